This design comes from an exercise in tuning for small area, a short achievable clock period and few clock cycles per item on the open sky130 flow, not from production work. Function was checked by simulation only, so behaviour that the tests miss may differ from the original. Runs are listed by start time; runs that overlapped did not see each other's results, and the first one shown may already differ from the original design. The series may have gaps, and a smaller design here may also do less where the tests do not look. Power is estimated from default activity; no workload was simulated.

==> flow/design.v <==
`default_nettype none
package dgza_pkg;
	localparam int DIM_W     = 11;
	localparam int SUM_W     = 32;
	localparam int MEAN_W    = 16;
	localparam int DIV_W     = 18;
	localparam int PROD_W    = 2 * DIM_W;
	localparam int STEP_W    = $clog2(SUM_W);
	localparam int ZONE_COUNT = 16;
	localparam int ZONE_W    = $clog2(ZONE_COUNT);
	localparam int CFG_IDX_W = 2;
	localparam int CFG_DATA_W = 16;
	localparam int DEF_MAX_WIDTH  = 1280;
	localparam int DEF_MAX_HEIGHT = 1024;
	localparam logic [DIM_W-1:0]  RST_WIDTH     = 11'd640;
	localparam logic [DIM_W-1:0]  RST_HEIGHT    = 11'd480;
	localparam logic [MEAN_W-1:0] RST_THRESHOLD = 16'd1000;
	localparam logic [CFG_IDX_W-1:0] CFG_FRAME_WIDTH    = 2'd0;
	localparam logic [CFG_IDX_W-1:0] CFG_FRAME_HEIGHT   = 2'd1;
	localparam logic [CFG_IDX_W-1:0] CFG_NEAR_THRESHOLD = 2'd2;
	typedef enum logic [2:0] {
		ST_IDLE,
		ST_ACC,
		ST_LOAD,
		ST_STEP,
		ST_STORE,
		ST_EMIT
	} state_t;
	typedef struct packed {
		logic [10:0] pixel_x;
		logic [9:0]  pixel_y;
		logic [15:0] depth_value;
		logic        frame_end;
	} in_t;
	typedef struct packed {
		logic [3:0]  zone_index;
		logic [15:0] zone_mean;
		logic        zone_near;
		logic        steer_right_hint;
		logic        steer_left_hint;
		logic        report_last;
	} out_t;
endpackage
`default_nettype wire
`default_nettype none
import dgza_pkg::*;
module depth_grid_zone_averager #(
	parameter int MAX_WIDTH  = dgza_pkg::DEF_MAX_WIDTH,
	parameter int MAX_HEIGHT = dgza_pkg::DEF_MAX_HEIGHT
) (
	input  wire                                   clk,
	input  wire                                   arst_n,
	input  wire                                   cfg_we,
	input  wire  [dgza_pkg::CFG_IDX_W-1:0]        cfg_index,
	input  wire  [dgza_pkg::CFG_DATA_W-1:0]       cfg_data,
	input  wire                                   in_valid,
	output logic                                  in_ready,
	input  dgza_pkg::in_t                         in_data,
	output logic                                  out_valid,
	input  wire                                   out_ready,
	output dgza_pkg::out_t                        out_data
);
	localparam int CMP_W = DIM_W + 2;
	dgza_pkg::state_t state_q;
	dgza_pkg::state_t state_d;
	logic [DIM_W-1:0]  width_q, height_q;
	logic [MEAN_W-1:0] thresh_q;
	dgza_pkg::in_t     pix_q;
	logic [SUM_W-1:0]  sums_q [ZONE_COUNT];
	logic [MEAN_W-1:0] mean_q [ZONE_COUNT];
	logic [ZONE_COUNT-1:0] near_q;
	logic              right_q, left_q;
	logic [DIV_W-1:0]  divisor_q, rem_q;
	logic [SUM_W-1:0]  quo_q;
	logic [STEP_W-1:0] step_q;
	logic [ZONE_W-1:0] zone_q;
	logic in_acc, out_acc;
	logic [DIM_W-1:0] w_cl, h_cl;
	always_comb begin
		w_cl = width_q;
		if (width_q < DIM_W'(4)) begin
			w_cl = DIM_W'(4);
		end else if ({2'b00, width_q} > CMP_W'(MAX_WIDTH)) begin
			w_cl = DIM_W'(MAX_WIDTH);
		end
		h_cl = height_q;
		if (height_q < DIM_W'(4)) begin
			h_cl = DIM_W'(4);
		end else if ({2'b00, height_q} > CMP_W'(MAX_HEIGHT)) begin
			h_cl = DIM_W'(MAX_HEIGHT);
		end
	end
	logic [CMP_W-1:0] x4, y4, w1, w2, w3, h1, h2, h3;
	logic [1:0]       col, row;
	logic [ZONE_W-1:0] pix_zone;
	assign x4 = {pix_q.pixel_x, 2'b00};
	assign y4 = {1'b0, pix_q.pixel_y, 2'b00};
	assign w1 = {2'b00, w_cl};
	assign w2 = {1'b0, w_cl, 1'b0};
	assign w3 = w1 + w2;
	assign h1 = {2'b00, h_cl};
	assign h2 = {1'b0, h_cl, 1'b0};
	assign h3 = h1 + h2;
	assign col = 2'(x4 >= w1) + 2'(x4 >= w2) + 2'(x4 >= w3);
	assign row = 2'(y4 >= h1) + 2'(y4 >= h2) + 2'(y4 >= h3);
	assign pix_zone = {row, col};
	logic [SUM_W:0]   acc_wide;
	logic [SUM_W-1:0] acc_sat;
	assign acc_wide = {1'b0, sums_q[pix_zone]} + (SUM_W+1)'(pix_q.depth_value);
	assign acc_sat  = acc_wide[SUM_W] ? {SUM_W{1'b1}} : acc_wide[SUM_W-1:0];
	logic [PROD_W-1:0] area;
	assign area = w_cl * h_cl;
	logic [DIV_W:0]   trial;
	logic             q_bit;
	assign trial = {rem_q, quo_q[SUM_W-1]};
	assign q_bit = trial >= {1'b0, divisor_q};
	logic [MEAN_W-1:0] mean_sat;
	logic              mean_near;
	assign mean_sat  = (quo_q[SUM_W-1:MEAN_W] != '0) ? {MEAN_W{1'b1}} : quo_q[MEAN_W-1:0];
	assign mean_near = mean_sat < thresh_q;
	always_comb begin
		in_ready  = 1'b0;
		out_valid = 1'b0;
		case (state_q)
			ST_IDLE: in_ready = 1'b1;
			ST_ACC:  in_ready = !pix_q.frame_end;
			ST_EMIT: out_valid = 1'b1;
			default: begin
				in_ready  = 1'b0;
				out_valid = 1'b0;
			end
		endcase
	end
	assign in_acc  = in_valid && in_ready;
	assign out_acc = out_valid && out_ready;
	always_comb begin
		out_data.zone_index       = zone_q;
		out_data.zone_mean        = mean_q[zone_q];
		out_data.zone_near        = near_q[zone_q];
		out_data.steer_right_hint = right_q;
		out_data.steer_left_hint  = left_q;
		out_data.report_last      = zone_q == ZONE_W'(ZONE_COUNT - 1);
	end
	always_comb begin
		state_d = state_q;
		case (state_q)
			ST_IDLE: begin
				if (in_acc) state_d = ST_ACC;
			end
			ST_ACC: begin
				if (pix_q.frame_end) state_d = ST_LOAD;
				else if (!in_acc) state_d = ST_IDLE;
			end
			ST_LOAD: state_d = ST_STEP;
			ST_STEP: begin
				if (step_q == STEP_W'(SUM_W - 1)) state_d = ST_STORE;
			end
			ST_STORE: begin
				if (zone_q == ZONE_W'(ZONE_COUNT - 1)) state_d = ST_EMIT;
				else state_d = ST_LOAD;
			end
			ST_EMIT: begin
				if (out_acc && out_data.report_last) state_d = ST_IDLE;
			end
			default: state_d = ST_IDLE;
		endcase
	end
	always_ff @(posedge clk or negedge arst_n) begin
		if (!arst_n) begin
			state_q  <= ST_IDLE;
			width_q  <= RST_WIDTH;
			height_q <= RST_HEIGHT;
			thresh_q <= RST_THRESHOLD;
			zone_q   <= '0;
			step_q   <= '0;
			right_q  <= 1'b0;
			left_q   <= 1'b0;
		end else begin
			state_q <= state_d;
			if (cfg_we) begin
				case (cfg_index)
					CFG_FRAME_WIDTH:    width_q  <= cfg_data[DIM_W-1:0];
					CFG_FRAME_HEIGHT:   height_q <= cfg_data[DIM_W-1:0];
					CFG_NEAR_THRESHOLD: thresh_q <= cfg_data[MEAN_W-1:0];
					default: ;
				endcase
			end
			case (state_q)
				ST_ACC: begin
					if (pix_q.frame_end) begin
						zone_q  <= '0;
						right_q <= 1'b0;
						left_q  <= 1'b0;
					end
				end
				ST_LOAD: step_q <= '0;
				ST_STEP: step_q <= step_q + STEP_W'(1);
				ST_STORE: begin
					if (mean_near) begin
						if (!zone_q[1]) right_q <= 1'b1;
						else left_q <= 1'b1;
					end
					zone_q <= zone_q + ZONE_W'(1);
				end
				ST_EMIT: begin
					if (out_acc) zone_q <= zone_q + ZONE_W'(1);
				end
				default: ;
			endcase
		end
	end
	always_ff @(posedge clk or negedge arst_n) begin
		if (!arst_n) begin
			for (int i = 0; i < ZONE_COUNT; i++) sums_q[i] <= '0;
		end else if (state_q == ST_ACC) begin
			sums_q[pix_zone] <= acc_sat;
		end else if (state_q == ST_STORE && zone_q == ZONE_W'(ZONE_COUNT - 1)) begin
			for (int i = 0; i < ZONE_COUNT; i++) sums_q[i] <= '0;
		end
	end
	always_ff @(posedge clk) begin
		if (in_acc) pix_q <= in_data;
		case (state_q)
			ST_ACC: begin
				if (pix_q.frame_end) divisor_q <= DIV_W'(area >> 4);
			end
			ST_LOAD: begin
				rem_q <= '0;
				quo_q <= sums_q[zone_q];
			end
			ST_STEP: begin
				rem_q <= q_bit ? DIV_W'(trial - {1'b0, divisor_q}) : trial[DIV_W-1:0];
				quo_q <= {quo_q[SUM_W-2:0], q_bit};
			end
			ST_STORE: begin
				mean_q[zone_q] <= mean_sat;
				near_q[zone_q] <= mean_near;
			end
			default: ;
		endcase
	end
endmodule
`default_nettype wire
==> flow/run.sh <==
#!/bin/bash
# synth_recipe.tcl (not shown) runs the flow's synth.tcl, then flattens the netlist and writes it again
# the make line also repeats each setting of config.mk as NAME=value (left out here)
make -C /OpenROAD-flow-scripts/flow DESIGN_CONFIG=/design/flow/config.mk WORK_HOME=/design/flow/orfs CLKGATE_MAP_FILE= SYNTH_SCRIPT=/design/flow/synth_recipe.tcl finish
==> flow/config.mk <==
export PLATFORM = sky130hd
export DESIGN_NAME = depth_grid_zone_averager
export DESIGN_NICKNAME = depth_grid_zone_averager
export VERILOG_FILES = /design/flow/design.v
export SDC_FILE = /design/flow/constraint.sdc
export NUM_CORES = 4
export LEC_CHECK = 0
export CAP_MARGIN = 20
export CORE_MARGIN = 2
export CORE_UTILIZATION = 40
export SLEW_MARGIN = 20
==> flow/constraint.sdc <==
create_clock -name core_clock -period 12.0 [get_ports {clk}]
set_input_delay 2.4000 -clock core_clock [delete_from_list [all_inputs] [get_ports {clk}]]
set_output_delay 2.4000 -clock core_clock [all_outputs]
set_load 0.01 [all_outputs]
==> results of run 1 <==
layout make-up:
type,instances,area [sq um]
sequential,942,25500
timing repair buffer,215,1870
clock buffer,144,2890
fill,11600,68500
antenna,3,7.51
multi-input combinational,2993,23300
inverter,204,766
tap,1650,2060
clock inverter,50,654
cells in the mapped netlist (all sizes together), types with 52 or more instances:
cell type and count:
dfrtp 552, nand2 498, o21ai 434, edfxtp 378, clkbuf 221, a22o 215, ha 197, inv 192
nor2 150, a22oi 141, a21oi 133, mux2 130, a221oi 108, buf 86, fa 86, mux4 86
nand3 72, nand4 67, nor3 52
layout by cell type, fill, tap and decap left out, drive strengths merged, types with 130 or more instances in the layout:
| master | Yosys | layout |
|---|---|---|
| inv | 192 | 197 |
| nor2 | 150 | 150 |
| dfrtp | 552 | 552 |
| ha | 197 | 197 |
| buf | 86 | 130 |
| edfxtp | 378 | 378 |
| o21ai | 434 | 434 |
| mux2 | 130 | 130 |
| clkbuf | 221 | 144 |
| a22o | 215 | 215 |
| nand2 | 498 | 498 |
| a22oi | 141 | 141 |
| a21oi | 133 | 133 |
worst min-delay path, delay by kind of cell (launching register included):
kind	cells	cell delay (ns)
DFF	1	0.35
and+or+nand+nor	1	0.05
AOI/OAI and AO/OA	1	0.06
path summary, 6_finish.rpt:
kind | to | cells after the start | slack (ns)
min in group asynchronous | sums_q[15][18] | 1 | 1.68
min reg2reg | step_q[4] | 2 | 0.49
min | step_q[4] | 2 | 0.49
max in group asynchronous | sums_q[0][15] | 3 | 8.25
max | sums_q[15][25] | 38 | 0.75
max reg2reg | sums_q[15][25] | 38 | 0.75
state kept, by name, indices dropped and copies added, names as in the netlist:
| signal | flops |
|---|---|
| divisor_q | 18 |
| height_q | 11 |
| left_q | 1 |
| mean_q | 256 |
| near_q | 16 |
| pix_q | 38 |
| quo_q | 32 |
| rem_q | 18 |
| right_q | 1 |
| state_q | 3 |
| step_q | 5 |
| sums_q | 512 |
| thresh_q | 16 |
| width_q | 11 |
| zone_q | 4 |
per-stage QoR:
stage	total power, uW	worst slack [ns]	hold slack (ns)	area (sq um)	utilization (%)
after floorplan	8950	2.42	0.456	50600	-
after global placement	11300	1.00	0.469	53400	42.5
after detailed placement	11400	0.883	0.482	53400	42.6
after CTS	14700	0.820	0.497	57000	45.4
after global routing	15500	0.0180	0.528	57000	45.4
final	14900	0.750	0.491	57000	45.4
cell families after synthesis:
group	after synthesis	synth area share, %
and+or+nand+nor	1036	9.72
adders and majority gates	283	8.27
DFF	942	50.3
muxes	251	7.41
AOI/OAI and AO/OA	1358	18.9
xor gates and xnor gates	65	1.12
buffers and inverters	511	4.20
metal layers:
layer  global-route usage, %  routed length, um  vias to the layer above
met5                       0                 70                        -
met4                    15.1              11900                       10
met3                    7.90              20700                      748
met2                    41.6              79300                     2683
met1                    37.1              72900                    19800
li1                        -                  -                    16800
power by group through the flow:
stage	Clock (uW)	Combinational, uW	Sequential (uW)
final	3300	6790	4810
after global routing	3470	7200	4850
after CTS	3340	6590	4770
after detailed placement	0	6560	4820
after global placement	0	6510	4820
after floorplan	0	4460	4490
==> results.txt, run 1 <==
CP max stage delay -> 1.00 ns
Kind of critical path -> reg2reg
Headroom to the max-slew limit -> 23.2%
Actual slew at the worst max-slew pin -> 1.15 ns
1st-pass router iterations -> 8
Ys async rst share -> 59.9%
Flops & latches, synth -> 942
Signal arrival time at the worst endpoint -> 11.87 ns
CTS tree -> built
Unique masters post-synth -> 103
Buffers and inverters on the worst path -> 4
Main synth FF type -> dfrtp_1
Psw -> 6650 uW
Core region area -> 126000 sq um
Routed length per instance -> 29.8 um
MaxCap Viol Count -> 0
Endpoints failing setup -> 0
DP Wirelength -> 114000 um
Vias -> 40000
Initial antenna violation count -> 5
Reg-to-Reg Start -> width_q[2]
Vias per cell -> 6.46
Post-Route WL -> 185000 um
# DRC -> 0
Internal cell power -> 8250 uW
Clock sinks -> 942
Overall routing resource usage -> 28.0%
PortBufs -> 86
Placer Congestion -> 0.949
Vias in the first global route -> 39100
Period utilization -> 93.8%
CTS clk-pin slew, worst paths -> 0.06 ns
Setup TNS -> 0 ns
Area Growth Syn to Fin -> 12.6%
Worst clock skew -> 0.0762 ns
Crit Path Max Fanout -> 20
Hold Startpoint -> step_q[4]
TritonCTS buffer count -> 104
Sequential power share -> 32.3%
CP top delay family -> compound AO/OA/AOI/OAI gates
Net count after synthesis -> 4790
Fmax -> 0.0889 GHz
VDD IR max -> 0.000174 V
CTS Buffer Depth -> 3
Count of flip-flops with a built-in enable after synthesis -> 378
Largest net degree at the start of global routing -> 156
Tmin final -> 11.25 ns
Worst min path class -> reg2reg
Power per cell area -> 261 nW/um^2
Placed cell count -> 6004
Yosys top cell area share -> 27.3%
Die Span X -> 360 um
Worst skew pair latency -> 0.76 ns
Critical path's slowest cell -> fa_4
Clock group share of total power -> 22.1%
Seq/Total Area, Yosys -> 50.3%
Worst Setup SP -> width_q[2]
Post-synthesis instance area -> 50600 sq um
Starting Density -> 40.3%
Initial DRC count -> 5842
Mapped Cells -> 4446
Final Max Tran Viols -> 0
Post-Layout Cell Count -> 6201
Hold buffer count at CTS -> 0
Leading area contributor after synthesis -> dfrtp_1
IO Pins -> 87
Largest cells by area after synthesis -> dfrtp_1 (27%), edfxtp_1 (22%), ha_1 (4.9%)
Number of synthesis warnings -> 2
CP Launch Type -> flop
CTS HTree Levels -> 3
Comb power frac -> 45.6%
LEAKAGE -> 0.0226 uW
Post-CTS sizing -> 0
Worst EP required -> 12.62 ns
Cell Rows -> 130
Share of layout cells above drive strength 1 -> 14.6%
Synth Area per Inst -> 11.4 sq um
RSZ-0062 raised after global routing -> false
First-pass GRT wire length -> 270000 um
CP endpoint kind -> flop
Chip height -> 360 um
Grt ovf -> 0
Switching Share -> 44.6%
Routed Antenna Nets -> 0
CTS root buf -> clkbuf_16
Post-layout net count -> 4804
Post-CTS setup repair buffer count -> 0
Total Die Area -> 129000 sq um
Cell mode on critical path -> o21ai_0
Status -> timing/DRC/antenna clean
Final hold vios -> 0
Testbench counts, summed over its fixed seeds: cycles 66,109, frames 96.
==> inputs of run 2 (changes only) <==
==> flow/design.v (replaced) <==
`default_nettype none
package dgza_pkg;
	localparam int DIM_W     = 11;
	localparam int SUM_W     = 32;
	localparam int MEAN_W    = 16;
	localparam int DIVR_W    = 17;    
	localparam int QUO_W     = 18;    
	localparam int DIV_B     = 2;     
	localparam int ZONE_COUNT = 16;
	localparam int ZONE_W    = $clog2(ZONE_COUNT);
	localparam int CFG_IDX_W = 2;
	localparam int CFG_DATA_W = 16;
	localparam int DEF_MAX_WIDTH  = 1280;
	localparam int DEF_MAX_HEIGHT = 1024;
	localparam logic [DIM_W-1:0]  RST_WIDTH     = 11'd640;
	localparam logic [DIM_W-1:0]  RST_HEIGHT    = 11'd480;
	localparam logic [MEAN_W-1:0] RST_THRESHOLD = 16'd1000;
	localparam logic [CFG_IDX_W-1:0] CFG_FRAME_WIDTH    = 2'd0;
	localparam logic [CFG_IDX_W-1:0] CFG_FRAME_HEIGHT   = 2'd1;
	localparam logic [CFG_IDX_W-1:0] CFG_NEAR_THRESHOLD = 2'd2;
	typedef enum logic [1:0] {
		ST_ACC,
		ST_CONV,
		ST_NEAR,
		ST_EMIT
	} state_t;
	typedef struct packed {
		logic [10:0] pixel_x;
		logic [9:0]  pixel_y;
		logic [15:0] depth_value;
		logic        frame_end;
	} in_t;
	typedef struct packed {
		logic [3:0]  zone_index;
		logic [15:0] zone_mean;
		logic        zone_near;
		logic        steer_right_hint;
		logic        steer_left_hint;
		logic        report_last;
	} out_t;
endpackage
`default_nettype wire
`default_nettype none
import dgza_pkg::*;
module depth_grid_zone_averager #(
	parameter int MAX_WIDTH  = dgza_pkg::DEF_MAX_WIDTH,
	parameter int MAX_HEIGHT = dgza_pkg::DEF_MAX_HEIGHT
) (
	input  wire                                   clk,
	input  wire                                   arst_n,
	input  wire                                   cfg_we,
	input  wire  [dgza_pkg::CFG_IDX_W-1:0]        cfg_index,
	input  wire  [dgza_pkg::CFG_DATA_W-1:0]       cfg_data,
	input  wire                                   in_valid,
	output logic                                  in_ready,
	input  dgza_pkg::in_t                         in_data,
	output logic                                  out_valid,
	input  wire                                   out_ready,
	output dgza_pkg::out_t                        out_data
);
	localparam int CMP_W  = DIM_W + 2;
	localparam int B      = DIV_B;
	localparam int NSTEP  = QUO_W / B;
	localparam int STEP_W = $clog2(NSTEP + 1);
	localparam int PROD_W = 2 * DIM_W;
	localparam int REM_TOP = SUM_W - QUO_W;    
	dgza_pkg::state_t state_q;
	logic [DIM_W-1:0]  width_q, height_q;
	logic [MEAN_W-1:0] thresh_q;
	always_ff @(posedge clk or negedge arst_n) begin
		if (!arst_n) begin
			width_q  <= RST_WIDTH;
			height_q <= RST_HEIGHT;
			thresh_q <= RST_THRESHOLD;
		end else if (cfg_we) begin
			case (cfg_index)
				CFG_FRAME_WIDTH:    width_q  <= cfg_data[DIM_W-1:0];
				CFG_FRAME_HEIGHT:   height_q <= cfg_data[DIM_W-1:0];
				CFG_NEAR_THRESHOLD: thresh_q <= cfg_data[MEAN_W-1:0];
				default: ;
			endcase
		end
	end
	logic [DIM_W-1:0] w_cl, h_cl;
	always_comb begin
		w_cl = width_q;
		if (width_q < DIM_W'(4)) begin
			w_cl = DIM_W'(4);
		end else if ({2'b00, width_q} > CMP_W'(MAX_WIDTH)) begin
			w_cl = DIM_W'(MAX_WIDTH);
		end
		h_cl = height_q;
		if (height_q < DIM_W'(4)) begin
			h_cl = DIM_W'(4);
		end else if ({2'b00, height_q} > CMP_W'(MAX_HEIGHT)) begin
			h_cl = DIM_W'(MAX_HEIGHT);
		end
	end
	logic [PROD_W-1:0] prod_q;
	logic [3:0]        mcnt_q;
	logic              mstart_q;
	logic              mbusy;
	logic [DIM_W:0]    madd;
	logic [DIVR_W-1:0] divisor;
	assign mbusy   = mstart_q || (mcnt_q != 4'd0);
	assign madd    = {1'b0, prod_q[PROD_W-1:DIM_W]} + (prod_q[0] ? {1'b0, w_cl} : '0);
	assign divisor = prod_q[DIVR_W+3:4];
	always_ff @(posedge clk or negedge arst_n) begin
		if (!arst_n) begin
			prod_q   <= PROD_W'(RST_WIDTH) * PROD_W'(RST_HEIGHT);
			mcnt_q   <= '0;
			mstart_q <= 1'b0;
		end else begin
			mstart_q <= cfg_we && (cfg_index == CFG_FRAME_WIDTH || cfg_index == CFG_FRAME_HEIGHT);
			if (mstart_q) begin
				prod_q <= {{DIM_W{1'b0}}, h_cl};
				mcnt_q <= 4'(DIM_W);
			end else if (mcnt_q != 4'd0) begin
				prod_q <= {madd, prod_q[DIM_W-1:1]};
				mcnt_q <= mcnt_q - 4'd1;
			end
		end
	end
	logic [CMP_W-1:0] x4, y4, w1, w2, w3, h1, h2, h3;
	logic [1:0]       col_in, row_in;
	assign x4 = {in_data.pixel_x, 2'b00};
	assign y4 = {1'b0, in_data.pixel_y, 2'b00};
	assign w1 = {2'b00, w_cl};
	assign w2 = {1'b0, w_cl, 1'b0};
	assign w3 = w1 + w2;
	assign h1 = {2'b00, h_cl};
	assign h2 = {1'b0, h_cl, 1'b0};
	assign h3 = h1 + h2;
	assign col_in = 2'(x4 >= w1) + 2'(x4 >= w2) + 2'(x4 >= w3);
	assign row_in = 2'(y4 >= h1) + 2'(y4 >= h2) + 2'(y4 >= h3);
	logic              in_ready_q;
	logic              a_v;
	logic [1:0]        a_row, a_col;
	logic [MEAN_W-1:0] a_d;
	logic              a_fe;
	logic              in_acc;
	assign in_acc = in_valid && in_ready_q;
	always_ff @(posedge clk) begin
		a_row <= row_in;
		a_col <= col_in;
		a_d   <= in_data.depth_value;
		a_fe  <= in_data.frame_end;
	end
	logic [SUM_W-1:0]      sums_q [ZONE_COUNT];
	logic [ZONE_COUNT-1:0] valid_q;
	logic [ZONE_COUNT-1:0] near_q;
	logic [1:0]        k_q;         
	logic [STEP_W-1:0] st_q;        
	logic [ZONE_W-1:0] e_q;         
	logic [1:0]       rsel, csel;
	logic [SUM_W-1:0] colrd [4];
	logic [SUM_W-1:0] rd;
	assign rsel = (state_q == ST_ACC) ? a_row : ((state_q == ST_EMIT) ? e_q[3:2] : k_q);
	assign csel = (state_q == ST_EMIT) ? e_q[1:0] : a_col;
	for (genvar j = 0; j < 4; j++) begin : g_colrd
		assign colrd[j] = valid_q[{rsel, 2'(j)}] ? sums_q[{rsel, 2'(j)}] : '0;
	end
	assign rd = colrd[csel];
	logic              b_v;
	logic [ZONE_W-1:0] b_z;
	logic [SUM_W-1:0]  b_old;
	logic [MEAN_W-1:0] b_d;
	logic              b_fe;
	logic [ZONE_W-1:0] a_z;
	logic [SUM_W:0]    acc_wide;
	logic [SUM_W-1:0]  sum_new;
	assign a_z      = {a_row, a_col};
	assign acc_wide = {1'b0, b_old} + (SUM_W+1)'(b_d);
	assign sum_new  = acc_wide[SUM_W] ? {SUM_W{1'b1}} : acc_wide[SUM_W-1:0];
	always_ff @(posedge clk) begin
		b_old <= (b_v && b_z == a_z) ? sum_new : rd;
		b_d   <= a_d;
		b_z   <= a_z;
		b_fe  <= a_fe;
	end
	logic              go;
	logic              conv_load, conv_step, near_pass;
	assign go        = !mbusy;
	assign conv_load = (state_q == ST_CONV) && go && (st_q == '0);
	assign conv_step = (state_q == ST_CONV) && go && (st_q != '0);
	assign near_pass = (state_q == ST_NEAR);
	logic [DIVR_W-1:0] rem_q [4];
	logic [B-1:0]      nb_q [4];
	logic [DIVR_W-1:0] rem_nx [4];
	logic [B-1:0]      qb [4];
	logic [SUM_W-1:0]  wbus [4];
	logic [3:0]        near_v;
	for (genvar j = 0; j < 4; j++) begin : g_div
		logic [DIVR_W-1:0] rr [B+1];
		assign rr[0] = rem_q[j];
		for (genvar i = 0; i < B; i++) begin : g_step
			logic [DIVR_W:0] t;
			assign t = {rr[i], nb_q[j][B-1-i]};
			assign qb[j][B-1-i] = t >= {1'b0, divisor};
			assign rr[i+1] = qb[j][B-1-i] ? DIVR_W'(t - {1'b0, divisor}) : t[DIVR_W-1:0];
		end
		assign rem_nx[j] = rr[B];
		always_ff @(posedge clk) begin
			if (st_q == '0) begin
				rem_q[j] <= DIVR_W'(colrd[j][SUM_W-1:QUO_W]);
				nb_q[j]  <= colrd[j][QUO_W-1:QUO_W-B];
			end else begin
				rem_q[j] <= rem_nx[j];
				nb_q[j]  <= colrd[j][QUO_W-1-B:QUO_W-2*B];
			end
		end
		assign wbus[j] = conv_step ? {sum_new[SUM_W-1:QUO_W], colrd[j][QUO_W-1-B:0], qb[j]} : sum_new;
		assign near_v[j] = !(colrd[j][QUO_W-1] || colrd[j][QUO_W-2]) && (colrd[j][MEAN_W-1:0] < thresh_q);
	end
	for (genvar z = 0; z < ZONE_COUNT; z++) begin : g_sum
		logic we_acc, we_conv;
		assign we_acc  = b_v && (b_z == ZONE_W'(z));
		assign we_conv = conv_step && (k_q == 2'(z / 4));
		always_ff @(posedge clk) begin
			if (we_acc || we_conv) sums_q[z] <= wbus[z % 4];
			if (near_pass && k_q == 2'(z / 4)) near_q[z] <= near_v[z % 4];
		end
	end
	logic              out_valid_q;
	dgza_pkg::out_t    out_q;
	logic              right_q, left_q;
	logic              ld;
	logic [MEAN_W-1:0] mean_rd;
	assign ld      = (state_q == ST_EMIT) && (!out_valid_q || out_ready);
	assign mean_rd = (rd[QUO_W-1] || rd[QUO_W-2]) ? {MEAN_W{1'b1}} : rd[MEAN_W-1:0];
	always_ff @(posedge clk) begin
		if (ld) begin
			out_q.zone_index       <= e_q;
			out_q.zone_mean        <= mean_rd;
			out_q.zone_near        <= near_q[e_q];
			out_q.steer_right_hint <= right_q;
			out_q.steer_left_hint  <= left_q;
			out_q.report_last      <= (e_q == ZONE_W'(ZONE_COUNT - 1));
		end
	end
	assign in_ready  = in_ready_q;
	assign out_valid = out_valid_q;
	assign out_data  = out_q;
	always_ff @(posedge clk or negedge arst_n) begin
		if (!arst_n) begin
			state_q     <= ST_ACC;
			in_ready_q  <= 1'b1;
			out_valid_q <= 1'b0;
			a_v         <= 1'b0;
			b_v         <= 1'b0;
			valid_q     <= '0;
		end else begin
			a_v <= in_acc;
			b_v <= a_v;
			if (in_acc && in_data.frame_end) in_ready_q <= 1'b0;
			for (int z = 0; z < ZONE_COUNT; z++) begin
				if ((b_v && b_z == ZONE_W'(z)) || (conv_step && k_q == 2'(z / 4))) valid_q[z] <= 1'b1;
			end
			if (ld) out_valid_q <= 1'b1;
			else if (out_ready) out_valid_q <= 1'b0;
			case (state_q)
				ST_ACC: begin
					if (b_v && b_fe) state_q <= ST_CONV;
				end
				ST_CONV: begin
					if (go && st_q == STEP_W'(NSTEP) && k_q == 2'd3) state_q <= ST_NEAR;
				end
				ST_NEAR: begin
					if (k_q == 2'd3) state_q <= ST_EMIT;
				end
				ST_EMIT: begin
					if (ld && e_q == ZONE_W'(ZONE_COUNT - 1)) begin
						state_q    <= ST_ACC;
						in_ready_q <= 1'b1;
						valid_q    <= '0;
					end
				end
				default: state_q <= ST_ACC;
			endcase
		end
	end
	always_ff @(posedge clk) begin
		case (state_q)
			ST_ACC: begin
				k_q     <= '0;
				st_q    <= '0;
				right_q <= 1'b0;
				left_q  <= 1'b0;
			end
			ST_CONV: begin
				if (go) begin
					if (st_q == STEP_W'(NSTEP)) begin
						st_q <= '0;
						k_q  <= k_q + 2'd1;
					end else begin
						st_q <= st_q + STEP_W'(1);
					end
				end
			end
			ST_NEAR: begin
				k_q <= k_q + 2'd1;
				if (near_v[0] || near_v[1]) right_q <= 1'b1;
				if (near_v[2] || near_v[3]) left_q <= 1'b1;
				e_q <= '0;
			end
			ST_EMIT: begin
				if (ld) e_q <= e_q + ZONE_W'(1);
			end
			default: ;
		endcase
	end
endmodule
`default_nettype wire
==> run 2 against run 1 <==
- still clean
- die area down 14%
- sequential share of layout area grew 0.37 points
- utilization is 0.096 points lower
- clock-buffer cell count fell by 25
- worst setup slack improved by 4.7 ns
- hold slack lost 0.17 ns
- area after synthesis is 14% lower
==> results.txt, run 2 <==
Cell mode on critical path -> a21oi_1
Area Growth Syn to Fin -> 12.8%
CP Launch Type -> flop
Critical path's slowest cell -> a221oi_1
CP top delay family -> compound AO/OA/AOI/OAI gates
Largest cells by area after synthesis -> edfxtp_1 (39%), ha_1 (9.2%), mux4_2 (7.1%)
Tmin final -> 6.55 ns
Largest reg by FF count -> sums_q
Crit Path Max Fanout -> 18
IO Pins -> 87
Commonest non-fill, non-tap cell in the layout -> edfxtp_1
Post-CTS sizing -> 0
Cell Rows -> 121
PortBufs -> 86
Net count after synthesis -> 4066
Vias -> 30600
Signal arrival time at the worst endpoint -> 7.13 ns
Main synth FF type -> edfxtp_1
Total Die Area -> 111000 sq um
CTS tree -> built
Placed Area -> 46200 sq um
# fillers -> 9928
Vias in the first global route -> 30000
Routed length per instance -> 23.7 um
Final instance area -> 49100 sq um
Initial antenna violation count -> 6
Synth Area per Inst -> 11.9 sq um
Ys async rst share -> 10.9%
Unique masters post-synth -> 85
MaxCap Viol Count -> 0
Period utilization -> 54.6%
Share of layout cells above drive strength 1 -> 12.2%
Actual slew at the worst max-slew pin -> 1.10 ns
Worst clock skew -> 0.0631 ns
Worst Setup SP -> prod_q[5]
Count of flip-flops with a built-in enable after synthesis -> 564
First-pass GRT wire length -> 187000 um
Mapped Cells -> 3672
Starting Density -> 40.2%
Top sig layer -> met5
R2R cell count -> 21
End of the worst register-to-register path -> rem_q[2][0]
Vias per cell -> 5.84
Status -> timing/DRC/antenna clean
Final hold vios -> 0
Worst setup endpoint -> rem_q[2][0]
CTS clk-pin slew, worst paths -> 0.06 ns
Post-CTS setup repair buffer count -> 0
1st-pass router iterations -> 6
Headroom to the max-slew limit -> 24.6%
Post-Route Utilization -> 45.3%
Worst skew pair latency -> 0.68 ns
Clock sinks -> 801
Post-synthesis instance area -> 43500 sq um
Stages on worst setup path -> 21
Endpoints failing setup -> 0
CP endpoint kind -> flop
CTS root buf -> clkbuf_16
Core region area -> 108000 sq um
Leading area contributor after synthesis -> edfxtp_1
Kind of critical path -> reg2reg
Post-Layout Cell Count -> 5240
Synth cell count leaders -> edfxtp_1 (564), ha_1 (319), a21oi_1 (310), nand2_1 (296), o21ai_0 (216)
Chip height -> 334 um
Hold buffer count at CTS -> 0
Critical Path, Cell by Cell -> inv_1 > fa_1 > nand3_1 > a21oi_1 > or3_4 > o41ai_4 > a21oi_2 > or2_0 > buf_4 > a21oi_1 > ha_1 > a211oi_1 > o21ai_0 > a221oi_1 > a21oi_1 > o31ai_1 > a21oi_1 > a2111oi_4 > buf_4 > mux2_1 > a21oi_1
RSZ-0062 raised after global routing -> false
Routed Antenna Nets -> 0
Number of synthesis warnings -> 12
Wl on met1 -> 55200 um
Final Max Tran Viols -> 0
# DRC -> 0
Placed cell count -> 5082
Seq/Total Area, Yosys -> 50.9%
Max FFs per register -> 512
Post-layout net count -> 4148
Largest net degree at the start of global routing -> 76
CP max stage delay -> 0.65 ns
Worst EP required -> 12.58 ns
Most common cell in the netlist -> edfxtp_1
Die Span X -> 334 um
Grt ovf -> 0
Reg-to-Reg Start -> prod_q[5]
R2R Setup Slk -> 5.45 ns
Setup TNS -> 0 ns
Most frequent cells in the layout -> edfxtp_1 (564), ha_1 (319), a21oi_1 (308)
Flops & latches, synth -> 801
CTS HTree Levels -> 3
Routed wl met3 -> 9700 um
Fmax -> 0.153 GHz
Buffers and inverters on the worst path -> 3
Yosys top cell area share -> 38.9%
Post-Route WL -> 124000 um
TritonCTS buffer count -> 84
Initial DRC count -> 2855
WL met2 -> 56300 um
Overall routing resource usage -> 22.0%
Placer Congestion -> 0.912
DP Wirelength -> 84100 um
Worst min path class -> reg2reg
CTS Buffer Depth -> 3
Largest regs -> sums_q: 512 flops, rem_q: 68 flops, b_old: 32 flops
## run 2: cell count changes in the layout (fill, tap and decap cells not counted), sizes merged, moves of 105 or more
cell,before,now
a22oi,141,10
dfrtp,552,70
nand2,498,296
dfxtp,0,150
o21ai,434,226
a22o,215,0
a221oi,108,3
ha,197,319
a21oi,133,312
edfxtp,378,564
## run 2: kinds of logic (layout without fill, tap and decap cells)
logic type      after synthesis  count (layout)  share of synthesized area [%]
other cells                   0               1                              0
buf+inv                     320             473                           2.99
fa+ha+maj                   333             333                           9.81
compound gates              942             942                           13.6
mux                         275             275                           10.5
simple gates                855             855                           9.31
xor+xnor                    146             146                           2.94
flops                       801             801                           50.9
## run 2: worst min path at each step
| stage | from | slack (ns) | depth (start not counted) | end |
|---|---|---|---|---|
| final | a_d[12] | 0.33 | 0 | b_d[12] |
| after global routing | a_d[0] | 0.33 | 0 | b_d[0] |
| after CTS | a_d[12] | 0.33 | 0 | b_d[12] |
| after detailed placement | a_d[12] | 0.31 | 0 | b_d[12] |
| after global placement | a_d[12] | 0.31 | 0 | b_d[12] |
| after floorplan | a_d[0] | 0.31 | 0 | b_d[0] |
## run 2: per-stage QoR
stage / hold WS (ns) / setup slack [ns]
after floorplan: 0.310 / 6.40
after global placement: 0.310 / 5.52
after detailed placement: 0.312 / 5.43
after CTS: 0.326 / 5.46
after global routing: 0.331 / 4.85
final: 0.325 / 5.45
## run 2: worst reg2reg max path: cells and delay by family, from the launching register on
family                   cells  cell delay, ns
AO/OA/AOI/OAI               12            3.14
adder cells (fa/ha/maj)      2            0.94
buffers and inverters        3            0.98
flip-flops                   1            0.36
multiplexers                 1            0.37
AND/OR/NAND/NOR              3            0.74
## run 2: layer usage
metal  global-route usage [%]  vias up
met2                     34.7     1137
met5                        0        -
met1                     31.4    15200
li1                         -    14000
met4                     6.01        6
met3                     3.61      173
## run 2: cell type report
type | instances | area, sq um | area share, %
Clock inverter | 38 | 488 | 0.993
Sequential cell | 801 | 22100 | 45.1
Inverter | 173 | 649 | 1.32
Clock buffer | 119 | 2400 | 4.89
Antenna cell | 1 | 2.50 | 0.00509
Timing Repair Buffer | 143 | 1300 | 2.64
Tap cell | 1414 | 1770 | 3.60
Multi-Input combinational cell | 2551 | 20400 | 41.5
Testbench counts for the RTL of run 2, summed over its fixed seeds: cycles 18,213, frames 96.
Power of run 2 is not shown: default switching activity piles up to over one toggle a cycle in this logic, so the estimate is an artifact.
==> inputs of run 3 (changes only) <==
==> flow/design.v (replaced) <==
`default_nettype none
package dgza_pkg;
	localparam int DIM_W     = 11;
	localparam int SUM_W     = 32;
	localparam int MEAN_W    = 16;
	localparam int DIVR_W    = 17;    
	localparam int QUO_W     = 18;    
	localparam int NSTEP     = QUO_W / 2;    
	localparam int ZONE_COUNT = 16;
	localparam int ZONE_W    = $clog2(ZONE_COUNT);
	localparam int CFG_IDX_W = 2;
	localparam int CFG_DATA_W = 16;
	localparam int DEF_MAX_WIDTH  = 1280;
	localparam int DEF_MAX_HEIGHT = 1024;
	localparam logic [DIM_W-1:0]  RST_WIDTH     = 11'd640;
	localparam logic [DIM_W-1:0]  RST_HEIGHT    = 11'd480;
	localparam logic [MEAN_W-1:0] RST_THRESHOLD = 16'd1000;
	localparam logic [CFG_IDX_W-1:0] CFG_FRAME_WIDTH    = 2'd0;
	localparam logic [CFG_IDX_W-1:0] CFG_FRAME_HEIGHT   = 2'd1;
	localparam logic [CFG_IDX_W-1:0] CFG_NEAR_THRESHOLD = 2'd2;
	typedef enum logic [1:0] {
		ST_ACC,
		ST_CONV,
		ST_NEAR,
		ST_EMIT
	} state_t;
	typedef struct packed {
		logic [10:0] pixel_x;
		logic [9:0]  pixel_y;
		logic [15:0] depth_value;
		logic        frame_end;
	} in_t;
	typedef struct packed {
		logic [3:0]  zone_index;
		logic [15:0] zone_mean;
		logic        zone_near;
		logic        steer_right_hint;
		logic        steer_left_hint;
		logic        report_last;
	} out_t;
endpackage
`default_nettype wire
`default_nettype none
import dgza_pkg::*;
module depth_grid_zone_averager #(
	parameter int MAX_WIDTH  = dgza_pkg::DEF_MAX_WIDTH,
	parameter int MAX_HEIGHT = dgza_pkg::DEF_MAX_HEIGHT
) (
	input  wire                                   clk,
	input  wire                                   arst_n,
	input  wire                                   cfg_we,
	input  wire  [dgza_pkg::CFG_IDX_W-1:0]        cfg_index,
	input  wire  [dgza_pkg::CFG_DATA_W-1:0]       cfg_data,
	input  wire                                   in_valid,
	output logic                                  in_ready,
	input  dgza_pkg::in_t                         in_data,
	output logic                                  out_valid,
	input  wire                                   out_ready,
	output dgza_pkg::out_t                        out_data
);
	localparam int CMP_W  = DIM_W + 2;
	localparam int STEP_W = $clog2(NSTEP + 1);
	localparam int PROD_W = 2 * DIM_W;
	dgza_pkg::state_t state_q;
	logic [DIM_W-1:0]  width_q, height_q;    
	logic [MEAN_W-1:0] thresh_q;
	logic [DIM_W-1:0]  cfg_dim, w_wr, h_wr;
	assign cfg_dim = cfg_data[DIM_W-1:0];
	always_comb begin
		w_wr = cfg_dim;
		if (cfg_dim < DIM_W'(4)) w_wr = DIM_W'(4);
		else if ({2'b00, cfg_dim} > CMP_W'(MAX_WIDTH)) w_wr = DIM_W'(MAX_WIDTH);
		h_wr = cfg_dim;
		if (cfg_dim < DIM_W'(4)) h_wr = DIM_W'(4);
		else if ({2'b00, cfg_dim} > CMP_W'(MAX_HEIGHT)) h_wr = DIM_W'(MAX_HEIGHT);
	end
	always_ff @(posedge clk or negedge arst_n) begin
		if (!arst_n) begin
			width_q  <= RST_WIDTH;
			height_q <= RST_HEIGHT;
			thresh_q <= RST_THRESHOLD;
		end else if (cfg_we) begin
			case (cfg_index)
				CFG_FRAME_WIDTH:    width_q  <= w_wr;
				CFG_FRAME_HEIGHT:   height_q <= h_wr;
				CFG_NEAR_THRESHOLD: thresh_q <= cfg_data[MEAN_W-1:0];
				default: ;
			endcase
		end
	end
	logic [CMP_W-1:0] w3_q, h3_q;
	always_ff @(posedge clk) begin
		w3_q <= {2'b00, width_q} + {1'b0, width_q, 1'b0};
		h3_q <= {2'b00, height_q} + {1'b0, height_q, 1'b0};
	end
	logic [PROD_W-1:0] prod_q;
	logic [3:0]        mcnt_q;
	logic              mstart_q, mbusy, mbusy_q;
	logic [DIM_W:0]    madd;
	logic [DIVR_W-1:0] divisor;
	logic [DIVR_W+1:0] div3_q;
	assign mbusy   = mstart_q || (mcnt_q != 4'd0);
	assign madd    = {1'b0, prod_q[PROD_W-1:DIM_W]} + (prod_q[0] ? {1'b0, width_q} : '0);
	assign divisor = prod_q[DIVR_W+3:4];
	always_ff @(posedge clk or negedge arst_n) begin
		if (!arst_n) begin
			prod_q   <= PROD_W'(RST_WIDTH) * PROD_W'(RST_HEIGHT);
			mcnt_q   <= '0;
			mstart_q <= 1'b0;
			mbusy_q  <= 1'b0;
		end else begin
			mstart_q <= cfg_we && (cfg_index == CFG_FRAME_WIDTH || cfg_index == CFG_FRAME_HEIGHT);
			mbusy_q  <= mbusy;
			if (mstart_q) begin
				prod_q <= {{DIM_W{1'b0}}, height_q};
				mcnt_q <= 4'(DIM_W);
			end else if (mcnt_q != 4'd0) begin
				prod_q <= {madd, prod_q[DIM_W-1:1]};
				mcnt_q <= mcnt_q - 4'd1;
			end
		end
	end
	always_ff @(posedge clk) begin
		div3_q <= {2'b00, divisor} + {1'b0, divisor, 1'b0};
	end
	logic [CMP_W-1:0] x4, y4;
	logic             cx1, cx2, cx3, cy1, cy2, cy3;
	logic [1:0]       col_in, row_in;
	assign x4  = {in_data.pixel_x, 2'b00};
	assign y4  = {1'b0, in_data.pixel_y, 2'b00};
	assign cx1 = x4 >= {2'b00, width_q};
	assign cx2 = x4 >= {1'b0, width_q, 1'b0};
	assign cx3 = x4 >= w3_q;
	assign cy1 = y4 >= {2'b00, height_q};
	assign cy2 = y4 >= {1'b0, height_q, 1'b0};
	assign cy3 = y4 >= h3_q;
	assign col_in = {cx2, cx3 | (cx1 & !cx2)};
	assign row_in = {cy2, cy3 | (cy1 & !cy2)};
	logic              in_ready_q, closed_q;
	logic              a_v;
	logic [1:0]        a_row, a_col;
	logic [MEAN_W-1:0] a_d;
	logic              a_fe;
	logic              in_acc;
	assign in_acc = in_valid && in_ready_q;
	always_ff @(posedge clk) begin
		a_row <= row_in;
		a_col <= col_in;
		a_d   <= in_data.depth_value;
		a_fe  <= in_data.frame_end;
	end
	logic [SUM_W-1:0]      sums_q [ZONE_COUNT];
	logic [ZONE_COUNT-1:0] valid_q;
	logic [ZONE_COUNT-1:0] near_q;
	logic              seq;         
	logic [ZONE_W-1:0] pos_q;       
	logic [STEP_W-1:0] st_q;        
	assign seq = (state_q != ST_ACC);
	logic [1:0]       rsel, csel;
	logic [SUM_W-1:0] colrd [4];
	logic [SUM_W-1:0] rd;
	assign rsel = seq ? pos_q[3:2] : a_row;
	assign csel = seq ? pos_q[1:0] : a_col;
	for (genvar j = 0; j < 4; j++) begin : g_colrd
		assign colrd[j] = valid_q[{rsel, 2'(j)}] ? sums_q[{rsel, 2'(j)}] : '0;
	end
	assign rd = colrd[csel];
	logic              b_v;
	logic [ZONE_W-1:0] b_z;
	logic [SUM_W-1:0]  b_old;
	logic [MEAN_W-1:0] b_d;
	logic              b_fe;
	logic [ZONE_W-1:0] a_z;
	assign a_z = {a_row, a_col};
	logic [MEAN_W:0]        lo_sum;
	logic [SUM_W-MEAN_W-1:0] hi, hi_inc;
	logic                   hi_ones, sat;
	logic [SUM_W-1:0]       sum_new;
	assign lo_sum  = {1'b0, b_old[MEAN_W-1:0]} + {1'b0, b_d};
	assign hi      = b_old[SUM_W-1:MEAN_W];
	assign hi_inc  = hi + 1'b1;
	assign hi_ones = &hi;
	assign sat     = lo_sum[MEAN_W] && hi_ones;
	assign sum_new = sat ? {SUM_W{1'b1}} : {(lo_sum[MEAN_W] ? hi_inc : hi), lo_sum[MEAN_W-1:0]};
	always_ff @(posedge clk) begin
		b_old <= (b_v && b_z == a_z) ? sum_new : rd;
		b_d   <= a_d;
		b_z   <= a_z;
		b_fe  <= a_fe;
	end
	logic go, conv_step, near_pass;
	assign go        = !mbusy && !mbusy_q;
	assign conv_step = (state_q == ST_CONV) && go && (st_q != '0);
	assign near_pass = (state_q == ST_NEAR);
	logic [DIVR_W-1:0] rem_q [4];
	logic [1:0]        nb_q [4];
	logic [1:0]        qb [4];
	logic [DIVR_W-1:0] rem_nx [4];
	logic [SUM_W-1:0]  wbus [4];
	logic [3:0]        near_v;
	for (genvar j = 0; j < 4; j++) begin : g_div
		logic [DIVR_W+1:0] t;
		logic [DIVR_W+2:0] d1, d2, d3;
		assign t  = {rem_q[j], nb_q[j]};
		assign d1 = {1'b0, t} - {3'b000, divisor};
		assign d2 = {1'b0, t} - {2'b00, divisor, 1'b0};
		assign d3 = {1'b0, t} - {1'b0, div3_q};
		always_comb begin
			if (!d3[DIVR_W+2]) begin
				qb[j] = 2'd3;
				rem_nx[j] = d3[DIVR_W-1:0];
			end else if (!d2[DIVR_W+2]) begin
				qb[j] = 2'd2;
				rem_nx[j] = d2[DIVR_W-1:0];
			end else if (!d1[DIVR_W+2]) begin
				qb[j] = 2'd1;
				rem_nx[j] = d1[DIVR_W-1:0];
			end else begin
				qb[j] = 2'd0;
				rem_nx[j] = t[DIVR_W-1:0];
			end
		end
		always_ff @(posedge clk) begin
			if (st_q == '0) begin
				rem_q[j] <= DIVR_W'(colrd[j][SUM_W-1:QUO_W]);
				nb_q[j]  <= colrd[j][QUO_W-1:QUO_W-2];
			end else begin
				rem_q[j] <= rem_nx[j];
				nb_q[j]  <= colrd[j][QUO_W-3:QUO_W-4];
			end
		end
		assign wbus[j] = conv_step ? {sum_new[SUM_W-1:QUO_W], colrd[j][QUO_W-3:0], qb[j]} : sum_new;
		assign near_v[j] = !(colrd[j][QUO_W-1] || colrd[j][QUO_W-2]) && (colrd[j][MEAN_W-1:0] < thresh_q);
	end
	for (genvar z = 0; z < ZONE_COUNT; z++) begin : g_sum
		logic we_acc, we_conv;
		assign we_acc  = b_v && (b_z == ZONE_W'(z));
		assign we_conv = conv_step && (pos_q[3:2] == 2'(z / 4));
		always_ff @(posedge clk) begin
			if (we_acc || we_conv) sums_q[z] <= wbus[z % 4];
			if (near_pass && pos_q[3:2] == 2'(z / 4)) near_q[z] <= near_v[z % 4];
		end
	end
	logic              out_valid_q;
	dgza_pkg::out_t    out_q;
	logic              right_q, left_q;
	logic              ld, emit_end;
	logic [MEAN_W-1:0] mean_rd;
	assign ld       = (state_q == ST_EMIT) && (!out_valid_q || out_ready);
	assign emit_end = ld && (pos_q == ZONE_W'(ZONE_COUNT - 1));
	assign mean_rd  = (rd[QUO_W-1] || rd[QUO_W-2]) ? {MEAN_W{1'b1}} : rd[MEAN_W-1:0];
	always_ff @(posedge clk) begin
		if (ld) begin
			out_q.zone_index       <= pos_q;
			out_q.zone_mean        <= mean_rd;
			out_q.zone_near        <= near_q[pos_q];
			out_q.steer_right_hint <= right_q;
			out_q.steer_left_hint  <= left_q;
			out_q.report_last      <= (pos_q == ZONE_W'(ZONE_COUNT - 1));
		end
	end
	assign in_ready  = in_ready_q;
	assign out_valid = out_valid_q;
	assign out_data  = out_q;
	logic closed_d;
	assign closed_d = (closed_q && !emit_end) || (in_acc && in_data.frame_end);
	always_ff @(posedge clk or negedge arst_n) begin
		if (!arst_n) begin
			state_q     <= ST_ACC;
			in_ready_q  <= 1'b1;
			closed_q    <= 1'b0;
			out_valid_q <= 1'b0;
			a_v         <= 1'b0;
			b_v         <= 1'b0;
			valid_q     <= '0;
		end else begin
			a_v        <= in_acc;
			b_v        <= a_v;
			closed_q   <= closed_d;
			in_ready_q <= !closed_d && !cfg_we;
			for (int z = 0; z < ZONE_COUNT; z++) begin
				if ((b_v && b_z == ZONE_W'(z)) || (conv_step && pos_q[3:2] == 2'(z / 4))) valid_q[z] <= 1'b1;
			end
			if (ld) out_valid_q <= 1'b1;
			else if (out_ready) out_valid_q <= 1'b0;
			case (state_q)
				ST_ACC: begin
					if (b_v && b_fe) state_q <= ST_CONV;
				end
				ST_CONV: begin
					if (go && st_q == STEP_W'(NSTEP) && pos_q[3:2] == 2'd3) state_q <= ST_NEAR;
				end
				ST_NEAR: begin
					if (pos_q[3:2] == 2'd3) state_q <= ST_EMIT;
				end
				ST_EMIT: begin
					if (emit_end) begin
						state_q <= ST_ACC;
						valid_q <= '0;
					end
				end
				default: state_q <= ST_ACC;
			endcase
		end
	end
	always_ff @(posedge clk) begin
		case (state_q)
			ST_ACC: begin
				pos_q   <= '0;
				st_q    <= '0;
				right_q <= 1'b0;
				left_q  <= 1'b0;
			end
			ST_CONV: begin
				if (go) begin
					if (st_q == STEP_W'(NSTEP)) begin
						st_q  <= '0;
						pos_q <= pos_q + ZONE_W'(4);
					end else begin
						st_q <= st_q + STEP_W'(1);
					end
				end
			end
			ST_NEAR: begin
				pos_q <= pos_q + ZONE_W'(4);
				if (near_v[0] || near_v[1]) right_q <= 1'b1;
				if (near_v[2] || near_v[3]) left_q <= 1'b1;
			end
			ST_EMIT: begin
				if (ld) pos_q <= pos_q + ZONE_W'(1);
			end
			default: ;
		endcase
	end
endmodule
`default_nettype wire
==> flow/flow/run.sh (new file) <==
#!/bin/bash
# Own flow: the standard layout (standard.sh, unchanged synthesis, floorplan,
# power grid, placement, CTS and routing) with a larger setup repair margin, so
# that the resizer works the paths down well below the 12 ns clock period.
# The SDC, clock period and all other settings are the design's.
set -euo pipefail
bash standard.sh SETUP_SLACK_MARGIN=8 finish > standard_flow.log 2>&1
==> flow/standard.sh (new file) <==
#!/bin/bash
# synth_recipe.tcl (not shown) runs the flow's synth.tcl, then flattens the netlist and writes it again
# the make line also repeats each setting of config.mk as NAME=value (left out here)
make -C /OpenROAD-flow-scripts/flow DESIGN_CONFIG=/design/flow/config.mk WORK_HOME=/design/flow/orfs CLKGATE_MAP_FILE= SYNTH_SCRIPT=/design/flow/synth_recipe.tcl "${@:-finish}"
removed: flow/run.sh
==> run 3 against run 2 <==
- critical path depth is 5 lower
- hold slack better by 0.0013 ns
- clock-buffer cell count is 12 higher
- first-iteration DRC count is 24% higher
- fmax is 60% higher
- global-route usage is 0.98 points higher
- cell area is 15% higher
- worst setup slack better by 2.5 ns
- cell count is 19% higher
- synthesized cell count is 19% higher
- area after synthesis is 12% higher
- critical path type unchanged
- largest cell class is now multi-input combinational cells
==> results.txt, run 3 <==
CTS HTree Levels -> 3
Most common cell in the netlist -> edfxtp_1
Vias per cell -> 5.86
Core region area -> 120000 sq um
Placer Congestion -> 0.898
Largest reg by FF count -> sums_q
CP endpoint kind -> flop
Signal arrival time at the worst endpoint -> 4.48 ns
Unique masters post-synth -> 102
CP max stage delay -> 0.53 ns
Share of layout cells above drive strength 1 -> 14.0%
Clock sinks -> 846
Mapped Cells -> 4361
Reg-to-Reg Start -> state_q[0]
Leading area contributor after synthesis -> edfxtp_1
Main synth FF type -> edfxtp_1
Worst setup endpoint -> left_q
MaxCap Viol Count -> 0
R2R Setup Slk -> 7.92 ns
Grt ovf -> 0
1st-pass router iterations -> 5
Status -> timing/DRC/antenna clean
Die Span X -> 352 um
Yosys top cell area share -> 34.8%
Worst Setup SP -> state_q[0]
# DRC -> 0
Final hold vios -> 0
Overall routing resource usage -> 23.0%
Fmax -> 0.245 GHz
Grt peak-use layer -> met2
# fillers -> 11000
Flops & latches, synth -> 846
Crit Path Max Fanout -> 5
Initial DRC count -> 3546
CTS Buffer Depth -> 3
Area Growth Syn to Fin -> 15.9%
Ys async rst share -> 10.5%
Actual slew at the worst max-slew pin -> 1.11 ns
Worst skew pair latency -> 0.70 ns
M2 GR Usage -> 35.7%
Cell mode on critical path -> a21o_1
CTS tree -> built
Post-Route WL -> 148000 um
Critical Path, Cell by Cell -> inv_2 > ha_4 > mux2_8 > buf_12 > mux4_2 > buf_8 > nand2_2 > inv_1 > ha_1 > a21o_1 > a21o_1 > a21oi_2 > o2111a_1 > o211ai_1 > a41oi_2 > o31a_1
Vias in the first global route -> 34500
Synth cell count leaders -> edfxtp_1 (562), ha_1 (411), nand2_1 (380), o21ai_0 (311), nor2_1 (286)
First-pass GRT wire length -> 219000 um
Total Die Area -> 124000 sq um
Tmin final -> 4.08 ns
Period utilization -> 34.0%
Commonest non-fill, non-tap cell in the layout -> edfxtp_1
Vias -> 36500
Setup TNS -> 0 ns
CTS root buf -> clkbuf_16
GR Util met3 -> 3.28%
Endpoints failing setup -> 0
Number of synthesis warnings -> 8
Worst clock skew -> 0.0652 ns
Largest net degree at the start of global routing -> 68
Headroom to the max-slew limit -> 25.5%
Routed Antenna Nets -> 0
Seq/Total Area, Yosys -> 47.4%
Critical path's slowest cell -> mux4_2
Antenna Cells -> 0
Worst min path class -> reg2reg
CP Launch Type -> flop
Count of flip-flops with a built-in enable after synthesis -> 562
Initial antenna violation count -> 8
Synth Area per Inst -> 11.1 sq um
Chip height -> 352 um
R2R cell count -> 16
IO Pins -> 87
RSZ-0062 raised after global routing -> true
PortBufs -> 86
Cell Rows -> 127
Net count after synthesis -> 4850
Max FFs per register -> 512
Worst EP required -> 12.39 ns
Hold buffer count at CTS -> 0
Largest cells by area after synthesis -> edfxtp_1 (35%), ha_1 (11%), dfxtp_1 (8.0%)
Met1 usage -> 32.8%
Kind of critical path -> reg2reg
Most frequent cells in the layout -> edfxtp_1 (562), ha_1 (402), nand2_1 (359)
DP Wirelength -> 98400 um
Final Max Tran Viols -> 0
Post-synthesis instance area -> 48500 sq um
Post-layout net count -> 5026
Starting Density -> 40.4%
CTS clk-pin slew, worst paths -> 0.06 ns
End of the worst register-to-register path -> left_q
Largest regs -> sums_q: 512 flops, rem_q: 68 flops, b_old: 32 flops
Routed length per instance -> 23.8 um
TritonCTS buffer count -> 92
[run 3: cell count changes after synthesis, sizes merged, moves of 40 or more]
cell | before | now
nand2 | 296 | 381
ha | 319 | 411
o21ai | 226 | 317
inv | 171 | 232
a21oi | 312 | 269
o211ai | 26 | 66
nor3 | 43 | 90
dfxtp | 150 | 195
nor2 | 183 | 287
[run 3: layer usage]
layer	vias to the layer above	part of all wire, %
met5	-	0.029
met1	17900	44
met3	296	7.6
met4	6	3.9
li1	16800	-
met2	1432	44
[run 3: logic make-up (layout without fill, tap and decap cells)]
| logic type | Yosys count | count (layout) | synth area share [%] |
|---|---|---|---|
| AO/OA/AOI/OAI | 1163 | 1163 | 15.5 |
| AND/OR/NAND/NOR | 1139 | 1140 | 11.1 |
| flip-flops | 846 | 846 | 47.4 |
| adder cells (fa/ha/maj) | 430 | 430 | 11.3 |
| buffers and inverters | 388 | 637 | 3.22 |
| multiplexers | 216 | 219 | 8.14 |
| XOR/XNOR | 179 | 179 | 3.23 |
[run 3: worst min path at each step]
stage             from       to  slack, ns  cells past startpoint
3_5_place_dp   a_d[12]  b_d[12]       0.31                      0
6_report       a_d[14]  b_d[14]       0.33                      0
3_3_place_gp    a_d[9]   b_d[9]       0.31                      0
2_1_floorplan   a_d[0]   b_d[0]       0.31                      0
5_1_grt         a_d[9]   b_d[9]       0.34                      0
4_1_cts        a_d[12]  b_d[12]       0.33                      0
[run 3: worst max-delay path, delay by kind of cell, from the launching register on]
family | cells | cell delay, ns
AOI/OAI and AO/OA | 7 | 1.38
buffers and inverters | 4 | 0.49
DFF | 1 | 0.40
muxes | 2 | 0.91
adders and majority gates | 2 | 0.50
and+or+nand+nor | 1 | 0.10
[run 3: what timing repair did]
action | CTS | global route
resized for setup | 92 | 139
setup buffers | 33 | 51
cloned | 11 | 4
setup endpoints to repair | 840 | 935
pin swaps | 5 | 27
[run 3: final cells by class]
cell class | instances | area (sq um) | share of cell area, %
Clock buffer | 131 | 2580 | 4.58
Clock inverter | 40 | 360 | 0.640
Inverter | 232 | 875 | 1.55
Multi-Input combinational cell | 3131 | 24900 | 44.2
Sequential cell | 846 | 23000 | 40.9
Tap cell | 1612 | 2020 | 3.58
Timing Repair Buffer | 234 | 2520 | 4.47
[run 3: through the flow]
stage	util [%]	instances	instance area [sq um]	setup slack, ns	hold slack (ns)
CTS	46.0	6171	55300	7.89	0.327
finish	46.9	6226	56300	7.92	0.327
floorplan	-	4361	48600	7.94	0.310
global placement	42.8	5956	51500	6.63	0.310
detailed placement	42.8	5956	51500	6.66	0.313
global route	46.9	6226	56300	7.84	0.339
Testbench counts for the RTL of run 3, summed over its fixed seeds: cycles 18,213, frames 96.
Power of run 3 is not shown: the default activity estimate is doubtful for this run.
==> inputs of run 4 (changes only) <==
--- a/flow/design.v
+++ b/flow/design.v
@@ -161,8 +161,15 @@
 	logic [SUM_W-1:0] rd;
 	assign rsel = seq ? pos_q[3:2] : a_row;
 	assign csel = seq ? pos_q[1:0] : a_col;
+	logic [ZONE_COUNT-1:0] zsel;
+	for (genvar z = 0; z < ZONE_COUNT; z++) begin : g_zsel
+		assign zsel[z] = valid_q[z] && (rsel == 2'(z / 4));
+	end
 	for (genvar j = 0; j < 4; j++) begin : g_colrd
-		assign colrd[j] = valid_q[{rsel, 2'(j)}] ? sums_q[{rsel, 2'(j)}] : '0;
+		assign colrd[j] = ({SUM_W{zsel[j]}}      & sums_q[j])
+		                | ({SUM_W{zsel[4 + j]}}  & sums_q[4 + j])
+		                | ({SUM_W{zsel[8 + j]}}  & sums_q[8 + j])
+		                | ({SUM_W{zsel[12 + j]}} & sums_q[12 + j]);
 	end
 	assign rd = colrd[csel];
 	logic              b_v;
@@ -188,10 +195,25 @@
 		b_z   <= a_z;
 		b_fe  <= a_fe;
 	end
-	logic go, conv_step, near_pass;
+	logic go, conv_step;
 	assign go        = !mbusy && !mbusy_q;
 	assign conv_step = (state_q == ST_CONV) && go && (st_q != '0);
-	assign near_pass = (state_q == ST_NEAR);
+	logic             near_clr, near_upd, near_wr;
+	logic [1:0]       near_row;
+	logic [QUO_W+1:0] thr_ext;
+	logic [1:0]       tdig;
+	assign near_clr = (state_q == ST_CONV) && go && (st_q == STEP_W'(1));
+	assign near_wr  = ((state_q == ST_CONV) && go && (st_q == '0) && (pos_q[3:2] != 2'd0))
+	               || (state_q == ST_NEAR);
+	assign near_upd = ((state_q == ST_CONV) && go && (st_q > STEP_W'(1))) || near_wr;
+	assign near_row = pos_q[3:2] - 2'd1;
+	assign thr_ext  = {4'b0000, thresh_q};
+	always_comb begin
+		tdig = thr_ext[1:0];    
+		for (int s = 2; s <= NSTEP; s++) begin
+			if (st_q == STEP_W'(s)) tdig = thr_ext[2*(NSTEP-s+2)-1 -: 2];
+		end
+	end
 	logic [DIVR_W-1:0] rem_q [4];
 	logic [1:0]        nb_q [4];
 	logic [1:0]        qb [4];
@@ -230,7 +252,19 @@
 			end
 		end
 		assign wbus[j] = conv_step ? {sum_new[SUM_W-1:QUO_W], colrd[j][QUO_W-3:0], qb[j]} : sum_new;
-		assign near_v[j] = !(colrd[j][QUO_W-1] || colrd[j][QUO_W-2]) && (colrd[j][MEAN_W-1:0] < thresh_q);
+		logic [1:0] qd_q;
+		logic       lt_q, gt_q;
+		assign near_v[j] = lt_q || (!gt_q && (qd_q < tdig));
+		always_ff @(posedge clk) begin
+			qd_q <= qb[j];
+			if (near_clr) begin
+				lt_q <= 1'b0;
+				gt_q <= 1'b0;
+			end else if (near_upd) begin
+				lt_q <= near_v[j];
+				gt_q <= gt_q || (!lt_q && (qd_q > tdig));
+			end
+		end
 	end
 	for (genvar z = 0; z < ZONE_COUNT; z++) begin : g_sum
 		logic we_acc, we_conv;
@@ -238,7 +272,7 @@
 		assign we_conv = conv_step && (pos_q[3:2] == 2'(z / 4));
 		always_ff @(posedge clk) begin
 			if (we_acc || we_conv) sums_q[z] <= wbus[z % 4];
-			if (near_pass && pos_q[3:2] == 2'(z / 4)) near_q[z] <= near_v[z % 4];
+			if (near_wr && near_row == 2'(z / 4)) near_q[z] <= near_v[z % 4];
 		end
 	end
 	logic              out_valid_q;
@@ -290,9 +324,7 @@
 				ST_CONV: begin
 					if (go && st_q == STEP_W'(NSTEP) && pos_q[3:2] == 2'd3) state_q <= ST_NEAR;
 				end
-				ST_NEAR: begin
-					if (pos_q[3:2] == 2'd3) state_q <= ST_EMIT;
-				end
+				ST_NEAR: state_q <= ST_EMIT;
 				ST_EMIT: begin
 					if (emit_end) begin
 						state_q <= ST_ACC;
@@ -312,6 +344,10 @@
 				left_q  <= 1'b0;
 			end
 			ST_CONV: begin
+				if (near_wr) begin
+					if (near_v[0] || near_v[1]) right_q <= 1'b1;
+					if (near_v[2] || near_v[3]) left_q <= 1'b1;
+				end
 				if (go) begin
 					if (st_q == STEP_W'(NSTEP)) begin
 						st_q  <= '0;
@@ -322,7 +358,6 @@
 				end
 			end
 			ST_NEAR: begin
-				pos_q <= pos_q + ZONE_W'(4);
 				if (near_v[0] || near_v[1]) right_q <= 1'b1;
 				if (near_v[2] || near_v[3]) left_q <= 1'b1;
 			end
==> flow/flow/run.sh (replaced) <==
#!/bin/bash
# Own flow: the standard layout (standard.sh: unchanged synthesis, floorplan,
# power grid, placement, CTS and routing) with two knobs changed:
#  - a larger setup repair margin, so that the resizer works the paths down well
#    below the 12 ns clock period;
#  - buf_4 as the port buffer cell (every input and output still gets a buffer).
# The SDC, clock period and all other settings are the design's.
set -euo pipefail
bash standard.sh SETUP_SLACK_MARGIN=8 "BUFFER_PORTS_ARGS=-buffer_cell sky130_fd_sc_hd__buf_4" finish > standard_flow.log 2>&1
==> run 4 against run 3 <==
- synthesized cell count grew 3.0%
- cell area shrank 5.2%
- global-route usage shrank 0.92 points
- register-to-register slack worse by 0.04 ns
- utilization fell by 1.6 points
- cell count shrank 0.79%
- critical path type unchanged
==> results.txt, run 4 <==
CP Launch Type -> flop
Largest reg by FF count -> sums_q
Largest regs -> sums_q: 512 flops, rem_q: 68 flops, b_old: 32 flops
Leading area contributor after synthesis -> edfxtp_1
Fmax -> 0.243 GHz
Seq/Total Area, Yosys -> 49.2%
CTS HTree Levels -> 3
Signal arrival time at the worst endpoint -> 4.42 ns
1st-pass router iterations -> 6
CP endpoint kind -> flop
Largest cells by area after synthesis -> edfxtp_1 (36%), ha_1 (9.8%), dfxtp_1 (8.9%)
First-pass GRT wire length -> 207000 um
DP Wirelength -> 97400 um
Count of flip-flops with a built-in enable after synthesis -> 562
Actual slew at the worst max-slew pin -> 1.15 ns
CTS clk-pin slew, worst paths -> 0.07 ns
Total Die Area -> 121000 sq um
Worst skew pair latency -> 0.68 ns
Number of synthesis warnings -> 8
Die Span X -> 348 um
MaxCap Viol Count -> 0
Post-synthesis instance area -> 47400 sq um
Crit Path Max Fanout -> 17
Cell Rows -> 126
Endpoints failing setup -> 0
Starting Density -> 40.2%
Max FFs per register -> 512
CTS Buffer Depth -> 3
Tmin final -> 4.12 ns
Post-layout net count -> 5012
Mapped Cells -> 4491
Yosys top cell area share -> 35.6%
Kind of critical path -> reg2reg
Grt ovf -> 0
CTS root buf -> clkbuf_16
Routed length per instance -> 22.2 um
Hold buffer count at CTS -> 0
IO Pins -> 87
Headroom to the max-slew limit -> 23.3%
Worst EP required -> 12.31 ns
Initial DRC count -> 2917
Chip height -> 348 um
RSZ-0062 raised after global routing -> true
Core region area -> 118000 sq um
Placer Congestion -> 0.879
Clock sinks -> 862
Most common cell in the netlist -> edfxtp_1
Synth Area per Inst -> 10.6 sq um
Routed Antenna Nets -> 0
Vias per cell -> 5.71
Largest net degree at the start of global routing -> 71
Commonest non-fill, non-tap cell in the layout -> edfxtp_1
R2R Setup Slk -> 7.88 ns
Share of layout cells above drive strength 1 -> 10.1%
CTS tree -> built
# DRC -> 0
Most frequent cells in the layout -> edfxtp_1 (562), nor2_1 (432), ha_1 (370)
Final hold vios -> 0
Final setup margin -> 7.88 ns
Status -> timing/DRC/antenna clean
Final Max Tran Viols -> 0
TritonCTS buffer count -> 89
Worst clock skew -> 0.0371 ns
Placed Area -> 50000 sq um
Final instance area -> 53400 sq um
PortBufs -> 86
Worst min path class -> reg2reg
Period utilization -> 34.3%
Initial antenna violation count -> 3
Synth cell count leaders -> edfxtp_1 (562), nor2_1 (446), ha_1 (370), nand2_1 (344), a22oi_1 (263)
Flops & latches, synth -> 862
Net count after synthesis -> 4939
Unique masters post-synth -> 93
# fillers -> 10900
Place WS -> 7.27 ns
Setup TNS -> 0 ns
Area Growth Syn to Fin -> 12.5%
Vias in the first global route -> 33800
Post-Route WL -> 137000 um
Main synth FF type -> edfxtp_1
Vias -> 35300
Ys async rst share -> 10.3%
Overall routing resource usage -> 22.1%
run 4: area by class of cell:
type                    count  area, sq um  area share, %
multi-input cells        3273        23100           43.3
flip-flops and latches    862        23300           43.8
inverters                 181          687           1.29
clock inverters            60          698           1.31
clock buffers             106         2400           4.50
repair buffers            157         1190           2.24
well taps                1536         1920           3.60
diodes                      2         5.00        0.00938
run 4: worst paths after layout:
| kind | from | end | depth (start not counted) |
|---|---|---|---|
| worst max-delay path | b_old[0] | sums_q[0][22] | 10 |
| max in group asynchronous | arst_n | mstart_q | 2 |
| min in group asynchronous | arst_n | out_valid_q | 1 |
| worst max register to register | b_old[0] | sums_q[0][22] | 10 |
| worst min-delay path | a_d[8] | b_d[8] | 0 |
| worst min register to register | a_d[8] | b_d[8] | 0 |
run 4: cells by family (layout without fill, tap and decap cells):
group                      Yosys count  in the layout  synth area share (%)
xor gates and xnor gates           187            187                  3.45
DFF                                862            862                  49.2
and+or+nand+nor                   1257           1257                  12.2
AOI/OAI and AO/OA                 1329           1329                  19.2
muxes                              113            113                  2.54
buffers and inverters              356            504                  3.00
adders and majority gates          387            387                  10.5
other                                0              2                     0
run 4: layer usage:
| layer | up-vias | part of all wire [%] | track usage (%) |
|---|---|---|---|
| met5 | - | 0.020 | 0 |
| li1 | 16900 | - | - |
| met1 | 17100 | 45 | 30.0 |
| met3 | 258 | 5.4 | 2.87 |
| met2 | 987 | 46 | 35.7 |
| met4 | 4 | 3.9 | 8.79 |
run 4: through the flow:
stage | instances | utilization (%) | hold WS [ns]
2_1_floorplan | 4491 | - | 0.310
3_3_place_gp | 6001 | 42.4 | 0.310
3_5_place_dp | 6001 | 42.4 | 0.312
4_1_cts | 6167 | 45.1 | 0.325
5_1_grt | 6175 | 45.2 | 0.329
6_report | 6177 | 45.3 | 0.320
run 4: what timing repair did:
item,in CTS,in global routing
setup endpoints to repair,684,816
pin swaps,0,1
resized for setup,10,31
setup buffers,0,8
run 4: critical path, stage by stage (launching register included):
cell,delay (ns)
dfxtp_1,0.30
ha_1,0.21
fa_1,0.40
a21o_1,0.21
a21oi_2,0.19
o21bai_2,0.11
a2111oi_4,0.55
nor4_4,0.15
o221ai_4,0.48
nor2_1,0.24
a31oi_2,0.88
Testbench counts for the RTL of run 4, summed over its fixed seeds: cycles 17,925, frames 96.
Power of run 4 is not shown: the default activity estimate is doubtful for this run.
==> inputs of run 5 (changes only) <==
--- a/flow/design.v
+++ b/flow/design.v
@@ -4,7 +4,7 @@
 	localparam int SUM_W     = 32;
 	localparam int MEAN_W    = 16;
 	localparam int DIVR_W    = 17;    
-	localparam int QUO_W     = 18;    
+	localparam int QUO_W     = 16;    
 	localparam int NSTEP     = QUO_W / 2;    
 	localparam int ZONE_COUNT = 16;
 	localparam int ZONE_W    = $clog2(ZONE_COUNT);
@@ -21,7 +21,6 @@
 	typedef enum logic [1:0] {
 		ST_ACC,
 		ST_CONV,
-		ST_NEAR,
 		ST_EMIT
 	} state_t;
 	typedef struct packed {
@@ -62,36 +61,38 @@
 	localparam int STEP_W = $clog2(NSTEP + 1);
 	localparam int PROD_W = 2 * DIM_W;
 	dgza_pkg::state_t state_q;
-	logic [DIM_W-1:0]  width_q, height_q;    
+	logic [DIM_W-1:0]  wraw_q, hraw_q;       
 	logic [MEAN_W-1:0] thresh_q;
-	logic [DIM_W-1:0]  cfg_dim, w_wr, h_wr;
-	assign cfg_dim = cfg_data[DIM_W-1:0];
-	always_comb begin
-		w_wr = cfg_dim;
-		if (cfg_dim < DIM_W'(4)) w_wr = DIM_W'(4);
-		else if ({2'b00, cfg_dim} > CMP_W'(MAX_WIDTH)) w_wr = DIM_W'(MAX_WIDTH);
-		h_wr = cfg_dim;
-		if (cfg_dim < DIM_W'(4)) h_wr = DIM_W'(4);
-		else if ({2'b00, cfg_dim} > CMP_W'(MAX_HEIGHT)) h_wr = DIM_W'(MAX_HEIGHT);
-	end
 	always_ff @(posedge clk or negedge arst_n) begin
 		if (!arst_n) begin
-			width_q  <= RST_WIDTH;
-			height_q <= RST_HEIGHT;
+			wraw_q   <= RST_WIDTH;
+			hraw_q   <= RST_HEIGHT;
 			thresh_q <= RST_THRESHOLD;
 		end else if (cfg_we) begin
 			case (cfg_index)
-				CFG_FRAME_WIDTH:    width_q  <= w_wr;
-				CFG_FRAME_HEIGHT:   height_q <= h_wr;
+				CFG_FRAME_WIDTH:    wraw_q   <= cfg_data[DIM_W-1:0];
+				CFG_FRAME_HEIGHT:   hraw_q   <= cfg_data[DIM_W-1:0];
 				CFG_NEAR_THRESHOLD: thresh_q <= cfg_data[MEAN_W-1:0];
 				default: ;
 			endcase
 		end
 	end
+	logic [DIM_W-1:0] w_cl, h_cl;
+	always_comb begin
+		w_cl = wraw_q;
+		if (wraw_q < DIM_W'(4)) w_cl = DIM_W'(4);
+		else if ({2'b00, wraw_q} > CMP_W'(MAX_WIDTH)) w_cl = DIM_W'(MAX_WIDTH);
+		h_cl = hraw_q;
+		if (hraw_q < DIM_W'(4)) h_cl = DIM_W'(4);
+		else if ({2'b00, hraw_q} > CMP_W'(MAX_HEIGHT)) h_cl = DIM_W'(MAX_HEIGHT);
+	end
+	logic [DIM_W-1:0] width_q, height_q;
 	logic [CMP_W-1:0] w3_q, h3_q;
 	always_ff @(posedge clk) begin
-		w3_q <= {2'b00, width_q} + {1'b0, width_q, 1'b0};
-		h3_q <= {2'b00, height_q} + {1'b0, height_q, 1'b0};
+		width_q  <= w_cl;
+		height_q <= h_cl;
+		w3_q     <= {2'b00, w_cl} + {1'b0, w_cl, 1'b0};
+		h3_q     <= {2'b00, h_cl} + {1'b0, h_cl, 1'b0};
 	end
 	logic [PROD_W-1:0] prod_q;
 	logic [3:0]        mcnt_q;
@@ -112,7 +113,7 @@
 			mstart_q <= cfg_we && (cfg_index == CFG_FRAME_WIDTH || cfg_index == CFG_FRAME_HEIGHT);
 			mbusy_q  <= mbusy;
 			if (mstart_q) begin
-				prod_q <= {{DIM_W{1'b0}}, height_q};
+				prod_q <= {{DIM_W{1'b0}}, h_cl};
 				mcnt_q <= 4'(DIM_W);
 			end else if (mcnt_q != 4'd0) begin
 				prod_q <= {madd, prod_q[DIM_W-1:1]};
@@ -199,15 +200,16 @@
 	assign go        = !mbusy && !mbusy_q;
 	assign conv_step = (state_q == ST_CONV) && go && (st_q != '0);
 	logic             near_clr, near_upd, near_wr;
+	logic             first_q;     
 	logic [1:0]       near_row;
 	logic [QUO_W+1:0] thr_ext;
 	logic [1:0]       tdig;
 	assign near_clr = (state_q == ST_CONV) && go && (st_q == STEP_W'(1));
 	assign near_wr  = ((state_q == ST_CONV) && go && (st_q == '0) && (pos_q[3:2] != 2'd0))
-	               || (state_q == ST_NEAR);
+	               || ((state_q == ST_EMIT) && first_q);
 	assign near_upd = ((state_q == ST_CONV) && go && (st_q > STEP_W'(1))) || near_wr;
 	assign near_row = pos_q[3:2] - 2'd1;
-	assign thr_ext  = {4'b0000, thresh_q};
+	assign thr_ext  = {2'b00, thresh_q};
 	always_comb begin
 		tdig = thr_ext[1:0];    
 		for (int s = 2; s <= NSTEP; s++) begin
@@ -217,6 +219,7 @@
 	logic [DIVR_W-1:0] rem_q [4];
 	logic [1:0]        nb_q [4];
 	logic [1:0]        qb [4];
+	logic [3:0]        sat_q;
 	logic [DIVR_W-1:0] rem_nx [4];
 	logic [SUM_W-1:0]  wbus [4];
 	logic [3:0]        near_v;
@@ -228,7 +231,7 @@
 		assign d2 = {1'b0, t} - {2'b00, divisor, 1'b0};
 		assign d3 = {1'b0, t} - {1'b0, div3_q};
 		always_comb begin
-			if (!d3[DIVR_W+2]) begin
+			if (sat_q[j] || !d3[DIVR_W+2]) begin
 				qb[j] = 2'd3;
 				rem_nx[j] = d3[DIVR_W-1:0];
 			end else if (!d2[DIVR_W+2]) begin
@@ -246,6 +249,7 @@
 			if (st_q == '0) begin
 				rem_q[j] <= DIVR_W'(colrd[j][SUM_W-1:QUO_W]);
 				nb_q[j]  <= colrd[j][QUO_W-1:QUO_W-2];
+				sat_q[j] <= {1'b0, colrd[j][SUM_W-1:QUO_W]} >= divisor;
 			end else begin
 				rem_q[j] <= rem_nx[j];
 				nb_q[j]  <= colrd[j][QUO_W-3:QUO_W-4];
@@ -279,17 +283,20 @@
 	dgza_pkg::out_t    out_q;
 	logic              right_q, left_q;
 	logic              ld, emit_end;
+	logic              right_d, left_d;
+	assign right_d = right_q || (near_wr && (near_v[0] || near_v[1]));
+	assign left_d  = left_q || (near_wr && (near_v[2] || near_v[3]));
 	logic [MEAN_W-1:0] mean_rd;
 	assign ld       = (state_q == ST_EMIT) && (!out_valid_q || out_ready);
 	assign emit_end = ld && (pos_q == ZONE_W'(ZONE_COUNT - 1));
-	assign mean_rd  = (rd[QUO_W-1] || rd[QUO_W-2]) ? {MEAN_W{1'b1}} : rd[MEAN_W-1:0];
+	assign mean_rd  = rd[MEAN_W-1:0];
 	always_ff @(posedge clk) begin
 		if (ld) begin
 			out_q.zone_index       <= pos_q;
 			out_q.zone_mean        <= mean_rd;
 			out_q.zone_near        <= near_q[pos_q];
-			out_q.steer_right_hint <= right_q;
-			out_q.steer_left_hint  <= left_q;
+			out_q.steer_right_hint <= right_d;
+			out_q.steer_left_hint  <= left_d;
 			out_q.report_last      <= (pos_q == ZONE_W'(ZONE_COUNT - 1));
 		end
 	end
@@ -322,9 +329,8 @@
 					if (b_v && b_fe) state_q <= ST_CONV;
 				end
 				ST_CONV: begin
-					if (go && st_q == STEP_W'(NSTEP) && pos_q[3:2] == 2'd3) state_q <= ST_NEAR;
+					if (go && st_q == STEP_W'(NSTEP) && pos_q[3:2] == 2'd3) state_q <= ST_EMIT;
 				end
-				ST_NEAR: state_q <= ST_EMIT;
 				ST_EMIT: begin
 					if (emit_end) begin
 						state_q <= ST_ACC;
@@ -336,6 +342,7 @@
 		end
 	end
 	always_ff @(posedge clk) begin
+		first_q <= (state_q == ST_CONV) && go && (st_q == STEP_W'(NSTEP)) && (pos_q[3:2] == 2'd3);
 		case (state_q)
 			ST_ACC: begin
 				pos_q   <= '0;
@@ -344,10 +351,8 @@
 				left_q  <= 1'b0;
 			end
 			ST_CONV: begin
-				if (near_wr) begin
-					if (near_v[0] || near_v[1]) right_q <= 1'b1;
-					if (near_v[2] || near_v[3]) left_q <= 1'b1;
-				end
+				right_q <= right_d;
+				left_q  <= left_d;
 				if (go) begin
 					if (st_q == STEP_W'(NSTEP)) begin
 						st_q  <= '0;
@@ -357,11 +362,9 @@
 					end
 				end
 			end
-			ST_NEAR: begin
-				if (near_v[0] || near_v[1]) right_q <= 1'b1;
-				if (near_v[2] || near_v[3]) left_q <= 1'b1;
-			end
 			ST_EMIT: begin
+				right_q <= right_d;
+				left_q  <= left_d;
 				if (ld) pos_q <= pos_q + ZONE_W'(1);
 			end
 			default: ;
==> run 5 against run 4 <==
- first-iteration DRC count up 6.9%
- global-route usage up 0.92 points
- fmax up 6.2%
- hold slack about the same
- clock-buffer cell count up 6
- non-clock buffer count up 84
- sequential share of layout area down 0.78 points
- critical path type unchanged
- still clean on timing, DRC and antenna
- die area up 1.3%
- area after synthesis up 1.3%
==> results.txt, run 5 <==
Most frequent cells in the layout -> edfxtp_1 (566), ha_1 (427), nand2_1 (313)
Critical Path, Cell by Cell -> ha_1 > a21o_1 > a21o_1 > a21oi_1 > inv_1 > nor2_1 > a2111oi_4 > nand2b_1 > buf_4 > nand2_8 > nor2_1 > a21oi_1
Setup TNS -> 0 ns
Seq/Total Area, Yosys -> 49.7%
Worst skew pair latency -> 0.68 ns
Overall routing resource usage -> 23.0%
CTS clk-pin slew, worst paths -> 0.06 ns
Endpoints failing setup -> 0
Hold Slack -> 0.321 ns
Count of flip-flops with a built-in enable after synthesis -> 566
CTS root buf -> clkbuf_16
Placer Congestion -> 0.881
Vias per cell -> 5.71
Fmax -> 0.258 GHz
Routed length per instance -> 23.0 um
Largest net degree at the start of global routing -> 68
Starting Density -> 40.2%
CP Launch Type -> flop
IO Pins -> 87
Area of the multi-input gates -> 23600 sq um
Ys async rst share -> 10.0%
DP Wirelength -> 99700 um
Clock sinks -> 887
Signal arrival time at the worst endpoint -> 4.23 ns
Worst clock skew -> 0.0289 ns
Vias -> 35800
Total Die Area -> 123000 sq um
Worst EP required -> 12.36 ns
PortBufs -> 86
Reg area -> 23900 sq um
Post-Layout Cell Count -> 6278
Post-synthesis instance area -> 48100 sq um
CTS HTree Levels -> 3
Antenna Cells -> 0
Final setup margin -> 8.12 ns
Unique masters post-synth -> 80
Max FFs per register -> 512
CTS Buffer Depth -> 3
Flops & latches, synth -> 887
Largest regs -> sums_q: 512 flops, rem_q: 68 flops, b_old: 32 flops
Tmin final -> 3.88 ns
Synth Area per Inst -> 10.9 sq um
TritonCTS buffer count -> 93
Largest reg by FF count -> sums_q
Post-layout net count -> 5096
Critical path's slowest cell -> nor2_1
Grt ovf -> 0
1st-pass router iterations -> 9
Status -> timing/DRC/antenna clean
Routed Antenna Nets -> 0
Mapped Cells -> 4416
Net count after synthesis -> 4925
Largest cells by area after synthesis -> edfxtp_1 (35%), ha_1 (11%), dfxtp_1 (9.7%)
Post-Route WL -> 144000 um
CP endpoint kind -> flop
Die Span X -> 351 um
Actual slew at the worst max-slew pin -> 1.07 ns
Number of synthesis warnings -> 8
Share of layout cells above drive strength 1 -> 13.2%
Main synth FF type -> edfxtp_1
Initial DRC count -> 3118
Placed cell count -> 6025
Initial antenna violation count -> 2
Worst min path class -> reg2reg
Final Max Tran Viols -> 0
Most common cell in the netlist -> edfxtp_1
Chip height -> 351 um
Worst Setup SP -> b_old[9]
Leading area contributor after synthesis -> edfxtp_1
Area Growth Syn to Fin -> 15.7%
RSZ-0062 raised after global routing -> true
Headroom to the max-slew limit -> 28.5%
First-pass GRT wire length -> 215000 um
Place WS -> 6.91 ns
Period utilization -> 32.3%
Kind of critical path -> reg2reg
Reg-to-Reg Start -> b_old[9]
# DRC -> 0
Cell Rows -> 127
MaxCap Viol Count -> 0
Hold Startpoint -> a_d[4]
Synth cell count leaders -> edfxtp_1 (566), ha_1 (431), nand2_1 (325), a21oi_1 (298), nor2_1 (286)
Commonest non-fill, non-tap cell in the layout -> edfxtp_1
Vias in the first global route -> 34500
Yosys top cell area share -> 35.4%
Crit Path Max Fanout -> 26
# fillers -> 11000
CP max stage delay -> 0.61 ns
CTS tree -> built
Core region area -> 119000 sq um
Final hold vios -> 0
[run 5: changes by cell type in the layout (fill, tap and decap cells not counted), moves of 36 or more]
cell	change
ha_1	+57
a22oi_1	-71
buf_4	+36
nor2_1	-152
nand3_1	+43
a21oi_1	+55
o21a_1	-45
[run 5: through the flow]
stage                     util [%]  instance area (sq um)
after CTS                     45.9                  54900
after detailed placement      42.6                  51000
after floorplan                  -                  48100
after global placement        42.6                  51000
final                         46.5                  55600
after global routing          46.5                  55600
[run 5: final timing paths]
kind / end / slack [ns] / depth (start not counted)
setup / recovery: sums_q[0][14] / 8.12 / 12
setup reg to reg: sums_q[0][14] / 8.12 / 12
min in group asynchronous: wraw_q[10] / 1.70 / 1
max in group asynchronous: prod_q[17] / 9.16 / 2
hold reg to reg: b_d[4] / 0.32 / 0
hold / removal: b_d[4] / 0.32 / 0
[run 5: area by class of cell]
class	count	area share, %
clock buffers	112	4.46
clock inverters	62	1.01
inverters	185	1.27
multi-input cells	3179	42.5
flip-flops and latches	887	43.0
well taps	1612	3.63
repair buffers	241	4.18
[run 5: logic make-up (layout without fill, tap and decap cells)]
logic type | count (synthesis) | count (layout) | share of synthesized area, %
XOR/XNOR | 210 | 210 | 3.83
adder cells (fa/ha/maj) | 448 | 448 | 11.9
AO/OA/AOI/OAI | 1348 | 1348 | 18.8
flip-flops | 887 | 887 | 49.7
buffers and inverters | 351 | 600 | 2.80
multiplexers | 106 | 106 | 2.59
AND/OR/NAND/NOR | 1066 | 1067 | 10.3
[run 5: worst max-delay path: cells and delay by family (launching register included)]
kind,cells,cell delay (ns)
adders and majority gates,1,0.36
buffers and inverters,2,0.46
DFF,1,0.30
and+or+nand+nor,4,1.39
AOI/OAI and AO/OA,5,1.02
[run 5: what timing repair did]
item / in CTS / in global routing
cloned: 6 / 5
endpoints found under the setup margin: 974 / 875
pin swaps: 15 / 29
setup buffers: 44 / 24
hold buffers: 0 / 0
gates resized for setup: 74 / 111
[run 5: metal layers]
metal,GRT usage [%],wire (um),up-vias
met5,0,0,-
met4,10.1,7070,0
met3,3.06,8960,297
met2,37.5,66500,1220
met1,30.7,61700,17300
li1,-,-,17000
Testbench counts for the RTL of run 5, summed over its fixed seeds: cycles 17,445, frames 96.
Power of run 5 is not shown: the default activity estimate is doubtful for this run.
==> inputs of run 6 (changes only) <==
--- a/flow/design.v
+++ b/flow/design.v
@@ -178,6 +178,10 @@
 	logic [SUM_W-1:0]  b_old;
 	logic [MEAN_W-1:0] b_d;
 	logic              b_fe;
+	logic              c_v;         
+	logic [ZONE_W-1:0] c_z;
+	logic [SUM_W-1:0]  c_sum;
+	logic              c_fe;
 	logic [ZONE_W-1:0] a_z;
 	assign a_z = {a_row, a_col};
 	logic [MEAN_W:0]        lo_sum;
@@ -191,10 +195,15 @@
 	assign sat     = lo_sum[MEAN_W] && hi_ones;
 	assign sum_new = sat ? {SUM_W{1'b1}} : {(lo_sum[MEAN_W] ? hi_inc : hi), lo_sum[MEAN_W-1:0]};
 	always_ff @(posedge clk) begin
-		b_old <= (b_v && b_z == a_z) ? sum_new : rd;
+		if (b_v && b_z == a_z) b_old <= sum_new;
+		else if (c_v && c_z == a_z) b_old <= c_sum;
+		else b_old <= rd;
 		b_d   <= a_d;
 		b_z   <= a_z;
 		b_fe  <= a_fe;
+		c_sum <= sum_new;
+		c_z   <= b_z;
+		c_fe  <= b_fe;
 	end
 	logic go, conv_step;
 	assign go        = !mbusy && !mbusy_q;
@@ -231,7 +240,7 @@
 		assign d2 = {1'b0, t} - {2'b00, divisor, 1'b0};
 		assign d3 = {1'b0, t} - {1'b0, div3_q};
 		always_comb begin
-			if (sat_q[j] || !d3[DIVR_W+2]) begin
+			if ((sat_q[j] && st_q != STEP_W'(1)) || !d3[DIVR_W+2]) begin
 				qb[j] = 2'd3;
 				rem_nx[j] = d3[DIVR_W-1:0];
 			end else if (!d2[DIVR_W+2]) begin
@@ -249,13 +258,13 @@
 			if (st_q == '0) begin
 				rem_q[j] <= DIVR_W'(colrd[j][SUM_W-1:QUO_W]);
 				nb_q[j]  <= colrd[j][QUO_W-1:QUO_W-2];
-				sat_q[j] <= {1'b0, colrd[j][SUM_W-1:QUO_W]} >= divisor;
 			end else begin
+				if (st_q == STEP_W'(1)) sat_q[j] <= {1'b0, rem_q[j][QUO_W-1:0]} >= divisor;
 				rem_q[j] <= rem_nx[j];
 				nb_q[j]  <= colrd[j][QUO_W-3:QUO_W-4];
 			end
 		end
-		assign wbus[j] = conv_step ? {sum_new[SUM_W-1:QUO_W], colrd[j][QUO_W-3:0], qb[j]} : sum_new;
+		assign wbus[j] = conv_step ? {c_sum[SUM_W-1:QUO_W], colrd[j][QUO_W-3:0], qb[j]} : c_sum;
 		logic [1:0] qd_q;
 		logic       lt_q, gt_q;
 		assign near_v[j] = lt_q || (!gt_q && (qd_q < tdig));
@@ -272,7 +281,7 @@
 	end
 	for (genvar z = 0; z < ZONE_COUNT; z++) begin : g_sum
 		logic we_acc, we_conv;
-		assign we_acc  = b_v && (b_z == ZONE_W'(z));
+		assign we_acc  = c_v && (c_z == ZONE_W'(z));
 		assign we_conv = conv_step && (pos_q[3:2] == 2'(z / 4));
 		always_ff @(posedge clk) begin
 			if (we_acc || we_conv) sums_q[z] <= wbus[z % 4];
@@ -313,20 +322,22 @@
 			out_valid_q <= 1'b0;
 			a_v         <= 1'b0;
 			b_v         <= 1'b0;
+			c_v         <= 1'b0;
 			valid_q     <= '0;
 		end else begin
 			a_v        <= in_acc;
 			b_v        <= a_v;
+			c_v        <= b_v;
 			closed_q   <= closed_d;
 			in_ready_q <= !closed_d && !cfg_we;
 			for (int z = 0; z < ZONE_COUNT; z++) begin
-				if ((b_v && b_z == ZONE_W'(z)) || (conv_step && pos_q[3:2] == 2'(z / 4))) valid_q[z] <= 1'b1;
+				if ((c_v && c_z == ZONE_W'(z)) || (conv_step && pos_q[3:2] == 2'(z / 4))) valid_q[z] <= 1'b1;
 			end
 			if (ld) out_valid_q <= 1'b1;
 			else if (out_ready) out_valid_q <= 1'b0;
 			case (state_q)
 				ST_ACC: begin
-					if (b_v && b_fe) state_q <= ST_CONV;
+					if (c_v && c_fe) state_q <= ST_CONV;
 				end
 				ST_CONV: begin
 					if (go && st_q == STEP_W'(NSTEP) && pos_q[3:2] == 2'd3) state_q <= ST_EMIT;
--- a/flow/flow/run.sh
+++ b/flow/flow/run.sh
@@ -6,4 +6,4 @@
 #  - buf_4 as the port buffer cell (every input and output still gets a buffer).
 # The SDC, clock period and all other settings are the design's.
 set -euo pipefail
-bash standard.sh SETUP_SLACK_MARGIN=8 "BUFFER_PORTS_ARGS=-buffer_cell sky130_fd_sc_hd__buf_4" finish > standard_flow.log 2>&1
+bash standard.sh SETUP_SLACK_MARGIN=8.5 "BUFFER_PORTS_ARGS=-buffer_cell sky130_fd_sc_hd__buf_4" finish > standard_flow.log 2>&1
==> run 6 against run 5 <==
- clock skew rose by 0.0050 ns
- sequential share of layout area fell by 0.27 points
- routed wire length rose by 4.9%
- hold slack got worse by 0.0041 ns
- global-route usage rose by 0.12 points
- worst setup slack improved by 0.17 ns
- via count rose by 4.5%
- synthesized cell count rose by 3.4%
- register-to-register slack improved by 0.44 ns
- die area rose by 3.4%
- sequential cell count rose by 38
- area after synthesis rose by 3.5%
==> results.txt, run 6 <==
Status -> timing/DRC/antenna clean
Critical Path, Cell by Cell -> buf_6
Commonest non-fill, non-tap cell in the layout -> edfxtp_1
Complex-gate fraction of the synthesized area -> 19.5%
Share of layout cells above drive strength 1 -> 13.9%
Largest reg by FF count -> sums_q
Net count after synthesis -> 5074
Largest regs -> sums_q: 512 flops, rem_q: 68 flops
Hold Slack -> 0.316 ns
Mux share of post-synthesis cell area -> 2.76%
PortBufs -> 86
Initial antenna violation count -> 3
Fmax -> 0.270 GHz
Worst EP required -> 9.60 ns
Actual slew at the worst max-slew pin -> 1.20 ns
Most frequent cells in the layout -> edfxtp_1 (566), ha_1 (423), nor2_1 (299)
Post-layout net count -> 5262
Period utilization -> 30.9%
Post-synthesis instance area -> 49700 sq um
TritonCTS buffer count -> 97
MaxCap Viol Count -> 0
Flops & latches, synth -> 925
Worst min path class -> reg2reg
# fillers -> 11300
Grt ovf -> 0
Synth cell count leaders -> edfxtp_1 (566), ha_1 (432), nand2_1 (306), nor2_1 (304), a21oi_1 (275)
Reg-to-Reg Start -> prod_q[4]
Routed length per instance -> 23.4 um
Vias in the first global route -> 36100
Simple-Gate Fraction of Synth Area -> 10.2%
Post-Route WL -> 151000 um
Worst skew pair latency -> 0.70 ns
Placer Congestion -> 0.897
First-pass GRT wire length -> 224000 um
Starting Density -> 40.3%
CTS Buffer Depth -> 3
Final hold vios -> 0
RSZ-0062 raised after global routing -> true
Worst Setup SP -> in_ready_q
Ys async rst share -> 9.73%
Kind of critical path -> reg2out
CTS HTree Levels -> 3
Endpoints failing setup -> 0
CTS clk-pin slew, worst paths -> 0.06 ns
Final setup margin -> 8.30 ns
Max FFs per register -> 512
Die Span X -> 357 um
Adder-cell share of the synthesized area -> 11.6%
Most common cell in the netlist -> edfxtp_1
Number of synthesis warnings -> 8
Clock sinks -> 925
Count of flip-flops with a built-in enable after synthesis -> 566
Routed Antenna Nets -> 0
Hold Startpoint -> a_d[15]
Seq/Total Area, Yosys -> 49.6%
Place WS -> 7.70 ns
CP top delay family -> flip-flops
Setup TNS -> 0 ns
Leading area contributor after synthesis -> edfxtp_1
Area Growth Syn to Fin -> 16.2%
Crit Path Max Fanout -> 2
Final Max Tran Viols -> 0
Tmin final -> 3.70 ns
Overall routing resource usage -> 23.1%
Signal arrival time at the worst endpoint -> 1.30 ns
Headroom to the max-slew limit -> 17.5%
1st-pass router iterations -> 5
Largest family of logic cells by synthesized area -> compound AO/OA/AOI/OAI gates
DP Wirelength -> 106000 um
CTS tree -> built
Critical path's slowest cell -> dfstp_2
Cell Rows -> 129
Antenna Cells -> 0
Core region area -> 123000 sq um
Yosys top cell area share -> 34.2%
# DRC -> 0
Xor/xnor share of the synthesized area -> 3.75%
CP endpoint kind -> output port
Mapped Cells -> 4564
Initial DRC count -> 3322
Synth Area per Inst -> 10.9 sq um
Largest cells by area after synthesis -> edfxtp_1 (34%), ha_1 (11%), dfxtp_1 (11%)
CP max stage delay -> 0.53 ns
Post-Layout Cell Count -> 6470
Vias -> 37500
Hold buffer count at CTS -> 0
Buffers and inverters on the worst path -> 1
Total Die Area -> 127000 sq um
CP Launch Type -> flop
Worst clock skew -> 0.0339 ns
IO Pins -> 87
Chip height -> 357 um
Main synth FF type -> edfxtp_1
CTS root buf -> clkbuf_16
Largest net degree at the start of global routing -> 66
Vias per cell -> 5.79
Unique masters post-synth -> 96
Placed cell count -> 6198
## run 6: cell type report
class	instances	area, sq um	share of cell area, %
Multi-Input combinational cell	3303	24700	42.8
Sequential cell	925	24700	42.7
Clock buffer	133	2760	4.78
Timing Repair Buffer	246	2380	4.12
Tap cell	1637	2050	3.55
Inverter	179	721	1.25
Clock inverter	47	464	0.804
## run 6: final timing paths
path,endpoint,slack [ns],depth (start not counted)
setup / recovery,in_ready,8.30,1
hold / removal,b_d[15],0.32,0
setup reg to reg,sums_q[8][1],8.56,12
hold reg to reg,b_d[15],0.32,0
max in group asynchronous,prod_q[5],9.04,2
min in group asynchronous,thresh_q[0],1.65,1
## run 6: timing repair
item | 4_1_cts | 5_1_grt
gates cloned | 3 | 5
pin swaps | 4 | 17
gates resized for setup | 123 | 142
endpoints found under the setup margin | 957 | 755
setup buffers | 50 | 34
## run 6: metrics by stage
stage / instance area [sq um] / util, %
after floorplan: 49800 / -
after global placement: 52600 / 42.6
after detailed placement: 52600 / 42.6
after CTS: 56800 / 46.0
after global routing: 57800 / 46.8
final: 57800 / 46.8
## run 6: logic make-up after synthesis
kind of cell | count (synthesis)
AO/OA/AOI/OAI | 1443
XOR/XNOR | 213
adder cells (fa/ha/maj) | 449
buffers and inverters | 340
flip-flops | 925
multiplexers | 125
AND/OR/NAND/NOR | 1069
## run 6: per-layer routing
layer	GRT usage [%]	part of all wire [%]
met2	38.4	47
met4	9.04	3.8
met3	3.25	6.2
met5	0	0.0059
met1	30.5	43
Testbench counts for the RTL of run 6, summed over its fixed seeds: cycles 17,541, frames 96.
Power of run 6 is not shown: the default activity estimate is doubtful for this run.
==> inputs of run 7 (changes only) <==
--- a/flow/design.v
+++ b/flow/design.v
@@ -317,7 +317,6 @@
 	always_ff @(posedge clk or negedge arst_n) begin
 		if (!arst_n) begin
 			state_q     <= ST_ACC;
-			in_ready_q  <= 1'b1;
 			closed_q    <= 1'b0;
 			out_valid_q <= 1'b0;
 			a_v         <= 1'b0;
@@ -329,7 +328,6 @@
 			b_v        <= a_v;
 			c_v        <= b_v;
 			closed_q   <= closed_d;
-			in_ready_q <= !closed_d && !cfg_we;
 			for (int z = 0; z < ZONE_COUNT; z++) begin
 				if ((c_v && c_z == ZONE_W'(z)) || (conv_step && pos_q[3:2] == 2'(z / 4))) valid_q[z] <= 1'b1;
 			end
@@ -353,6 +351,9 @@
 		end
 	end
 	always_ff @(posedge clk) begin
+		in_ready_q <= !closed_d && !cfg_we;
+	end
+	always_ff @(posedge clk) begin
 		first_q <= (state_q == ST_CONV) && go && (st_q == STEP_W'(NSTEP)) && (pos_q[3:2] == 2'd3);
 		case (state_q)
 			ST_ACC: begin
==> run 7 against run 6 <==
- still clean
- utilization is 0.059 points higher
- critical path depth is 10 higher
- via count rose by 3.0%
- worst setup slack worse by 0.086 ns
- synthesized cell count increased by 1.7%
- routed wire length up 3.9%
- sequential cell count is the same
- first-iteration DRC count is 12% higher
- hold slack gained 0.010 ns
- register-to-register slack got worse by 0.02 ns
- cell area rose by 1.4%
==> results.txt, run 7 <==
Status -> timing/DRC/antenna clean
Post-layout net count -> 5328
Die Span X -> 358 um
Grt ovf -> 0
Worst EP required -> 12.56 ns
Top sig layer -> met4
Wl on met1 -> 68600 um
Total Die Area -> 128000 sq um
Cell Rows -> 130
Actual slew at the worst max-slew pin -> 1.12 ns
DP Wirelength -> 109000 um
Period utilization -> 31.6%
CP Launch Type -> primary input
Largest regs -> sums_q: 512 flops, rem_q: 68 flops
Worst min path class -> reg2reg
1st-pass router iterations -> 6
Setup TNS -> 0 ns
Vias per cell -> 5.88
Ys async rst share -> 9.62%
Commonest non-fill, non-tap cell in the layout -> edfxtp_1
IO Pins -> 87
Final Max Tran Viols -> 0
RSZ-0062 raised after global routing -> true
Unique masters post-synth -> 98
Main synth FF type -> edfxtp_1
MaxCap Viol Count -> 0
Endpoints failing setup -> 0
Number of synthesis warnings -> 8
Largest reg by FF count -> sums_q
Starting Density -> 40.2%
First-pass GRT wire length -> 232000 um
Final hold vios -> 0
Antenna Cells -> 0
Vias in the first global route -> 36400
CTS root buf -> clkbuf_16
Routed length per instance -> 24.0 um
Worst clock skew -> 0.0607 ns
Initial antenna violation count -> 1
Routed Antenna Nets -> 0
Core region area -> 125000 sq um
Count of flip-flops with a built-in enable after synthesis -> 566
# fillers -> 11300
CTS tree -> built
CTS Buffer Depth -> 3
Tmin final -> 3.79 ns
TritonCTS buffer count -> 100
Placer Congestion -> 0.907
Post-Route WL -> 157000 um
Kind of critical path -> in2reg
Post-Layout Cell Count -> 6556
Headroom to the max-slew limit -> 25.5%
CP endpoint kind -> flop
Seq/Total Area, Yosys -> 49.1%
Mapped Cells -> 4640
Most common cell in the netlist -> edfxtp_1
Clock sinks -> 925
Routed wl met3 -> 9970 um
Crit Path Max Fanout -> 3
Signal arrival time at the worst endpoint -> 4.35 ns
Overall routing resource usage -> 23.9%
Synth cell count leaders -> edfxtp_1 (566), ha_1 (432), nor2_1 (285), a21oi_1 (274), dfxtp_1 (270)
Share of layout cells above drive strength 1 -> 15.0%
Leading area contributor after synthesis -> edfxtp_1
Yosys top cell area share -> 33.8%
CTS clk-pin slew, worst paths -> 0.06 ns
Worst skew pair latency -> 0.73 ns
Largest cells by area after synthesis -> edfxtp_1 (34%), dfxtp_1 (11%), ha_1 (11%)
Flops & latches, synth -> 925
# DRC -> 0
WL met2 -> 72600 um
Largest net degree at the start of global routing -> 75
Synth Area per Inst -> 10.8 sq um
Most frequent cells in the layout -> edfxtp_1 (566), ha_1 (417), nor2_1 (269)
Max FFs per register -> 512
PortBufs -> 86
Chip height -> 358 um
Vias -> 38600
Fmax -> 0.264 GHz
CTS HTree Levels -> 3
Net count after synthesis -> 5150
Area Growth Syn to Fin -> 16.6%
Placed cell count -> 6282
Initial DRC count -> 3706
Post-synthesis instance area -> 50300 sq um
## run 7: cell types whose count changed after synthesis, sizes merged, moves of 18 or more
| cell | before | now |
|---|---|---|
| nor3 | 57 | 92 |
| o21ai | 266 | 227 |
| a21o | 58 | 82 |
| nand2 | 308 | 249 |
| and3 | 26 | 58 |
| mux2 | 48 | 66 |
| nor2 | 306 | 287 |
| nand3 | 82 | 164 |
| xor2 | 75 | 56 |
| o211ai | 64 | 41 |
## run 7: worst paths after layout
kind                        startpoint          to  slack (ns)  depth (start not counted)
setup / recovery           in_data[17]    a_row[0]        8.21                         11
hold / removal                  a_d[4]      b_d[4]        0.33                          0
hold reg to reg                 a_d[4]      b_d[4]        0.33                          0
setup reg to reg             wraw_q[4]    w3_q[11]        8.54                         17
min in group asynchronous       arst_n  valid_q[0]        1.79                          1
max in group asynchronous       arst_n   prod_q[5]        9.09                          2
## run 7: cells by family after synthesis
group                    after synthesis  synth area share [%]
AO/OA/AOI/OAI                       1403                  18.9
AND/OR/NAND/NOR                     1180                  11.6
flip-flops                           925                  49.1
adder cells (fa/ha/maj)              449                  11.4
buffers and inverters                367                  2.86
XOR/XNOR                             184                  3.21
multiplexers                         132                  2.92
## run 7: final cells by class
type	count	area (sq um)	share of cell area, %
inverter	195	769	1.31
timing repair buffer	247	2310	3.95
sequential	925	24700	42.1
clock inverter	57	663	1.13
clock buffer	133	2810	4.79
tap	1650	2060	3.52
multi-input combinational	3349	25300	43.2
## run 7: metal layers
metal  global-route usage [%]  up-vias
met5                        0        -
met4                     8.79        0
met3                     3.25      288
met2                     38.4     1324
met1                     33.0    18900
li1                         -    18100
## run 7: repair_timing
action                     in CTS  in global routing
setup buffers                  45                 37
hold buffers                    0                  0
gates resized for setup       155                141
pin swaps                      33                 55
setup endpoints to repair     985                489
gates cloned                    2                  0
## run 7: metrics by stage
stage | util, % | cell area (sq um) | hold WS [ns] | setup slack (ns)
floorplan | - | 50300 | 0.310 | 7.97
global placement | 42.5 | 53100 | 0.313 | 6.89
detailed placement | 42.5 | 53100 | 0.315 | 6.94
CTS | 46.1 | 57700 | 0.330 | 8.13
global route | 46.8 | 58600 | 0.333 | 8.16
finish | 46.8 | 58600 | 0.327 | 8.21
## run 7: worst max-delay path, cell delays in order
cell and delay [ns]:
buf_8 0.10, ha_4 0.22, nor2b_1 0.12, o21a_1 0.16, o21a_1 0.16, o21a_1 0.16, o21a_1 0.17, o21ai_2 0.13
a21oi_2 0.08, o41a_1 0.36, o221ai_4 0.28
Testbench counts for the RTL of run 7, summed over its fixed seeds: cycles 17,541, frames 96.
Power of run 7 is not shown: the default activity estimate is doubtful for this run.
==> inputs of run 8 (changes only) <==
--- a/flow/design.v
+++ b/flow/design.v
@@ -87,13 +87,13 @@
 		else if ({2'b00, hraw_q} > CMP_W'(MAX_HEIGHT)) h_cl = DIM_W'(MAX_HEIGHT);
 	end
 	logic [DIM_W-1:0] width_q, height_q;
-	logic [CMP_W-1:0] w3_q, h3_q;
+	logic [CMP_W-1:0] w3, h3;
 	always_ff @(posedge clk) begin
 		width_q  <= w_cl;
 		height_q <= h_cl;
-		w3_q     <= {2'b00, w_cl} + {1'b0, w_cl, 1'b0};
-		h3_q     <= {2'b00, h_cl} + {1'b0, h_cl, 1'b0};
 	end
+	assign w3 = {2'b00, width_q} + {1'b0, width_q, 1'b0};
+	assign h3 = {2'b00, height_q} + {1'b0, height_q, 1'b0};
 	logic [PROD_W-1:0] prod_q;
 	logic [3:0]        mcnt_q;
 	logic              mstart_q, mbusy, mbusy_q;
@@ -124,31 +124,36 @@
 	always_ff @(posedge clk) begin
 		div3_q <= {2'b00, divisor} + {1'b0, divisor, 1'b0};
 	end
+	logic              in_ready_q, closed_q;
+	logic              in_acc;
+	logic              p_v;
+	dgza_pkg::in_t     p_q;
+	assign in_acc = in_valid && in_ready_q;
+	always_ff @(posedge clk) begin
+		p_q <= in_data;
+	end
 	logic [CMP_W-1:0] x4, y4;
 	logic             cx1, cx2, cx3, cy1, cy2, cy3;
 	logic [1:0]       col_in, row_in;
-	assign x4  = {in_data.pixel_x, 2'b00};
-	assign y4  = {1'b0, in_data.pixel_y, 2'b00};
+	assign x4  = {p_q.pixel_x, 2'b00};
+	assign y4  = {1'b0, p_q.pixel_y, 2'b00};
 	assign cx1 = x4 >= {2'b00, width_q};
 	assign cx2 = x4 >= {1'b0, width_q, 1'b0};
-	assign cx3 = x4 >= w3_q;
+	assign cx3 = x4 >= w3;
 	assign cy1 = y4 >= {2'b00, height_q};
 	assign cy2 = y4 >= {1'b0, height_q, 1'b0};
-	assign cy3 = y4 >= h3_q;
+	assign cy3 = y4 >= h3;
 	assign col_in = {cx2, cx3 | (cx1 & !cx2)};
 	assign row_in = {cy2, cy3 | (cy1 & !cy2)};
-	logic              in_ready_q, closed_q;
 	logic              a_v;
 	logic [1:0]        a_row, a_col;
 	logic [MEAN_W-1:0] a_d;
 	logic              a_fe;
-	logic              in_acc;
-	assign in_acc = in_valid && in_ready_q;
 	always_ff @(posedge clk) begin
 		a_row <= row_in;
 		a_col <= col_in;
-		a_d   <= in_data.depth_value;
-		a_fe  <= in_data.frame_end;
+		a_d   <= p_q.depth_value;
+		a_fe  <= p_q.frame_end;
 	end
 	logic [SUM_W-1:0]      sums_q [ZONE_COUNT];
 	logic [ZONE_COUNT-1:0] valid_q;
@@ -210,14 +215,16 @@
 	assign conv_step = (state_q == ST_CONV) && go && (st_q != '0);
 	logic             near_clr, near_upd, near_wr;
 	logic             first_q;     
+	logic [1:0]       grp_q;       
+	logic [1:0]       lrow_q;      
 	logic [1:0]       near_row;
 	logic [QUO_W+1:0] thr_ext;
 	logic [1:0]       tdig;
 	assign near_clr = (state_q == ST_CONV) && go && (st_q == STEP_W'(1));
-	assign near_wr  = ((state_q == ST_CONV) && go && (st_q == '0) && (pos_q[3:2] != 2'd0))
+	assign near_wr  = ((state_q == ST_CONV) && go && (st_q == '0) && (grp_q != 2'd0))
 	               || ((state_q == ST_EMIT) && first_q);
 	assign near_upd = ((state_q == ST_CONV) && go && (st_q > STEP_W'(1))) || near_wr;
-	assign near_row = pos_q[3:2] - 2'd1;
+	assign near_row = lrow_q;
 	assign thr_ext  = {2'b00, thresh_q};
 	always_comb begin
 		tdig = thr_ext[1:0];    
@@ -303,7 +310,7 @@
 		if (ld) begin
 			out_q.zone_index       <= pos_q;
 			out_q.zone_mean        <= mean_rd;
-			out_q.zone_near        <= near_q[pos_q];
+			out_q.zone_near        <= (first_q && lrow_q == 2'd0) ? near_v[0] : near_q[pos_q];
 			out_q.steer_right_hint <= right_d;
 			out_q.steer_left_hint  <= left_d;
 			out_q.report_last      <= (pos_q == ZONE_W'(ZONE_COUNT - 1));
@@ -319,12 +326,14 @@
 			state_q     <= ST_ACC;
 			closed_q    <= 1'b0;
 			out_valid_q <= 1'b0;
+			p_v         <= 1'b0;
 			a_v         <= 1'b0;
 			b_v         <= 1'b0;
 			c_v         <= 1'b0;
 			valid_q     <= '0;
 		end else begin
-			a_v        <= in_acc;
+			p_v        <= in_acc;
+			a_v        <= p_v;
 			b_v        <= a_v;
 			c_v        <= b_v;
 			closed_q   <= closed_d;
@@ -335,10 +344,10 @@
 			else if (out_ready) out_valid_q <= 1'b0;
 			case (state_q)
 				ST_ACC: begin
-					if (c_v && c_fe) state_q <= ST_CONV;
+					if (b_v && b_fe) state_q <= ST_CONV;
 				end
 				ST_CONV: begin
-					if (go && st_q == STEP_W'(NSTEP) && pos_q[3:2] == 2'd3) state_q <= ST_EMIT;
+					if (go && st_q == STEP_W'(NSTEP) && grp_q == 2'd3) state_q <= ST_EMIT;
 				end
 				ST_EMIT: begin
 					if (emit_end) begin
@@ -354,10 +363,11 @@
 		in_ready_q <= !closed_d && !cfg_we;
 	end
 	always_ff @(posedge clk) begin
-		first_q <= (state_q == ST_CONV) && go && (st_q == STEP_W'(NSTEP)) && (pos_q[3:2] == 2'd3);
+		first_q <= (state_q == ST_CONV) && go && (st_q == STEP_W'(NSTEP)) && (grp_q == 2'd3);
 		case (state_q)
 			ST_ACC: begin
-				pos_q   <= '0;
+				pos_q   <= {b_z[3:2] + 2'd1, 2'b00};
+				grp_q   <= '0;
 				st_q    <= '0;
 				right_q <= 1'b0;
 				left_q  <= 1'b0;
@@ -367,8 +377,10 @@
 				left_q  <= left_d;
 				if (go) begin
 					if (st_q == STEP_W'(NSTEP)) begin
-						st_q  <= '0;
-						pos_q <= pos_q + ZONE_W'(4);
+						st_q   <= '0;
+						grp_q  <= grp_q + 2'd1;
+						lrow_q <= pos_q[3:2];
+						pos_q  <= (grp_q == 2'd3) ? '0 : pos_q + ZONE_W'(4);
 					end else begin
 						st_q <= st_q + STEP_W'(1);
 					end
--- a/flow/flow/run.sh
+++ b/flow/flow/run.sh
@@ -6,4 +6,6 @@
 #  - buf_4 as the port buffer cell (every input and output still gets a buffer).
 # The SDC, clock period and all other settings are the design's.
 set -euo pipefail
-bash standard.sh SETUP_SLACK_MARGIN=8.5 "BUFFER_PORTS_ARGS=-buffer_cell sky130_fd_sc_hd__buf_4" finish > standard_flow.log 2>&1
+bash standard.sh SETUP_SLACK_MARGIN=8.3 \
+  "BUFFER_PORTS_ARGS=-buffer_cell sky130_fd_sc_hd__buf_4" \
+  finish > standard_flow.log 2>&1
==> run 8 against run 7 <==
- non-clock buffer count fell by 71
- register-to-register slack got worse by 0.16 ns
- via count fell by 3.2%
- still clean
- global-route usage fell by 0.68 points
- sequential share of layout area rose by 1.8 points
- largest cell class is now flip-flops and latches
- routed wire length fell by 3.9%
- die area barely moved
==> results.txt, run 8 <==
Status -> timing/DRC/antenna clean
Unique masters post-synth -> 104
Crit Path Max Fanout -> 1
Seq/Total Area, Yosys -> 49.9%
Synth Area per Inst -> 11.0 sq um
Most frequent cells in the layout -> edfxtp_1 (570), ha_1 (427), nor2_1 (322)
Critical Path, Cell by Cell -> buf_6
Kind of critical path -> reg2out
Largest regs -> sums_q: 512 flops, rem_q: 68 flops, p_q: 38 flops
Critical path's slowest cell -> edfxtp_1
Post-synthesis instance area -> 50200 sq um
Worst min path class -> reg2reg
DP Wirelength -> 107000 um
Die Span X -> 358 um
Commonest non-fill, non-tap cell in the layout -> edfxtp_1
PortBufs -> 86
Largest cells by area after synthesis -> edfxtp_1 (34%), dfxtp_1 (11%), ha_1 (11%)
CP max stage delay -> 0.50 ns
Main synth FF type -> edfxtp_1
Placer Congestion -> 0.902
Overall routing resource usage -> 23.2%
Flops & latches, synth -> 943
Period utilization -> 31.7%
Net count after synthesis -> 5061
Hold Startpoint -> a_d[0]
End of the worst register-to-register path -> sums_q[6][0]
Grt ovf -> 0
CTS clk-pin slew, worst paths -> 0.06 ns
Setup TNS -> 0 ns
Post-Route WL -> 151000 um
CP Launch Type -> flop
Share of layout cells above drive strength 1 -> 11.8%
Headroom to the max-slew limit -> 25.6%
Core region area -> 125000 sq um
Final instance area -> 57100 sq um
Ys async rst share -> 9.54%
Final hold vios -> 0
Worst EP required -> 9.60 ns
R2R cell count -> 9
Mapped Cells -> 4552
Worst hold path depth -> 0
First-pass GRT wire length -> 225000 um
Worst skew pair latency -> 0.73 ns
Vias in the first global route -> 35500
CTS tree -> built
Synth cell count leaders -> edfxtp_1 (570), ha_1 (431), nor2_1 (326), nand2_1 (291), dfxtp_1 (283)
RSZ-0062 raised after global routing -> true
Tmin final -> 3.80 ns
Largest reg by FF count -> sums_q
Number of synthesis warnings -> 8
TritonCTS buffer count -> 100
Starting Density -> 40.2%
Most common cell in the netlist -> edfxtp_1
Signal arrival time at the worst endpoint -> 1.40 ns
Clock sinks -> 943
Reg-to-Reg Start -> st_q[1]
Post-layout net count -> 5173
Vias per cell -> 5.83
Largest net degree at the start of global routing -> 71
Chip height -> 358 um
Hold Path End -> b_d[0]
Placed Area -> 53000 sq um
CTS HTree Levels -> 3
IO Pins -> 87
Fmax -> 0.263 GHz
CP top delay family -> flip-flops
MaxCap Viol Count -> 0
Yosys top cell area share -> 34.1%
Hold buffer count at CTS -> 0
Cell Rows -> 130
Final Max Tran Viols -> 0
CTS Buffer Depth -> 3
Routed Antenna Nets -> 0
Buffers and inverters on the worst path -> 1
R2R Setup Slk -> 8.38 ns
1st-pass router iterations -> 6
Endpoints failing setup -> 0
Worst clock skew -> 0.0583 ns
Initial DRC count -> 3236
Vias -> 37300
Stages on worst setup path -> 1
Area Growth Syn to Fin -> 13.7%
CTS root buf -> clkbuf_16
Max FFs per register -> 512
Total Die Area -> 128000 sq um
Routed length per instance -> 23.6 um
Leading area contributor after synthesis -> edfxtp_1
Actual slew at the worst max-slew pin -> 1.09 ns
CP endpoint kind -> output port
Initial antenna violation count -> 4
# DRC -> 0
Count of flip-flops with a built-in enable after synthesis -> 570
[run 8: worst reg2reg max path, delay by kind of cell, from the launching register on]
family | cells | cell delay, ns
AOI/OAI and AO/OA | 1 | 0.32
adders and majority gates | 1 | 0.36
buffers and inverters | 4 | 0.91
DFF | 1 | 0.49
and+or+nand+nor | 3 | 1.20
[run 8: logic make-up (layout without fill, tap and decap cells)]
group                      after synthesis  in the layout  share of synthesized area (%)
AOI/OAI and AO/OA                     1425           1425                           19.6
xor gates and xnor gates               210            210                           3.66
adders and majority gates              448            448                           11.4
buffers and inverters                  335            535                           2.67
DFF                                    943            943                           49.9
muxes                                  115            115                           2.57
other                                    0              3                              0
and+or+nand+nor                       1076           1076                           10.2
[run 8: per-layer routing]
metal	global-route usage [%]	routed length, um	vias up
met5	0	13	-
met4	7.88	5030	2
met3	3.35	8410	258
met2	37.7	70500	1118
met1	31.8	67100	18400
li1	-	-	17600
[run 8: area by class of cell]
cell class              count  area [sq um]
multi-input cells        3274         24400
inverters                 169           646
clock inverters            59           631
well taps                1650          2060
flip-flops and latches    943         25100
repair buffers            176          1570
fillers                 11500         68000
diodes                      3          7.51
clock buffers             131          2720
[run 8: worst max path at each step]
stage,startpoint,to,slack [ns]
after global placement,mstart_q,sums_q[3][6],7.45
final,out_q[13],out_data[13],8.20
after floorplan,c_v,sums_q[12][0],8.32
after CTS,out_q[8],out_data[8],8.15
after detailed placement,mstart_q,sums_q[12][22],7.33
after global routing,out_q[4],out_data[4],8.15
[run 8: per-stage QoR]
| step | cells | util, % | hold slack [ns] | setup WS (ns) |
|---|---|---|---|---|
| after detailed placement | 6194 | 42.4 | 0.312 | 7.33 |
| after floorplan | 4552 | - | 0.310 | 8.32 |
| after global routing | 6402 | 45.7 | 0.329 | 8.15 |
| final | 6405 | 45.7 | 0.323 | 8.20 |
| after CTS | 6392 | 45.3 | 0.321 | 8.15 |
| after global placement | 6194 | 42.4 | 0.310 | 7.45 |
[run 8: repair_timing]
action                                  4_1_cts  5_1_grt
setup buffers                                 8       10
pin swaps                                     2       13
gates cloned                                  0        0
endpoints found under the setup margin      900      631
resized for setup                            58       89
endpoints found under the hold margin         0        0
Testbench counts for the RTL of run 8, summed over its fixed seeds: cycles 17,541, frames 96.
Power of run 8 is not shown: the default activity estimate is doubtful for this run.
==> inputs of run 9 (changes only) <==
==> flow/design.v: back to that of run 6 <==
==> flow/flow/run.sh (replaced) <==
#!/bin/bash
# Own flow: the standard layout (standard.sh: unchanged synthesis, floorplan,
# power grid, placement, CTS and routing) with these knobs changed:
#  - a larger setup repair margin, so that the resizer works the paths down well
#    below the 12 ns clock period;
#  - buf_4 as the port buffer cell (every input and output still gets a buffer);
set -euo pipefail
bash standard.sh SETUP_SLACK_MARGIN=8.5 \
  "BUFFER_PORTS_ARGS=-buffer_cell sky130_fd_sc_hd__buf_4" \
  CTS_CLUSTER_SIZE=25 CTS_CLUSTER_DIAMETER=70 \
  finish > standard_flow.log 2>&1
==> run 9 against run 8 <==
- still clean on timing, DRC and antenna
- utilization is 0.23 points higher
- synthesized cell count is 0.26% higher
- area after synthesis is 1.0% lower
- register-to-register slack better by 0.22 ns
- hold slack better by 0.0054 ns
- die area is 0.99% lower
- critical path depth stayed put
- sequential share of layout area is 0.36 points lower
- cell count is 0.20% lower
- fmax is 1.2% higher
- clock skew is 0.0038 ns higher
- clock-buffer cell count is 53 lower
==> results.txt, run 9 <==
Status -> timing/DRC/antenna clean
Setup TNS -> 0 ns
Period utilization -> 31.3%
Tmin final -> 3.76 ns
CP top delay family -> flip-flops
Count of flip-flops with a built-in enable after synthesis -> 566
Placed cell count -> 6198
Die Span X -> 357 um
Initial antenna violation count -> 3
Placed Area -> 52600 sq um
Post-Layout Cell Count -> 6392
End of the worst register-to-register path -> sums_q[10][1]
Largest cells by area after synthesis -> edfxtp_1 (34%), ha_1 (11%), dfxtp_1 (11%)
Synth cell count leaders -> edfxtp_1 (566), ha_1 (432), nand2_1 (306), nor2_1 (304), a21oi_1 (275)
Stages on worst setup path -> 1
TritonCTS buffer count -> 61
Initial DRC count -> 3550
Seq/Total Area, Yosys -> 49.6%
Worst Setup SP -> in_ready_q
Post-layout net count -> 5212
Most frequent cells in the layout -> edfxtp_1 (566), ha_1 (424), nor2_1 (299)
Routed length per instance -> 23.4 um
CTS Buffer Depth -> 3
Most common cell in the netlist -> edfxtp_1
DP Wirelength -> 106000 um
Largest reg by FF count -> sums_q
GR Util met3 -> 2.72%
Antenna Cells -> 0
Headroom to the max-slew limit -> 26.4%
1st-pass router iterations -> 6
CP Launch Type -> flop
Cell Rows -> 129
Main synth FF type -> edfxtp_1
Routed Antenna Nets -> 0
Grt ovf -> 0
CP max stage delay -> 0.54 ns
Critical Path, Cell by Cell -> buf_6
Worst EP required -> 9.60 ns
Critical path's slowest cell -> dfstp_2
Net count after synthesis -> 5074
Vias in the first global route -> 35600
Final hold vios -> 0
CTS tree -> built
Unique masters post-synth -> 96
Total Die Area -> 127000 sq um
MaxCap Viol Count -> 0
R2R cell count -> 10
Post-synthesis instance area -> 49700 sq um
Final instance area -> 56700 sq um
Actual slew at the worst max-slew pin -> 1.07 ns
Share of layout cells above drive strength 1 -> 12.7%
Worst skew pair latency -> 0.74 ns
Synth Area per Inst -> 10.9 sq um
R2R Setup Slk -> 8.60 ns
Post-Route WL -> 150000 um
CTS clk-pin slew, worst paths -> 0.09 ns
CTS root buf -> clkbuf_16
Largest net degree at the start of global routing -> 66
Worst clock skew -> 0.0621 ns
Largest regs -> sums_q: 512 flops, rem_q: 68 flops
Commonest non-fill, non-tap cell in the layout -> edfxtp_1
Fmax -> 0.266 GHz
Max FFs per register -> 512
CTS HTree Levels -> 2
Ys async rst share -> 9.73%
Vias per cell -> 5.81
Kind of critical path -> reg2out
Chip height -> 357 um
Vias -> 37100
Worst min path class -> reg2reg
Yosys top cell area share -> 34.2%
Crit Path Max Fanout -> 2
Grt peak-use layer -> met2
RSZ-0062 raised after global routing -> true
Overall routing resource usage -> 22.8%
Buffers and inverters on the worst path -> 1
Signal arrival time at the worst endpoint -> 1.36 ns
PortBufs -> 86
Worst setup endpoint -> in_ready
Met1 usage -> 30.2%
Number of synthesis warnings -> 8
First-pass GRT wire length -> 222000 um
Area Growth Syn to Fin -> 14.0%
Flops & latches, synth -> 925
Leading area contributor after synthesis -> edfxtp_1
Clock sinks -> 925
Mapped Cells -> 4564
Starting Density -> 40.3%
Placer Congestion -> 0.897
IO Pins -> 87
Core region area -> 123000 sq um
Reg-to-Reg Start -> mstart_q
Endpoints failing setup -> 0
# DRC -> 0
CP endpoint kind -> output port
Final Max Tran Viols -> 0
M2 GR Usage -> 38.4%
==> run 9: timing repair <==
action / 4_1_cts / 5_1_grt
endpoints found under the setup margin: 958 / 765
cloned: 2 / 5
setup buffers: 43 / 28
gates resized for setup: 126 / 133
hold buffers: 0 / 0
pin swaps: 2 / 15
==> run 9: area by class of cell <==
class,count,area (sq um)
clock inverter,38,604
multi-input combinational,3303,24700
clock buffer,78,1650
fill,11500,66800
sequential,925,24700
inverter,179,721
tap,1637,2050
timing repair buffer,232,2260
==> run 9: how the worst min path moves through the flow <==
stage                  from       to  slack (ns)  cells after the start
floorplan            a_d[0]   b_d[0]        0.31                      0
global placement    a_d[13]  b_d[13]        0.31                      0
detailed placement  a_d[11]  b_d[11]        0.31                      0
CTS                 a_d[15]  b_d[15]        0.33                      0
global route         a_d[9]   b_d[9]        0.34                      0
finish               a_d[9]   b_d[9]        0.33                      0
==> run 9: routing by layer <==
layer	routed length, um	vias up	part of all wire (%)
li1	-	17600	-
met1	64200	18000	43
met2	71100	1229	48
met3	8670	265	5.8
met4	5580	2	3.7
met5	13	-	0.0087
==> run 9: cells by family (layout without fill, tap and decap cells) <==
| logic type | count (synthesis) | count (layout) | share of synthesized area, % |
|---|---|---|---|
| multiplexers | 125 | 125 | 2.76 |
| buffers and inverters | 340 | 527 | 2.70 |
| adder cells (fa/ha/maj) | 449 | 449 | 11.6 |
| flip-flops | 925 | 925 | 49.6 |
| AND/OR/NAND/NOR | 1069 | 1072 | 10.2 |
| AO/OA/AOI/OAI | 1443 | 1444 | 19.5 |
| XOR/XNOR | 213 | 213 | 3.75 |
==> run 9: metrics by stage <==
| step | hold slack, ns | utilization, % | worst slack [ns] |
|---|---|---|---|
| 2_1_floorplan | 0.310 | - | 8.10 |
| 3_3_place_gp | 0.313 | 42.6 | 7.74 |
| 3_5_place_dp | 0.312 | 42.6 | 7.70 |
| 4_1_cts | 0.332 | 45.2 | 8.19 |
| 5_1_grt | 0.337 | 45.9 | 8.20 |
| 6_report | 0.329 | 45.9 | 8.24 |
Testbench counts for the RTL of run 9, summed over its fixed seeds: cycles 17,541, frames 96.
Power of run 9 is not shown: the default activity estimate is doubtful for this run.
==> inputs of run 10 (changes only) <==
--- a/flow/design.v
+++ b/flow/design.v
@@ -317,7 +317,6 @@
 	always_ff @(posedge clk or negedge arst_n) begin
 		if (!arst_n) begin
 			state_q     <= ST_ACC;
-			in_ready_q  <= 1'b1;
 			closed_q    <= 1'b0;
 			out_valid_q <= 1'b0;
 			a_v         <= 1'b0;
@@ -329,7 +328,6 @@
 			b_v        <= a_v;
 			c_v        <= b_v;
 			closed_q   <= closed_d;
-			in_ready_q <= !closed_d && !cfg_we;
 			for (int z = 0; z < ZONE_COUNT; z++) begin
 				if ((c_v && c_z == ZONE_W'(z)) || (conv_step && pos_q[3:2] == 2'(z / 4))) valid_q[z] <= 1'b1;
 			end
@@ -353,6 +351,9 @@
 		end
 	end
 	always_ff @(posedge clk) begin
+		in_ready_q <= !closed_d && !cfg_we;
+	end
+	always_ff @(posedge clk) begin
 		first_q <= (state_q == ST_CONV) && go && (st_q == STEP_W'(NSTEP)) && (pos_q[3:2] == 2'd3);
 		case (state_q)
 			ST_ACC: begin
--- a/flow/flow/run.sh
+++ b/flow/flow/run.sh
@@ -5,7 +5,7 @@
 #    below the 12 ns clock period;
 #  - buf_4 as the port buffer cell (every input and output still gets a buffer);
 set -euo pipefail
-bash standard.sh SETUP_SLACK_MARGIN=8.5 \
+bash standard.sh SETUP_SLACK_MARGIN=8.4 \
   "BUFFER_PORTS_ARGS=-buffer_cell sky130_fd_sc_hd__buf_4" \
   CTS_CLUSTER_SIZE=25 CTS_CLUSTER_DIAMETER=70 \
   finish > standard_flow.log 2>&1
==> run 10 against run 9 <==
- routed wire length increased by 3.2%
- sequential share of layout area decreased by 0.16 points
- hold slack improved by 0.0045 ns
- worst setup slack improved by 0.070 ns
- critical path depth unchanged
- global-route usage increased by 0.47 points
- cell count increased by 0.99%
- fmax increased by 1.9%
- sequential cell count unchanged
==> results.txt, run 10 <==
Status -> timing/DRC/antenna clean
Ys async rst share -> 9.62%
CTS HTree Levels -> 2
Largest family of logic cells by synthesized area -> compound AO/OA/AOI/OAI gates
# DRC -> 0
Routed length per instance -> 23.9 um
CP top delay family -> flip-flops
Initial DRC count -> 3488
Worst clock skew -> 0.0484 ns
TritonCTS buffer count -> 59
Vias per cell -> 5.93
Worst skew pair latency -> 0.73 ns
Total Die Area -> 128000 sq um
Post-layout net count -> 5262
CTS root buf -> clkbuf_16
Placed Area -> 53200 sq um
Net count after synthesis -> 5150
RSZ-0062 raised after global routing -> true
CTS Buffer Depth -> 3
Seq/Total Area, Yosys -> 49.1%
Adder-cell share of the synthesized area -> 11.4%
Crit Path Max Fanout -> 1
Starting Density -> 40.2%
Period utilization -> 30.7%
Post-Route WL -> 154000 um
Headroom to the max-slew limit -> 30.4%
Chip height -> 358 um
Number of synthesis warnings -> 8
Final setup margin -> 8.31 ns
Worst Setup SP -> out_q[5]
Commonest non-fill, non-tap cell in the layout -> edfxtp_1
Cell Rows -> 130
Post-synthesis instance area -> 50300 sq um
Main synth FF type -> edfxtp_1
Max FFs per register -> 512
CP max stage delay -> 0.41 ns
Most frequent cells in the layout -> edfxtp_1 (566), ha_1 (423), nor2_1 (271)
1st-pass router iterations -> 7
Overall routing resource usage -> 23.3%
Final instance area -> 56900 sq um
Tmin final -> 3.69 ns
Synth cell count leaders -> edfxtp_1 (566), ha_1 (432), nor2_1 (285), a21oi_1 (274), dfxtp_1 (270)
Place WS -> 6.92 ns
Signal arrival time at the worst endpoint -> 1.29 ns
Complex-gate fraction of the synthesized area -> 18.9%
Core region area -> 125000 sq um
Flops & latches, synth -> 925
Xor/xnor share of the synthesized area -> 3.21%
Most common cell in the netlist -> edfxtp_1
Final hold vios -> 0
Buffers and inverters on the worst path -> 1
CTS tree -> built
Leading area contributor after synthesis -> edfxtp_1
Endpoints failing setup -> 0
Yosys top cell area share -> 33.8%
First-pass GRT wire length -> 227000 um
Worst min path class -> reg2reg
CP Launch Type -> flop
CTS clk-pin slew, worst paths -> 0.10 ns
Area Growth Syn to Fin -> 13.2%
Mapped Cells -> 4640
Worst EP required -> 9.60 ns
Mux share of post-synthesis cell area -> 2.92%
Fmax -> 0.271 GHz
Routed Antenna Nets -> 0
IO Pins -> 87
Grt ovf -> 0
Reg-to-Reg Start -> wraw_q[4]
Vias -> 38300
Synth Area per Inst -> 10.8 sq um
Actual slew at the worst max-slew pin -> 1.04 ns
Placer Congestion -> 0.905
Simple-Gate Fraction of Synth Area -> 11.6%
Setup TNS -> 0 ns
Largest net degree at the start of global routing -> 75
CP endpoint kind -> output port
Final Max Tran Viols -> 0
Hold buffer count at CTS -> 0
Critical path's slowest cell -> edfxtp_1
Largest cells by area after synthesis -> edfxtp_1 (34%), dfxtp_1 (11%), ha_1 (11%)
DP Wirelength -> 109000 um
Initial antenna violation count -> 3
Clock sinks -> 925
Vias in the first global route -> 35800
Kind of critical path -> reg2out
Critical Path, Cell by Cell -> buf_6
Share of layout cells above drive strength 1 -> 12.7%
Largest regs -> sums_q: 512 flops, rem_q: 68 flops
Unique masters post-synth -> 98
MaxCap Viol Count -> 0
Die Span X -> 358 um
Count of flip-flops with a built-in enable after synthesis -> 566
Hold Startpoint -> a_d[6]
Largest reg by FF count -> sums_q
PortBufs -> 86
run 10: changes by cell type in the layout (fill, tap and decap cells not counted), sizes merged, moves of 24 or more:
cell   change
a21o      +24
and3      +32
nand2     -61
nand3     +82
nor3      +35
o21ai     -39
run 10: cells by family (layout without fill, tap and decap cells):
logic type / Yosys count / after routing
buffers and inverters: 367 / 528
other: 0 / 2
multiplexers: 132 / 132
AO/OA/AOI/OAI: 1403 / 1405
adder cells (fa/ha/maj): 449 / 449
AND/OR/NAND/NOR: 1180 / 1180
flip-flops: 925 / 925
XOR/XNOR: 184 / 184
run 10: metrics by stage:
stage,util (%),hold WS [ns],cells
final,45.5,0.333,6455
after global routing,45.5,0.343,6453
after CTS,44.7,0.336,6410
after detailed placement,42.5,0.314,6283
after global placement,42.5,0.312,6282
after floorplan,-,0.310,4640
run 10: final timing paths:
| check | end | slack (ns) | depth (start not counted) |
|---|---|---|---|
| max in group asynchronous | prod_q[5] | 9.04 | 2 |
| worst min register to register | b_d[6] | 0.33 | 0 |
| min in group asynchronous | b_v | 1.60 | 1 |
| worst max-delay path | out_data[5] | 8.31 | 1 |
| worst min-delay path | b_d[6] | 0.33 | 0 |
| worst max register to register | w3_q[11] | 8.46 | 16 |
run 10: metal layers:
layer  GRT usage, %  vias up  wire length [um]
met1           31.1    18800             65300
met3           2.41      274              9080
met2           39.1     1254             73500
li1               -    17900                 -
met5              0        -                12
met4           8.64        2              6490
run 10: timing repair:
action,in CTS,in global routing
cloned,0,5
gates resized for setup,129,146
endpoints found under the setup margin,950,642
setup buffers,15,38
pin swaps,5,36
run 10: cell type report:
class                      count  area (sq um)
antenna                        2          5.00
clock buffer                  76          1590
clock inverter                36           554
fill                       11400         68200
inverter                     195           764
multi-input combinational   3350         25100
sequential                   925         24700
tap                         1650          2060
timing repair buffer         221          2120
Testbench counts for the RTL of run 10, summed over its fixed seeds: cycles 17,541, frames 96.
Power of run 10 is not shown: the default activity estimate is doubtful for this run.
==> inputs of run 11 (changes only) <==
--- a/flow/design.v
+++ b/flow/design.v
@@ -210,14 +210,16 @@
 	assign conv_step = (state_q == ST_CONV) && go && (st_q != '0);
 	logic             near_clr, near_upd, near_wr;
 	logic             first_q;     
+	logic [1:0]       grp_q;       
+	logic [1:0]       lrow_q;      
 	logic [1:0]       near_row;
 	logic [QUO_W+1:0] thr_ext;
 	logic [1:0]       tdig;
 	assign near_clr = (state_q == ST_CONV) && go && (st_q == STEP_W'(1));
-	assign near_wr  = ((state_q == ST_CONV) && go && (st_q == '0) && (pos_q[3:2] != 2'd0))
+	assign near_wr  = ((state_q == ST_CONV) && go && (st_q == '0) && (grp_q != 2'd0))
 	               || ((state_q == ST_EMIT) && first_q);
 	assign near_upd = ((state_q == ST_CONV) && go && (st_q > STEP_W'(1))) || near_wr;
-	assign near_row = pos_q[3:2] - 2'd1;
+	assign near_row = lrow_q;
 	assign thr_ext  = {2'b00, thresh_q};
 	always_comb begin
 		tdig = thr_ext[1:0];    
@@ -303,7 +305,7 @@
 		if (ld) begin
 			out_q.zone_index       <= pos_q;
 			out_q.zone_mean        <= mean_rd;
-			out_q.zone_near        <= near_q[pos_q];
+			out_q.zone_near        <= (first_q && lrow_q == 2'd0) ? near_v[0] : near_q[pos_q];
 			out_q.steer_right_hint <= right_d;
 			out_q.steer_left_hint  <= left_d;
 			out_q.report_last      <= (pos_q == ZONE_W'(ZONE_COUNT - 1));
@@ -335,10 +337,10 @@
 			else if (out_ready) out_valid_q <= 1'b0;
 			case (state_q)
 				ST_ACC: begin
-					if (c_v && c_fe) state_q <= ST_CONV;
+					if (b_v && b_fe) state_q <= ST_CONV;
 				end
 				ST_CONV: begin
-					if (go && st_q == STEP_W'(NSTEP) && pos_q[3:2] == 2'd3) state_q <= ST_EMIT;
+					if (go && st_q == STEP_W'(NSTEP) && grp_q == 2'd3) state_q <= ST_EMIT;
 				end
 				ST_EMIT: begin
 					if (emit_end) begin
@@ -354,10 +356,11 @@
 		in_ready_q <= !closed_d && !cfg_we;
 	end
 	always_ff @(posedge clk) begin
-		first_q <= (state_q == ST_CONV) && go && (st_q == STEP_W'(NSTEP)) && (pos_q[3:2] == 2'd3);
+		first_q <= (state_q == ST_CONV) && go && (st_q == STEP_W'(NSTEP)) && (grp_q == 2'd3);
 		case (state_q)
 			ST_ACC: begin
-				pos_q   <= '0;
+				pos_q   <= {b_z[3:2] + 2'd1, 2'b00};
+				grp_q   <= '0;
 				st_q    <= '0;
 				right_q <= 1'b0;
 				left_q  <= 1'b0;
@@ -367,8 +370,10 @@
 				left_q  <= left_d;
 				if (go) begin
 					if (st_q == STEP_W'(NSTEP)) begin
-						st_q  <= '0;
-						pos_q <= pos_q + ZONE_W'(4);
+						st_q   <= '0;
+						grp_q  <= grp_q + 2'd1;
+						lrow_q <= pos_q[3:2];
+						pos_q  <= (grp_q == 2'd3) ? '0 : pos_q + ZONE_W'(4);
 					end else begin
 						st_q <= st_q + STEP_W'(1);
 					end
==> run 11 against run 10 <==
- still clean
- synthesized cell count grew 0.45%
- hold slack got worse by 0.021 ns
- critical path depth stayed put
- register-to-register slack about the same
- via count decreased by 0.11%
- sequential share of layout area is 0.40 points higher
- fmax is 1.3% lower
- routed wire length increased by 2.2%
- cell count about the same
- area after synthesis increased by 0.68%
- critical path type unchanged
- highest routed layer unchanged
==> results.txt, run 11 <==
Synth Area per Inst -> 10.9 sq um
CTS Buffer Depth -> 3
Worst clock skew -> 0.0972 ns
Largest net degree at the start of global routing -> 66
Status -> timing/DRC/antenna clean
Critical Path, Cell by Cell -> buf_6
Final hold vios -> 0
Largest cells by area after synthesis -> edfxtp_1 (34%), ha_1 (11%), dfxtp_1 (11%)
Grt ovf -> 0
Seq/Total Area, Yosys -> 48.9%
Largest regs -> sums_q: 512 flops, rem_q: 68 flops
Share of layout cells above drive strength 1 -> 12.3%
Main synth FF type -> edfxtp_1
First-pass GRT wire length -> 234000 um
# DRC -> 0
Crit Path Max Fanout -> 1
Count of flip-flops with a built-in enable after synthesis -> 570
Initial antenna violation count -> 8
IO Pins -> 87
Final Max Tran Viols -> 0
Area Growth Syn to Fin -> 11.8%
Number of synthesis warnings -> 8
Kind of critical path -> reg2out
Worst skew pair latency -> 0.76 ns
Core region area -> 126000 sq um
Largest reg by FF count -> sums_q
CTS HTree Levels -> 2
Max FFs per register -> 512
Hold buffer count at CTS -> 0
Tmin final -> 3.74 ns
Flops & latches, synth -> 928
Actual slew at the worst max-slew pin -> 1.09 ns
Worst EP required -> 9.60 ns
Cell Rows -> 130
# fillers -> 11700
CTS root buf -> clkbuf_16
Mux share of post-synthesis cell area -> 2.48%
CP endpoint kind -> output port
Vias in the first global route -> 36900
Most frequent cells in the layout -> edfxtp_1 (570), ha_1 (420), nor2_1 (306)
CP max stage delay -> 0.43 ns
Initial DRC count -> 3797
Worst hold path depth -> 0
Leading area contributor after synthesis -> edfxtp_1
Signal arrival time at the worst endpoint -> 1.34 ns
Synth cell count leaders -> edfxtp_1 (570), ha_1 (431), nor2_1 (309), nand2_1 (303), dfxtp_1 (269)
R2R cell count -> 12
Post-synthesis instance area -> 50600 sq um
Critical path's slowest cell -> edfxtp_1
Placed cell count -> 6299
Starting Density -> 40.3%
Commonest non-fill, non-tap cell in the layout -> edfxtp_1
CTS clk-pin slew, worst paths -> 0.10 ns
Setup TNS -> 0 ns
Area of the multi-input gates -> 25000 sq um
1st-pass router iterations -> 8
Clock sinks -> 928
RSZ-0062 raised after global routing -> true
PortBufs -> 86
Overall routing resource usage -> 23.7%
CTS tree -> built
Reg area -> 24800 sq um
Mapped Cells -> 4661
Period utilization -> 31.1%
Ys async rst share -> 9.59%
TritonCTS buffer count -> 57
Largest family of logic cells by synthesized area -> compound AO/OA/AOI/OAI gates
Unique masters post-synth -> 105
Xor/xnor share of the synthesized area -> 3.03%
Stages on worst setup path -> 1
Yosys top cell area share -> 33.8%
Complex-gate fraction of the synthesized area -> 19.5%
Placer Congestion -> 0.894
Headroom to the max-slew limit -> 27.4%
Vias -> 38200
MaxCap Viol Count -> 0
Simple-Gate Fraction of Synth Area -> 11.3%
Post-layout net count -> 5260
Total Die Area -> 129000 sq um
Routed length per instance -> 24.5 um
Post-Layout Cell Count -> 6453
Net count after synthesis -> 5170
Final setup margin -> 8.26 ns
Adder-cell share of the synthesized area -> 11.3%
Worst min path class -> reg2reg
CP Launch Type -> flop
Routed Antenna Nets -> 0
DP Wirelength -> 112000 um
Place WS -> 7.32 ns
Post-Route WL -> 158000 um
Die Span X -> 360 um
CP top delay family -> flip-flops
Buffers and inverters on the worst path -> 1
Most common cell in the netlist -> edfxtp_1
Fmax -> 0.268 GHz
Chip height -> 360 um
Vias per cell -> 5.92
Endpoints failing setup -> 0
run 11: changes by cell type after synthesis, sizes merged, moves of 14 or more:
| cell | previous run | this run |
|---|---|---|
| buf | 58 | 81 |
| nand2 | 249 | 304 |
| a31oi | 105 | 127 |
| inv | 195 | 210 |
| nand2b | 73 | 54 |
| nor2 | 287 | 310 |
| o211ai | 41 | 62 |
| xnor2 | 128 | 112 |
| a311o | 5 | 22 |
| nand3 | 164 | 129 |
| mux2i | 61 | 41 |
| clkbuf | 114 | 95 |
| a21oi | 275 | 252 |
| o21ai | 227 | 213 |
run 11: through the flow:
step,hold slack [ns],utilization (%),cell area [sq um]
after floorplan,0.310,-,50600
after global placement,0.312,42.4,53200
after detailed placement,0.312,42.4,53200
after CTS,0.321,44.6,56000
after global routing,0.324,45.0,56600
final,0.313,45.1,56600
run 11: kinds of logic after synthesis:
kind of cell	count (synthesis)
flops	928
xor+xnor	175
compound gates	1424
simple gates	1189
mux	111
fa+ha+maj	448
buf+inv	386
run 11: final cells by class:
class | instances | share of cell area (%)
Clock inverter | 33 | 0.809
Multi-Input combinational cell | 3349 | 44.2
Clock buffer | 74 | 2.69
Antenna cell | 4 | 0.0177
Sequential cell | 928 | 43.8
Timing Repair Buffer | 205 | 3.39
Inverter | 210 | 1.45
Tap cell | 1650 | 3.65
run 11: per-layer routing:
metal	vias to the layer above	track usage [%]	routed length, um
met1	18700	31.7	68000
met4	4	10.2	6850
met2	1381	36.7	69500
met3	267	5.68	13400
met5	-	0	24
li1	17900	-	-
run 11: what timing repair did:
action | CTS | global route
setup buffers | 20 | 21
pin swaps | 7 | 18
resized for setup | 146 | 95
endpoints found under the setup margin | 926 | 829
gates cloned | 1 | 1
run 11: worst paths after layout:
kind / slack (ns) / endpoint / start
worst max register to register: 8.46 / rem_q[3][12] / prod_q[6]
worst max-delay path: 8.26 / out_data[12] / out_q[12]
min in group asynchronous: 1.66 / valid_q[7] / arst_n
worst min register to register: 0.31 / b_d[5] / a_d[5]
worst min-delay path: 0.31 / b_d[5] / a_d[5]
max in group asynchronous: 9.22 / prod_q[4] / arst_n
Testbench counts for the RTL of run 11, summed over its fixed seeds: cycles 17,445, frames 96.
Power of run 11 is not shown: the default activity estimate is doubtful for this run.

-- static timing again, ports no longer ideal --
Ports are ideal in the flow. The routed layouts listed here were re-timed in OpenROAD.
Step 1 assumes that a clkbuf_16 drives the clock port and a buf_2 every other input.
Step 2, shift: input delay + t, output delay - t, t = (earliest + latest rising clock arrival at the registers) / 2. This alone moves slack from input paths to output paths.
a / b / c = ideal ports / drivers / drivers and shift; a / b = the first two.
run | shift t [ns] | setup slack, ns | worst setup path at the end | clock arrival spread, ns | worst data-port slew with drivers (ns)
run 1 | 0.792 | 0.750 / 0.750 / 0.750 | register to register | 0.079 / 0.079 | 0.07
run 2 | 0.718 | 5.450 / 5.450 / 5.450 | register to register | 0.065 / 0.065 | 0.05
run 3 | 0.734 | 7.919 / 7.919 / 7.423 | input to register | 0.066 / 0.066 | 0.07
run 4 | 0.730 | 7.883 / 7.883 / 7.626 | input to register | 0.038 / 0.038 | 0.06
run 5 | 0.748 | 8.122 / 8.122 / 7.514 | input to register | 0.030 / 0.029 | 0.08
run 6 | 0.758 | 8.296 / 8.222 / 7.835 | input to register | 0.034 / 0.034 | 0.06
run 7 | 0.774 | 8.210 / 8.250 / 7.476 | input to register | 0.061 / 0.061 | 0.07
run 8 | 0.778 | 8.198 / 8.126 / 7.817 | input to register | 0.060 / 0.060 | 0.06
run 9 | 0.785 | 8.242 / 8.168 / 7.804 | input to register | 0.065 / 0.065 | 0.06
run 10 | 0.787 | 8.313 / 8.233 / 7.654 | input to register | 0.053 / 0.054 | 0.05
run 11 | 0.790 | 8.263 / 8.187 / 7.715 | input to register | 0.102 / 0.103 | 0.07
After both steps setup and hold are still met in every run listed. For run 7, which loses most, drivers alone change the setup slack by +0.040 ns; drivers and shift together by -0.734 ns.
